This design comes from an exercise in tuning for a short achievable clock period and few clock cycles per item on the open sky130 flow, not from production work.
Where RTL was checked, it was by simulation tests only, not by an equivalence proof against the original.
Runs are listed by start time; runs that overlapped did not see each other's results, and the first one shown may already differ from the original design.
Some runs may be left out. An edit can pass the tests and still lose a function that they never use.
Function not checked in run 1: the RTL went through the layout flow alone.
Power is estimated from default activity; no workload was simulated.

`design/flow/design.v`:
```
`default_nettype none
package cpu_pkg;
    localparam int XLEN = 32;
    typedef logic [XLEN-1:0] word_t;
    typedef logic [4:0]      reg_addr_t;
    typedef enum logic [6:0] {
        OPC_OP     = 7'b0110011,
        OPC_OP_IMM = 7'b0010011,
        OPC_LOAD   = 7'b0000011,
        OPC_STORE  = 7'b0100011,
        OPC_BRANCH = 7'b1100011,
        OPC_JAL    = 7'b1101111
    } opcode_e;
    typedef enum logic [2:0] {
        ALU_ADD,
        ALU_SUB,
        ALU_AND,
        ALU_OR,
        ALU_XOR,
        ALU_SLT,
        ALU_PASS_LINK                
    } alu_op_e;
    typedef struct packed {
        logic      reg_write;        
        logic      mem_read;
        logic      mem_write;
        logic      is_branch;
        logic      branch_ne;        
        logic      is_jal;
        logic      use_imm;          
        alu_op_e   alu;
        reg_addr_t rd;
    } ctrl_t;
    localparam word_t NOP_INSTR = 32'h0000_0013;    
endpackage
`default_nettype wire
`timescale 1ns/10ps
`default_nettype none
module cpu #(
    parameter cpu_pkg::word_t RESET_PC = '0
) (
    input  logic           clk,
    input  logic           reset,
    output cpu_pkg::word_t imem_addr,
    input  cpu_pkg::word_t imem_data,
    output logic           dmem_valid,
    output logic           dmem_write,
    output cpu_pkg::word_t dmem_addr,
    output cpu_pkg::word_t dmem_wdata,
    input  logic           dmem_ready,
    input  cpu_pkg::word_t dmem_rdata
);
    typedef cpu_pkg::word_t word_t;
    typedef cpu_pkg::reg_addr_t reg_addr_t;
    word_t     pc;
    logic      id_valid;
    word_t     id_instr;
    word_t     id_pc;
    logic      id_pred;                  
    logic      ex_reg_write, ex_load, ex_store, ex_branch, ex_bne, ex_pred;
    logic      ex_use_imm;
    logic      ex_sel_add, ex_sel_sub, ex_sel_and, ex_sel_or, ex_sel_xor, ex_sel_slt, ex_sel_link;
    logic      ex_fa1, ex_fa2, ex_fb1, ex_fb2;    
    reg_addr_t ex_rd;
    word_t     ex_a, ex_b, ex_imm, ex_link, ex_rec_pc;
    logic      m_reg_write, m_load, m_store;
    reg_addr_t m_rd;
    word_t     m_res, m_wdata;
    logic      wb_write;
    reg_addr_t wb_rd;
    word_t     wb_val;
    word_t     regs [1:31];
    logic      mem_busy;
    logic      load_use;
    logic      stall;
    logic      redirect;
    logic  f_jal, f_br, f_pred;
    word_t f_immj, f_immb, f_tgt_j, f_tgt_b, f_pc4, f_next;
    assign imem_addr = pc;
    assign f_jal  = imem_data[6:0] == 7'b1101111;
    assign f_br   = imem_data[6:0] == 7'b1100011;
    assign f_pred = f_br && (imem_data[31] || imem_data[12]);
    assign f_immj = {{12{imem_data[31]}}, imem_data[19:12], imem_data[20], imem_data[30:21], 1'b0};
    assign f_immb = {{20{imem_data[31]}}, imem_data[7], imem_data[30:25], imem_data[11:8], 1'b0};
    assign f_tgt_j = pc + f_immj;
    assign f_tgt_b = pc + f_immb;
    assign f_pc4   = pc + 32'd4;
    assign f_next  = f_jal ? f_tgt_j : f_pred ? f_tgt_b : f_pc4;
    always_ff @(posedge clk or posedge reset) begin
        if (reset) begin
            pc <= RESET_PC;
        end else if (redirect) begin
            pc <= ex_rec_pc;
        end else if (!stall) begin
            pc <= f_next;
        end
    end
    always_ff @(posedge clk or posedge reset) begin
        if (reset) begin
            id_valid <= 1'b0;
        end else if (redirect) begin
            id_valid <= 1'b0;
        end else if (!stall) begin
            id_valid <= 1'b1;
        end
    end
    always_ff @(posedge clk) begin
        if (!stall) begin
            id_instr <= imem_data;
            id_pc    <= pc;
            id_pred  <= f_pred;
        end
    end
    logic [6:0] opc;
    logic [2:0] f3;
    reg_addr_t  rs1, rs2, rd;
    logic d_op, d_opimm, d_load, d_store, d_branch, d_jal;
    logic d_reg_write, d_uses_rs1, d_uses_rs2, d_use_imm;
    logic d_sel_add, d_sel_sub, d_sel_and, d_sel_or, d_sel_xor, d_sel_slt;
    word_t d_imm, d_immb, d_rs1_data, d_rs2_data, d_pc4, d_tgt_b;
    assign opc = id_instr[6:0];
    assign f3  = id_instr[14:12];
    assign rs1 = id_instr[19:15];
    assign rs2 = id_instr[24:20];
    assign rd  = id_instr[11:7];
    assign d_op     = id_valid && opc == 7'b0110011;
    assign d_opimm  = id_valid && opc == 7'b0010011;
    assign d_load   = id_valid && opc == 7'b0000011;
    assign d_store  = id_valid && opc == 7'b0100011;
    assign d_branch = id_valid && opc == 7'b1100011;
    assign d_jal    = id_valid && opc == 7'b1101111;
    assign d_reg_write = (d_op || d_opimm || d_load || d_jal) && rd != 5'd0;
    assign d_uses_rs1  = d_op || d_opimm || d_load || d_store || d_branch;
    assign d_uses_rs2  = d_op || d_store || d_branch;
    assign d_use_imm   = d_opimm || d_load || d_store;
    assign d_sel_sub = d_op && f3 == 3'b000 && id_instr[30];
    assign d_sel_add = d_op ? (f3 == 3'b000 && !id_instr[30]) : !d_jal;
    assign d_sel_slt = d_op && f3 == 3'b010;
    assign d_sel_xor = d_op && f3 == 3'b100;
    assign d_sel_or  = d_op && f3 == 3'b110;
    assign d_sel_and = d_op && f3 == 3'b111;
    assign d_imm  = d_store ? {{20{id_instr[31]}}, id_instr[31:25], id_instr[11:7]}
                            : {{20{id_instr[31]}}, id_instr[31:20]};
    assign d_immb = {{20{id_instr[31]}}, id_instr[7], id_instr[30:25], id_instr[11:8], 1'b0};
    assign d_pc4   = id_pc + 32'd4;
    assign d_tgt_b = id_pc + d_immb;
    assign d_rs1_data = (rs1 == 5'd0) ? '0 :
                        (wb_write && wb_rd == rs1) ? wb_val : regs[rs1];
    assign d_rs2_data = (rs2 == 5'd0) ? '0 :
                        (wb_write && wb_rd == rs2) ? wb_val : regs[rs2];
    assign load_use = ex_load && ex_reg_write &&
                      ((d_uses_rs1 && rs1 == ex_rd) || (d_uses_rs2 && rs2 == ex_rd));
    assign mem_busy = (m_load || m_store) && !dmem_ready;
    assign stall    = mem_busy || load_use;
    always_ff @(posedge clk or posedge reset) begin
        if (reset) begin
            ex_reg_write <= 1'b0;
            ex_load      <= 1'b0;
            ex_store     <= 1'b0;
            ex_branch    <= 1'b0;
        end else if (!mem_busy) begin
            if (redirect || load_use) begin
                ex_reg_write <= 1'b0;
                ex_load      <= 1'b0;
                ex_store     <= 1'b0;
                ex_branch    <= 1'b0;
            end else begin
                ex_reg_write <= d_reg_write;
                ex_load      <= d_load;
                ex_store     <= d_store;
                ex_branch    <= d_branch;
            end
        end
    end
    always_ff @(posedge clk) begin
        if (!mem_busy) begin
            ex_bne      <= f3[0];
            ex_pred     <= id_pred;
            ex_use_imm  <= d_use_imm;
            ex_sel_add  <= d_sel_add;
            ex_sel_sub  <= d_sel_sub;
            ex_sel_and  <= d_sel_and;
            ex_sel_or   <= d_sel_or;
            ex_sel_xor  <= d_sel_xor;
            ex_sel_slt  <= d_sel_slt;
            ex_sel_link <= d_jal;
            ex_fa1      <= d_uses_rs1 && rs1 != 5'd0 && ex_reg_write && rs1 == ex_rd;
            ex_fa2      <= d_uses_rs1 && rs1 != 5'd0 && m_reg_write && rs1 == m_rd;
            ex_fb1      <= d_uses_rs2 && rs2 != 5'd0 && ex_reg_write && rs2 == ex_rd;
            ex_fb2      <= d_uses_rs2 && rs2 != 5'd0 && m_reg_write && rs2 == m_rd;
            ex_rd       <= rd;
            ex_a        <= d_rs1_data;
            ex_b        <= d_rs2_data;
            ex_imm      <= d_imm;
            ex_link     <= d_pc4;
            ex_rec_pc   <= id_pred ? d_pc4 : d_tgt_b;
        end
    end
    word_t op_a, rs2_val, op_b, sum, diff, alu;
    logic  lt, taken;
    assign op_a    = ex_fa1 ? m_res : ex_fa2 ? wb_val : ex_a;
    assign rs2_val = ex_fb1 ? m_res : ex_fb2 ? wb_val : ex_b;
    assign op_b    = ex_use_imm ? ex_imm : rs2_val;
    assign sum  = op_a + op_b;
    assign diff = op_a - op_b;
    assign lt   = (op_a[31] != op_b[31]) ? op_a[31] : diff[31];
    assign alu = ({32{ex_sel_add}}  & sum)
               | ({32{ex_sel_sub}}  & diff)
               | ({32{ex_sel_and}}  & (op_a & op_b))
               | ({32{ex_sel_or}}   & (op_a | op_b))
               | ({32{ex_sel_xor}}  & (op_a ^ op_b))
               | ({32{ex_sel_slt}}  & {31'd0, lt})
               | ({32{ex_sel_link}} & ex_link);
    assign taken    = (op_a == rs2_val) != ex_bne;
    assign redirect = ex_branch && (taken != ex_pred);
    always_ff @(posedge clk or posedge reset) begin
        if (reset) begin
            m_reg_write <= 1'b0;
            m_load      <= 1'b0;
            m_store     <= 1'b0;
        end else if (!mem_busy) begin
            m_reg_write <= ex_reg_write;
            m_load      <= ex_load;
            m_store     <= ex_store;
        end
    end
    always_ff @(posedge clk) begin
        if (!mem_busy) begin
            m_rd    <= ex_rd;
            m_res   <= alu;                  
            m_wdata <= rs2_val;
        end
    end
    assign dmem_valid = m_load || m_store;
    assign dmem_write = m_store;
    assign dmem_addr  = m_res;
    assign dmem_wdata = m_wdata;
    always_ff @(posedge clk or posedge reset) begin
        if (reset) begin
            wb_write <= 1'b0;
        end else if (!mem_busy) begin
            wb_write <= m_reg_write;
        end
    end
    always_ff @(posedge clk) begin
        if (!mem_busy) begin
            wb_rd  <= m_rd;
            wb_val <= m_load ? dmem_rdata : m_res;
        end
    end
    always_ff @(posedge clk) begin
        if (wb_write) begin
            regs[wb_rd] <= wb_val;
        end
    end
endmodule
`default_nettype wire
```
`design/flow/run.sh`:
```
#!/bin/bash
# synth_recipe.tcl (not shown) runs the flow's synth.tcl, then flattens the netlist and writes it again
# the make line also repeats each setting of config.mk as NAME=value (left out here)
make -C /OpenROAD-flow-scripts/flow DESIGN_CONFIG=/design/flow/config.mk WORK_HOME=/design/flow/orfs CLKGATE_MAP_FILE= SYNTH_SCRIPT=/design/flow/synth_recipe.tcl finish
```
`design/flow/config.mk`:
```
export PLATFORM = sky130hd
export DESIGN_NAME = cpu
export DESIGN_NICKNAME = cpu
export VERILOG_FILES = /design/flow/design.v
export SDC_FILE = /design/flow/constraint.sdc
export NUM_CORES = 4
export LEC_CHECK = 0
export ABC_CLOCK_PERIOD_IN_PS = 2500
export CAP_MARGIN = 20
export CORE_MARGIN = 2
export CORE_UTILIZATION = 40
export PLACE_DENSITY = 0.6
export SETUP_SLACK_MARGIN = 4.5
export SLEW_MARGIN = 20
```
`design/flow/constraint.sdc`:
```
create_clock -name core_clock -period 7.0 [get_ports {clk}]
set_input_delay 1.4000 -clock core_clock [delete_from_list [all_inputs] [get_ports {clk}]]
set_output_delay 1.4000 -clock core_clock [all_outputs]
set_load 0.01 [all_outputs]
```
==> results.txt, run 1 <==
synth warn 1; wire length per cell after detailed routing 33.9 µm; number of hold buffers added after cts 0; outcome complete, no violations; Worst Path Class, Setup register to register; Critical-path top delay cell or4_4; clock insertion delay at the later pin of the skew report 830 ps; Die Footprint 184000 µm²; worst supply voltage drop on vdd 0.231 mV; Setup TNS 0 ps; number of distinct library cell variants in the gate-level netlist after synthesis 87; Placer Congestion 0.940; share of the synthesized area in the top cell type 54.9%; nets 6463; Cell Chain, Critical Path buf_12 -> buf_12 -> mux2_4 -> mux2i_4 -> o21a_1 -> ha_4 -> or4_4 -> or4_4 -> a21oi_4 -> o211ai_1 -> a221oi_2 -> a221oi_2 -> fa_2 -> a22oi_2 -> o2111ai_1; number of design rule violations left after detail routing 0; number of sinks driven by the clock tree 1362; Clock Path Buffers 3; count of final max-slew check failures 0; Worst Tran Pin Value 950 ps; crit path capture type register; number of max-cap violations 0; combined buffer and inverter count along the critical path 2; Total Routed Length 294000 µm; TritonCTS buffer count 147; number of placed instances, taps included 7715; worst slew margin relative to its limit 36.7%; total of buffers placed on input and output ports 164; Final Instance Count excl. Fillers 8683; worst hold path class register to register; number of flops mapped to enable cells by yosys 1321; vias per cell 6.52; Worst R2R Setup Slack 2410 ps; io pins 165; final worst setup slack 2410 ps; fraction of layout cells with a size suffix above 1 38.2%; synthesis-to-finish area growth 34.5%; number of routed nets with antenna violations 0; DRT Pass-1 Iters 6; share of the core filled with cells 54.3%; die span in y 429 µm; Final setup viols 0; flip-flop and latch count after synthesis 1362; initial core utilization 40.4%; TritonCTS clock tree done; final clock period utilization by the worst path 65.6%; clock root cell clkbuf_16; final period demand of the worst path 4590 ps; average cell area after synthesis 13.4 µm²; cell row count 155; leak pwr 35.1 nW; post-detail-place hpwl 154000 µm; highest achievable clock rate 218 MHz; Cell Area, Synth 72200 µm²; H-tree lvl count 4; initial antenna violation count 8; clock transition time at the flip-flop clock pins of the worst setup and hold paths 60 ps; overall die width 429 µm; Total GRT Usage 30.8%; vias in the first global route 54234; worst hold margin 424 ps; wire length of the first global-routing pass 406000 µm; Largest delay share family, worst path compound AO/OA/AOI/OAI gates; Async SR Flop Fraction 3.01%; Clock Skews 69.9 ps; cell count after synthesis 5392; proportion of synthesized chip area in sequential cells 56.3%; startpoint types register; Remaining Overflow, GRT 0; pre-CTS WS 1720 ps; largest cells by area after synthesis edfxtp_1, mux4_2, mux2i_1, ha_1, a21oi_1; cell type contributing the most total cell area after synthesis edfxtp_1; data arrival time of the worst path 5110 ps; maximum number of pins on one net before global-route repair 76; setup repair after global routing missed its margin yes; top fanout value on the critical path 7; critical path's largest stage delay 530 ps; CORE AREA 179000 µm²; vias 56597; power per unit of standard cell area 311 nW/µm²; critical path data required time 7510 ps; number of hold violations in the final report 0; main flop type after synthesis edfxtp_1; Initial DRC Count 8149
==> worst reg2reg max path, cell delays in order (launching register included) <==
cell       delay (ps)
edfxtp_1          410
buf_12            170
buf_12            150
mux2_4            310
mux2i_4           150
o21a_1            220
ha_4              230
or4_4             520
or4_4             530
a21oi_4           220
o211ai_1          150
a221oi_2          340
a221oi_2          130
fa_2              450
a22oi_2           200
o2111ai_1         130
==> layer usage <==
metal / track usage (%) / part of all wire (%)
met1: 41.5 / 38
met2: 45.7 / 44
met3: 7.14 / 11
met4: 17.7 / 6.5
met5: 0 / 0.015
==> cells in the final DEF, fill, tap and decap left out, types with 56 or more instances in the layout <==
cell / instances
nand3_1: 57
a211oi_1: 62
buf_4: 458
clkbuf_16: 158
buf_16: 87
a21oi_1: 226
a21o_1: 59
buf_6: 209
o21ai_2: 56
a21oi_2: 89
mux2i_1: 419
nand2_1: 267
xor2_1: 83
mux2_2: 68
o21ai_0: 130
buf_12: 92
xnor2_1: 70
mux4_2: 296
o22ai_1: 74
ha_1: 118
nor2_1: 270
inv_1: 161
edfxtp_1: 1321
==> cell usage after synthesis, types with 6 or more instances <==
cell type	count
o21a_1	51
buf_2	45
and2_1	11
ha_1	177
nor4b_1	22
o31ai_1	14
a21oi_1	338
dfrtp_1	41
a22oi_1	17
o221ai_1	134
edfxtp_1	1321
mux4_2	296
nand4_1	35
nor4_1	25
or4_1	7
nand3_1	79
a31oi_1	20
nand3b_1	7
a221oi_1	21
or3_1	22
inv_1	176
o211ai_1	31
nand2_1	275
xor2_1	87
nor2b_1	20
nor3_1	54
and3_1	25
nand2b_1	25
a2111oi_0	6
a21o_1	59
mux2_2	114
buf_1	66
mux2i_1	490
buf_4	6
o21ai_0	229
o2111ai_1	7
a211oi_1	122
clkbuf_1	235
nor2_1	344
o22ai_1	118
xnor2_1	85
o21bai_1	27
or2_2	7
==> report_power, final <==
| part | total [W] | internal (W) | switching, W | leakage, nW |
|---|---|---|---|---|
| Combinational | 0.0110 | 0.00471 | 0.00630 | 20.0 |
| Sequential | 0.0115 | 0.0107 | 0.000740 | 12.8 |
| Clock | 0.00777 | 0.00428 | 0.00349 | 2.27 |
==> flip-flops by register name, summed over array words and instances (netlist names), 5 cells and up <==
register   count
id_instr      32
ex_a          32
m_rd           5
m_wdata       32
id_pc         32
ex_rd          5
ex_imm        12
ex_link       31
wb_rd          5
ex_b          32
pc            32
wb_val        32
m_res         32
ex_rec_pc     32
regs         992
==> worst paths after layout <==
kind,startpoint,end,cells after the start
worst max-delay path,ex_fb2,m_res[0],15
worst min-delay path,id_pc[0],ex_rec_pc[0],0
worst max register to register,ex_fb2,m_res[0],15
worst min register to register,id_pc[0],ex_rec_pc[0],0
max in group asynchronous,reset,pc[22],2
min in group asynchronous,reset,pc[2],2
==> repair_timing <==
item / CTS / global route
pin swaps: 310 / 303
cloned: 91 / 8
resized for setup: 1466 / 469
endpoints found under the setup margin: 1410 / 422
setup buffers: 479 / 127
==> kinds of logic (layout without fill, tap and decap cells) <==
logic type	Yosys count	after routing	share of synthesized area [%]
adders and majority gates	182	182	3.20
and+or+nand+nor	978	985	6.27
buffers and inverters	532	1458	2.88
AOI/OAI and AO/OA	1265	1265	11.4
xor gates and xnor gates	172	172	2.09
DFF	1362	1362	56.3
muxes	901	901	17.8
other	0	3	0
==> through the flow <==
stage                     total power, W  area, µm²
after CTS                         0.0292      93700
after detailed placement          0.0192      78100
after floorplan                   0.0161      73300
final                             0.0302      97200
after global placement            0.0192      78000
after global routing              0.0312      97200
==> area by class of cell <==
class,instances,area (µm²)
Clock buffer,181,3850
Clock inverter,79,821
Inverter,179,707
Tap cell,2355,2950
Fill cell,14257,81800
Sequential cell,1362,40700
Antenna cell,3,7.51
Multi-Input combinational cell,3505,35700
Timing Repair Buffer,1019,12400
==> inputs of run 2 (changes only) <==
--- a/design/flow/design.v
+++ b/design/flow/design.v
@@ -59,15 +59,13 @@
     logic      id_pred;                  
     logic      ex_reg_write, ex_load, ex_store, ex_branch, ex_bne, ex_pred;
-    logic      ex_use_imm;
     logic      ex_sel_add, ex_sel_sub, ex_sel_and, ex_sel_or, ex_sel_xor, ex_sel_slt, ex_sel_link;
-    logic      ex_fa1, ex_fa2, ex_fb1, ex_fb2;    
     reg_addr_t ex_rd;
-    word_t     ex_a, ex_b, ex_imm, ex_link, ex_rec_pc;
+    word_t     ex_a;                     
+    word_t     ex_b;                     
+    word_t     ex_s;                     
+    word_t     ex_link, ex_rec_pc;
     logic      m_reg_write, m_load, m_store;
     reg_addr_t m_rd;
     word_t     m_res, m_wdata;
-    logic      wb_write;
-    reg_addr_t wb_rd;
-    word_t     wb_val;
     word_t     regs [1:31];
     logic      mem_busy;
@@ -75,4 +73,6 @@
     logic      stall;
     logic      redirect;
+    word_t     alu;                      
+    word_t     m_val;                    
     logic  f_jal, f_br, f_pred;
     word_t f_immj, f_immb, f_tgt_j, f_tgt_b, f_pc4, f_next;
@@ -118,5 +118,6 @@
     logic d_reg_write, d_uses_rs1, d_uses_rs2, d_use_imm;
     logic d_sel_add, d_sel_sub, d_sel_and, d_sel_or, d_sel_xor, d_sel_slt;
-    word_t d_imm, d_immb, d_rs1_data, d_rs2_data, d_pc4, d_tgt_b;
+    logic a_fwd_ex, a_fwd_m, b_fwd_ex, b_fwd_m;
+    word_t d_imm, d_immb, d_rf_a, d_rf_b, d_a_early, d_b_early, d_a, d_rs2, d_pc4, d_tgt_b;
     assign opc = id_instr[6:0];
     assign f3  = id_instr[14:12];
@@ -145,10 +146,14 @@
     assign d_pc4   = id_pc + 32'd4;
     assign d_tgt_b = id_pc + d_immb;
-    assign d_rs1_data = (rs1 == 5'd0) ? '0 :
-                        (wb_write && wb_rd == rs1) ? wb_val : regs[rs1];
-    assign d_rs2_data = (rs2 == 5'd0) ? '0 :
-                        (wb_write && wb_rd == rs2) ? wb_val : regs[rs2];
-    assign load_use = ex_load && ex_reg_write &&
-                      ((d_uses_rs1 && rs1 == ex_rd) || (d_uses_rs2 && rs2 == ex_rd));
+    assign d_rf_a = (rs1 == 5'd0) ? '0 : regs[rs1];
+    assign d_rf_b = (rs2 == 5'd0) ? '0 : regs[rs2];
+    assign a_fwd_ex = ex_reg_write && rs1 == ex_rd;
+    assign a_fwd_m  = m_reg_write && rs1 == m_rd;
+    assign b_fwd_ex = ex_reg_write && rs2 == ex_rd;
+    assign b_fwd_m  = m_reg_write && rs2 == m_rd;
+    assign d_a_early = a_fwd_m ? m_val : d_rf_a;
+    assign d_rs2     = b_fwd_ex ? alu : b_fwd_m ? m_val : d_rf_b;
+    assign d_a       = a_fwd_ex ? alu : d_a_early;
+    assign load_use = ex_load && ((d_uses_rs1 && a_fwd_ex) || (d_uses_rs2 && b_fwd_ex));
     assign mem_busy = (m_load || m_store) && !dmem_ready;
     assign stall    = mem_busy || load_use;
@@ -177,5 +182,4 @@
             ex_bne      <= f3[0];
             ex_pred     <= id_pred;
-            ex_use_imm  <= d_use_imm;
             ex_sel_add  <= d_sel_add;
             ex_sel_sub  <= d_sel_sub;
@@ -185,32 +189,25 @@
             ex_sel_slt  <= d_sel_slt;
             ex_sel_link <= d_jal;
-            ex_fa1      <= d_uses_rs1 && rs1 != 5'd0 && ex_reg_write && rs1 == ex_rd;
-            ex_fa2      <= d_uses_rs1 && rs1 != 5'd0 && m_reg_write && rs1 == m_rd;
-            ex_fb1      <= d_uses_rs2 && rs2 != 5'd0 && ex_reg_write && rs2 == ex_rd;
-            ex_fb2      <= d_uses_rs2 && rs2 != 5'd0 && m_reg_write && rs2 == m_rd;
             ex_rd       <= rd;
-            ex_a        <= d_rs1_data;
-            ex_b        <= d_rs2_data;
-            ex_imm      <= d_imm;
+            ex_a        <= d_a;
+            ex_b        <= d_use_imm ? d_imm : d_rs2;
+            ex_s        <= d_rs2;
             ex_link     <= d_pc4;
             ex_rec_pc   <= id_pred ? d_pc4 : d_tgt_b;
         end
     end
-    word_t op_a, rs2_val, op_b, sum, diff, alu;
+    word_t sum, diff;
     logic  lt, taken;
-    assign op_a    = ex_fa1 ? m_res : ex_fa2 ? wb_val : ex_a;
-    assign rs2_val = ex_fb1 ? m_res : ex_fb2 ? wb_val : ex_b;
-    assign op_b    = ex_use_imm ? ex_imm : rs2_val;
-    assign sum  = op_a + op_b;
-    assign diff = op_a - op_b;
-    assign lt   = (op_a[31] != op_b[31]) ? op_a[31] : diff[31];
+    assign sum  = ex_a + ex_b;
+    assign diff = ex_a - ex_b;
+    assign lt   = (ex_a[31] != ex_b[31]) ? ex_a[31] : diff[31];
     assign alu = ({32{ex_sel_add}}  & sum)
                | ({32{ex_sel_sub}}  & diff)
-               | ({32{ex_sel_and}}  & (op_a & op_b))
-               | ({32{ex_sel_or}}   & (op_a | op_b))
-               | ({32{ex_sel_xor}}  & (op_a ^ op_b))
+               | ({32{ex_sel_and}}  & (ex_a & ex_b))
+               | ({32{ex_sel_or}}   & (ex_a | ex_b))
+               | ({32{ex_sel_xor}}  & (ex_a ^ ex_b))
                | ({32{ex_sel_slt}}  & {31'd0, lt})
                | ({32{ex_sel_link}} & ex_link);
-    assign taken    = (op_a == rs2_val) != ex_bne;
+    assign taken    = (ex_a == ex_b) != ex_bne;
     assign redirect = ex_branch && (taken != ex_pred);
     always_ff @(posedge clk or posedge reset) begin
@@ -229,5 +226,5 @@
             m_rd    <= ex_rd;
             m_res   <= alu;                  
-            m_wdata <= rs2_val;
+            m_wdata <= ex_s;
         end
     end
@@ -236,20 +233,8 @@
     assign dmem_addr  = m_res;
     assign dmem_wdata = m_wdata;
-    always_ff @(posedge clk or posedge reset) begin
-        if (reset) begin
-            wb_write <= 1'b0;
-        end else if (!mem_busy) begin
-            wb_write <= m_reg_write;
-        end
-    end
-    always_ff @(posedge clk) begin
-        if (!mem_busy) begin
-            wb_rd  <= m_rd;
-            wb_val <= m_load ? dmem_rdata : m_res;
-        end
-    end
-    always_ff @(posedge clk) begin
-        if (wb_write) begin
-            regs[wb_rd] <= wb_val;
+    assign m_val = m_load ? dmem_rdata : m_res;      
+    always_ff @(posedge clk) begin
+        if (m_reg_write && !mem_busy) begin
+            regs[m_rd] <= m_val;
         end
     end
--- a/design/flow/config.mk
+++ b/design/flow/config.mk
@@ -11,4 +11,4 @@
 export CORE_UTILIZATION = 40
 export PLACE_DENSITY = 0.6
-export SETUP_SLACK_MARGIN = 4.5
+export SETUP_SLACK_MARGIN = 4.0
 export SLEW_MARGIN = 20
==> run 2 against run 1 <==
  * Routed wire length is 14% lower
  * Clock power is 0.6% higher
  * Critical path type unchanged
  * Clock-buffer cell count is 4 lower
  * Combinational power is 11% lower
  * Register-to-register slack better by 760 ps
  * Total power is 5.1% lower
  * Still clean
  * Critical path depth is 2 higher
  * Sequential power is 3% lower
  * Largest cell class unchanged
==> results.txt, run 2 <==
overall die width 423 µm; most crowded layer after global routing met2; CORE AREA 174000 µm²; worst supply voltage drop on vdd 0.264 mV; number of distinct library cell variants in the gate-level netlist after synthesis 98; number of routed nets with antenna violations 0; cell row count 153; final clock period utilization by the worst path 54.7%; worst hold margin 412 ps; Remaining Overflow, GRT 0; maximum number of pins on one net before global-route repair 84; final period demand of the worst path 3830 ps; Total GRT Usage 27.5%; main flop type after synthesis edfxtp_1; Clock Path Buffers 3; Async SR Flop Fraction 2.97%; initial core utilization 40.4%; number of max-cap violations 0; data arrival time of the worst path 4380 ps; clock share of power 27.2%; most used standard cells in the synthesized netlist edfxtp_1, mux4_2, nor2_1, a21oi_1, nand2_1; io pins 165; fraction of layout cells with a size suffix above 1 38.5%; TritonCTS clock tree done; die span in y 423 µm; internal power 0.0189 W; wire length of the first global-routing pass 355000 µm; proportion of synthesized area in mux cells 20.1%; power per unit of standard cell area 322 nW/µm²; switching power summed over all nets 0.00977 W; Final setup viols 0; Crit Reg-Reg Startpoint ex_a[2]; outcome complete, no violations; number of sinks driven by the clock tree 1349; count of final max-slew check failures 0; GR Util met1 38.2%; global-route met2 utilization 41.4%; Worst Tran Pin Value 1190 ps; Setup TNS 0 ps; DRT Pass-1 Iters 6; Worst Path Class, Setup register to register; library cell with the highest instance count after synthesis edfxtp_1; largest cells by area after synthesis edfxtp_1, mux4_2, ha_1, a21oi_1, mux2i_1; top register by number of flip-flops regs; Placer Congestion 0.912; total of buffers placed on input and output ports 164; wire length per cell after detailed routing 32.6 µm; share of the synthesized area in the top cell type 55.4%; adder and majority cell fraction of the synthesized area 3.35%; H-tree lvl count 4; most common cell after layout, fill and taps aside edfxtp_1; vias per cell 6.42; simple-gate area share of the yosys netlist 5.46%; cell type contributing the most total cell area after synthesis edfxtp_1; cell count after synthesis 4732; synthesis-to-finish area growth 26.5%; number of design rule violations left after detail routing 0; flip-flop and latch count after synthesis 1349; number of flops mapped to enable cells by yosys 1299; Die Footprint 179000 µm²; Setup crit start ex_a[2]; Initial DRC Count 6942; clock transition time at the flip-flop clock pins of the worst setup and hold paths 60 ps; logic gate share of total power 34.1%; initial antenna violation count 9; clock root cell clkbuf_16; share of the synthesized netlist area taken by xor and xnor gates 1.73%; highest achievable clock rate 261 MHz; synthesized-area fraction occupied by ao, oa, aoi and oai cells 9.50%; vias in the first global route 47931; number of hold buffers added after cts 0; clock insertion delay at the later pin of the skew report 810 ps; Clock Skews 58.6 ps; Cell Area, Synth 70400 µm²; number of hold violations in the final report 0; setup repair after global routing missed its margin yes; crit path capture type register; post-detail-place hpwl 152000 µm; synth warn 1; average cell area after synthesis 14.9 µm²; Net Sw Frac 34.0%; proportion of synthesized chip area in sequential cells 57.1%; combinational family with the most area after synthesis multiplexers; proportion of power drawn by flip-flops and latches 38.7%; TritonCTS buffer count 145; Total Routed Length 254000 µm; worst slew margin relative to its limit 20.5%; vias 49948; leading cell types in the layout, fill and taps excluded edfxtp_1, mux4_2, buf_4; leak pwr 30.7 nW; top fanout value on the critical path 4; nets 5596; grt met3 use 5.20%; worst hold path class register to register; startpoint types register; number of flip-flops in the largest register 992; launch point of the worst hold path ex_s[4]; critical path data required time 7550 ps
[run 2: repair_timing]
action / CTS / global route
pin swaps: 215 / 170
gates resized for setup: 982 / 348
endpoints found under the setup margin: 1560 / 668
cloned: 35 / 9
setup buffers: 307 / 142
[run 2: power by group through the flow]
stage | logic [W] | clock network (W) | registers, W
after detailed placement | 0.00676 | 0 | 0.0115
final | 0.00979 | 0.00782 | 0.0111
after global routing | 0.0103 | 0.00821 | 0.0112
after CTS | 0.00873 | 0.00790 | 0.0111
after floorplan | 0.00416 | 0 | 0.0111
after global placement | 0.00672 | 0 | 0.0115
[run 2: worst max-delay path: stages (launching register included)]
cell and delay [ps]:
edfxtp_1 480, ha_4 220, nor2b_1 120, o21bai_1 220, nand4b_1 140, buf_6 150, a2111oi_4 390, nor2_2 110
a211oi_2 300, nor2_1 90, nor2_1 130, o21bai_2 110, fa_2 420, nand2_2 60, o211ai_1 100, a21oi_2 210
a21oi_2 90, a21bo_2 230
[run 2: cells by family after synthesis]
family | count (synthesis)
compound gates | 1017
xor+xnor | 139
fa+ha+maj | 185
buf+inv | 472
flops | 1349
mux | 730
simple gates | 840
[run 2: worst paths after layout]
kind,slack [ps],depth (start not counted),to
max,3170,17,ex_b[31]
min,410,0,m_wdata[4]
max reg2reg,3170,17,ex_b[31]
min reg2reg,410,0,m_wdata[4]
max in group asynchronous,5580,3,pc[1]
min in group asynchronous,890,2,pc[29]
[run 2: final cells by class]
type | count | area, µm²
Antenna cell | 2 | 5.00
Clock buffer | 177 | 3810
Clock inverter | 80 | 911
Fill cell | 14199 | 85400
Inverter | 169 | 674
Multi-Input combinational cell | 2919 | 32400
Sequential cell | 1349 | 40300
Tap cell | 2325 | 2910
Timing Repair Buffer | 755 | 8020
Timing Repair inverter | 5 | 32.5
[run 2: metal layers]
metal	vias up	wire length [µm]
li1	20383	-
met1	25911	99500
met2	3113	114000
met3	533	24800
met4	8	14800
met5	-	60
[run 2: through the flow]
stage,std cells,worst slack (ps),power (W),area [µm²],utilization (%)
5_1_grt,7779,3030,0.0296,89000,51.0
4_1_cts,7626,3190,0.0277,86300,49.5
3_5_place_dp,7027,1860,0.0183,75000,43.0
2_1_floorplan,4732,380,0.0152,70600,-
3_3_place_gp,7027,1830,0.0182,75000,43.0
6_report,7781,3170,0.0287,89000,51.1
Testbench counts for the RTL of run 2, summed over its fixed seeds: cycles 23,620, instructions 21,723.
==> inputs of run 3 (changes only) <==
==> design/flow/flow/run.sh (new file) <==
#!/bin/bash
# Standard layout, except that synthesis leaves adders to ABC instead of
# mapping them onto the library's full/half-adder cells.
set -euo pipefail
cd "$(dirname "$0")/.."
ADDER_MAP_FILE= bash standard.sh > standard.log 2>&1
==> design/flow/standard.sh (new file) <==
#!/bin/bash
# synth_recipe.tcl (not shown) runs the flow's synth.tcl, then flattens the netlist and writes it again
# the make line also repeats each setting of config.mk as NAME=value (left out here)
make -C /OpenROAD-flow-scripts/flow DESIGN_CONFIG=/design/flow/config.mk WORK_HOME=/design/flow/orfs CLKGATE_MAP_FILE= SYNTH_SCRIPT=/design/flow/synth_recipe.tcl "${@:-finish}"
removed: design/flow/run.sh
==> run 3 against run 2 <==
  * Register-to-register slack improved by 390 ps
  * Utilization grew 0.22 points
  * Final area about the same
  * Synthesized cell count is 0.89% higher
  * Sequential share of layout area barely moved
  * Clock-buffer cell count up 13
  * Non-clock buffer count is 80 higher
  * Clock skew down 5.7 ps
  * Via count up 1.5%
  * Largest power group unchanged
  * Clock power decreased by 1%
  * First-iteration DRC count down 3.1%
==> results.txt, run 3 <==
nets 5443; Total Routed Length 262000 µm; synthesis-to-finish area growth 27.4%; leak pwr 30.1 nW; logic depth of the worst setup path including buffers 12; most common cell after layout, fill and taps aside edfxtp_1; library cell with the highest instance count after synthesis edfxtp_1; vias per cell 6.48; largest cells by area after synthesis edfxtp_1, mux4_2, mux2i_1, a21oi_1, xnor2_1; maximum number of pins on one net before global-route repair 163; number of routed nets with antenna violations 0; synth warn 1; critical path data required time 7570 ps; wire length of the first global-routing pass 364000 µm; startpoint types register; final period demand of the worst path 3440 ps; number of distinct library cell variants in the gate-level netlist after synthesis 97; initial core utilization 40.2%; number of flip-flops in the largest register 992; leading cell types in the layout, fill and taps excluded edfxtp_1, mux4_2, buf_4; clock insertion delay at the later pin of the skew report 820 ps; Total GRT Usage 28.4%; combined buffer and inverter count along the critical path 2; Critical-path top delay cell edfxtp_1; cell type contributing the most total cell area after synthesis edfxtp_1; H-tree lvl count 4; main flop type after synthesis edfxtp_1; average cell area after synthesis 14.7 µm²; Largest delay share family, worst path compound AO/OA/AOI/OAI gates; count of final max-slew check failures 0; Cell Area, Synth 70000 µm²; critical path's largest stage delay 520 ps; TritonCTS buffer count 147; number of hold buffers added after cts 0; vias in the first global route 49088; top register by number of flip-flops regs; Die Footprint 178000 µm²; proportion of synthesized chip area in sequential cells 57.5%; DRT Pass-1 Iters 6; total of buffers placed on input and output ports 164; Placer Congestion 0.935; flip-flop and latch count after synthesis 1349; cell row count 153; most used standard cells in the synthesized netlist edfxtp_1, mux4_2, nor2_1, nand2_1, a21oi_1; clock root cell clkbuf_16; setup repair after global routing missed its margin yes; CORE AREA 174000 µm²; post-detail-place hpwl 152000 µm; fraction of layout cells with a size suffix above 1 38.4%; worst slew margin relative to its limit 21.4%; path depth of the worst reg2reg path 12; Worst Path Class, Setup register to register; Initial DRC Count 6724; number of placed instances, taps included 6972; share of the synthesized area in the top cell type 55.8%; WHS Path Cells 0; Setup TNS 0 ps; Remaining Overflow, GRT 0; Final Instance Count excl. Fillers 7824; number of flops mapped to enable cells by yosys 1299; cell count after synthesis 4774; outcome complete, no violations; initial antenna violation count 13; overall die width 422 µm; wire length per cell after detailed routing 33.4 µm; Cell Chain, Critical Path buf_6 -> xnor2_4 -> o2111ai_4 -> a311oi_4 -> buf_4 -> o2111ai_4 -> and3_4 -> a21oi_2 -> a21oi_2 -> xnor2_1 -> o211ai_1 -> o221a_2; Clock Path Buffers 3; number of max-cap violations 0; number of sinks driven by the clock tree 1349; top fanout value on the critical path 6; power per unit of standard cell area 318 nW/µm²; crit path capture type register; number of hold violations in the final report 0; Final setup viols 0; TritonCTS clock tree done; final clock period utilization by the worst path 49.1%; Async SR Flop Fraction 2.97%; Clock Skews 52.9 ps; io pins 165; worst hold path class register to register; data arrival time of the worst path 4010 ps; highest achievable clock rate 291 MHz; clock transition time at the flip-flop clock pins of the worst setup and hold paths 60 ps; die span in y 422 µm; Worst Tran Pin Value 1180 ps; worst supply voltage drop on vdd 0.268 mV; vias 50717; number of design rule violations left after detail routing 0
==> run 3: changes by cell type after synthesis, sizes merged, moves of 21 or more <==
cell / change
o21bai: -21
inv: -72
xnor2: +57
a31oi: +26
a211oi: -23
nand3: +22
xor2: +50
nand2: +38
o22ai: +43
clkbuf: +75
ha: -179
maj3: +52
o21ai: -61
==> run 3: cell type report <==
cell class                      count  area (µm²)
Multi-Input combinational cell   2943       31700
Timing Repair inverter              1        5.00
Sequential cell                  1349       40300
Clock inverter                     75         830
Clock buffer                      190        3860
Fill cell                       14271       84700
Tap cell                         2325        2910
Timing Repair Buffer              835        9060
Antenna cell                        7        17.5
Inverter                           99         405
==> run 3: kinds of logic (layout without fill, tap and decap cells) <==
| logic type | Yosys count | in the layout | synth area share [%] |
|---|---|---|---|
| AO/OA/AOI/OAI | 927 | 928 | 8.81 |
| XOR/XNOR | 246 | 246 | 3.09 |
| adder cells (fa/ha/maj) | 52 | 52 | 0.758 |
| buffers and inverters | 494 | 1200 | 2.76 |
| flip-flops | 1349 | 1349 | 57.5 |
| multiplexers | 756 | 756 | 20.8 |
| other | 0 | 7 | 0 |
| AND/OR/NAND/NOR | 950 | 961 | 6.30 |
==> run 3: worst paths after layout <==
path	slack, ps	start	endpoint
worst max-delay path	3560	ex_b[2]	ex_b[16]
worst min-delay path	420	ex_s[7]	m_wdata[7]
worst max register to register	3560	ex_b[2]	ex_b[16]
worst min register to register	420	ex_s[7]	m_wdata[7]
max in group asynchronous	5290	reset	pc[24]
min in group asynchronous	1060	reset	pc[15]
==> run 3: per-stage QoR <==
step	setup WS [ps]	instance area [µm²]	util, %	hold WS [ps]	total power, W
floorplan	625	70000	-	400	0.0150
global placement	1830	74300	42.7	403	0.0179
detailed placement	1810	74300	42.7	405	0.0179
CTS	3570	86500	49.7	419	0.0274
global route	3480	89100	51.3	425	0.0291
finish	3560	89100	51.3	418	0.0283
==> run 3: worst reg2reg max path, delay by kind of cell (launching register included) <==
| family | cells | cell delay (ps) |
|---|---|---|
| DFF | 1 | 520 |
| xor gates and xnor gates | 2 | 370 |
| buffers and inverters | 2 | 380 |
| and+or+nand+nor | 1 | 280 |
| AOI/OAI and AO/OA | 7 | 1660 |
==> run 3: report_power, final <==
part	switching [W]	total [W]	internal, W
Clock	0.00339	0.00773	0.00435
Combinational	0.00553	0.00919	0.00366
Sequential	0.000872	0.0114	0.0105
Total	0.00979	0.0283	0.0185
==> run 3: layer usage <==
layer / share of wire [%] / vias up / global-route usage [%] / routed length, µm
met3: 9.6 / 717 / 5.84 / 25000
met2: 47 / 3213 / 45.0 / 123000
met1: 36 / 26288 / 36.4 / 95300
li1: - / 20491 / - / -
met5: 0.019 / - / 0 / 51
met4: 7.0 / 8 / 16.2 / 18200
==> run 3: what timing repair did <==
item,4_1_cts,5_1_grt
setup buffers,402,120
gates cloned,43,12
pin swaps,222,158
gates resized for setup,986,301
setup endpoints to repair,1547,430
==> inputs of run 4 (changes only) <==
--- a/design/flow/design.v
+++ b/design/flow/design.v
@@ -37,4 +37,259 @@
 `timescale 1ns/10ps
 `default_nettype none
+module if_next (
+    input  cpu_pkg::word_t pc,
+    input  cpu_pkg::word_t instr,
+    input  logic           stall,
+    output cpu_pkg::word_t next_pc,
+    output logic           pred
+);
+    logic jal, br, sel_j, sel_b, sel_4, hold;
+    cpu_pkg::word_t immb, immj, tgt_b, tgt_j, pc4, jb;
+    assign jal  = instr[6:0] == 7'b1101111;
+    assign br   = instr[6:0] == 7'b1100011;
+    assign pred = br && (instr[31] || instr[12]);
+    assign immb = {{20{instr[31]}}, instr[7], instr[30:25], instr[11:8], 1'b0};
+    assign immj = {{12{instr[31]}}, instr[19:12], instr[20], instr[30:21], 1'b0};
+    ks_add32 u_tgt_b (.a(pc), .b(immb), .cin(1'b0), .s(tgt_b));
+    ks_add32 u_tgt_j (.a(pc), .b(immj), .cin(1'b0), .s(tgt_j));
+    assign pc4 = pc + 32'd4;
+    assign sel_j = !stall && jal;
+    assign sel_b = !stall && pred && !jal;
+    assign sel_4 = !stall && !pred && !jal;
+    assign hold  = stall;
+    for (genvar i = 0; i < 32; i++) begin : g_next
+        g_ao22 u_jb  (.s1(sel_j), .a(tgt_j[i]), .s2(sel_b), .b(tgt_b[i]), .y(jb[i]));
+        g_sel2 u_pc  (.s1(sel_4), .a(pc4[i]),   .s2(hold),  .b(pc[i]),    .c(jb[i]), .y(next_pc[i]));
+    end
+endmodule
+`default_nettype wire
+`timescale 1ns/10ps
+`default_nettype none
+module ex_unit (
+    input  cpu_pkg::word_t a,
+    input  cpu_pkg::word_t b,
+    input  cpu_pkg::word_t link,
+    input  logic           sel_add,
+    input  logic           sel_sub,
+    input  logic           sel_and,
+    input  logic           sel_or,
+    input  logic           sel_xor,
+    input  logic           sel_slt,
+    input  logic           sel_link,
+    input  logic           a_fwd,
+    input  logic           b_fwd,
+    input  logic           use_imm,
+    input  cpu_pkg::word_t a_other,
+    input  cpu_pkg::word_t b_other,
+    input  cpu_pkg::word_t s_other,
+    output cpu_pkg::word_t res_early,
+    output cpu_pkg::word_t alu,
+    output logic           eq,
+    output cpu_pkg::word_t next_a,
+    output cpu_pkg::word_t next_b,
+    output cpu_pkg::word_t next_rs2
+);
+    cpu_pkg::word_t sum, diff, alu_early, a_early, b_early, s_early;
+    cpu_pkg::word_t nb;
+    logic lt, a_add, a_sub, b_add, b_sub, i_add, i_sub;
+    assign nb = ~b;
+    ks_add32 u_sum  (.a(a), .b(b),  .cin(1'b0), .s(sum));
+    ks_add32 u_diff (.a(a), .b(nb), .cin(1'b1), .s(diff));
+    assign lt = (a[31] != b[31]) ? a[31] : diff[31];
+    eq32 u_eq (.a(a), .b(b), .eq(eq));
+    assign res_early = ({32{sel_and}}  & (a & b))
+                     | ({32{sel_or}}   & (a | b))
+                     | ({32{sel_xor}}  & (a ^ b))
+                     | ({32{sel_link}} & link);
+    assign a_add = a_fwd && sel_add;
+    assign a_sub = a_fwd && sel_sub;
+    assign b_add = b_fwd && sel_add;
+    assign b_sub = b_fwd && sel_sub;
+    assign i_add = b_add && !use_imm;
+    assign i_sub = b_sub && !use_imm;
+    assign alu_early   = res_early | {31'd0, sel_slt && lt};
+    assign a_early     = a_other | {31'd0, a_fwd && sel_slt && lt};
+    assign s_early     = s_other | {31'd0, b_fwd && sel_slt && lt};
+    assign b_early     = b_other | {31'd0, b_fwd && !use_imm && sel_slt && lt};
+    for (genvar i = 0; i < 32; i++) begin : g_out
+        g_sel2 u_alu (.s1(sel_add), .a(sum[i]), .s2(sel_sub), .b(diff[i]), .c(alu_early[i]),   .y(alu[i]));
+        g_sel2 u_na  (.s1(a_add),   .a(sum[i]), .s2(a_sub),   .b(diff[i]), .c(a_early[i]),     .y(next_a[i]));
+        g_sel2 u_nr  (.s1(b_add),   .a(sum[i]), .s2(b_sub),   .b(diff[i]), .c(s_early[i]),     .y(next_rs2[i]));
+        g_sel2 u_nb  (.s1(i_add),   .a(sum[i]), .s2(i_sub),   .b(diff[i]), .c(b_early[i]),     .y(next_b[i]));
+    end
+endmodule
+`default_nettype wire
+`timescale 1ns/10ps
+`default_nettype none
+module g_ao21 (
+    input  logic a,
+    input  logic b,
+    input  logic c,
+    output logic y
+);
+    assign y = a | (b & c);
+endmodule
+module g_and2 (
+    input  logic a,
+    input  logic b,
+    output logic y
+);
+    assign y = a & b;
+endmodule
+module g_xor2 (
+    input  logic a,
+    input  logic b,
+    output logic y
+);
+    assign y = a ^ b;
+endmodule
+module g_mux2 (
+    input  logic s,
+    input  logic a,
+    input  logic b,
+    output logic y
+);
+    assign y = s ? b : a;
+endmodule
+module eq32 (
+    input  logic [31:0] a,
+    input  logic [31:0] b,
+    output logic        eq
+);
+    assign eq = a == b;
+endmodule
+module g_ao22 (
+    input  logic s1,
+    input  logic a,
+    input  logic s2,
+    input  logic b,
+    output logic y
+);
+    assign y = (s1 & a) | (s2 & b);
+endmodule
+module g_sel2 (
+    input  logic s1,
+    input  logic a,
+    input  logic s2,
+    input  logic b,
+    input  logic c,
+    output logic y
+);
+    assign y = (s1 & a) | (s2 & b) | c;
+endmodule
+module g_a22oi (
+    input  logic a,
+    input  logic b,
+    input  logic c,
+    input  logic d,
+    output logic y
+);
+    assign y = !((a & b) | (c & d));
+endmodule
+module g_nand2 (
+    input  logic a,
+    input  logic b,
+    output logic y
+);
+    assign y = !(a & b);
+endmodule
+module g_nand4 (
+    input  logic a,
+    input  logic b,
+    input  logic c,
+    input  logic d,
+    output logic y
+);
+    assign y = !(a & b & c & d);
+endmodule
+module g_nor2 (
+    input  logic a,
+    input  logic b,
+    output logic y
+);
+    assign y = !(a | b);
+endmodule
+module rf_bit (
+    input  logic [31:1] sel,
+    input  logic [31:1] r,
+    output logic        y
+);
+    logic [15:0] t;
+    logic [3:0]  u;
+    logic [1:0]  v;
+    for (genvar k = 0; k < 15; k++) begin : g_t
+        g_a22oi u_t (.a(sel[2*k+1]), .b(r[2*k+1]), .c(sel[2*k+2]), .d(r[2*k+2]), .y(t[k]));
+    end
+    g_nand2 u_t15 (.a(sel[31]), .b(r[31]), .y(t[15]));
+    for (genvar k = 0; k < 4; k++) begin : g_u
+        g_nand4 u_u (.a(t[4*k]), .b(t[4*k+1]), .c(t[4*k+2]), .d(t[4*k+3]), .y(u[k]));
+    end
+    g_nor2  u_v0 (.a(u[0]), .b(u[1]), .y(v[0]));
+    g_nor2  u_v1 (.a(u[2]), .b(u[3]), .y(v[1]));
+    g_nand2 u_y  (.a(v[0]), .b(v[1]), .y(y));
+endmodule
+module g_ao222 (
+    input  logic s1,
+    input  logic a,
+    input  logic s2,
+    input  logic b,
+    input  logic s3,
+    input  logic c,
+    output logic y
+);
+    assign y = (s1 & a) | (s2 & b) | (s3 & c);
+endmodule
+module g_ao2222 (
+    input  logic s1,
+    input  logic a,
+    input  logic s2,
+    input  logic b,
+    input  logic s3,
+    input  logic c,
+    input  logic s4,
+    input  logic d,
+    output logic y
+);
+    assign y = (s1 & a) | (s2 & b) | (s3 & c) | (s4 & d);
+endmodule
+module ks_add32 (
+    input  logic [31:0] a,
+    input  logic [31:0] b,
+    input  logic        cin,
+    output logic [31:0] s
+);
+    logic [31:0] g [0:5];
+    logic [31:0] p [0:5];
+    logic [31:0] p0, c;
+    logic        g00;
+    for (genvar i = 0; i < 32; i++) begin : g_pg
+        g_xor2 u_p (.a(a[i]), .b(b[i]), .y(p0[i]));
+        if (i == 0) begin : g_b0
+            g_and2 u_g  (.a(a[0]), .b(b[0]), .y(g00));
+            g_ao21 u_gc (.a(g00), .b(p0[0]), .c(cin), .y(g[0][0]));
+        end else begin : g_bn
+            g_and2 u_g (.a(a[i]), .b(b[i]), .y(g[0][i]));
+        end
+        assign p[0][i] = p0[i];
+    end
+    for (genvar l = 0; l < 5; l++) begin : g_lvl
+        for (genvar i = 0; i < 32; i++) begin : g_bit
+            if (i >= (1 << l)) begin : g_op
+                g_ao21 u_g (.a(g[l][i]), .b(p[l][i]), .c(g[l][i - (1 << l)]), .y(g[l+1][i]));
+                g_and2 u_p (.a(p[l][i]), .b(p[l][i - (1 << l)]), .y(p[l+1][i]));
+            end else begin : g_pass
+                assign g[l+1][i] = g[l][i];
+                assign p[l+1][i] = p[l][i];
+            end
+        end
+    end
+    assign c = {g[5][30:0], cin};
+    for (genvar i = 0; i < 32; i++) begin : g_sum
+        g_xor2 u_s (.a(p0[i]), .b(c[i]), .y(s[i]));
+    end
+endmodule
+`default_nettype wire
+`timescale 1ns/10ps
+`default_nettype none
 module cpu #(
     parameter cpu_pkg::word_t RESET_PC = '0
@@ -58,5 +313,9 @@
     word_t     id_pc;
     logic      id_pred;                  
-    logic      ex_reg_write, ex_load, ex_store, ex_branch, ex_bne, ex_pred;
+    logic [31:1] id_rs1_oh, id_rs2_oh;   
+    logic      ex_reg_write, ex_load, ex_store;
+    logic      ex_addi;
+    word_t     ex_negimm;               
+    logic      ex_miss_eq, ex_miss_ne;      
     logic      ex_sel_add, ex_sel_sub, ex_sel_and, ex_sel_or, ex_sel_xor, ex_sel_slt, ex_sel_link;
     reg_addr_t ex_rd;
@@ -66,7 +325,9 @@
     word_t     ex_link, ex_rec_pc;
     logic      m_reg_write, m_load, m_store;
+    logic      m_mem;                    
+    logic [31:1] m_we;                   
     reg_addr_t m_rd;
     word_t     m_res, m_wdata;
-    word_t     regs [1:31];
+    logic [31:1][31:0] rf;               
     logic      mem_busy;
     logic      load_use;
@@ -74,24 +335,27 @@
     logic      redirect;
     word_t     alu;                      
+    logic      ex_eq;
     word_t     m_val;                    
-    logic  f_jal, f_br, f_pred;
-    word_t f_immj, f_immb, f_tgt_j, f_tgt_b, f_pc4, f_next;
+    logic  f_pred;
+    word_t f_next, pc_next, rec_pc, id_rec_pc;
+    logic  any_redirect, id_redirect;
     assign imem_addr = pc;
-    assign f_jal  = imem_data[6:0] == 7'b1101111;
-    assign f_br   = imem_data[6:0] == 7'b1100011;
-    assign f_pred = f_br && (imem_data[31] || imem_data[12]);
-    assign f_immj = {{12{imem_data[31]}}, imem_data[19:12], imem_data[20], imem_data[30:21], 1'b0};
-    assign f_immb = {{20{imem_data[31]}}, imem_data[7], imem_data[30:25], imem_data[11:8], 1'b0};
-    assign f_tgt_j = pc + f_immj;
-    assign f_tgt_b = pc + f_immb;
-    assign f_pc4   = pc + 32'd4;
-    assign f_next  = f_jal ? f_tgt_j : f_pred ? f_tgt_b : f_pc4;
+    if_next u_if_next (
+        .pc      (pc),
+        .instr   (imem_data),
+        .stall   (stall),
+        .next_pc (f_next),
+        .pred    (f_pred)
+    );
+    assign any_redirect = redirect || id_redirect;
+    for (genvar i = 0; i < 32; i++) begin : g_pc
+        g_mux2 u_rec (.s(redirect), .a(id_rec_pc[i]), .b(ex_rec_pc[i]), .y(rec_pc[i]));
+        g_mux2 u_pc  (.s(any_redirect), .a(f_next[i]), .b(rec_pc[i]), .y(pc_next[i]));
+    end
     always_ff @(posedge clk or posedge reset) begin
         if (reset) begin
             pc <= RESET_PC;
-        end else if (redirect) begin
-            pc <= ex_rec_pc;
-        end else if (!stall) begin
-            pc <= f_next;
+        end else begin
+            pc <= pc_next;
         end
     end
@@ -99,5 +363,5 @@
         if (reset) begin
             id_valid <= 1'b0;
-        end else if (redirect) begin
+        end else if (any_redirect) begin
             id_valid <= 1'b0;
         end else if (!stall) begin
@@ -108,4 +372,8 @@
         if (!stall) begin
             id_instr <= imem_data;
+            for (int i = 1; i < 32; i++) begin
+                id_rs1_oh[i] <= imem_data[19:15] == 5'(i);
+                id_rs2_oh[i] <= imem_data[24:20] == 5'(i);
+            end
             id_pc    <= pc;
             id_pred  <= f_pred;
@@ -119,5 +387,5 @@
     logic d_sel_add, d_sel_sub, d_sel_and, d_sel_or, d_sel_xor, d_sel_slt;
     logic a_fwd_ex, a_fwd_m, b_fwd_ex, b_fwd_m;
-    word_t d_imm, d_immb, d_rf_a, d_rf_b, d_a_early, d_b_early, d_a, d_rs2, d_pc4, d_tgt_b;
+    word_t d_imm, d_immb, d_a_other, d_b_other, d_s_other, d_a, d_b, d_rs2, d_pc4, d_tgt_b;
     assign opc = id_instr[6:0];
     assign f3  = id_instr[14:12];
@@ -145,17 +413,46 @@
     assign d_immb = {{20{id_instr[31]}}, id_instr[7], id_instr[30:25], id_instr[11:8], 1'b0};
     assign d_pc4   = id_pc + 32'd4;
-    assign d_tgt_b = id_pc + d_immb;
-    assign d_rf_a = (rs1 == 5'd0) ? '0 : regs[rs1];
-    assign d_rf_b = (rs2 == 5'd0) ? '0 : regs[rs2];
+    ks_add32 u_tgt_b (.a(id_pc), .b(d_immb), .cin(1'b0), .s(d_tgt_b));
     assign a_fwd_ex = ex_reg_write && rs1 == ex_rd;
     assign a_fwd_m  = m_reg_write && rs1 == m_rd;
     assign b_fwd_ex = ex_reg_write && rs2 == ex_rd;
     assign b_fwd_m  = m_reg_write && rs2 == m_rd;
-    assign d_a_early = a_fwd_m ? m_val : d_rf_a;
-    assign d_rs2     = b_fwd_ex ? alu : b_fwd_m ? m_val : d_rf_b;
-    assign d_a       = a_fwd_ex ? alu : d_a_early;
+    logic a_sx, a_sm, a_sr, s_sx, s_sm, s_sr, b_sx, b_sm, b_sr;
+    word_t res_early, d_rf_a, d_rf_s;
+    assign a_sx = a_fwd_ex;
+    assign a_sm = a_fwd_m && !a_fwd_ex;
+    assign a_sr = !a_fwd_m && !a_fwd_ex;
+    assign s_sx = b_fwd_ex;
+    assign s_sm = b_fwd_m && !b_fwd_ex;
+    assign s_sr = !b_fwd_m && !b_fwd_ex;
+    assign b_sx = s_sx && !d_use_imm;
+    assign b_sm = s_sm && !d_use_imm;
+    assign b_sr = s_sr && !d_use_imm;
+    for (genvar j = 0; j < 32; j++) begin : g_rd
+        logic [31:1] col;
+        for (genvar i = 1; i < 32; i++) begin : g_col
+            assign col[i] = rf[i][j];
+        end
+        rf_bit   u_ra (.sel(id_rs1_oh), .r(col), .y(d_rf_a[j]));
+        rf_bit   u_rs (.sel(id_rs2_oh), .r(col), .y(d_rf_s[j]));
+        g_ao222  u_a  (.s1(a_sx), .a(res_early[j]), .s2(a_sm), .b(m_val[j]), .s3(a_sr), .c(d_rf_a[j]),
+                       .y(d_a_other[j]));
+        g_ao222  u_s  (.s1(s_sx), .a(res_early[j]), .s2(s_sm), .b(m_val[j]), .s3(s_sr), .c(d_rf_s[j]),
+                       .y(d_s_other[j]));
+        g_ao2222 u_b  (.s1(b_sx), .a(res_early[j]), .s2(b_sm), .b(m_val[j]), .s3(b_sr), .c(d_rf_s[j]),
+                       .s4(d_use_imm), .d(d_imm[j]), .y(d_b_other[j]));
+    end
     assign load_use = ex_load && ((d_uses_rs1 && a_fwd_ex) || (d_uses_rs2 && b_fwd_ex));
-    assign mem_busy = (m_load || m_store) && !dmem_ready;
+    assign mem_busy = m_mem && !dmem_ready;
     assign stall    = mem_busy || load_use;
+    logic  d_fuse, d_zero, d_taken, d_pred;
+    word_t d_negimm;
+    assign d_fuse  = d_branch && rs2 == 5'd0 && a_fwd_ex && ex_addi;
+    eq32 u_zero (.a(ex_a), .b(ex_negimm), .eq(d_zero));
+    assign d_taken = d_zero != f3[0];
+    assign id_redirect = d_fuse && (d_taken != id_pred) && !mem_busy;
+    assign id_rec_pc   = id_pred ? d_pc4 : d_tgt_b;
+    assign d_pred   = d_fuse ? d_taken : id_pred;
+    assign d_negimm = '0 - d_imm;
     always_ff @(posedge clk or posedge reset) begin
         if (reset) begin
@@ -163,5 +460,7 @@
             ex_load      <= 1'b0;
             ex_store     <= 1'b0;
-            ex_branch    <= 1'b0;
+            ex_miss_eq   <= 1'b0;
+            ex_miss_ne   <= 1'b0;
+            ex_addi      <= 1'b0;
         end else if (!mem_busy) begin
             if (redirect || load_use) begin
@@ -169,10 +468,14 @@
                 ex_load      <= 1'b0;
                 ex_store     <= 1'b0;
-                ex_branch    <= 1'b0;
+                ex_miss_eq   <= 1'b0;
+                ex_miss_ne   <= 1'b0;
+                ex_addi      <= 1'b0;
             end else begin
                 ex_reg_write <= d_reg_write;
                 ex_load      <= d_load;
                 ex_store     <= d_store;
-                ex_branch    <= d_branch;
+                ex_miss_eq   <= d_branch && (f3[0] == d_pred);
+                ex_miss_ne   <= d_branch && (f3[0] != d_pred);
+                ex_addi      <= d_opimm;
             end
         end
@@ -180,6 +483,4 @@
     always_ff @(posedge clk) begin
         if (!mem_busy) begin
-            ex_bne      <= f3[0];
-            ex_pred     <= id_pred;
             ex_sel_add  <= d_sel_add;
             ex_sel_sub  <= d_sel_sub;
@@ -191,24 +492,36 @@
             ex_rd       <= rd;
             ex_a        <= d_a;
-            ex_b        <= d_use_imm ? d_imm : d_rs2;
+            ex_b        <= d_b;
             ex_s        <= d_rs2;
             ex_link     <= d_pc4;
             ex_rec_pc   <= id_pred ? d_pc4 : d_tgt_b;
+            ex_negimm   <= d_negimm;
         end
     end
-    word_t sum, diff;
-    logic  lt, taken;
-    assign sum  = ex_a + ex_b;
-    assign diff = ex_a - ex_b;
-    assign lt   = (ex_a[31] != ex_b[31]) ? ex_a[31] : diff[31];
-    assign alu = ({32{ex_sel_add}}  & sum)
-               | ({32{ex_sel_sub}}  & diff)
-               | ({32{ex_sel_and}}  & (ex_a & ex_b))
-               | ({32{ex_sel_or}}   & (ex_a | ex_b))
-               | ({32{ex_sel_xor}}  & (ex_a ^ ex_b))
-               | ({32{ex_sel_slt}}  & {31'd0, lt})
-               | ({32{ex_sel_link}} & ex_link);
-    assign taken    = (ex_a == ex_b) != ex_bne;
-    assign redirect = ex_branch && (taken != ex_pred);
+    ex_unit u_ex (
+        .a        (ex_a),
+        .b        (ex_b),
+        .link     (ex_link),
+        .sel_add  (ex_sel_add),
+        .sel_sub  (ex_sel_sub),
+        .sel_and  (ex_sel_and),
+        .sel_or   (ex_sel_or),
+        .sel_xor  (ex_sel_xor),
+        .sel_slt  (ex_sel_slt),
+        .sel_link (ex_sel_link),
+        .a_fwd    (a_fwd_ex),
+        .b_fwd    (b_fwd_ex),
+        .use_imm  (d_use_imm),
+        .a_other  (d_a_other),
+        .b_other  (d_b_other),
+        .s_other  (d_s_other),
+        .res_early(res_early),
+        .alu      (alu),
+        .eq       (ex_eq),
+        .next_a   (d_a),
+        .next_b   (d_b),
+        .next_rs2 (d_rs2)
+    );
+    g_mux2 u_redirect (.s(ex_eq), .a(ex_miss_ne), .b(ex_miss_eq), .y(redirect));
     always_ff @(posedge clk or posedge reset) begin
         if (reset) begin
@@ -216,8 +529,14 @@
             m_load      <= 1'b0;
             m_store     <= 1'b0;
+            m_mem       <= 1'b0;
+            m_we        <= '0;
         end else if (!mem_busy) begin
             m_reg_write <= ex_reg_write;
             m_load      <= ex_load;
             m_store     <= ex_store;
+            m_mem       <= ex_load || ex_store;
+            for (int i = 1; i < 32; i++) begin
+                m_we[i] <= ex_reg_write && ex_rd == 5'(i);
+            end
         end
     end
@@ -229,5 +548,5 @@
         end
     end
-    assign dmem_valid = m_load || m_store;
+    assign dmem_valid = m_mem;
     assign dmem_write = m_store;
     assign dmem_addr  = m_res;
@@ -235,6 +554,8 @@
     assign m_val = m_load ? dmem_rdata : m_res;      
     always_ff @(posedge clk) begin
-        if (m_reg_write && !mem_busy) begin
-            regs[m_rd] <= m_val;
+        for (int i = 1; i < 32; i++) begin
+            if (m_we[i]) begin
+                rf[i] <= m_val;
+            end
         end
     end
--- a/design/flow/config.mk
+++ b/design/flow/config.mk
@@ -8,7 +8,10 @@
 export ABC_CLOCK_PERIOD_IN_PS = 2500
 export CAP_MARGIN = 20
+export CELL_PAD_IN_SITES_DETAIL_PLACEMENT = 1
+export CELL_PAD_IN_SITES_GLOBAL_PLACEMENT = 2
 export CORE_MARGIN = 2
-export CORE_UTILIZATION = 40
-export PLACE_DENSITY = 0.6
+export CORE_UTILIZATION = 30
+export PLACE_DENSITY = 0.5
 export SETUP_SLACK_MARGIN = 4.0
 export SLEW_MARGIN = 20
+export SYNTH_HIERARCHICAL = 1
==> run 4 against run 3 <==
  * Synthesized area is 13% higher
  * Final area is 8.6% higher
  * Synthesized cell count is 23% higher
  * Routed wire length is 48% higher
  * Critical endpoint is now ex_s[0]
  * Total power is 18% higher
  * Largest cell class unchanged
  * Still clean
  * Non-clock buffer count is 261 lower
==> results.txt, run 4 <==
outcome complete, no violations; DRT Pass-1 Iters 8; Worst Tran Pin Value 1070 ps; number of design rule violations left after detail routing 0; number of hold violations in the final report 0; most used standard cells in the synthesized netlist edfxtp_1, a22oi_2, and2_1, a21o_1, xor2_1; Worst R2R Setup Slack 3630 ps; Remaining Overflow, GRT 0; clock transition time at the flip-flop clock pins of the worst setup and hold paths 60 ps; initial core utilization 30.2%; Net Sw Frac 38.3%; reg-to-reg endpoint ex_s[0]; Total GRT Usage 28.1%; Clock Skews 46.0 ps; endpoint of the worst hold path m_wdata[15]; startpoint types register; number of placed instances, taps included 9610; Worst Path Class, Setup register to register; pre-CTS WS 2080 ps; proportion of power drawn by flip-flops and latches 36.3%; wire length per cell after detailed routing 37.9 µm; final worst setup slack 3630 ps; fraction of layout cells with a size suffix above 1 33.2%; share of the synthesized netlist area taken by xor and xnor gates 5.20%; synthesis-to-finish area growth 22.0%; Initial DRC Count 5202; main flop type after synthesis edfxtp_1; Crit Reg-Reg Startpoint ex_b[24]; number of flip-flops in the largest register 992; final period demand of the worst path 3370 ps; vias in the first global route 60906; simple-gate area share of the yosys netlist 11.0%; top register by number of flip-flops rf; proportion of synthesized area in mux cells 2.20%; highest achievable clock rate 297 MHz; vias per cell 5.79; switching power summed over all nets 0.0128 W; worst hold path class register to register; largest cells by area after synthesis edfxtp_1, a22oi_2, a21o_1, and2_1, xor2_1; synthesized-area fraction occupied by ao, oa, aoi and oai cells 26.1%; total of buffers placed on input and output ports 164; count of final max-slew check failures 0; vias 59223; worst slew margin relative to its limit 28.6%; worst supply voltage drop on vdd 0.271 mV; combinational family with the most area after synthesis compound AO/OA/AOI/OAI gates; TritonCTS clock tree done; adder and majority cell fraction of the synthesized area 0.0126%; path depth of the worst reg2reg path 11; library cell with the highest instance count after synthesis edfxtp_1; number of routed nets with antenna violations 0; maximum number of pins on one net before global-route repair 65; cell row count 188; number of distinct library cell variants in the gate-level netlist after synthesis 65; H-tree lvl count 4; power per unit of standard cell area 346 nW/µm²; standard cell area after detailed placement 86200 µm²; number of flops mapped to enable cells by yosys 1373; CORE AREA 263000 µm²; clock insertion delay at the later pin of the skew report 860 ps; leak pwr 36.1 nW; Cell Area, Synth 79300 µm²; initial antenna violation count 21; final clock period utilization by the worst path 48.1%; crit path capture type register; top fanout value on the critical path 4; leading cell types in the layout, fill and taps excluded edfxtp_1, a22oi_2, a21o_1; logic gate share of total power 36.7%; Die Footprint 268000 µm²; cell count after synthesis 5867; launch point of the worst hold path ex_s[15]; Placer Congestion 0.876; clock share of power 27.1%; proportion of synthesized chip area in sequential cells 54.3%; WHS Path Cells 0; synth warn 12; number of max-cap violations 0; overall die width 518 µm; cell type contributing the most total cell area after synthesis edfxtp_1; Total Routed Length 388000 µm; Clock Path Buffers 3; number of hold buffers added after cts 0; io pins 165; most common cell after layout, fill and taps aside edfxtp_1; number of sinks driven by the clock tree 1447; flip-flop and latch count after synthesis 1447; Final setup viols 0; average cell area after synthesis 13.5 µm²; critical path data required time 7530 ps; die span in y 518 µm; clock root cell clkbuf_16; final design instance area without fill 96800 µm²; Final Instance Count excl. Fillers 10229; data arrival time of the worst path 3890 ps; post-detail-place hpwl 256000 µm; internal power 0.0207 W; Async SR Flop Fraction 5.11%; share of the synthesized area in the top cell type 52.0%; TritonCTS buffer count 178; share of the core filled with cells 36.8%; wire length of the first global-routing pass 527000 µm; nets 6631; setup repair after global routing missed its margin yes
run 4: changes by cell type after synthesis, sizes merged, moves of 83 or more:
cell	before	now
a221o	3	191
and2	28	639
a211oi	108	1
xor2	104	409
mux2	36	129
mux2i	165	5
clkbuf	273	34
a22oi	16	1024
nor2	301	218
a21oi	278	2
nand4	24	288
mux4	555	0
a21o	31	626
run 4: area by class of cell:
class,count,area [µm²]
Tap cell,3515,4400
Inverter,117,450
Fill cell,27224,166000
Multi-Input combinational cell,4246,37800
Clock buffer,232,4820
Timing Repair Buffer,574,5230
Clock inverter,89,821
Antenna cell,9,22.5
Sequential cell,1447,43200
run 4: worst max path at each step:
stage	startpoint	end	slack, ps
finish	ex_b[24]	ex_s[0]	3630
global route	ex_b[18]	ex_s[0]	3620
CTS	ex_a[2]	ex_s[0]	3640
detailed placement	imem_data[6]	pc[16]	2080
global placement	imem_data[31]	pc[28]	2130
floorplan	dmem_ready	pc[0]	-210
run 4: power groups by stage:
| stage | Sequential, W | Clock [W] | Combinational, W |
|---|---|---|---|
| global placement | 0.0126 | 0 | 0.0108 |
| floorplan | 0.0121 | 0 | 0.00581 |
| finish | 0.0121 | 0.00906 | 0.0123 |
| detailed placement | 0.0126 | 0 | 0.0107 |
| CTS | 0.0121 | 0.00924 | 0.0119 |
| global route | 0.0122 | 0.00956 | 0.0129 |
run 4: metal layers:
layer / global-route usage (%) / vias up / part of all wire [%]
li1: - / 25046 / -
met1: 40.1 / 32118 / 47
met2: 45.0 / 1647 / 46
met3: 3.14 / 412 / 4.1
met4: 7.30 / 0 / 2.8
met5: 0 / - / 0
run 4: logic make-up after synthesis:
kind of cell / Yosys count
AO/OA/AOI/OAI: 2053
AND/OR/NAND/NOR: 1563
flip-flops: 1447
XOR/XNOR: 471
buffers and inverters: 194
multiplexers: 134
other: 4
adder cells (fa/ha/maj): 1
run 4: critical path, stage by stage, from the launching register on:
cell and delay [ps]:
edfxtp_1 460, inv_1 130, xor2_2 230, a21o_1 240, a21o_1 200, a21o_1 210
a21o_1 180, a21o_4 250, xor2_4 170, maj3_2 370, a31o_2 250, a221o_1 390
run 4: stage by stage:
stage               hold slack (ps)  setup TNS [ps]  total power, W
detailed placement              405               0          0.0233
CTS                             416               0          0.0333
finish                          417               0          0.0335
global placement                402               0          0.0234
floorplan                       400          -19880          0.0179
global route                    418               0          0.0346
run 4: Yosys stat by module, one instance, submodules excluded, excerpt:
module / cell area (µm²) / cells
g_nand4: 6.26 / 1
g_ao222: 13.8 / 2
g_sel2: 10.0 / 1
g_mux2: 15.0 / 1
g_ao22: 8.76 / 1
ex_unit: 1390 / 222
g_nor2: 3.75 / 1
g_ao2222: 18.8 / 3
g_nand2: 3.75 / 1
g_and2: 6.26 / 1
g_a22oi: 12.5 / 1
g_xor2: 8.76 / 1
eq32: 347 / 43
g_ao21: 7.51 / 1
run 4: repair_timing:
action | CTS | global route
resized for setup | 724 | 169
pin swaps | 46 | 55
setup buffers | 212 | 61
gates cloned | 14 | 2
setup endpoints to repair | 576 | 309
Testbench counts for the RTL of run 4, summed over its fixed seeds: cycles 23,234, instructions 21,723.
==> inputs of run 5 (changes only) <==
--- a/design/flow/design.v
+++ b/design/flow/design.v
@@ -51,6 +51,6 @@
     assign immb = {{20{instr[31]}}, instr[7], instr[30:25], instr[11:8], 1'b0};
     assign immj = {{12{instr[31]}}, instr[19:12], instr[20], instr[30:21], 1'b0};
-    ks_add32 u_tgt_b (.a(pc), .b(immb), .cin(1'b0), .s(tgt_b));
-    ks_add32 u_tgt_j (.a(pc), .b(immj), .cin(1'b0), .s(tgt_j));
+    ks_add32 u_tgt_b (.a(pc), .b(immb), .cin(1'b0), .s(tgt_b), .c31());
+    ks_add32 u_tgt_j (.a(pc), .b(immj), .cin(1'b0), .s(tgt_j), .c31());
     assign pc4 = pc + 32'd4;
     assign sel_j = !stall && jal;
@@ -92,9 +92,16 @@
     cpu_pkg::word_t sum, diff, alu_early, a_early, b_early, s_early;
     cpu_pkg::word_t nb;
-    logic lt, a_add, a_sub, b_add, b_sub, i_add, i_sub;
+    logic a_add, a_sub, b_add, b_sub, i_add, i_sub;
+    logic c31_sum, c31_diff, nc31, sgn_eq, lt_early, t_alu, t_a, t_s, t_b;
     assign nb = ~b;
-    ks_add32 u_sum  (.a(a), .b(b),  .cin(1'b0), .s(sum));
-    ks_add32 u_diff (.a(a), .b(nb), .cin(1'b1), .s(diff));
-    assign lt = (a[31] != b[31]) ? a[31] : diff[31];
+    ks_add32 u_sum  (.a(a), .b(b),  .cin(1'b0), .s(sum),  .c31(c31_sum));
+    ks_add32 u_diff (.a(a), .b(nb), .cin(1'b1), .s(diff), .c31(c31_diff));
+    assign sgn_eq   = a[31] == b[31];
+    assign lt_early = a[31] && !b[31];
+    assign nc31     = !c31_diff;
+    assign t_alu    = sel_slt && sgn_eq;
+    assign t_a      = a_fwd && sel_slt && sgn_eq;
+    assign t_s      = b_fwd && sel_slt && sgn_eq;
+    assign t_b      = b_fwd && !use_imm && sel_slt && sgn_eq;
     eq32 u_eq (.a(a), .b(b), .eq(eq));
     assign res_early = ({32{sel_and}}  & (a & b))
@@ -108,9 +115,13 @@
     assign i_add = b_add && !use_imm;
     assign i_sub = b_sub && !use_imm;
-    assign alu_early   = res_early | {31'd0, sel_slt && lt};
-    assign a_early     = a_other | {31'd0, a_fwd && sel_slt && lt};
-    assign s_early     = s_other | {31'd0, b_fwd && sel_slt && lt};
-    assign b_early     = b_other | {31'd0, b_fwd && !use_imm && sel_slt && lt};
-    for (genvar i = 0; i < 32; i++) begin : g_out
+    assign alu_early   = res_early | {31'd0, sel_slt && lt_early};
+    assign a_early     = a_other | {31'd0, a_fwd && sel_slt && lt_early};
+    assign s_early     = s_other | {31'd0, b_fwd && sel_slt && lt_early};
+    assign b_early     = b_other | {31'd0, b_fwd && !use_imm && sel_slt && lt_early};
+    g_sel3 u_alu0 (.s1(sel_add), .a(sum[0]), .s2(sel_sub), .b(diff[0]), .s3(t_alu), .c(nc31), .d(alu_early[0]), .y(alu[0]));
+    g_sel3 u_na0  (.s1(a_add),   .a(sum[0]), .s2(a_sub),   .b(diff[0]), .s3(t_a),   .c(nc31), .d(a_early[0]),   .y(next_a[0]));
+    g_sel3 u_nr0  (.s1(b_add),   .a(sum[0]), .s2(b_sub),   .b(diff[0]), .s3(t_s),   .c(nc31), .d(s_early[0]),   .y(next_rs2[0]));
+    g_sel3 u_nb0  (.s1(i_add),   .a(sum[0]), .s2(i_sub),   .b(diff[0]), .s3(t_b),   .c(nc31), .d(b_early[0]),   .y(next_b[0]));
+    for (genvar i = 1; i < 32; i++) begin : g_out
         g_sel2 u_alu (.s1(sel_add), .a(sum[i]), .s2(sel_sub), .b(diff[i]), .c(alu_early[i]),   .y(alu[i]));
         g_sel2 u_na  (.s1(a_add),   .a(sum[i]), .s2(a_sub),   .b(diff[i]), .c(a_early[i]),     .y(next_a[i]));
@@ -229,4 +240,16 @@
     g_nand2 u_y  (.a(v[0]), .b(v[1]), .y(y));
 endmodule
+module g_sel3 (
+    input  logic s1,
+    input  logic a,
+    input  logic s2,
+    input  logic b,
+    input  logic s3,
+    input  logic c,
+    input  logic d,
+    output logic y
+);
+    assign y = (s1 & a) | (s2 & b) | (s3 & c) | d;
+endmodule
 module g_ao222 (
     input  logic s1,
@@ -257,5 +280,6 @@
     input  logic [31:0] b,
     input  logic        cin,
-    output logic [31:0] s
+    output logic [31:0] s,
+    output logic        c31
 );
     logic [31:0] g [0:5];
@@ -284,5 +308,6 @@
         end
     end
-    assign c = {g[5][30:0], cin};
+    assign c   = {g[5][30:0], cin};
+    assign c31 = g[5][30];
     for (genvar i = 0; i < 32; i++) begin : g_sum
         g_xor2 u_s (.a(p0[i]), .b(c[i]), .y(s[i]));
@@ -348,7 +373,11 @@
         .pred    (f_pred)
     );
-    assign any_redirect = redirect || id_redirect;
+    logic ex_is_branch, any_eq, any_ne;
+    assign ex_is_branch = ex_miss_eq || ex_miss_ne;
+    assign any_eq = ex_miss_eq || id_redirect;
+    assign any_ne = ex_miss_ne || id_redirect;
+    g_mux2 u_any (.s(ex_eq), .a(any_ne), .b(any_eq), .y(any_redirect));
     for (genvar i = 0; i < 32; i++) begin : g_pc
-        g_mux2 u_rec (.s(redirect), .a(id_rec_pc[i]), .b(ex_rec_pc[i]), .y(rec_pc[i]));
+        g_mux2 u_rec (.s(ex_is_branch), .a(id_rec_pc[i]), .b(ex_rec_pc[i]), .y(rec_pc[i]));
         g_mux2 u_pc  (.s(any_redirect), .a(f_next[i]), .b(rec_pc[i]), .y(pc_next[i]));
     end
@@ -413,5 +442,5 @@
     assign d_immb = {{20{id_instr[31]}}, id_instr[7], id_instr[30:25], id_instr[11:8], 1'b0};
     assign d_pc4   = id_pc + 32'd4;
-    ks_add32 u_tgt_b (.a(id_pc), .b(d_immb), .cin(1'b0), .s(d_tgt_b));
+    ks_add32 u_tgt_b (.a(id_pc), .b(d_immb), .cin(1'b0), .s(d_tgt_b), .c31());
     assign a_fwd_ex = ex_reg_write && rs1 == ex_rd;
     assign a_fwd_m  = m_reg_write && rs1 == m_rd;
==> run 5 against run 4 <==
  * Still clean
  * Setup slack better by 160 ps
  * Via count up 0.59%
  * Final area increased by 2.1%
  * Total power grew 8.1%
  * Clock-buffer cell count rose by 1
  * Sequential power about the same
  * Die area is essentially flat
  * Final cell count increased by 0.87%
  * First-iteration DRC count up 8.9%
  * Non-clock buffer count grew 95
  * Highest routed layer is now met5
  * Hold slack lost 55 ps
  * Utilization increased by 0.81 points
==> results.txt, run 5 <==
cell type contributing the most total cell area after synthesis edfxtp_1; cell row count 188; number of design rule violations left after detail routing 0; average cell area after synthesis 13.5 µm²; power per unit of standard cell area 366 nW/µm²; DRT Pass-1 Iters 8; power after layout 0.0362 W; largest cells by area after synthesis edfxtp_1, a22oi_2, a21o_1, and2_1, xor2_1; flip-flop and latch count after synthesis 1447; Remaining Overflow, GRT 0; final period demand of the worst path 3200 ps; adder and majority cell fraction of the synthesized area 0%; number of hold violations in the final report 0; Critical-path top delay cell edfxtp_1; proportion of synthesized chip area in sequential cells 54.4%; main flop type after synthesis edfxtp_1; Setup TNS 0 ps; initial core utilization 30.2%; clock insertion delay at the later pin of the skew report 890 ps; maximum number of pins on one net before global-route repair 76; vias per cell 5.77; top register by number of flip-flops rf; total of buffers placed on input and output ports 164; Placer Congestion 0.866; critical path's largest stage delay 420 ps; io pins 165; setup repair after global routing missed its margin yes; leak pwr 36.5 nW; Clock Skews 112 ps; number of flops mapped to enable cells by yosys 1373; highest achievable clock rate 312 MHz; wire length of the first global-routing pass 524000 µm; worst hold path class register to register; Final setup viols 0; overall die width 518 µm; number of routed nets with antenna violations 0; number of distinct library cell variants in the gate-level netlist after synthesis 56; nets 6719; share of the synthesized netlist area taken by xor and xnor gates 5.25%; Cell Area, Synth 79200 µm²; synthesis-to-finish area growth 24.7%; Cell Chain, Critical Path buf_12 -> buf_16 -> buf_12 -> buf_12 -> buf_4 -> a22oi_2 -> nand4_1 -> nor2_4 -> nand2_2 -> a222oi_1 -> inv_1 -> a221o_1; vias in the first global route 60179; WHS Path Cells 0; leading cell types in the layout, fill and taps excluded edfxtp_1, a22oi_2, a21o_1; combinational family with the most area after synthesis compound AO/OA/AOI/OAI gates; clock root cell clkbuf_16; proportion of synthesized area in mux cells 2.27%; initial antenna violation count 29; TritonCTS buffer count 186; worst supply voltage drop on vdd 0.304 mV; synth warn 12; count of final max-slew check failures 0; synthesized-area fraction occupied by ao, oa, aoi and oai cells 26.1%; critical path data required time 7590 ps; wire length per cell after detailed routing 38.1 µm; vias 59571; post-detail-place hpwl 252000 µm; most common cell after layout, fill and taps aside edfxtp_1; TritonCTS clock tree done; final clock period utilization by the worst path 45.7%; Largest delay share family, worst path simple AND/OR/NAND/NOR gates; Total GRT Usage 27.9%; crit path capture type register; clock transition time at the flip-flop clock pins of the worst setup and hold paths 60 ps; Clock Path Buffers 4; top fanout value on the critical path 6; share of the core filled with cells 37.6%; combined buffer and inverter count along the critical path 6; number of sinks driven by the clock tree 1447; Async SR Flop Fraction 5.11%; cell with the most instances on the worst path buf_12; die span in y 518 µm; logic depth of the worst setup path including buffers 12; Crit Reg-Reg Startpoint id_rs1_oh[2]; Die Footprint 268000 µm²; most used standard cells in the synthesized netlist edfxtp_1, a22oi_2, and2_1, a21o_1, xor2_1; number of flip-flops in the largest register 992; H-tree lvl count 4; Worst Tran Pin Value 1200 ps; cell count after synthesis 5849; worst slew margin relative to its limit 20.0%; share of the synthesized area in the top cell type 52.0%; outcome complete, no violations; Setup crit start id_rs1_oh[2]; startpoint types register; data arrival time of the worst path 3790 ps; CORE AREA 263000 µm²; launch point of the worst hold path ex_s[28]; Worst R2R Setup Slack 3800 ps; Initial DRC Count 5664; endpoint of the worst hold path m_wdata[28]; Total Routed Length 393000 µm; Worst Path Class, Setup register to register; number of max-cap violations 0; fraction of layout cells with a size suffix above 1 34.6%; simple-gate area share of the yosys netlist 10.9%; reg-to-reg endpoint ex_a[16]; path depth of the worst reg2reg path 12; library cell with the highest instance count after synthesis edfxtp_1
## run 5: cell types whose count changed after synthesis, moves of 8 or more
cell / delta
nor3b_1: +32
and3_1: -30
o21ai_1: +18
o21ai_0: -17
nand4_1: -8
xor2_1: +8
## run 5: worst max path at each step
stage	end	slack [ps]
final	ex_a[16]	3800
after global routing	pc[15]	3780
after CTS	dmem_wdata[31]	3850
after detailed placement	pc[28]	2050
after global placement	pc[28]	2100
after floorplan	id_instr[0]	2210
## run 5: layout make-up
type	count	area, µm²
antenna	11	27.5
fill	27205	164000
multi-input combinational	4231	38100
clock inverter	95	684
sequential	1447	43200
tap	3515	4400
clock buffer	233	4910
inverter	114	467
timing repair inverter	3	35.0
timing repair buffer	669	6950
## run 5: routing by layer
metal / global-route usage (%) / routed length, µm / part of all wire (%)
met3: 4.15 / 20100 / 5.1
met5: 0 / 108 / 0.027
met4: 7.08 / 11200 / 2.9
met1: 40.4 / 185000 / 47
met2: 43.2 / 176000 / 45
## run 5: logic make-up (layout without fill, tap and decap cells)
family,after synthesis,count (layout)
compound gates,2053,2053
xor+xnor,475,475
buf+inv,187,1114
flops,1447,1447
mux,138,141
other cells,4,27
simple gates,1545,1546
## run 5: timing repair
| action | CTS | global route |
|---|---|---|
| hold buffers | 0 | 0 |
| setup endpoints to repair | 561 | 209 |
| pin swaps | 98 | 176 |
| resized for setup | 812 | 248 |
| cloned | 23 | 22 |
| setup buffers | 231 | 86 |
## run 5: report_power, final
| group | internal (W) | total (W) | switching, W |
|---|---|---|---|
| Clock | 0.00526 | 0.00915 | 0.00389 |
| Sequential | 0.0114 | 0.0123 | 0.000856 |
| Combinational | 0.00512 | 0.0148 | 0.00965 |
## run 5: Yosys stat by module (local to each module, per instance), excerpt
module	flip-flops and latches	cells inside
eq32	0	43
ex_unit	0	229
g_a22oi	0	1
g_and2	0	1
g_ao22	0	1
g_ao222	0	2
g_ao2222	0	3
g_nand2	0	1
g_nand4	0	1
g_sel2	0	1
g_sel3	0	3
g_xor2	0	1
## run 5: through the flow
step | hold slack [ps] | area [µm²] | setup slack, ps | std cells
after global placement | 404 | 86300 | 2100 | 9617
final | 362 | 98800 | 3800 | 10318
after global routing | 376 | 98800 | 3780 | 10308
after CTS | 367 | 96600 | 3850 | 10199
after detailed placement | 405 | 86300 | 2050 | 9617
after floorplan | 400 | 79400 | 2210 | 5861
Testbench counts for the RTL of run 5, summed over its fixed seeds: cycles 23,234, instructions 21,723.
==> inputs of run 6 (changes only) <==
--- a/design/flow/design.v
+++ b/design/flow/design.v
@@ -342,5 +342,6 @@
     logic      ex_addi;
     word_t     ex_negimm;               
-    logic      ex_miss_eq, ex_miss_ne;      
+    logic      ex_miss_eq, ex_miss_ne;
+    logic      ex_hit_eq, ex_hit_ne;      
     logic      ex_sel_add, ex_sel_sub, ex_sel_and, ex_sel_or, ex_sel_xor, ex_sel_slt, ex_sel_link;
     reg_addr_t ex_rd;
@@ -354,4 +355,5 @@
     reg_addr_t m_rd;
     word_t     m_res, m_wdata;
+    word_t     m_addr;                   
     logic [31:1][31:0] rf;               
     logic      mem_busy;
@@ -484,4 +486,17 @@
     assign d_pred   = d_fuse ? d_taken : id_pred;
     assign d_negimm = '0 - d_imm;
+    logic redirect_n, ex_keep, k_reg_write, k_load, k_store, k_miss_eq, k_miss_ne, k_addi;
+    logic d_miss_eq, d_miss_ne, no_load_use;
+    assign d_miss_eq   = d_branch && (f3[0] == d_pred);
+    assign d_miss_ne   = d_branch && (f3[0] != d_pred);
+    assign no_load_use = !load_use;
+    g_mux2 u_redirect_n (.s(ex_eq), .a(ex_hit_ne), .b(ex_hit_eq), .y(redirect_n));
+    g_and2 u_keep   (.a(redirect_n), .b(no_load_use), .y(ex_keep));
+    g_and2 u_k_rw   (.a(ex_keep), .b(d_reg_write), .y(k_reg_write));
+    g_and2 u_k_ld   (.a(ex_keep), .b(d_load),      .y(k_load));
+    g_and2 u_k_st   (.a(ex_keep), .b(d_store),     .y(k_store));
+    g_and2 u_k_meq  (.a(ex_keep), .b(d_miss_eq),   .y(k_miss_eq));
+    g_and2 u_k_mne  (.a(ex_keep), .b(d_miss_ne),   .y(k_miss_ne));
+    g_and2 u_k_addi (.a(ex_keep), .b(d_opimm),     .y(k_addi));
     always_ff @(posedge clk or posedge reset) begin
         if (reset) begin
@@ -493,19 +508,10 @@
             ex_addi      <= 1'b0;
         end else if (!mem_busy) begin
-            if (redirect || load_use) begin
-                ex_reg_write <= 1'b0;
-                ex_load      <= 1'b0;
-                ex_store     <= 1'b0;
-                ex_miss_eq   <= 1'b0;
-                ex_miss_ne   <= 1'b0;
-                ex_addi      <= 1'b0;
-            end else begin
-                ex_reg_write <= d_reg_write;
-                ex_load      <= d_load;
-                ex_store     <= d_store;
-                ex_miss_eq   <= d_branch && (f3[0] == d_pred);
-                ex_miss_ne   <= d_branch && (f3[0] != d_pred);
-                ex_addi      <= d_opimm;
-            end
+            ex_reg_write <= k_reg_write;
+            ex_load      <= k_load;
+            ex_store     <= k_store;
+            ex_miss_eq   <= k_miss_eq;
+            ex_miss_ne   <= k_miss_ne;
+            ex_addi      <= k_addi;
         end
     end
@@ -553,4 +559,6 @@
     );
     g_mux2 u_redirect (.s(ex_eq), .a(ex_miss_ne), .b(ex_miss_eq), .y(redirect));
+    assign ex_hit_eq = !ex_miss_eq;
+    assign ex_hit_ne = !ex_miss_ne;
     always_ff @(posedge clk or posedge reset) begin
         if (reset) begin
@@ -573,11 +581,16 @@
         if (!mem_busy) begin
             m_rd    <= ex_rd;
-            m_res   <= alu;                  
+            m_res   <= alu;
             m_wdata <= ex_s;
         end
     end
+    always_ff @(posedge clk) begin
+        if (!mem_busy && (ex_load || ex_store)) begin
+            m_addr  <= alu;
+        end
+    end
     assign dmem_valid = m_mem;
     assign dmem_write = m_store;
-    assign dmem_addr  = m_res;
+    assign dmem_addr  = m_addr;
     assign dmem_wdata = m_wdata;
     assign m_val = m_load ? dmem_rdata : m_res;      
==> run 6 against run 5 <==
  * Clock-buffer cell count down 3
  * Via count up 0.74%
  * Clock skew down 20 ps
  * Still clean on timing, DRC and antenna
  * Hold slack better by 42 ps
==> results.txt, run 6 <==
power per unit of standard cell area 374 nW/µm²; cell count after synthesis 5922; library cell with the highest instance count after synthesis edfxtp_1; DRT Pass-1 Iters 7; vias per cell 5.80; Total Routed Length 394000 µm; TritonCTS clock tree done; number of hold buffers added after cts 0; worst hold margin 403 ps; setup repair after global routing missed its margin yes; internal power 0.0223 W; critical path's largest stage delay 430 ps; most common cell after layout, fill and taps aside edfxtp_1; initial core utilization 30.1%; logic gate share of total power 39.7%; synthesis-to-finish area growth 22.4%; wire length per cell after detailed routing 38.1 µm; cell row count 190; CORE AREA 267000 µm²; highest achievable clock rate 304 MHz; endpoint of the worst hold path m_wdata[27]; reg-to-reg endpoint pc[1]; outcome complete, no violations; path depth of the worst reg2reg path 12; Crit Reg-Reg Startpoint ex_negimm[12]; total of buffers placed on input and output ports 164; Cell Area, Synth 80400 µm²; count of final max-slew check failures 0; final clock period utilization by the worst path 47.1%; combined buffer and inverter count along the critical path 3; initial antenna violation count 27; Async SR Flop Fraction 5.00%; largest cells by area after synthesis edfxtp_1, a22oi_2, a21o_1, and2_1, xor2_1; number of routed nets with antenna violations 0; overall die width 522 µm; worst slew margin relative to its limit 22.0%; share of the core filled with cells 36.8%; worst supply voltage drop on vdd 0.188 mV; average cell area after synthesis 13.6 µm²; fraction of layout cells with a size suffix above 1 32.8%; clock transition time at the flip-flop clock pins of the worst setup and hold paths 60 ps; critical path data required time 7730 ps; top register by number of flip-flops rf; startpoint types register; TritonCTS buffer count 187; switching power summed over all nets 0.0145 W; top fanout value on the critical path 10; number of distinct library cell variants in the gate-level netlist after synthesis 54; number of flip-flops in the largest register 992; number of design rule violations left after detail routing 0; leading cell types in the layout, fill and taps excluded edfxtp_1, a22oi_2, and2_1; Remaining Overflow, GRT 0; number of flops mapped to enable cells by yosys 1405; Worst Tran Pin Value 1170 ps; vias 60010; proportion of power drawn by flip-flops and latches 34.1%; clock share of power 26.2%; leak pwr 36.1 nW; cell type contributing the most total cell area after synthesis edfxtp_1; io pins 165; crit path capture type register; final worst setup slack 3710 ps; proportion of synthesized chip area in sequential cells 54.8%; Clock Skews 91.9 ps; final period demand of the worst path 3290 ps; worst hold path class register to register; Placer Congestion 0.872; final design instance area without fill 98400 µm²; Total GRT Usage 28.2%; main flop type after synthesis edfxtp_1; H-tree lvl count 4; clock root cell clkbuf_16; most used standard cells in the synthesized netlist edfxtp_1, a22oi_2, and2_1, a21o_1, xor2_1; number of sinks driven by the clock tree 1479; synth warn 12; Initial DRC Count 5763; Clock Path Buffers 4; data arrival time of the worst path 4020 ps; launch point of the worst hold path ex_s[27]; Final setup viols 0; die span in y 522 µm; Setup TNS 0 ps; number of hold violations in the final report 0; clock insertion delay at the later pin of the skew report 880 ps; wire length of the first global-routing pass 532000 µm; flip-flop and latch count after synthesis 1479; maximum number of pins on one net before global-route repair 108; Die Footprint 272000 µm²; Net Sw Frac 39.4%; standard cell area after detailed placement 87500 µm²; Worst R2R Setup Slack 3710 ps; Worst Path Class, Setup register to register; WHS Path Cells 0; Critical-path top delay cell edfxtp_1; Largest delay share family, worst path simple AND/OR/NAND/NOR gates; post-detail-place hpwl 253000 µm; share of the synthesized area in the top cell type 52.5%; vias in the first global route 61687; number of max-cap violations 0; Cell Chain, Critical Path buf_12 -> xor2_1 -> nor4_2 -> nand4_1 -> nor2_4 -> buf_12 -> xnor2_4 -> nor4_4 -> or2_4 -> mux2_4 -> buf_12 -> mux2_4; nets 6688; pre-CTS WS 1980 ps; cell with the most instances on the worst path buf_12
==> run 6: changes by cell type in the layout (fill, tap and decap cells not counted), moves of 22 or more <==
cell      change
buf_4        -56
edfxtp_1     +32
and2_1       +28
nand2_4      -22
xor2_2       -29
xor2_1       +35
nand2_1      +32
==> run 6: worst max path at each step <==
stage             end     startpoint  cells after the start  slack, ps
6_report        pc[1]  ex_negimm[12]                     12       3710
5_1_grt        pc[26]  ex_negimm[12]                     11       3680
4_1_cts        pc[26]  ex_negimm[12]                     11       3740
3_5_place_dp   pc[28]  imem_data[20]                     11       1980
3_3_place_gp   pc[29]  imem_data[20]                     11       2080
2_1_floorplan  pc[30]   id_instr[31]                     10       3380
==> run 6: per-stage QoR <==
stage,std cells,power [W]
2_1_floorplan,5934,0.0195
3_3_place_gp,9717,0.0258
3_5_place_dp,9717,0.0258
4_1_cts,10264,0.0365
5_1_grt,10319,0.0380
6_report,10341,0.0368
==> run 6: final cells by class <==
class	instances	area (µm²)
repair buffers	570	5590
flip-flops and latches	1479	44200
diodes	23	57.6
multi-input cells	4270	37800
well taps	3552	4440
inverters	113	444
clock inverters	104	992
fillers	27770	169000
clock buffers	230	4920
==> run 6: Yosys stat by module (local to each module, per instance), a selection <==
module / cells / copies in the design / flops+latches / cell area (µm²)
g_nor2: 1 / 128 / 0 / 3.75
g_ao21: 1 / 625 / 0 / 7.51
ex_unit: 229 / 1 / 0 / 1450
g_ao2222: 3 / 32 / 0 / 18.8
eq32: 43 / 2 / 0 / 347
g_ao22: 1 / 32 / 0 / 8.76
g_xor2: 1 / 320 / 0 / 8.76
g_sel2: 1 / 156 / 0 / 10.0
g_nand4: 1 / 256 / 0 / 6.26
if_next: 88 / 1 / 0 / 608
g_ao222: 2 / 64 / 0 / 13.8
g_a22oi: 1 / 960 / 0 / 12.5
cpu: 1980 / 1 / 1479 / 47200
==> run 6: logic make-up after synthesis <==
logic type,after synthesis,synth area share [%]
xor gates and xnor gates,475,5.18
and+or+nand+nor,1575,11.0
DFF,1479,54.8
buffers and inverters,191,1.06
muxes,136,2.23
AOI/OAI and AO/OA,2062,25.8
other,4,0.0187
==> run 6: per-layer routing <==
layer,part of all wire (%),vias up,global-route usage (%)
met5,0.0033,-,0
met1,46,32422,39.9
li1,-,25225,-
met4,3.7,2,9.04
met3,4.9,509,3.68
met2,45,1852,44.7
==> run 6: power groups by stage <==
stage	clock [W]	combinational [W]	sequential [W]
floorplan	0	0.00694	0.0126
global placement	0	0.0127	0.0132
detailed placement	0	0.0126	0.0132
CTS	0.00984	0.0141	0.0126
global route	0.0101	0.0153	0.0126
finish	0.00964	0.0146	0.0125
==> run 6: what timing repair did <==
item,4_1_cts,5_1_grt
setup endpoints to repair,615,424
endpoints found under the hold margin,0,0
cloned,12,5
resized for setup,654,193
pin swaps,41,101
setup buffers,201,49
Testbench counts for the RTL of run 6, summed over its fixed seeds: cycles 23,234, instructions 21,723.
==> inputs of run 7 (changes only) <==
==> design/flow/flow/run.sh (replaced) <==
#!/bin/bash
# Standard layout, except that:
# - synthesis leaves adders to ABC instead of mapping them onto the
#   library's full/half-adder cells;
# - the port buffers are buf_6 cells instead of the small delay buffers
#   that buffer_ports picks by default (every port still gets a buffer).
set -euo pipefail
cd "$(dirname "$0")/.."
ADDER_MAP_FILE= BUFFER_PORTS_ARGS="-buffer_cell sky130_fd_sc_hd__buf_6" bash standard.sh > standard.log 2>&1
==> run 7 against run 6 <==
  * Fmax increased by 2.1%
  * Total power increased by 0.73%
  * Global-route usage increased by 0.13 points
  * Clock skew increased by 15 ps
  * Register-to-register slack improved by 70 ps
  * Clock-buffer cell count increased by 15
  * Sequential share of layout area decreased by 0.55 points
  * Hold slack got worse by 9.4 ps
  * Critical path type unchanged
  * Routed wire length increased by 0.82%
  * Sequential power about the same
==> results.txt, run 7 <==
final period demand of the worst path 3230 ps; most used standard cells in the synthesized netlist edfxtp_1, a22oi_2, and2_1, a21o_1, xor2_1; proportion of synthesized chip area in sequential cells 54.8%; WHS Path Cells 0; number of hold buffers added after cts 0; number of max-cap violations 0; leak pwr 36.8 nW; TritonCTS buffer count 188; number of flops mapped to enable cells by yosys 1405; largest cells by area after synthesis edfxtp_1, a22oi_2, a21o_1, and2_1, xor2_1; clock transition time at the flip-flop clock pins of the worst setup and hold paths 60 ps; DRT Pass-1 Iters 6; highest achievable clock rate 310 MHz; number of design rule violations left after detail routing 0; nets 6753; endpoint of the worst hold path m_wdata[3]; Setup TNS 0 ps; synthesized-area fraction occupied by ao, oa, aoi and oai cells 25.8%; vias per cell 5.78; maximum number of pins on one net before global-route repair 147; cell count after synthesis 5922; io pins 165; power per unit of standard cell area 372 nW/µm²; crit path capture type register; number of distinct library cell variants in the gate-level netlist after synthesis 54; number of hold violations in the final report 0; library cell with the highest instance count after synthesis edfxtp_1; wire length per cell after detailed routing 38.3 µm; Worst Path Class, Setup register to register; leading cell types in the layout, fill and taps excluded edfxtp_1, a22oi_2, a21o_1; count of final max-slew check failures 0; setup repair after global routing missed its margin yes; top fanout value on the critical path 5; launch point of the worst hold path ex_s[3]; flip-flop and latch count after synthesis 1479; Crit Reg-Reg Startpoint ex_negimm[12]; final clock period utilization by the worst path 46.1%; number of flip-flops in the largest register 992; total of buffers placed on input and output ports 164; simple-gate area share of the yosys netlist 11.0%; synthesis-to-finish area growth 23.9%; data arrival time of the worst path 3920 ps; initial antenna violation count 22; Async SR Flop Fraction 5.00%; average cell area after synthesis 13.6 µm²; Total GRT Usage 28.4%; outcome complete, no violations; clock root cell clkbuf_16; most common cell after layout, fill and taps aside edfxtp_1; critical path data required time 7690 ps; initial core utilization 30.1%; H-tree lvl count 4; share of the synthesized netlist area taken by xor and xnor gates 5.18%; proportion of synthesized area in mux cells 2.23%; CORE AREA 267000 µm²; fraction of layout cells with a size suffix above 1 35.3%; clock insertion delay at the later pin of the skew report 880 ps; vias in the first global route 61591; Clock Path Buffers 4; number of routed nets with antenna violations 0; worst slew margin relative to its limit 21.5%; number of sinks driven by the clock tree 1479; reg-to-reg endpoint pc[22]; path depth of the worst reg2reg path 11; overall die width 522 µm; Worst Tran Pin Value 1180 ps; cell row count 190; cell type contributing the most total cell area after synthesis edfxtp_1; vias 60132; die span in y 522 µm; Worst R2R Setup Slack 3770 ps; Clock Skews 107 ps; Initial DRC Count 5857; Remaining Overflow, GRT 0; power after layout 0.0371 W; post-detail-place hpwl 255000 µm; Placer Congestion 0.875; share of the synthesized area in the top cell type 52.5%; wire length of the first global-routing pass 534000 µm; TritonCTS clock tree done; synth warn 12; Final setup viols 0; FILL cells 27664; Total Routed Length 398000 µm; main flop type after synthesis edfxtp_1; Cell Area, Synth 80400 µm²; Die Footprint 272000 µm²; startpoint types register; worst supply voltage drop on vdd 0.177 mV; top register by number of flip-flops rf; adder and majority cell fraction of the synthesized area 0%; combinational family with the most area after synthesis compound AO/OA/AOI/OAI gates; worst hold path class register to register
[run 7: cell counts after synthesis]
Identical to the previous run, type by type.
[run 7: how the worst max path moves through the flow]
stage | from | endpoint | slack [ps] | cells past startpoint
after global placement | imem_data[31] | pc[27] | 2800 | 11
after floorplan | id_instr[31] | pc[30] | 3380 | 10
after CTS | id_instr[31] | pc[20] | 3830 | 12
final | ex_negimm[12] | pc[22] | 3770 | 11
after global routing | ex_negimm[12] | pc[14] | 3720 | 11
after detailed placement | imem_data[31] | pc[21] | 2810 | 11
[run 7: where the power goes]
group          internal, W  leakage (nW)  switching, W  total (W)
combinational      0.00528          19.7       0.00975     0.0150
clock              0.00541          2.85       0.00398    0.00938
sequential          0.0117          14.3      0.000951     0.0126
total               0.0224          36.8        0.0147     0.0371
[run 7: cells by family after synthesis]
logic type,count (synthesis)
buffers and inverters,191
AND/OR/NAND/NOR,1575
AO/OA/AOI/OAI,2062
other,4
flip-flops,1479
XOR/XNOR,475
multiplexers,136
[run 7: metal layers]
metal	routed length [µm]	track usage, %
met1	181000	39.8
met2	181000	45.2
met3	22300	4.16
met4	13000	8.23
met5	0	0
[run 7: final cells by class]
type | instances | area [µm²] | area share [%]
Clock inverter | 86 | 712 | 0.715
Antenna cell | 16 | 40.0 | 0.0402
Sequential cell | 1479 | 44200 | 44.3
Tap cell | 3552 | 4440 | 4.46
Multi-Input combinational cell | 4270 | 38000 | 38.1
Timing Repair Buffer | 634 | 6770 | 6.79
Clock buffer | 245 | 5060 | 5.08
Inverter | 113 | 444 | 0.446
[run 7: modules after synthesis (local to each module, per instance), a selection]
module   times used  area, µm²  cells inside
g_ao21          625       7.51             1
g_ao222          64       13.8             2
g_nand4         256       6.26             1
g_mux2           66       15.0             1
cpu               1      47200          1980
g_sel2          156       10.0             1
g_nor2          128       3.75             1
g_a22oi         960       12.5             1
eq32              2        347            43
if_next           1        608            88
g_sel3            4       16.3             3
ex_unit           1       1450           229
g_and2          632       6.26             1
g_nand2         128       3.75             1
g_ao22           32       8.76             1
[run 7: stage by stage]
stage | std cells | util, % | area, µm² | setup slack [ps] | hold slack, ps
after floorplan | 5934 | - | 80700 | 3380 | 400
after global placement | 9738 | 32.9 | 87800 | 2800 | 404
after detailed placement | 9739 | 32.9 | 87900 | 2810 | 407
after CTS | 10289 | 36.5 | 97600 | 3830 | 406
after global routing | 10380 | 37.3 | 99600 | 3720 | 415
final | 10395 | 37.3 | 99600 | 3770 | 394
[run 7: what timing repair did]
| action | in CTS | in global routing |
|---|---|---|
| setup buffers | 204 | 81 |
| gates cloned | 15 | 9 |
| pin swaps | 70 | 85 |
| setup endpoints to repair | 373 | 273 |
| gates resized for setup | 452 | 206 |
[run 7: worst max-delay path: stages, from the launching register on]
cell and delay [ps]:
edfxtp_1 370, buf_6 170, buf_16 160, xor2_4 180
nor4_4 310, nand4_1 310, nor2_4 290, xnor2_2 160
nor4_4 70, or2_4 340, mux2_8 390, mux2_4 320
==> inputs of run 8 (changes only) <==
--- a/design/flow/design.v
+++ b/design/flow/design.v
@@ -42,8 +42,10 @@
     input  logic           stall,
     output cpu_pkg::word_t next_pc,
-    output logic           pred
+    output logic           pred,
+    output cpu_pkg::word_t tgt_b,
+    output cpu_pkg::word_t pc4
 );
     logic jal, br, sel_j, sel_b, sel_4, hold;
-    cpu_pkg::word_t immb, immj, tgt_b, tgt_j, pc4, jb;
+    cpu_pkg::word_t immb, immj, tgt_j, jb;
     assign jal  = instr[6:0] == 7'b1101111;
     assign br   = instr[6:0] == 7'b1100011;
@@ -163,4 +165,13 @@
     assign y = s ? b : a;
 endmodule
+module g_nor4 (
+    input  logic a,
+    input  logic b,
+    input  logic c,
+    input  logic d,
+    output logic y
+);
+    assign y = !(a | b | c | d);
+endmodule
 module eq32 (
     input  logic [31:0] a,
@@ -168,5 +179,17 @@
     output logic        eq
 );
-    assign eq = a == b;
+    logic [31:0] d;
+    logic [15:0] e;
+    logic [3:0]  f;
+    for (genvar i = 0; i < 32; i++) begin : g_d
+        g_xor2 u_d (.a(a[i]), .b(b[i]), .y(d[i]));
+    end
+    for (genvar i = 0; i < 16; i++) begin : g_e
+        g_nor2 u_e (.a(d[2*i]), .b(d[2*i+1]), .y(e[i]));
+    end
+    for (genvar i = 0; i < 4; i++) begin : g_f
+        g_nand4 u_f (.a(e[4*i]), .b(e[4*i+1]), .c(e[4*i+2]), .d(e[4*i+3]), .y(f[i]));
+    end
+    g_nor4 u_eq (.a(f[0]), .b(f[1]), .c(f[2]), .d(f[3]), .y(eq));
 endmodule
 module g_ao22 (
@@ -338,4 +361,6 @@
     word_t     id_pc;
     logic      id_pred;                  
+    word_t     id_pc4, id_tgt_b;         
+    logic      id_br_x0;                 
     logic [31:1] id_rs1_oh, id_rs2_oh;   
     logic      ex_reg_write, ex_load, ex_store;
@@ -365,6 +390,7 @@
     word_t     m_val;                    
     logic  f_pred;
+    word_t f_tgt_b, f_pc4;
     word_t f_next, pc_next, rec_pc, id_rec_pc;
-    logic  any_redirect, id_redirect;
+    logic  any_redirect, id_redirect, id_red_z, id_red_nz, d_zero;
     assign imem_addr = pc;
     if_next u_if_next (
@@ -373,11 +399,18 @@
         .stall   (stall),
         .next_pc (f_next),
-        .pred    (f_pred)
+        .pred    (f_pred),
+        .tgt_b   (f_tgt_b),
+        .pc4     (f_pc4)
     );
     logic ex_is_branch, any_eq, any_ne;
     assign ex_is_branch = ex_miss_eq || ex_miss_ne;
-    assign any_eq = ex_miss_eq || id_redirect;
-    assign any_ne = ex_miss_ne || id_redirect;
-    g_mux2 u_any (.s(ex_eq), .a(any_ne), .b(any_eq), .y(any_redirect));
+    logic any_e_z, any_e_nz, any_n_z, any_n_nz, any_e, any_n;
+    assign any_e_z  = ex_miss_eq || id_red_z;
+    assign any_e_nz = ex_miss_eq || id_red_nz;
+    assign any_n_z  = ex_miss_ne || id_red_z;
+    assign any_n_nz = ex_miss_ne || id_red_nz;
+    g_mux2 u_any_e (.s(d_zero), .a(any_e_nz), .b(any_e_z), .y(any_e));
+    g_mux2 u_any_n (.s(d_zero), .a(any_n_nz), .b(any_n_z), .y(any_n));
+    g_mux2 u_any   (.s(ex_eq),  .a(any_n),    .b(any_e),   .y(any_redirect));
     for (genvar i = 0; i < 32; i++) begin : g_pc
         g_mux2 u_rec (.s(ex_is_branch), .a(id_rec_pc[i]), .b(ex_rec_pc[i]), .y(rec_pc[i]));
@@ -409,4 +442,7 @@
             id_pc    <= pc;
             id_pred  <= f_pred;
+            id_pc4   <= f_pc4;
+            id_br_x0 <= imem_data[6:0] == 7'b1100011 && imem_data[24:20] == 5'd0;
+            id_tgt_b <= f_tgt_b;
         end
     end
@@ -443,6 +479,6 @@
                             : {{20{id_instr[31]}}, id_instr[31:20]};
     assign d_immb = {{20{id_instr[31]}}, id_instr[7], id_instr[30:25], id_instr[11:8], 1'b0};
-    assign d_pc4   = id_pc + 32'd4;
-    ks_add32 u_tgt_b (.a(id_pc), .b(d_immb), .cin(1'b0), .s(d_tgt_b), .c31());
+    assign d_pc4   = id_pc4;
+    assign d_tgt_b = id_tgt_b;
     assign a_fwd_ex = ex_reg_write && rs1 == ex_rd;
     assign a_fwd_m  = m_reg_write && rs1 == m_rd;
@@ -477,12 +513,16 @@
     assign mem_busy = m_mem && !dmem_ready;
     assign stall    = mem_busy || load_use;
-    logic  d_fuse, d_zero, d_taken, d_pred;
+    logic  d_fuse, d_pred, d_fuse_ok, pred_z, pred_nz;
     word_t d_negimm;
-    assign d_fuse  = d_branch && rs2 == 5'd0 && a_fwd_ex && ex_addi;
+    assign d_fuse  = id_valid && id_br_x0 && a_fwd_ex && ex_addi;
     eq32 u_zero (.a(ex_a), .b(ex_negimm), .eq(d_zero));
-    assign d_taken = d_zero != f3[0];
-    assign id_redirect = d_fuse && (d_taken != id_pred) && !mem_busy;
+    assign d_fuse_ok = d_fuse && !mem_busy;
+    assign id_red_z  = d_fuse_ok && (f3[0] == id_pred);
+    assign id_red_nz = d_fuse_ok && (f3[0] != id_pred);
+    g_mux2 u_id_red (.s(d_zero), .a(id_red_nz), .b(id_red_z), .y(id_redirect));
     assign id_rec_pc   = id_pred ? d_pc4 : d_tgt_b;
-    assign d_pred   = d_fuse ? d_taken : id_pred;
+    assign pred_z   = d_fuse ? !f3[0] : id_pred;
+    assign pred_nz  = d_fuse ? f3[0] : id_pred;
+    g_mux2 u_d_pred (.s(d_zero), .a(pred_nz), .b(pred_z), .y(d_pred));
     assign d_negimm = '0 - d_imm;
     logic redirect_n, ex_keep, k_reg_write, k_load, k_store, k_miss_eq, k_miss_ne, k_addi;
==> run 8 against run 7 <==
  * Total power shrank 5.4%
  * Final area down 1.9%
  * Sequential share of layout area rose by 1.9 points
  * Hold slack lost 1.5 ps
  * Register-to-register slack improved by 130 ps
  * Clock-buffer cell count fell by 1
  * Non-clock buffer count is 24 lower
  * Setup slack better by 120 ps
  * Synthesized area decreased by 2.0%
  * Critical path type is now primary input to register
  * Largest power group is now registers
==> results.txt, run 8 <==
outcome complete, no violations; met3 layer wire length in the routed design 16700 µm; fraction of layout cells with a size suffix above 1 35.9%; library cell with the highest instance count after synthesis edfxtp_1; wire length per cell after detailed routing 38.0 µm; cell count after synthesis 5596; power per unit of standard cell area 359 nW/µm²; die span in y 516 µm; Async SR Flop Fraction 4.89%; critical path data required time 7700 ps; count of final max-slew check failures 0; io pins 165; cell row count 188; highest achievable clock rate 322 MHz; DRT Pass-1 Iters 6; Placer Congestion 0.819; vias per cell 5.71; Cell Area, Synth 78800 µm²; amount of wire on met2 after detailed routing 175000 µm; post-detail-place hpwl 239000 µm; top register by number of flip-flops rf; Die Footprint 267000 µm²; number of flops mapped to enable cells by yosys 1438; clock transition time at the flip-flop clock pins of the worst setup and hold paths 60 ps; number of sinks driven by the clock tree 1512; Worst Tran Pin Value 1230 ps; final worst setup slack 3890 ps; cell type contributing the most total cell area after synthesis edfxtp_1; main flop type after synthesis edfxtp_1; highest routed layer met4; number of distinct library cell variants in the gate-level netlist after synthesis 63; Setup TNS 0 ps; Total GRT Usage 27.7%; clock root cell clkbuf_16; top fanout value on the critical path 16; setup repair after global routing missed its margin yes; leak pwr 35.1 nW; proportion of synthesized chip area in sequential cells 57.2%; number of routed nets with antenna violations 0; Clock Skews 83.0 ps; worst hold margin 392 ps; synth warn 12; pre-CTS WS 2630 ps; final period demand of the worst path 3110 ps; H-tree lvl count 4; wire length of the first global-routing pass 509000 µm; Met1 Wirelength 176000 µm; share of the core filled with cells 37.3%; data arrival time of the worst path 3810 ps; overall die width 516 µm; synthesis-to-finish area growth 24.0%; number of hold violations in the final report 0; number of max-cap violations 0; initial core utilization 30.1%; startpoint types primary input; nets 6389; Worst Path Class, Setup primary input to register; vias in the first global route 58459; total of buffers placed on input and output ports 164; TritonCTS clock tree done; maximum number of pins on one net before global-route repair 107; worst supply voltage drop on vdd 0.290 mV; Total Routed Length 380000 µm; Remaining Overflow, GRT 0; share of the synthesized area in the top cell type 54.8%; Initial DRC Count 5137; number of design rule violations left after detail routing 0; flip-flop and latch count after synthesis 1512; final clock period utilization by the worst path 44.4%; most used standard cells in the synthesized netlist edfxtp_1, a22oi_2, and2_1, a21o_1, xor2_1; Clock Path Buffers 3; leading cell types in the layout, fill and taps excluded edfxtp_1, a22oi_2, and2_1; CORE AREA 262000 µm²; crit path capture type register; TritonCTS buffer count 182; worst slew margin relative to its limit 18.3%; Final setup viols 0; most common cell after layout, fill and taps aside edfxtp_1; worst hold path class register to register; initial antenna violation count 22; average cell area after synthesis 14.1 µm²; power after layout 0.0350 W; number of flip-flops in the largest register 992; vias 57201; largest cells by area after synthesis edfxtp_1, a22oi_2, a21o_1, and2_1, xor2_1; clock insertion delay at the later pin of the skew report 880 ps
[run 8: per-module statistics from Yosys, one instance, submodules excluded, a selection]
| module | copies in the design | flops+latches | area (µm²) | cells |
|---|---|---|---|---|
| g_and2 | 507 | 0 | 6.26 | 1 |
| g_nor4 | 2 | 0 | 12.5 | 1 |
| g_ao22 | 32 | 0 | 8.76 | 1 |
| g_a22oi | 960 | 0 | 12.5 | 1 |
| g_sel3 | 4 | 0 | 16.3 | 3 |
| g_nor2 | 160 | 0 | 3.75 | 1 |
| g_ao2222 | 32 | 0 | 18.8 | 3 |
| g_sel2 | 156 | 0 | 10.0 | 1 |
| ex_unit | 1 | 0 | 1450 | 229 |
| g_ao21 | 500 | 0 | 7.51 | 1 |
| g_xor2 | 320 | 0 | 8.76 | 1 |
| if_next | 1 | 0 | 617 | 90 |
[run 8: cells by family (layout without fill, tap and decap cells)]
group,after synthesis,in the layout,share of synthesized area [%]
compound gates,1940,1941,25.2
flops,1512,1512,57.2
simple gates,1428,1429,9.93
xor+xnor,384,384,4.27
buf+inv,192,1060,1.11
mux,137,138,2.30
other cells,3,33,0.0143
[run 8: per-stage QoR]
| step | area (µm²) | cells |
|---|---|---|
| 6_report | 97700 | 10012 |
| 2_1_floorplan | 79100 | 5605 |
| 3_3_place_gp | 86100 | 9350 |
| 3_5_place_dp | 86100 | 9350 |
| 5_1_grt | 97600 | 9993 |
| 4_1_cts | 95900 | 9892 |
[run 8: worst paths after layout]
check                               from          end  slack (ps)  cells after the start
max reg2reg                 id_rs1_oh[3]     ex_a[27]        3900                      8
min                             ex_s[15]  m_wdata[15]         390                      0
max                        imem_data[31]       pc[18]        3890                     11
min in group asynchronous          reset        pc[8]         730                      2
max in group asynchronous          reset       pc[20]        5010                      3
min reg2reg                     ex_s[15]  m_wdata[15]         390                      0
[run 8: critical path, stage by stage]
cell	delay, ps
buf_16	140
xor2_4	240
and2_1	200
and2_1	190
and2_1	190
and2_1	170
a21o_1	190
xor2_1	250
a22o_1	240
a221o_1	260
mux2_4	260
[run 8: timing repair]
item | 4_1_cts | 5_1_grt
gates resized for setup | 421 | 171
pin swaps | 78 | 120
setup buffers | 185 | 91
hold buffers | 0 | 0
cloned | 19 | 8
endpoints found under the setup margin | 391 | 153
[run 8: layout make-up]
| class | count | area, µm² |
|---|---|---|
| sequential | 1512 | 45200 |
| fill | 26690 | 164000 |
| timing repair inverter | 3 | 22.5 |
| timing repair buffer | 610 | 6790 |
| inverter | 109 | 432 |
| multi-input combinational | 3904 | 35000 |
| antenna | 21 | 52.6 |
| clock inverter | 94 | 930 |
| clock buffer | 244 | 4950 |
| tap | 3515 | 4400 |
[run 8: routing by layer]
layer  vias up  GRT usage [%]
met2      1530           44.4
met5         -              0
li1      24211              -
met1     31065           39.0
met4         0           8.58
met3       395           3.50
[run 8: power by group]
part	internal [W]	leakage [nW]	switching [W]
clock	0.00540	2.85	0.00408
combinational	0.00432	17.6	0.00817
sequential	0.0120	14.6	0.00104
total	0.0217	35.1	0.0133
Testbench counts for the RTL of run 8, summed over its fixed seeds: cycles 23,234, instructions 21,723.
==> inputs of run 9 (changes only) <==
--- a/design/flow/config.mk
+++ b/design/flow/config.mk
@@ -11,6 +11,6 @@
 export CELL_PAD_IN_SITES_GLOBAL_PLACEMENT = 2
 export CORE_MARGIN = 2
-export CORE_UTILIZATION = 30
-export PLACE_DENSITY = 0.5
+export CORE_UTILIZATION = 40
+export PLACE_DENSITY = 0.6
 export SETUP_SLACK_MARGIN = 4.0
 export SLEW_MARGIN = 20
==> run 9 against run 8 <==
  * Still clean on timing, DRC and antenna
  * Setup slack got worse by 150 ps
  * Fmax shrank 4.7%
  * Register-to-register slack worse by 160 ps
  * Critical path depth down 1
  * Hold slack improved by 24 ps
  * Sequential power is essentially flat
  * Clock-buffer cell count is 26 lower
  * Clock skew shrank 38 ps
  * Sequential cell count did not move
  * First-iteration DRC count increased by 25%
  * Sequential share of layout area grew 2.1 points
  * Critical endpoint is now id_valid
==> results.txt, run 9 <==
wire length of the first global-routing pass 470000 µm; launch point of the worst hold path ex_s[15]; startpoint types register; number of distinct library cell variants in the gate-level netlist after synthesis 63; combinational family with the most area after synthesis compound AO/OA/AOI/OAI gates; critical path's largest stage delay 510 ps; FILL cells 19533; most common cell after layout, fill and taps aside edfxtp_1; setup repair after global routing missed its margin yes; most used standard cells in the synthesized netlist edfxtp_1, a22oi_2, and2_1, a21o_1, xor2_1; number of hold violations in the final report 0; final design instance area without fill 93300 µm²; Clock Skews 45.3 ps; Worst Tran Pin Value 1180 ps; Async SR Flop Fraction 4.89%; final clock period utilization by the worst path 46.6%; Setup TNS 0 ps; proportion of synthesized chip area in sequential cells 57.2%; Cell Area, Synth 78800 µm²; leak pwr 33.8 nW; simple-gate area share of the yosys netlist 9.93%; clock transition time at the flip-flop clock pins of the worst setup and hold paths 60 ps; clock root cell clkbuf_16; power per unit of standard cell area 359 nW/µm²; share of the synthesized netlist area taken by xor and xnor gates 4.27%; cell row count 162; number of hold buffers added after cts 0; worst hold path class register to register; worst supply voltage drop on vdd 0.212 mV; final period demand of the worst path 3260 ps; Clock Path Buffers 3; synthesized-area fraction occupied by ao, oa, aoi and oai cells 25.2%; Total GRT Usage 33.6%; Setup crit start ex_negimm[12]; nets 6247; Worst Path Class, Setup register to register; Cell Chain, Critical Path buf_12 -> xor2_1 -> nor2_1 -> nand4_1 -> nor4_4 -> buf_6 -> mux2_4 -> mux2_8 -> or4_1 -> o21ai_0; average cell area after synthesis 14.1 µm²; critical path data required time 7740 ps; wire length per cell after detailed routing 38.2 µm; number of sinks driven by the clock tree 1512; Initial DRC Count 6410; initial antenna violation count 27; Final setup viols 0; H-tree lvl count 4; maximum number of pins on one net before global-route repair 160; vias 57584; top register by number of flip-flops rf; vias per cell 6.43; largest cells by area after synthesis edfxtp_1, a22oi_2, a21o_1, and2_1, xor2_1; clock insertion delay at the later pin of the skew report 840 ps; main flop type after synthesis edfxtp_1; Placer Congestion 0.877; leading cell types in the layout, fill and taps excluded edfxtp_1, a22oi_2, and2_1; Crit Reg-Reg Startpoint ex_negimm[12]; TritonCTS buffer count 172; cell count after synthesis 5596; outcome complete, no violations; number of flip-flops in the largest register 992; fraction of layout cells with a size suffix above 1 33.0%; flip-flop and latch count after synthesis 1512; CORE AREA 195000 µm²; proportion of synthesized area in mux cells 2.30%; count of final max-slew check failures 0; Total Routed Length 342000 µm; synthesis-to-finish area growth 18.4%; die span in y 448 µm; total of buffers placed on input and output ports 164; cell type contributing the most total cell area after synthesis edfxtp_1; area taken by flip-flops and latches 45100 µm²; worst hold margin 416 ps; area used by multi-input combinational logic 34300 µm²; combined buffer and inverter count along the critical path 2; data arrival time of the worst path 4000 ps; initial core utilization 40.3%; crit path capture type register; library cell with the highest instance count after synthesis edfxtp_1; synth warn 12; TritonCTS clock tree done; post-detail-place hpwl 217000 µm; number of max-cap violations 0; vias in the first global route 59011; Die Footprint 201000 µm²; overall die width 448 µm; top fanout value on the critical path 20; worst slew margin relative to its limit 21.5%; adder and majority cell fraction of the synthesized area 0%; share of the core filled with cells 47.8%; number of design rule violations left after detail routing 0; Largest delay share family, worst path simple AND/OR/NAND/NOR gates; number of routed nets with antenna violations 0; share of the synthesized area in the top cell type 54.8%; io pins 165; Remaining Overflow, GRT 0; Critical-path top delay cell or4_1; number of flops mapped to enable cells by yosys 1438; DRT Pass-1 Iters 8; highest achievable clock rate 307 MHz; standard cell area after detailed placement 84900 µm²
run 9: per-layer routing:
layer | track usage [%] | part of all wire [%] | up-vias
li1 | - | - | 23909
met1 | 46.3 | 43 | 30571
met2 | 52.0 | 45 | 2490
met3 | 6.21 | 7.4 | 610
met4 | 13.7 | 4.7 | 4
met5 | 0 | 0.0076 | -
run 9: kinds of logic after synthesis:
| kind of cell | count (synthesis) |
|---|---|
| flip-flops | 1512 |
| other | 3 |
| XOR/XNOR | 384 |
| multiplexers | 137 |
| AND/OR/NAND/NOR | 1428 |
| buffers and inverters | 192 |
| AO/OA/AOI/OAI | 1940 |
run 9: power breakdown:
group	leakage, nW	internal [W]	total [W]	switching [W]
logic	16.5	0.00390	0.0113	0.00742
registers	14.6	0.0120	0.0131	0.00110
clock network	2.68	0.00515	0.00902	0.00387
total	33.8	0.0211	0.0335	0.0124
run 9: worst reg2reg max path: cells and delay by family, from the launching register on:
kind                      cells  cell delay [ps]
AOI/OAI and AO/OA             1               80
buffers and inverters         2              370
muxes                         2              680
xor gates and xnor gates      1              200
DFF                           1              410
and+or+nand+nor               4             1450
run 9: final timing paths:
kind | end | slack [ps] | cells past startpoint
setup reg to reg | id_valid | 3740 | 10
max in group asynchronous | pc[27] | 5150 | 4
setup / recovery | id_valid | 3740 | 10
hold reg to reg | m_wdata[15] | 420 | 0
min in group asynchronous | pc[1] | 760 | 3
hold / removal | m_wdata[15] | 420 | 0
run 9: timing repair:
item                                    in CTS  in global routing
gates cloned                                 4                  3
setup buffers                              101                 67
pin swaps                                   18                 32
gates resized for setup                    203                127
endpoints found under the setup margin     374                296
run 9: layout make-up:
type / instances / area share [%]
Antenna cell: 12 / 0.0322
Clock buffer: 218 / 4.86
Clock inverter: 95 / 1.06
Inverter: 109 / 0.460
Multi-Input combinational cell: 3904 / 36.7
Sequential cell: 1512 / 48.4
Tap cell: 2624 / 3.52
Timing Repair Buffer: 481 / 4.96
run 9: through the flow:
stage | std cells | power, W | setup slack [ps]
6_report | 8955 | 0.0335 | 3740
5_1_grt | 8945 | 0.0345 | 3770
4_1_cts | 8873 | 0.0331 | 3780
3_5_place_dp | 8455 | 0.0236 | 2670
3_3_place_gp | 8455 | 0.0235 | 2710
2_1_floorplan | 5605 | 0.0186 | 496
run 9: per-module statistics from Yosys (local to each module, per instance), a selection:
module    cells  flip-flops and latches
g_ao21        1                       0
g_mux2        1                       0
if_next      90                       0
g_sel2        1                       0
g_nand2       1                       0
g_ao2222      3                       0
g_ao22        1                       0
g_nor2        1                       0
ex_unit     229                       0
==> inputs of run 10 (changes only) <==
==> design/flow/flow/run.sh (replaced) <==
#!/bin/bash
# Standard layout, except that:
# - synthesis leaves adders to ABC instead of mapping them onto the
#   library's full/half-adder cells;
# - the port buffers are buf_6 cells instead of the small delay buffers
#   that buffer_ports picks by default (every port still gets a buffer);
# - timing repair may resize a cell to any cell of the same function, not
#   only to one of the same footprint.
set -euo pipefail
cd "$(dirname "$0")/.."
ADDER_MAP_FILE= BUFFER_PORTS_ARGS="-buffer_cell sky130_fd_sc_hd__buf_6" \
    bash standard.sh MATCH_CELL_FOOTPRINT=0 finish > standard.log 2>&1
--- a/design/flow/config.mk
+++ b/design/flow/config.mk
@@ -11,6 +11,6 @@
 export CELL_PAD_IN_SITES_GLOBAL_PLACEMENT = 2
 export CORE_MARGIN = 2
-export CORE_UTILIZATION = 40
-export PLACE_DENSITY = 0.6
+export CORE_UTILIZATION = 30
+export PLACE_DENSITY = 0.5
 export SETUP_SLACK_MARGIN = 4.0
 export SLEW_MARGIN = 20
==> run 10 against run 9 <==
  * Clock power up 6.9%
  * Sequential share of layout area shrank 1.9 points
  * Routed wire length grew 10%
  * Hold slack improved by 5.3 ps
  * Synthesized area is the same
  * Non-clock buffer count up 127
  * Critical path depth unchanged
  * Largest power group unchanged
==> results.txt, run 10 <==
average cell area after synthesis 14.1 µm²; final clock period utilization by the worst path 44.4%; most common cell after layout, fill and taps aside edfxtp_1; final period demand of the worst path 3110 ps; internal power 0.0218 W; Worst R2R Setup Slack 3890 ps; io pins 165; number of hold violations in the final report 0; main flop type after synthesis edfxtp_1; most used standard cells in the synthesized netlist edfxtp_1, a22oi_2, and2_1, a21o_1, xor2_1; Total GRT Usage 27.5%; TritonCTS clock tree done; maximum number of pins on one net before global-route repair 161; Initial DRC Count 5707; vias in the first global route 59085; worst hold path class register to register; clock insertion delay at the later pin of the skew report 870 ps; Setup TNS 0 ps; Worst Path Class, Setup register to register; library cell with the highest instance count after synthesis edfxtp_1; Clock Path Buffers 3; wire length of the first global-routing pass 506000 µm; switching power summed over all nets 0.0134 W; top register by number of flip-flops rf; share of the synthesized area in the top cell type 54.8%; area used by multi-input combinational logic 34900 µm²; clock transition time at the flip-flop clock pins of the worst setup and hold paths 60 ps; area taken by flip-flops and latches 45200 µm²; leading cell types in the layout, fill and taps excluded edfxtp_1, a22oi_2, and2_1; power per unit of standard cell area 362 nW/µm²; flip-flop and latch count after synthesis 1512; vias per cell 5.76; wire length per cell after detailed routing 37.8 µm; Async SR Flop Fraction 4.89%; number of distinct library cell variants in the gate-level netlist after synthesis 63; Placer Congestion 0.837; fraction of layout cells with a size suffix above 1 35.7%; number of placed instances, taps included 9368; Net Sw Frac 38.1%; proportion of power drawn by flip-flops and latches 37.1%; top fanout value on the critical path 15; final worst setup slack 3890 ps; crit path capture type register; Total Routed Length 378000 µm; setup repair after global routing missed its margin yes; worst slew margin relative to its limit 22.7%; count of final max-slew check failures 0; Die Footprint 267000 µm²; highest achievable clock rate 322 MHz; critical path data required time 7590 ps; proportion of synthesized chip area in sequential cells 57.2%; Clock Skews 57.1 ps; pre-CTS WS 2670 ps; Final Instance Count excl. Fillers 10003; Worst Tran Pin Value 1160 ps; die span in y 516 µm; leak pwr 35.0 nW; H-tree lvl count 4; startpoint types register; synth warn 12; worst hold margin 422 ps; cell row count 188; number of max-cap violations 0; data arrival time of the worst path 3700 ps; cell type contributing the most total cell area after synthesis edfxtp_1; vias 57620; number of flip-flops in the largest register 992; largest cells by area after synthesis edfxtp_1, a22oi_2, a21o_1, and2_1, xor2_1; logic gate share of total power 35.5%; cell count after synthesis 5596; number of routed nets with antenna violations 0; worst supply voltage drop on vdd 0.298 mV; CORE AREA 262000 µm²; Remaining Overflow, GRT 0; outcome complete, no violations; Final setup viols 0; clock share of power 27.4%; post-detail-place hpwl 242000 µm; initial core utilization 30.1%; nets 6384; Cell Area, Synth 78800 µm²; synthesis-to-finish area growth 23.3%; DRT Pass-1 Iters 9; initial antenna violation count 33; FILL cells 26870; total of buffers placed on input and output ports 164; number of flops mapped to enable cells by yosys 1438; clock root cell clkbuf_16; TritonCTS buffer count 182; overall die width 516 µm; number of sinks driven by the clock tree 1512; number of design rule violations left after detail routing 0
[run 10: cell families after synthesis]
kind of cell           Yosys count  share of synthesized area [%]
flip-flops                    1512                           57.2
AND/OR/NAND/NOR               1428                           9.93
XOR/XNOR                       384                           4.27
multiplexers                   137                           2.30
other                            3                         0.0143
buffers and inverters          192                           1.11
AO/OA/AOI/OAI                 1940                           25.2
[run 10: critical path, stage by stage (launching register included)]
cell and delay (ps):
edfxtp_1 420, buf_12 180, buf_16 200, buf_16 180
a22oi_2 190, nand4_1 160, nor2_2 360, nand2_1 370
a222oi_1 390, inv_1 80, a221o_1 260
[run 10: area by class of cell]
type                       instances  area share, %
multi-input combinational       3904           35.9
sequential                      1512           46.5
antenna                           13         0.0335
clock buffer                     229           4.96
clock inverter                   113           1.21
tap                             3515           4.53
timing repair buffer             608           6.44
inverter                         109          0.442
[run 10: final timing paths]
path                         startpoint          end  cells after the start
min                            ex_s[25]  m_wdata[25]                      0
min in group asynchronous         reset        pc[1]                      3
max reg2reg                id_rs1_oh[5]     ex_a[16]                     10
max in group asynchronous         reset       pc[20]                      4
max                        id_rs1_oh[5]     ex_a[16]                     10
min reg2reg                    ex_s[25]  m_wdata[25]                      0
[run 10: power by group through the flow]
stage	Sequential, W	Combinational [W]	Clock (W)
finish	0.0130	0.0125	0.00964
global route	0.0131	0.0131	0.0102
CTS	0.0131	0.0120	0.00985
detailed placement	0.0135	0.0108	0
global placement	0.0135	0.0109	0
floorplan	0.0128	0.00573	0
[run 10: layer usage]
layer	part of all wire, %	routed length (µm)	track usage (%)
met1	45	172000	38.3
met2	46	173000	43.7
met3	4.9	18500	3.53
met4	3.9	14800	9.96
met5	0.0034	13	0
[run 10: repair_timing]
| item | in CTS | in global routing |
|---|---|---|
| hold endpoints to repair | 0 | 0 |
| gates resized for setup | 378 | 166 |
| gates cloned | 7 | 11 |
| setup buffers | 168 | 94 |
| pin swaps | 50 | 74 |
| hold buffers | 0 | 0 |
| endpoints found under the setup margin | 393 | 235 |
[run 10: stage by stage]
step	power (W)	instance area (µm²)	utilization, %
2_1_floorplan	0.0186	79100	-
3_3_place_gp	0.0243	86200	32.9
3_5_place_dp	0.0243	86200	32.9
4_1_cts	0.0350	95200	36.4
5_1_grt	0.0363	97100	37.1
6_report	0.0351	97100	37.1
[run 10: Yosys stat by module, one instance, submodules excluded, a selection]
module / flip-flops and latches / cells inside
g_ao22: 0 / 1
if_next: 0 / 90
g_sel2: 0 / 1
ex_unit: 0 / 229
g_and2: 0 / 1
g_nand4: 0 / 1
g_ao222: 0 / 2
g_ao21: 0 / 1
g_nor4: 0 / 1
g_mux2: 0 / 1
g_a22oi: 0 / 1
cpu: 1512 / 1943
g_nor2: 0 / 1
g_sel3: 0 / 3
g_ao2222: 0 / 3
==> inputs of run 11 (changes only) <==
--- a/design/flow/design.v
+++ b/design/flow/design.v
@@ -424,11 +424,13 @@
         end
     end
+    logic any_redirect_n, id_keep, id_valid_d;
+    assign any_redirect_n = !any_redirect;
+    assign id_keep = !stall || id_valid;
+    g_and2 u_id_valid (.a(any_redirect_n), .b(id_keep), .y(id_valid_d));
     always_ff @(posedge clk or posedge reset) begin
         if (reset) begin
             id_valid <= 1'b0;
-        end else if (any_redirect) begin
-            id_valid <= 1'b0;
-        end else if (!stall) begin
-            id_valid <= 1'b1;
+        end else begin
+            id_valid <= id_valid_d;
         end
     end
==> run 11 against run 10 <==
  * Die area down 0.11%
  * Highest routed layer is now met4
  * Largest cell class unchanged
  * Sequential cell count unchanged
  * Critical endpoint is now pc[31]
  * Register-to-register slack worse by 99 ps
  * Non-clock buffer count down 94
==> results.txt, run 11 <==
adder and majority cell fraction of the synthesized area 0%; vias in the first global route 58470; crit path capture type register; Remaining Overflow, GRT 0; share of the synthesized area in the top cell type 54.9%; Total GRT Usage 27.3%; Async SR Flop Fraction 4.89%; top register by number of flip-flops rf; number of flip-flops in the largest register 992; Setup TNS 0 ps; final clock period utilization by the worst path 45.8%; pre-CTS WS 2570 ps; nets 6283; H-tree lvl count 4; post-detail-place hpwl 238000 µm; final period demand of the worst path 3210 ps; initial antenna violation count 36; flip-flop and latch count after synthesis 1512; vias 56783; count of final max-slew check failures 0; Crit Reg-Reg Startpoint ex_negimm[12]; proportion of synthesized area in mux cells 2.25%; number of sinks driven by the clock tree 1512; synth warn 12; cell row count 188; number of max-cap violations 0; Worst Tran Pin Value 1160 ps; synthesized-area fraction occupied by ao, oa, aoi and oai cells 25.2%; outcome complete, no violations; area taken by flip-flops and latches 45100 µm²; clock insertion delay at the later pin of the skew report 860 ps; simple-gate area share of the yosys netlist 9.98%; TritonCTS buffer count 181; Worst Path Class, Setup register to register; TritonCTS clock tree done; worst slew margin relative to its limit 22.8%; library cell with the highest instance count after synthesis edfxtp_1; power after layout 0.0345 W; overall die width 516 µm; critical path data required time 7700 ps; startpoint types register; power per unit of standard cell area 361 nW/µm²; final worst setup slack 3790 ps; most common cell after layout, fill and taps aside edfxtp_1; average cell area after synthesis 14.1 µm²; standard cell area after detailed placement 85900 µm²; clock root cell clkbuf_16; synthesis-to-finish area growth 21.4%; number of distinct library cell variants in the gate-level netlist after synthesis 55; clock transition time at the flip-flop clock pins of the worst setup and hold paths 60 ps; Die Footprint 266000 µm²; FILL cells 26991; total of buffers placed on input and output ports 164; Final setup viols 0; main flop type after synthesis edfxtp_1; io pins 165; leading cell types in the layout, fill and taps excluded edfxtp_1, a22oi_2, and2_1; Clock Path Buffers 3; WHS Path Cells 0; number of hold violations in the final report 0; number of design rule violations left after detail routing 0; number of hold buffers added after cts 0; launch point of the worst hold path ex_s[20]; number of flops mapped to enable cells by yosys 1438; data arrival time of the worst path 3910 ps; Total Routed Length 371000 µm; initial core utilization 30.1%; worst hold path class register to register; most used standard cells in the synthesized netlist edfxtp_1, a22oi_2, and2_1, a21o_1, xor2_1; combinational family with the most area after synthesis compound AO/OA/AOI/OAI gates; share of the synthesized netlist area taken by xor and xnor gates 4.26%; worst hold margin 397 ps; Clock Skews 53.6 ps; largest cells by area after synthesis edfxtp_1, a22oi_2, a21o_1, and2_1, xor2_1; path depth of the worst reg2reg path 11; proportion of synthesized chip area in sequential cells 57.2%; number of routed nets with antenna violations 0; final design instance area without fill 95600 µm²; wire length of the first global-routing pass 502000 µm; top fanout value on the critical path 8; worst supply voltage drop on vdd 0.310 mV; highest achievable clock rate 312 MHz; reg-to-reg endpoint pc[31]; wire length per cell after detailed routing 37.5 µm; Worst R2R Setup Slack 3790 ps; die span in y 516 µm; Initial DRC Count 5613; maximum number of pins on one net before global-route repair 134; cell count after synthesis 5584; endpoint of the worst hold path m_wdata[20]; cell type contributing the most total cell area after synthesis edfxtp_1; leak pwr 34.3 nW; setup repair after global routing missed its margin yes; Placer Congestion 0.821; DRT Pass-1 Iters 6; area used by multi-input combinational logic 34400 µm²; fraction of layout cells with a size suffix above 1 33.9%; CORE AREA 262000 µm²; vias per cell 5.73; Cell Area, Synth 78700 µm²
==> run 11: how the worst max path moves through the flow <==
stage	from	endpoint	slack, ps
floorplan	dmem_ready	id_br_x0	2100
global placement	dmem_ready	pc[1]	2600
detailed placement	dmem_ready	pc[15]	2570
CTS	m_addr[31]	dmem_addr[31]	3850
global route	ex_negimm[12]	pc[31]	3770
finish	ex_negimm[12]	pc[31]	3790
==> run 11: layout make-up <==
type                    instances  area share (%)
clock inverters               106           0.990
repair buffers                514            5.67
well taps                    3515            4.60
diodes                         16          0.0419
inverters                     109           0.446
multi-input cells            3898            36.0
clock buffers                 232            5.02
flip-flops and latches       1512            47.2
==> run 11: worst max-delay path, stage by stage (launching register included) <==
cell       delay, ps
edfxtp_1         460
buf_6            170
clkbuf_16        160
buf_12           130
xor2_1           150
nor2_1           190
nand4_1          190
nor4_4           310
buf_6            180
mux2_4           390
mux2_4           420
mux2_4           330
==> run 11: cells by family after synthesis <==
| family | after synthesis |
|---|---|
| simple gates | 1430 |
| other cells | 3 |
| compound gates | 1933 |
| flops | 1512 |
| mux | 134 |
| buf+inv | 189 |
| xor+xnor | 383 |
==> run 11: power breakdown <==
group | total, W | switching, W | internal (W)
Combinational | 0.0121 | 0.00802 | 0.00409
Sequential | 0.0130 | 0.00102 | 0.0120
Clock | 0.00930 | 0.00407 | 0.00523
Total | 0.0345 | 0.0131 | 0.0213
==> run 11: metal layers <==
metal / part of all wire (%) / GRT usage, %
met3: 4.9 / 3.30
met1: 46 / 38.8
met4: 3.3 / 8.70
met2: 46 / 43.0
met5: 0 / 0
==> run 11: timing repair <==
item | CTS | global route
resized for setup | 335 | 103
endpoints found under the setup margin | 395 | 160
pin swaps | 34 | 38
setup buffers | 138 | 42
cloned | 14 | 3
==> run 11: per-module statistics from Yosys (local to each module, per instance), excerpt <==
module	cells	flops+latches	copies in the design	cell area (µm²)
g_nor4	1	0	2	12.5
cpu	1930	1512	1	47700
g_nor2	1	0	160	3.75
g_nand4	1	0	264	6.26
g_sel3	3	0	4	16.3
g_a22oi	1	0	960	12.5
==> run 11: metrics by stage <==
| step | util [%] | std cells |
|---|---|---|
| after floorplan | - | 5593 |
| after global placement | 32.9 | 9351 |
| after detailed placement | 32.9 | 9351 |
| after CTS | 36.2 | 9841 |
| after global routing | 36.5 | 9887 |
| final | 36.5 | 9902 |
Testbench counts for the RTL of run 11, summed over its fixed seeds: cycles 23,234, instructions 21,723.
==> inputs of run 12 (changes only) <==
--- a/design/flow/design.v
+++ b/design/flow/design.v
@@ -47,5 +47,5 @@
 );
     logic jal, br, sel_j, sel_b, sel_4, hold;
-    cpu_pkg::word_t immb, immj, tgt_j, jb;
+    cpu_pkg::word_t immb, immj, tgt_j, early;
     assign jal  = instr[6:0] == 7'b1101111;
     assign br   = instr[6:0] == 7'b1100011;
@@ -61,6 +61,6 @@
     assign hold  = stall;
     for (genvar i = 0; i < 32; i++) begin : g_next
-        g_ao22 u_jb  (.s1(sel_j), .a(tgt_j[i]), .s2(sel_b), .b(tgt_b[i]), .y(jb[i]));
-        g_sel2 u_pc  (.s1(sel_4), .a(pc4[i]),   .s2(hold),  .b(pc[i]),    .c(jb[i]), .y(next_pc[i]));
+        g_ao22 u_early (.s1(sel_4), .a(pc4[i]),   .s2(hold),  .b(pc[i]),    .y(early[i]));
+        g_sel2 u_pc    (.s1(sel_j), .a(tgt_j[i]), .s2(sel_b), .b(tgt_b[i]), .c(early[i]), .y(next_pc[i]));
     end
 endmodule
==> run 12 against run 11 <==
  * Sequential power hardly changed
  * Total power grew 1.4%
  * Routed wire length rose by 0.95%
  * Combinational power about the same
  * Setup slack better by 7.4 ps
  * Critical path depth stayed put
  * Synthesized area is the same
  * Die area unchanged
  * Final cell count increased by 0.37%
  * Clock-buffer cell count down 1
  * Sequential cell count stayed put
  * Global-route usage rose by 0.11 points
  * Largest power group unchanged
==> results.txt, run 12 <==
Critical-path top delay cell edfxtp_1; clock insertion delay at the later pin of the skew report 860 ps; top register by number of flip-flops rf; Worst Path Class, Setup register to register; logic depth of the worst setup path including buffers 11; cell type contributing the most total cell area after synthesis edfxtp_1; startpoint types register; share of the core filled with cells 36.8%; worst supply voltage drop on vdd 0.289 mV; most common cell after layout, fill and taps aside edfxtp_1; synthesis-to-finish area growth 22.4%; data arrival time of the worst path 3920 ps; top fanout value on the critical path 8; initial core utilization 30.1%; number of flip-flops in the largest register 992; Cell Area, Synth 78700 µm²; critical path's largest stage delay 450 ps; setup repair after global routing missed its margin yes; die span in y 516 µm; worst hold path class register to register; cell count after synthesis 5584; average cell area after synthesis 14.1 µm²; Cell Chain, Critical Path buf_12 -> buf_6 -> xor2_2 -> nor2_1 -> nand4_1 -> nor4_4 -> buf_6 -> mux2_4 -> mux2_4 -> buf_12 -> mux2_4; maximum number of pins on one net before global-route repair 160; Clock Path Buffers 3; cell with the most instances on the worst path mux2_4; post-detail-place hpwl 241000 µm; flip-flop and latch count after synthesis 1512; overall die width 516 µm; Initial DRC Count 5578; wire length per cell after detailed routing 37.7 µm; leading cell types in the layout, fill and taps excluded edfxtp_1, a22oi_2, and2_1; Final setup viols 0; vias 57111; DRT Pass-1 Iters 6; total of buffers placed on input and output ports 164; number of hold buffers added after cts 0; nets 6334; cell row count 188; Remaining Overflow, GRT 0; Placer Congestion 0.854; TritonCTS buffer count 182; Die Footprint 266000 µm²; path depth of the worst reg2reg path 11; TritonCTS clock tree done; most used standard cells in the synthesized netlist edfxtp_1, a22oi_2, and2_1, a21o_1, xor2_1; WHS Path Cells 0; Async SR Flop Fraction 4.89%; Total Routed Length 375000 µm; number of design rule violations left after detail routing 0; clock transition time at the flip-flop clock pins of the worst setup and hold paths 70 ps; combined buffer and inverter count along the critical path 4; power per unit of standard cell area 363 nW/µm²; final clock period utilization by the worst path 45.7%; number of max-cap violations 0; main flop type after synthesis edfxtp_1; io pins 165; H-tree lvl count 4; number of distinct library cell variants in the gate-level netlist after synthesis 55; worst slew margin relative to its limit 21.1%; crit path capture type register; vias in the first global route 58040; number of sinks driven by the clock tree 1512; largest cells by area after synthesis edfxtp_1, a22oi_2, a21o_1, and2_1, xor2_1; Largest delay share family, worst path multiplexers; leak pwr 34.7 nW; wire length of the first global-routing pass 503000 µm; Worst Tran Pin Value 1180 ps; proportion of synthesized chip area in sequential cells 57.2%; outcome complete, no violations; library cell with the highest instance count after synthesis edfxtp_1; number of flops mapped to enable cells by yosys 1438; Setup TNS 0 ps; Total GRT Usage 27.4%; Clock Skews 73.2 ps; share of the synthesized area in the top cell type 54.9%; CORE AREA 262000 µm²; count of final max-slew check failures 0; synth warn 12; highest achievable clock rate 312 MHz; number of hold violations in the final report 0; critical path data required time 7720 ps; vias per cell 5.75; final period demand of the worst path 3200 ps; clock root cell clkbuf_16; initial antenna violation count 33; number of routed nets with antenna violations 0; fraction of layout cells with a size suffix above 1 35.0%
run 12: power by group:
| group | switching (W) | internal (W) | total [W] |
|---|---|---|---|
| Clock | 0.00404 | 0.00549 | 0.00954 |
| Sequential | 0.000972 | 0.0120 | 0.0130 |
| Combinational | 0.00824 | 0.00416 | 0.0124 |
run 12: worst paths after layout:
| kind | start | end | slack, ps |
|---|---|---|---|
| min in group asynchronous | reset | pc[0] | 750 |
| hold reg to reg | ex_s[25] | m_wdata[25] | 420 |
| max in group asynchronous | reset | pc[21] | 5140 |
| hold / removal | ex_s[25] | m_wdata[25] | 420 |
| setup reg to reg | ex_negimm[12] | pc[3] | 3800 |
| setup / recovery | ex_negimm[12] | pc[3] | 3800 |
run 12: modules after synthesis, one instance, submodules excluded, excerpt:
module	cells inside	flip-flops and latches
g_ao222	2	0
g_a22oi	1	0
g_xor2	1	0
g_ao2222	3	0
g_sel3	3	0
g_sel2	1	0
ex_unit	229	0
g_ao22	1	0
g_nor4	1	0
run 12: cell type report:
type / count / area (µm²)
diodes: 15 / 37.5
clock buffers: 231 / 4890
clock inverters: 95 / 995
fillers: 26984 / 165000
inverters: 109 / 422
multi-input cells: 3897 / 34600
flip-flops and latches: 1512 / 45100
well taps: 3515 / 4400
repair buffers: 565 / 5840
run 12: timing repair:
| item | 4_1_cts | 5_1_grt |
|---|---|---|
| setup buffers | 133 | 104 |
| cloned | 7 | 6 |
| pin swaps | 31 | 47 |
| endpoints found under the setup margin | 418 | 261 |
| resized for setup | 313 | 195 |
run 12: routing by layer:
layer / wire length, µm / GRT usage [%] / vias to the layer above
li1: - / - / 24038
met1: 173000 / 38.7 / 30811
met2: 171000 / 43.4 / 1803
met3: 17600 / 3.47 / 459
met4: 13100 / 8.76 / 0
met5: 0 / 0 / -
run 12: cells by family after synthesis:
kind of cell	synth area share, %
AOI/OAI and AO/OA	25.2
xor gates and xnor gates	4.26
buffers and inverters	1.08
other	0.0143
and+or+nand+nor	9.98
muxes	2.25
DFF	57.2
run 12: worst reg2reg max path, delay by kind of cell (launching register included):
| kind | cells | cell delay [ps] |
|---|---|---|
| xor gates and xnor gates | 1 | 160 |
| buffers and inverters | 4 | 660 |
| DFF | 1 | 450 |
| muxes | 3 | 1000 |
| and+or+nand+nor | 3 | 850 |
run 12: through the flow:
step / instances / worst slack (ps) / hold WS, ps / total power (W) / area (µm²)
detailed placement: 9348 / 2770 / 407 / 0.0243 / 85900
finish: 9939 / 3800 / 419 / 0.0349 / 96300
floorplan: 5593 / 2100 / 400 / 0.0186 / 78900
global placement: 9348 / 2760 / 403 / 0.0243 / 85900
global route: 9926 / 3720 / 425 / 0.0361 / 96300
CTS: 9814 / 3850 / 420 / 0.0346 / 94200
Testbench counts for the RTL of run 12, summed over its fixed seeds: cycles 23,234, instructions 21,723.
==> inputs of run 13 (changes only) <==
--- a/design/flow/config.mk
+++ b/design/flow/config.mk
@@ -13,5 +13,5 @@
 export CORE_UTILIZATION = 30
 export PLACE_DENSITY = 0.5
-export SETUP_SLACK_MARGIN = 4.0
+export SETUP_SLACK_MARGIN = 4.3
 export SLEW_MARGIN = 20
 export SYNTH_HIERARCHICAL = 1
==> run 13 against run 12 <==
  * Sequential cell count is the same
  * Highest routed layer unchanged
  * Sequential power barely moved
  * Fmax up 3.4%
  * Via count rose by 2.1%
  * Synthesized area unchanged
  * Clock skew grew 4.0 ps
  * Global-route usage grew 1.3 points
  * Die area unchanged
==> results.txt, run 13 <==
fraction of layout cells with a size suffix above 1 39.4%; adder and majority cell fraction of the synthesized area 0%; simple-gate area share of the yosys netlist 9.98%; final design instance area without fill 101000 µm²; initial antenna violation count 26; initial core utilization 30.1%; launch point of the worst hold path ex_s[14]; Clock Skews 77.2 ps; maximum number of pins on one net before global-route repair 125; Cell Area, Synth 78700 µm²; wire length of the first global-routing pass 524000 µm; critical path data required time 5600 ps; nets 6547; setup repair after global routing missed its margin yes; share of the synthesized area in the top cell type 54.9%; final clock period utilization by the worst path 44.2%; Worst R2R Setup Slack 3960 ps; clock insertion delay at the later pin of the skew report 870 ps; power per unit of standard cell area 355 nW/µm²; CORE AREA 262000 µm²; Async SR Flop Fraction 4.89%; library cell with the highest instance count after synthesis edfxtp_1; synthesis-to-finish area growth 28.3%; io pins 165; pre-CTS WS 2730 ps; data arrival time of the worst path 1700 ps; outcome complete, no violations; cell type contributing the most total cell area after synthesis edfxtp_1; final worst setup slack 3900 ps; synthesized-area fraction occupied by ao, oa, aoi and oai cells 25.2%; Setup crit start m_wdata[31]; clock root cell clkbuf_16; number of flip-flops in the largest register 992; top fanout value on the critical path 1; proportion of synthesized area in mux cells 2.25%; critical path capture point dmem_wdata[31]; combinational family with the most area after synthesis compound AO/OA/AOI/OAI gates; post-detail-place hpwl 238000 µm; TritonCTS clock tree done; clock transition time at the flip-flop clock pins of the worst setup and hold paths 60 ps; final period demand of the worst path 3100 ps; critical path's largest stage delay 620 ps; total of buffers placed on input and output ports 164; Crit Reg-Reg Startpoint ex_negimm[12]; combined buffer and inverter count along the critical path 1; worst slew margin relative to its limit 17.9%; Die Footprint 266000 µm²; leading cell types in the layout, fill and taps excluded edfxtp_1, a22oi_2, and2_1; Cell Chain, Critical Path buf_6; Final setup viols 0; most used standard cells in the synthesized netlist edfxtp_1, a22oi_2, and2_1, a21o_1, xor2_1; Largest delay share family, worst path flip-flops; count of final max-slew check failures 0; worst supply voltage drop on vdd 0.386 mV; wire length per cell after detailed routing 38.4 µm; DRT Pass-1 Iters 7; Initial DRC Count 6117; Total Routed Length 390000 µm; worst hold path class register to register; number of flops mapped to enable cells by yosys 1438; flip-flop and latch count after synthesis 1512; largest cells by area after synthesis edfxtp_1, a22oi_2, a21o_1, and2_1, xor2_1; Worst Path Class, Setup register to output port; most common cell after layout, fill and taps aside edfxtp_1; cell row count 188; overall die width 516 µm; TritonCTS buffer count 181; leak pwr 36.5 nW; number of design rule violations left after detail routing 0; Placer Congestion 0.826; vias 58300; proportion of synthesized chip area in sequential cells 57.2%; Total GRT Usage 28.6%; number of max-cap violations 0; vias in the first global route 59894; synth warn 12; Remaining Overflow, GRT 0; cell count after synthesis 5584; average cell area after synthesis 14.1 µm²; main flop type after synthesis edfxtp_1; Critical-path top delay cell edfxtp_1; Clock Path Buffers 3; number of distinct library cell variants in the gate-level netlist after synthesis 55; reg-to-reg endpoint pc[13]; startpoint types register; number of routed nets with antenna violations 0; share of the synthesized netlist area taken by xor and xnor gates 4.26%; crit path capture type output port; logic depth of the worst setup path including buffers 1; number of hold buffers added after cts 0; Setup TNS 0 ps; number of sinks driven by the clock tree 1512; vias per cell 5.74; die span in y 516 µm; H-tree lvl count 4; top register by number of flip-flops rf; highest achievable clock rate 323 MHz; Worst Tran Pin Value 1230 ps; number of hold violations in the final report 0; standard cell area after detailed placement 85900 µm²; path depth of the worst reg2reg path 9
run 13: cell counts after synthesis:
Identical to the previous run, type by type.
run 13: worst register-to-register path, stage by stage, from the launching register on:
cell	delay, ps
edfxtp_1	440
buf_12	180
xor2_1	170
nor2_1	210
nand4_1	300
nor4_4	300
buf_6	170
mux2_4	390
mux2_4	430
mux2_4	340
run 13: metrics by stage:
step	util, %	std cells	power, W	hold slack (ps)
floorplan	-	5593	0.0186	400
global placement	32.8	9337	0.0242	402
detailed placement	32.8	9337	0.0242	407
CTS	37.7	10023	0.0356	402
global route	38.6	10141	0.0371	421
finish	38.6	10151	0.0358	410
run 13: worst min-delay path by stage:
stage,slack (ps),depth (start not counted),to
global route,420,0,m_wdata[14]
global placement,400,0,m_wdata[21]
detailed placement,410,0,m_wdata[21]
finish,410,0,m_wdata[14]
CTS,400,0,m_wdata[14]
floorplan,400,0,m_wdata[0]
run 13: what timing repair did:
action                     CTS  global route
setup endpoints to repair  483           398
setup buffers              323           109
cloned                      35             7
resized for setup          804           175
pin swaps                  222           269
run 13: final cells by class:
cell class	count	area, µm²
inverter	109	420
sequential	1512	45100
clock inverter	98	915
timing repair buffer	778	8970
clock buffer	230	4810
fill	26626	161000
antenna	11	27.5
tap	3515	4400
multi-input combinational	3898	36300
run 13: where the power goes:
part           internal, W  switching [W]  total (W)  leakage (nW)
Combinational      0.00489        0.00879     0.0137          19.1
Sequential          0.0120       0.000840     0.0129          14.6
Clock              0.00521        0.00410    0.00931          2.78
Total               0.0221         0.0137     0.0358          36.5
run 13: kinds of logic (layout without fill, tap and decap cells):
family / after synthesis / after routing
AOI/OAI and AO/OA: 1933 / 1934
xor gates and xnor gates: 383 / 383
buffers and inverters: 189 / 1215
DFF: 1512 / 1512
muxes: 134 / 138
other: 3 / 23
and+or+nand+nor: 1430 / 1431
run 13: layer usage:
metal	share of wire (%)	global-route usage (%)	vias up
li1	-	-	24468
met2	46	45.6	1841
met5	0	0	-
met1	46	40.0	31535
met3	4.7	3.53	456
met4	3.8	9.97	0
run 13: per-module statistics from Yosys, one instance, submodules excluded, a selection:
| module | cell area (µm²) | copies in the design | flops+latches | cells |
|---|---|---|---|---|
| cpu | 47700 | 1 | 1512 | 1930 |
| g_ao2222 | 18.8 | 32 | 0 | 3 |
| g_mux2 | 15.0 | 69 | 0 | 1 |
| g_ao222 | 13.8 | 64 | 0 | 2 |
| g_a22oi | 12.5 | 960 | 0 | 1 |
| g_nor4 | 12.5 | 2 | 0 | 1 |
| g_sel2 | 10.0 | 156 | 0 | 1 |
| g_xor2 | 8.76 | 320 | 0 | 1 |
| g_and2 | 6.26 | 508 | 0 | 1 |
| g_nand2 | 3.75 | 128 | 0 | 1 |
| g_nor2 | 3.75 | 160 | 0 | 1 |
==> inputs of run 14 (changes only) <==
--- a/design/flow/design.v
+++ b/design/flow/design.v
@@ -181,5 +181,7 @@
     logic [31:0] d;
     logic [15:0] e;
-    logic [3:0]  f;
+    logic [7:0]  f;
+    logic [3:0]  g;
+    logic [1:0]  h;
     for (genvar i = 0; i < 32; i++) begin : g_d
         g_xor2 u_d (.a(a[i]), .b(b[i]), .y(d[i]));
@@ -188,8 +190,25 @@
         g_nor2 u_e (.a(d[2*i]), .b(d[2*i+1]), .y(e[i]));
     end
-    for (genvar i = 0; i < 4; i++) begin : g_f
-        g_nand4 u_f (.a(e[4*i]), .b(e[4*i+1]), .c(e[4*i+2]), .d(e[4*i+3]), .y(f[i]));
+    for (genvar i = 0; i < 8; i++) begin : g_f
+        g_nand2 u_f (.a(e[2*i]), .b(e[2*i+1]), .y(f[i]));
     end
-    g_nor4 u_eq (.a(f[0]), .b(f[1]), .c(f[2]), .d(f[3]), .y(eq));
+    for (genvar i = 0; i < 4; i++) begin : g_g
+        g_nor2 u_g (.a(f[2*i]), .b(f[2*i+1]), .y(g[i]));
+    end
+    for (genvar i = 0; i < 2; i++) begin : g_h
+        g_nand2 u_h (.a(g[2*i]), .b(g[2*i+1]), .y(h[i]));
+    end
+    g_nor2 u_eq (.a(h[0]), .b(h[1]), .y(eq));
+endmodule
+module g_mux4 (
+    input  logic s1,
+    input  logic s0,
+    input  logic a,
+    input  logic b,
+    input  logic c,
+    input  logic d,
+    output logic y
+);
+    assign y = s1 ? (s0 ? d : c) : (s0 ? b : a);
 endmodule
 module g_ao22 (
@@ -410,7 +429,6 @@
     assign any_n_z  = ex_miss_ne || id_red_z;
     assign any_n_nz = ex_miss_ne || id_red_nz;
-    g_mux2 u_any_e (.s(d_zero), .a(any_e_nz), .b(any_e_z), .y(any_e));
-    g_mux2 u_any_n (.s(d_zero), .a(any_n_nz), .b(any_n_z), .y(any_n));
-    g_mux2 u_any   (.s(ex_eq),  .a(any_n),    .b(any_e),   .y(any_redirect));
+    g_mux4 u_any (.s1(ex_eq), .s0(d_zero), .a(any_n_nz), .b(any_n_z), .c(any_e_nz), .d(any_e_z),
+                  .y(any_redirect));
     for (genvar i = 0; i < 32; i++) begin : g_pc
         g_mux2 u_rec (.s(ex_is_branch), .a(id_rec_pc[i]), .b(ex_rec_pc[i]), .y(rec_pc[i]));
--- a/design/flow/config.mk
+++ b/design/flow/config.mk
@@ -13,5 +13,5 @@
 export CORE_UTILIZATION = 30
 export PLACE_DENSITY = 0.5
-export SETUP_SLACK_MARGIN = 4.3
+export SETUP_SLACK_MARGIN = 4.0
 export SLEW_MARGIN = 20
 export SYNTH_HIERARCHICAL = 1
==> run 14 against run 13 <==
  * First-iteration DRC count down 5.6%
  * Die area about the same
  * Hold slack better by 8.2 ps
  * Fmax down 0.29%
  * Final area down 5.3%
  * Global-route usage down 1.3 points
  * Final cell count down 2.0%
  * Combinational power down 9%
  * Critical path type is now register to register
  * Largest power group is now registers
==> results.txt, run 14 <==
count of final max-slew check failures 0; final clock period utilization by the worst path 44.4%; average cell area after synthesis 14.1 µm²; wire length of the first global-routing pass 502000 µm; Critical-path top delay cell nor2_1; leak pwr 34.3 nW; clock transition time at the flip-flop clock pins of the worst setup and hold paths 70 ps; die span in y 516 µm; maximum number of pins on one net before global-route repair 123; leading cell types in the layout, fill and taps excluded edfxtp_1, a22oi_2, and2_1; Placer Congestion 0.829; TritonCTS clock tree done; Initial DRC Count 5774; FILL cells 26979; TritonCTS buffer count 181; worst slew margin relative to its limit 23.8%; startpoint types register; largest cells by area after synthesis edfxtp_1, a22oi_2, a21o_1, and2_1, xor2_1; synthesis-to-finish area growth 21.5%; number of distinct library cell variants in the gate-level netlist after synthesis 56; combined buffer and inverter count along the critical path 3; Cell Chain, Critical Path buf_4 -> buf_6 -> a22oi_2 -> nand4_1 -> nor2_1 -> nand2_1 -> a222oi_1 -> inv_1 -> a221o_1; outcome complete, no violations; vias 57046; data arrival time of the worst path 3680 ps; Total GRT Usage 27.4%; highest achievable clock rate 322 MHz; overall die width 516 µm; Setup TNS 0 ps; wire length per cell after detailed routing 37.6 µm; most used standard cells in the synthesized netlist edfxtp_1, a22oi_2, and2_1, a21o_1, xor2_1; Remaining Overflow, GRT 0; Total Routed Length 374000 µm; share of the synthesized area in the top cell type 54.9%; Worst Path Class, Setup register to register; number of hold violations in the final report 0; final period demand of the worst path 3110 ps; number of flops mapped to enable cells by yosys 1438; nets 6327; io pins 165; proportion of synthesized chip area in sequential cells 57.2%; Async SR Flop Fraction 4.89%; fraction of layout cells with a size suffix above 1 34.5%; cell row count 188; post-detail-place hpwl 242000 µm; initial antenna violation count 35; setup repair after global routing missed its margin yes; main flop type after synthesis edfxtp_1; WHS Path Cells 0; H-tree lvl count 4; worst hold path class register to register; Final setup viols 0; crit path capture type register; logic depth of the worst setup path including buffers 9; number of flip-flops in the largest register 992; Clock Path Buffers 3; top register by number of flip-flops rf; number of routed nets with antenna violations 0; path depth of the worst reg2reg path 9; library cell with the highest instance count after synthesis edfxtp_1; initial core utilization 30.1%; Worst R2R Setup Slack 3890 ps; CORE AREA 262000 µm²; DRT Pass-1 Iters 9; total of buffers placed on input and output ports 164; share of the core filled with cells 36.6%; vias per cell 5.74; cell type contributing the most total cell area after synthesis edfxtp_1; synth warn 12; flip-flop and latch count after synthesis 1512; vias in the first global route 57955; Die Footprint 267000 µm²; most common cell after layout, fill and taps aside edfxtp_1; Worst Tran Pin Value 1140 ps; clock root cell clkbuf_16; number of max-cap violations 0; clock insertion delay at the later pin of the skew report 860 ps; top fanout value on the critical path 16; Clock Skews 55.1 ps; worst supply voltage drop on vdd 0.274 mV; number of design rule violations left after detail routing 0; power per unit of standard cell area 361 nW/µm²; cell count after synthesis 5602; Largest delay share family, worst path simple AND/OR/NAND/NOR gates; critical path's largest stage delay 480 ps; Cell Area, Synth 78700 µm²; critical path data required time 7580 ps; number of sinks driven by the clock tree 1512
==> run 14: cell types whose count changed after synthesis <==
cell     before  now
nand2_1     246  266
nor4_2        3    1
nor2_1      244  254
mux4_2        0    1
nand4_1     273  265
mux2_4       70   67
==> run 14: worst paths after layout <==
path | startpoint | endpoint
setup / recovery | id_rs1_oh[1] | ex_a[5]
hold / removal | ex_s[24] | m_wdata[24]
setup reg to reg | id_rs1_oh[1] | ex_a[5]
hold reg to reg | ex_s[24] | m_wdata[24]
max in group asynchronous | reset | pc[20]
min in group asynchronous | reset | m_we[15]
==> run 14: cells by family (layout without fill, tap and decap cells) <==
logic type	after synthesis	count (layout)	share of synthesized area, %
other	3	32	0.0143
buffers and inverters	189	989	1.08
XOR/XNOR	383	383	4.26
AND/OR/NAND/NOR	1450	1450	10.0
multiplexers	132	132	2.22
flip-flops	1512	1512	57.2
AO/OA/AOI/OAI	1933	1933	25.2
==> run 14: layout make-up <==
| type | count | area, µm² | area share, % |
|---|---|---|---|
| sequential | 1512 | 45100 | 47.2 |
| clock inverter | 100 | 817 | 0.854 |
| antenna | 20 | 50.0 | 0.0523 |
| clock buffer | 234 | 4770 | 4.99 |
| multi-input combinational | 3910 | 34600 | 36.2 |
| inverter | 109 | 422 | 0.441 |
| timing repair buffer | 546 | 5410 | 5.66 |
| tap | 3515 | 4400 | 4.60 |
==> run 14: per-module statistics from Yosys (local to each module, per instance), a selection <==
module    times used  cells inside  area [µm²]  flops+latches
g_nor2           170             1        3.75              0
g_ao222           64             2        13.8              0
g_ao2222          32             3        18.8              0
g_mux2            66             1        15.0              0
g_ao22            32             1        8.76              0
g_and2           508             1        6.26              0
g_mux4             1             1        22.5              0
ex_unit            1           229        1450              0
g_a22oi          960             1        12.5              0
cpu                1          1930       47700           1512
g_sel2           156             1        10.0              0
==> run 14: through the flow <==
stage	instances	total power, W	hold slack (ps)	cell area [µm²]	setup slack [ps]
after global placement	9364	0.0243	403	85900	2780
after CTS	9843	0.0343	416	94000	3860
after global routing	9927	0.0357	422	95600	3930
final	9946	0.0345	419	95600	3890
after detailed placement	9364	0.0243	406	85900	2800
after floorplan	5611	0.0186	400	78900	2100
==> run 14: where the power goes <==
| part | switching, W | internal (W) |
|---|---|---|
| Sequential | 0.000972 | 0.0120 |
| Combinational | 0.00824 | 0.00417 |
| Clock | 0.00401 | 0.00511 |
| Total | 0.0132 | 0.0213 |
==> run 14: per-layer routing <==
| metal | vias to the layer above | wire length (µm) | global-route usage, % |
|---|---|---|---|
| li1 | 24042 | - | - |
| met1 | 30715 | 174000 | 39.1 |
| met2 | 1819 | 167000 | 42.4 |
| met3 | 470 | 18300 | 3.54 |
| met4 | 0 | 14200 | 9.47 |
| met5 | - | 0 | 0 |
==> run 14: timing repair <==
item	4_1_cts	5_1_grt
pin swaps	34	49
cloned	6	10
endpoints found under the hold margin	0	0
gates resized for setup	300	160
setup endpoints to repair	348	268
setup buffers	139	73
hold buffers	0	0
Testbench counts for the RTL of run 14, summed over its fixed seeds: cycles 23,234, instructions 21,723.
==> inputs of run 15 (changes only) <==
--- a/design/flow/config.mk
+++ b/design/flow/config.mk
@@ -13,5 +13,5 @@
 export CORE_UTILIZATION = 30
 export PLACE_DENSITY = 0.5
-export SETUP_SLACK_MARGIN = 4.0
+export SETUP_SLACK_MARGIN = 4.3
 export SLEW_MARGIN = 20
 export SYNTH_HIERARCHICAL = 1
==> run 15 against run 14 <==
  * Clock skew rose by 14 ps
  * Largest cell class unchanged
  * Final area rose by 6.7%
  * Highest routed layer is now met5
  * Clock power rose by 3.3%
==> results.txt, run 15 <==
number of design rule violations left after detail routing 0; Placer Congestion 0.827; startpoint types register; clock root cell clkbuf_16; Total GRT Usage 28.7%; critical path's largest stage delay 610 ps; final period demand of the worst path 3090 ps; worst supply voltage drop on vdd 0.285 mV; maximum number of pins on one net before global-route repair 141; Initial DRC Count 6024; GR Util met1 40.6%; vias in the first global route 59797; Async SR Flop Fraction 4.89%; number of hold violations in the final report 0; number of routed nets with antenna violations 0; count of final max-slew check failures 0; number of distinct library cell variants in the gate-level netlist after synthesis 56; initial core utilization 30.1%; TritonCTS buffer count 180; share of the synthesized area in the top cell type 54.9%; wire length of the first global-routing pass 523000 µm; H-tree lvl count 4; outcome complete, no violations; Setup TNS 0 ps; Clock Skews 68.6 ps; main flop type after synthesis edfxtp_1; cell count after synthesis 5602; grt met3 use 3.42%; clock transition time at the flip-flop clock pins of the worst setup and hold paths 60 ps; Die Footprint 267000 µm²; synth warn 12; number of sinks driven by the clock tree 1512; fraction of layout cells with a size suffix above 1 40.7%; crit path capture type output port; wire length per cell after detailed routing 38.4 µm; number of hold buffers added after cts 0; FILL cells 26628; Largest delay share family, worst path flip-flops; flip-flop and latch count after synthesis 1512; highest achievable clock rate 323 MHz; most crowded layer after global routing met2; most common cell after layout, fill and taps aside edfxtp_1; worst slew margin relative to its limit 23.3%; nets 6618; clock insertion delay at the later pin of the skew report 860 ps; number of max-cap violations 0; number of flops mapped to enable cells by yosys 1438; Critical-path top delay cell edfxtp_1; largest cells by area after synthesis edfxtp_1, a22oi_2, a21o_1, and2_1, xor2_1; worst hold margin 394 ps; combined buffer and inverter count along the critical path 1; Worst Tran Pin Value 1140 ps; Total Routed Length 393000 µm; DRT Pass-1 Iters 9; Clock Path Buffers 3; post-detail-place hpwl 245000 µm; Worst R2R Setup Slack 3970 ps; power per unit of standard cell area 359 nW/µm²; average cell area after synthesis 14.1 µm²; final design instance area without fill 102000 µm²; Cell Chain, Critical Path buf_6; critical path data required time 5600 ps; Remaining Overflow, GRT 0; final clock period utilization by the worst path 44.2%; leak pwr 36.9 nW; library cell with the highest instance count after synthesis edfxtp_1; cell type contributing the most total cell area after synthesis edfxtp_1; CORE AREA 262000 µm²; die span in y 516 µm; setup repair after global routing missed its margin yes; total of buffers placed on input and output ports 164; Worst Path Class, Setup register to output port; leading cell types in the layout, fill and taps excluded edfxtp_1, a22oi_2, and2_1; worst hold path class register to register; Final setup viols 0; TritonCTS clock tree done; most used standard cells in the synthesized netlist edfxtp_1, a22oi_2, and2_1, a21o_1, xor2_1; vias 58972; io pins 165; synthesis-to-finish area growth 29.7%; data arrival time of the worst path 1690 ps; proportion of synthesized chip area in sequential cells 57.2%; top register by number of flip-flops rf; cell row count 188; vias per cell 5.76; initial antenna violation count 24; overall die width 516 µm; global-route met2 utilization 45.2%; top fanout value on the critical path 1; Cell Area, Synth 78700 µm²; standard cell area after detailed placement 86000 µm²; number of flip-flops in the largest register 992
## run 15: cell counts after synthesis
No cell type changed its count.
## run 15: cells by family (layout without fill, tap and decap cells)
kind of cell              after synthesis  count (layout)  synth area share, %
AOI/OAI and AO/OA                    1933            1933                 25.2
DFF                                  1512            1512                 57.2
and+or+nand+nor                      1450            1451                 10.0
xor gates and xnor gates              383             383                 4.26
buffers and inverters                 189            1283                 1.08
muxes                                 132             132                 2.22
other                                   3              29               0.0143
## run 15: what timing repair did
action	CTS	global route
pin swaps	282	261
resized for setup	867	234
setup endpoints to repair	486	376
setup buffers	363	100
gates cloned	38	10
## run 15: final timing paths
path / start / end / cells after the start
worst min register to register: ex_s[10] / m_wdata[10] / 0
worst min-delay path: ex_s[10] / m_wdata[10] / 0
max in group asynchronous: reset / pc[15] / 3
min in group asynchronous: reset / m_we[3] / 2
worst max-delay path: m_addr[31] / dmem_addr[31] / 1
worst max register to register: id_instr[20] / pc[26] / 11
## run 15: metrics by stage
stage	setup WS (ps)	std cells	total power [W]	utilization (%)
floorplan	2100	5611	0.0186	-
global placement	2800	9373	0.0243	32.9
detailed placement	2780	9373	0.0243	32.9
CTS	3860	10111	0.0360	38.1
global route	3870	10223	0.0377	39.0
finish	3910	10238	0.0366	39.0
## run 15: per-module statistics from Yosys (local to each module, per instance), excerpt
module   flip-flops and latches  copies in the design  cell area [µm²]  cells inside
g_a22oi                       0                   960             12.5             1
g_nand2                       0                   148             3.75             1
g_nand4                       0                   256             6.26             1
g_mux4                        0                     1             22.5             1
cpu                        1512                     1            47700          1930
g_ao22                        0                    32             8.76             1
## run 15: layout make-up
cell class	count	area, µm²	share of cell area [%]
Sequential cell	1512	45100	44.2
Multi-Input combinational cell	3911	36600	35.8
Timing Repair Buffer	837	9660	9.47
Clock buffer	246	4890	4.80
Tap cell	3515	4400	4.31
Clock inverter	91	931	0.912
Inverter	109	432	0.423
Antenna cell	17	42.5	0.0417
## run 15: where the power goes
| part | switching, W | total, W | leakage [nW] | internal (W) |
|---|---|---|---|---|
| combinational | 0.00904 | 0.0143 | 19.5 | 0.00525 |
| clock | 0.00409 | 0.00942 | 2.82 | 0.00533 |
| sequential | 0.000863 | 0.0129 | 14.6 | 0.0120 |
| total | 0.0140 | 0.0366 | 36.9 | 0.0226 |
## run 15: layer usage
layer	share of wire, %	up-vias
li1	-	24568
met1	46	31876
met2	45	2028
met3	5.1	498
met4	4.1	2
met5	0.0033	-

==> afterwards: timing with drivers on the ports <==
Ports are ideal in the flow. The routed layouts listed here were re-timed in OpenROAD. Step 1: set_driving_cell puts a clkbuf_16 on clk and a buf_2 on each other input, an assumption about the parent block. Step 2 moves the port delays by t, midway between the first and last clock arrival at a register: inputs arrive t later, outputs are due t later. That takes back most of the time a late clock gives input paths. Three values: ideal, step 1, step 2; two values: the first two.
run	shift t [ns]	setup slack, ns	worst setup path at the end	worst slew at a driven data input, ns
run 1	0.879	2.406 / 2.406 / 2.406	register to register	0.07
run 2	0.859	3.169 / 3.169 / 2.920	input to register	0.09
run 3	0.881	3.560 / 3.560 / 2.896	input to register	0.07
run 4	0.929	3.634 / 3.634 / 2.876	input to register	0.17
run 5	0.926	3.798 / 3.776 / 2.850	input to register	0.18
run 6	0.928	3.706 / 3.706 / 2.879	input to register	0.08
run 7	0.924	3.773 / 3.773 / 2.914	input to register	0.16
run 8	0.930	3.893 / 3.681 / 2.750	input to register	0.38
run 9	0.909	3.741 / 3.639 / 2.730	input to register	0.26
run 10	0.929	3.891 / 3.752 / 2.823	input to register	0.33
run 11	0.934	3.792 / 3.749 / 2.815	input to register	0.30
run 12	0.919	3.799 / 3.799 / 2.999	input to register	0.07
run 13	0.926	3.903 / 3.811 / 2.891	input to register	0.33
run 14	0.922	3.894 / 3.828 / 2.960	input to register	0.31
run 15	0.920	3.908 / 3.814 / 2.928	input to register	0.35
After both steps every run listed still meets setup and hold. For run 8, which loses most, drivers alone change the setup slack by -0.212 ns; drivers and shift together by -1.143 ns.
